What follows belongs to an exercise in optimizing a design on an open flow for small area, a short achievable clock period and few clock cycles per item; a production flow would make more cautious choices. Function was checked by simulation only, so behaviour that the tests miss may differ from the original. Order is by start time. A run may have started before the one above it ended, and the first run may already hold edits. Some runs may be left out. An edit can pass the tests and still lose a function that they never use. No activity file was given, so power comes from the tool's default toggle rates.

===== constraint.sdc =====
create_clock -name core_clock -period 8.0 [get_ports {clk_i}]
set_input_delay 1.6000 -clock core_clock [delete_from_list [all_inputs] [get_ports {clk_i}]]
set_output_delay 1.6000 -clock core_clock [all_outputs]
set_load 0.01 [all_outputs]

===== config.mk =====
export PLATFORM = sky130hd
export DESIGN_NAME = fir_convolution_correlation_modes
export DESIGN_NICKNAME = fir_convolution_correlation_modes
export VERILOG_FILES = /design/flow/design.v
export SDC_FILE = /design/flow/constraint.sdc
export NUM_CORES = 4
export LEC_CHECK = 0
export CAP_MARGIN = 20
export CORE_MARGIN = 2
export CORE_UTILIZATION = 40
export SLEW_MARGIN = 20

===== design.v =====
`timescale 1ns / 1ps
package fccm_pkg;
  localparam int MAX_TAPS    = 32;
  localparam int SAMPLE_BITS = 16;
  localparam int RES_BITS  = 40;
  localparam int TAP_IDX_W = 5;
  localparam int SEEN_W    = 6;
  localparam int SEEN_MAX  = 63;
  localparam int REG_IDX_W = 2;
  localparam int CFG_W     = 6;
  localparam int MODE_W    = 2;
  localparam int KLEN_CFG_W = 6;
  localparam int KIDX_W = (MAX_TAPS > 1) ? $clog2(MAX_TAPS) : 1;
  localparam int KLEN_W = $clog2(MAX_TAPS + 1);
  localparam int PROD_W = 2 * SAMPLE_BITS;
  localparam int ACC_RAW_W = PROD_W + KIDX_W + 1;
  localparam int ACC_W = (ACC_RAW_W > RES_BITS) ? ACC_RAW_W : RES_BITS;
  localparam logic [REG_IDX_W-1:0] REG_CONV_MODE     = 2'd0;
  localparam logic [REG_IDX_W-1:0] REG_OPERATION     = 2'd1;
  localparam logic [REG_IDX_W-1:0] REG_KERNEL_LENGTH = 2'd2;
  localparam logic [MODE_W-1:0] MODE_FULL = 2'd0;
  localparam logic [MODE_W-1:0] MODE_SAME = 2'd1;
  localparam int MODE_VALID_BIT = 1;
  localparam logic OP_CONV = 1'b0;
  localparam logic OP_CORR = 1'b1;
  localparam logic CMD_TAP    = 1'b0;
  localparam logic CMD_SAMPLE = 1'b1;
  typedef enum logic [1:0] {
    ST_IDLE,
    ST_ISSUE,
    ST_WAIT,
    ST_OUT
  } ctrl_state_e;
  typedef struct packed {
    logic              tap_we;
    logic              shift_en;
    logic              hist_clr;
    logic              rd_en;
    logic              rd_first;
    logic              rd_last;
    logic [KIDX_W-1:0] hidx;
    logic [KIDX_W-1:0] kidx;
  } dp_cmd_t;
  typedef struct packed {
    logic sum_done;
  } dp_status_t;
endpackage
`timescale 1ns / 1ps
module fccm_dp (
  input  logic                                 clk_i,
  input  logic                                 rst_ni,
  input  fccm_pkg::dp_cmd_t                    cmd_i,
  input  logic [fccm_pkg::TAP_IDX_W-1:0]       tap_index_i,
  input  logic signed [fccm_pkg::SAMPLE_BITS-1:0] data_value_i,
  output fccm_pkg::dp_status_t                 status_o,
  output logic signed [fccm_pkg::RES_BITS-1:0] result_value_o
);
  localparam int RES_BITS_LO = fccm_pkg::RES_BITS - 1;
  logic signed [fccm_pkg::SAMPLE_BITS-1:0] kernel_mem [fccm_pkg::MAX_TAPS];
  logic signed [fccm_pkg::SAMPLE_BITS-1:0] hist_q [fccm_pkg::MAX_TAPS];
  logic signed [fccm_pkg::SAMPLE_BITS-1:0] tap_q, samp_q;
  logic signed [fccm_pkg::PROD_W-1:0]      prod_q;
  logic signed [fccm_pkg::ACC_W-1:0]       acc_q, acc_d;
  logic b_vld_q, b_first_q, b_last_q;
  logic c_vld_q, c_first_q, c_last_q;
  logic done_q;
  logic [fccm_pkg::ACC_W-RES_BITS_LO-1:0] top_bits;
  always_ff @(posedge clk_i) begin
    if (cmd_i.tap_we) begin
      kernel_mem[fccm_pkg::KIDX_W'(tap_index_i)] <= data_value_i;
    end
    tap_q <= kernel_mem[cmd_i.kidx];
  end
  always_ff @(posedge clk_i or negedge rst_ni) begin
    if (!rst_ni) begin
      for (int i = 0; i < fccm_pkg::MAX_TAPS; i++) hist_q[i] <= '0;
    end else if (cmd_i.hist_clr) begin
      for (int i = 0; i < fccm_pkg::MAX_TAPS; i++) hist_q[i] <= '0;
    end else if (cmd_i.shift_en) begin
      for (int i = fccm_pkg::MAX_TAPS - 1; i > 0; i--) hist_q[i] <= hist_q[i-1];
      hist_q[0] <= data_value_i;
    end
  end
  always_ff @(posedge clk_i) begin
    samp_q <= hist_q[cmd_i.hidx];
    prod_q <= tap_q * samp_q;
    if (c_vld_q) begin
      acc_q <= acc_d;
    end
  end
  always_comb begin
    acc_d = c_first_q ? fccm_pkg::ACC_W'(prod_q) : acc_q + fccm_pkg::ACC_W'(prod_q);
  end
  always_ff @(posedge clk_i or negedge rst_ni) begin
    if (!rst_ni) begin
      b_vld_q   <= 1'b0;
      b_first_q <= 1'b0;
      b_last_q  <= 1'b0;
      c_vld_q   <= 1'b0;
      c_first_q <= 1'b0;
      c_last_q  <= 1'b0;
      done_q    <= 1'b0;
    end else begin
      b_vld_q   <= cmd_i.rd_en;
      b_first_q <= cmd_i.rd_first;
      b_last_q  <= cmd_i.rd_last;
      c_vld_q   <= b_vld_q;
      c_first_q <= b_first_q;
      c_last_q  <= b_last_q;
      done_q    <= c_vld_q && c_last_q;
    end
  end
  assign status_o.sum_done = done_q;
  assign top_bits = acc_q[fccm_pkg::ACC_W-1:RES_BITS_LO];
  always_comb begin
    if ((&top_bits) || !(|top_bits)) begin
      result_value_o = acc_q[fccm_pkg::RES_BITS-1:0];
    end else begin
      result_value_o = {acc_q[fccm_pkg::ACC_W-1], {RES_BITS_LO{~acc_q[fccm_pkg::ACC_W-1]}}};
    end
  end
endmodule
`timescale 1ns / 1ps
module fccm_ctrl (
  input  logic                               clk_i,
  input  logic                               rst_ni,
  input  logic                               in_valid_i,
  output logic                               in_ready_o,
  input  logic                               cmd_i,
  input  logic [fccm_pkg::TAP_IDX_W-1:0]     tap_index_i,
  input  logic                               end_of_block_i,
  output logic                               out_valid_o,
  input  logic                               out_ready_i,
  output logic                               last_result_o,
  input  logic                               cfg_valid_i,
  output logic                               cfg_ready_o,
  input  logic [fccm_pkg::REG_IDX_W-1:0]     cfg_index_i,
  input  logic [fccm_pkg::CFG_W-1:0]         cfg_data_i,
  output fccm_pkg::dp_cmd_t                  cmd_o,
  input  fccm_pkg::dp_status_t               status_i
);
  fccm_pkg::ctrl_state_e state_q, state_d;
  logic [fccm_pkg::MODE_W-1:0]     conv_mode_q;
  logic                            operation_q;
  logic [fccm_pkg::KLEN_CFG_W-1:0] kernel_length_q;
  logic [fccm_pkg::KIDX_W-1:0] k_q, k_d, t_q, t_d, t_end_q, t_end_d;
  logic [fccm_pkg::SEEN_W-1:0] seen_q, seen_d;
  logic                        eob_q, eob_d;
  logic [fccm_pkg::KLEN_W-1:0] klen, klen_m1, half, kidx_full;
  logic [fccm_pkg::KIDX_W-1:0] last_t, t_start;
  logic valid_mode, same_mode, emit_any, pos_ge_half;
  logic in_acc, out_acc, k_at_end, t_at_end;
  always_ff @(posedge clk_i or negedge rst_ni) begin
    if (!rst_ni) begin
      conv_mode_q     <= fccm_pkg::MODE_FULL;
      operation_q     <= fccm_pkg::OP_CONV;
      kernel_length_q <= fccm_pkg::KLEN_CFG_W'(1);
    end else if (cfg_valid_i) begin
      case (cfg_index_i)
        fccm_pkg::REG_CONV_MODE:     conv_mode_q     <= cfg_data_i[fccm_pkg::MODE_W-1:0];
        fccm_pkg::REG_OPERATION:     operation_q     <= cfg_data_i[0];
        fccm_pkg::REG_KERNEL_LENGTH: kernel_length_q <= cfg_data_i[fccm_pkg::KLEN_CFG_W-1:0];
        default: ;
      endcase
    end
  end
  assign cfg_ready_o = 1'b1;
  always_comb begin
    if (kernel_length_q == '0) begin
      klen = fccm_pkg::KLEN_W'(1);
    end else if (int'(kernel_length_q) > fccm_pkg::MAX_TAPS) begin
      klen = fccm_pkg::KLEN_W'(fccm_pkg::MAX_TAPS);
    end else begin
      klen = fccm_pkg::KLEN_W'(kernel_length_q);
    end
  end
  assign klen_m1    = klen - fccm_pkg::KLEN_W'(1);
  assign half       = klen_m1 >> 1;
  assign valid_mode = conv_mode_q[fccm_pkg::MODE_VALID_BIT];
  assign same_mode  = !valid_mode && (conv_mode_q == fccm_pkg::MODE_SAME);
  assign pos_ge_half = int'(seen_q) >= int'(half);
  always_comb begin
    if (valid_mode) begin
      emit_any = int'(seen_q) >= int'(klen_m1);
      last_t   = '0;
    end else if (same_mode) begin
      emit_any = end_of_block_i || pos_ge_half;
      last_t   = fccm_pkg::KIDX_W'(half);
    end else begin
      emit_any = 1'b1;
      last_t   = fccm_pkg::KIDX_W'(klen_m1);
    end
    if (same_mode && !pos_ge_half) begin
      t_start = fccm_pkg::KIDX_W'(half - fccm_pkg::KLEN_W'(seen_q));
    end else begin
      t_start = '0;
    end
  end
  assign kidx_full = (operation_q == fccm_pkg::OP_CORR) ?
                     klen_m1 - fccm_pkg::KLEN_W'(k_q) : fccm_pkg::KLEN_W'(k_q);
  assign k_at_end  = fccm_pkg::KLEN_W'(k_q) == klen_m1;
  assign t_at_end  = t_q == t_end_q;
  assign in_ready_o    = state_q == fccm_pkg::ST_IDLE;
  assign out_valid_o   = state_q == fccm_pkg::ST_OUT;
  assign last_result_o = eob_q && t_at_end;
  assign in_acc        = in_valid_i && in_ready_o;
  assign out_acc       = out_valid_o && out_ready_i;
  always_ff @(posedge clk_i or negedge rst_ni) begin
    if (!rst_ni) begin
      state_q <= fccm_pkg::ST_IDLE;
      k_q     <= '0;
      t_q     <= '0;
      t_end_q <= '0;
      seen_q  <= '0;
      eob_q   <= 1'b0;
    end else begin
      state_q <= state_d;
      k_q     <= k_d;
      t_q     <= t_d;
      t_end_q <= t_end_d;
      seen_q  <= seen_d;
      eob_q   <= eob_d;
    end
  end
  always_comb begin
    state_d = state_q;
    k_d     = k_q;
    t_d     = t_q;
    t_end_d = t_end_q;
    seen_d  = seen_q;
    eob_d   = eob_q;
    cmd_o          = '0;
    cmd_o.hidx     = k_q - t_q;
    cmd_o.kidx     = fccm_pkg::KIDX_W'(kidx_full);
    cmd_o.rd_first = k_q == t_q;
    cmd_o.rd_last  = k_at_end;
    case (state_q)
      fccm_pkg::ST_IDLE: begin
        if (in_acc) begin
          if (cmd_i == fccm_pkg::CMD_TAP) begin
            cmd_o.tap_we = int'(tap_index_i) < fccm_pkg::MAX_TAPS;
          end else begin
            cmd_o.shift_en = 1'b1;
            if (int'(seen_q) < fccm_pkg::SEEN_MAX) begin
              seen_d = seen_q + fccm_pkg::SEEN_W'(1);
            end
            eob_d   = end_of_block_i;
            t_end_d = end_of_block_i ? last_t : '0;
            t_d     = t_start;
            k_d     = t_start;
            if (emit_any) begin
              state_d = fccm_pkg::ST_ISSUE;
            end else if (end_of_block_i) begin
              cmd_o.hist_clr = 1'b1;
              seen_d         = '0;
            end
          end
        end
      end
      fccm_pkg::ST_ISSUE: begin
        cmd_o.rd_en = 1'b1;
        if (k_at_end) begin
          state_d = fccm_pkg::ST_WAIT;
        end else begin
          k_d = k_q + fccm_pkg::KIDX_W'(1);
        end
      end
      fccm_pkg::ST_WAIT: begin
        if (status_i.sum_done) begin
          state_d = fccm_pkg::ST_OUT;
        end
      end
      fccm_pkg::ST_OUT: begin
        if (out_acc) begin
          if (t_at_end) begin
            if (eob_q) begin
              cmd_o.hist_clr = 1'b1;
              seen_d         = '0;
            end
            state_d = fccm_pkg::ST_IDLE;
          end else begin
            t_d     = t_q + fccm_pkg::KIDX_W'(1);
            k_d     = t_q + fccm_pkg::KIDX_W'(1);
            state_d = fccm_pkg::ST_ISSUE;
          end
        end
      end
      default: begin
        state_d = fccm_pkg::ST_IDLE;
      end
    endcase
  end
endmodule
`timescale 1ns / 1ps
module fir_convolution_correlation_modes (
  input  logic                                    clk_i,
  input  logic                                    rst_ni,
  input  logic                                    in_valid_i,
  output logic                                    in_ready_o,
  input  logic                                    cmd_i,
  input  logic [fccm_pkg::TAP_IDX_W-1:0]          tap_index_i,
  input  logic signed [fccm_pkg::SAMPLE_BITS-1:0] data_value_i,
  input  logic                                    end_of_block_i,
  output logic                                    out_valid_o,
  input  logic                                    out_ready_i,
  output logic signed [fccm_pkg::RES_BITS-1:0]    result_value_o,
  output logic                                    last_result_o,
  input  logic                                    cfg_valid_i,
  output logic                                    cfg_ready_o,
  input  logic [fccm_pkg::REG_IDX_W-1:0]          cfg_index_i,
  input  logic [fccm_pkg::CFG_W-1:0]              cfg_data_i
);
  fccm_pkg::dp_cmd_t    dp_cmd;
  fccm_pkg::dp_status_t dp_status;
  fccm_ctrl u_ctrl (
    .clk_i          (clk_i),
    .rst_ni         (rst_ni),
    .in_valid_i     (in_valid_i),
    .in_ready_o     (in_ready_o),
    .cmd_i          (cmd_i),
    .tap_index_i    (tap_index_i),
    .end_of_block_i (end_of_block_i),
    .out_valid_o    (out_valid_o),
    .out_ready_i    (out_ready_i),
    .last_result_o  (last_result_o),
    .cfg_valid_i    (cfg_valid_i),
    .cfg_ready_o    (cfg_ready_o),
    .cfg_index_i    (cfg_index_i),
    .cfg_data_i     (cfg_data_i),
    .cmd_o          (dp_cmd),
    .status_i       (dp_status)
  );
  fccm_dp u_dp (
    .clk_i          (clk_i),
    .rst_ni         (rst_ni),
    .cmd_i          (dp_cmd),
    .tap_index_i    (tap_index_i),
    .data_value_i   (data_value_i),
    .status_o       (dp_status),
    .result_value_o (result_value_o)
  );
endmodule

===== run.sh =====
#!/bin/bash
# synth_recipe.tcl (not shown) runs the flow's synth.tcl, then flattens the netlist and writes it again
# the make line also repeats each setting of config.mk as NAME=value (left out here)
make -C /OpenROAD-flow-scripts/flow DESIGN_CONFIG=/design/flow/config.mk WORK_HOME=/design/flow/orfs CLKGATE_MAP_FILE= SYNTH_SCRIPT=/design/flow/synth_recipe.tcl finish

==> results of run 1 <==
==> per-stage QoR <==
stage | std cells | setup slack [ps] | util [%]
2_1_floorplan | 5276 | 1870 | -
3_3_place_gp | 7172 | 1320 | 42.4
3_5_place_dp | 7174 | 1180 | 42.4
4_1_cts | 7405 | 1160 | 45.3
5_1_grt | 7406 | 804 | 45.4
6_report | 7408 | 1220 | 45.4
==> final timing paths <==
| kind | endpoint | slack [ps] | depth (start not counted) |
|---|---|---|---|
| hold / removal | u_dp.c_first_q$_DFF_PN0_ | 350 | 0 |
| hold reg to reg | u_dp.c_first_q$_DFF_PN0_ | 350 | 0 |
| max in group asynchronous | u_dp.hist_q[9][3]$_DFFE_PN0P_ | 5650 | 2 |
| setup reg to reg | u_dp.prod_q[30]$_DFF_P_ | 1220 | 21 |
| min in group asynchronous | u_dp.hist_q[24][15]$_DFFE_PN0P_ | 900 | 1 |
| setup / recovery | u_dp.prod_q[30]$_DFF_P_ | 1220 | 21 |
==> power groups by stage <==
| stage | registers [mW] | logic (mW) | clock network, mW |
|---|---|---|---|
| final | 7.76 | 9.30 | 6.13 |
| after global routing | 7.84 | 10.0 | 6.48 |
| after CTS | 7.79 | 9.27 | 6.26 |
| after detailed placement | 7.90 | 9.23 | 0 |
| after global placement | 7.88 | 9.13 | 0 |
| after floorplan | 7.54 | 6.07 | 0 |
==> routing by layer <==
layer  vias up  track usage [%]  routed length, µm
met2      1516             32.8              75200
met1     20859             30.9              72800
met4        12             6.32               4210
met3       254             4.45              12900
li1      18484                -                  -
met5         -                0                 69
==> worst reg2reg max path, stage by stage (launching register included) <==
cell,delay [ps]
dfxtp_1,750
nand2_1,210
inv_1,160
fa_1,430
inv_1,90
fa_1,430
fa_1,520
inv_1,50
fa_1,520
fa_1,490
inv_1,50
fa_1,470
inv_1,40
ha_1,350
nand4_1,160
or3_1,390
o31ai_1,500
a41o_1,320
a41oi_1,160
a21oi_1,250
nor3_1,90
a211o_1,220
==> logic make-up (layout without fill, tap and decap cells) <==
kind of cell | Yosys count | in the layout
AND/OR/NAND/NOR | 1692 | 1692
XOR/XNOR | 87 | 87
multiplexers | 195 | 195
adder cells (fa/ha/maj) | 418 | 418
buffers and inverters | 630 | 744
AO/OA/AOI/OAI | 1083 | 1083
flip-flops | 1168 | 1168
other | 1 | 5
==> layout make-up <==
type / instances / area, µm² / area share (%)
clock inverter: 54 / 694 / 1.02
antenna: 2 / 5.00 / 0.00737
tap: 2016 / 2520 / 3.71
clock buffer: 177 / 3680 / 5.41
timing repair buffer: 185 / 1740 / 2.57
inverter: 328 / 1230 / 1.81
multi-input combinational: 3478 / 26400 / 38.8
sequential: 1168 / 31700 / 46.6
==> flip-flops by register name, indices dropped and copies added (netlist names), 6 cells and up <==
| register | cells |
|---|---|
| u_ctrl.seen_q | 6 |
| u_dp.acc_q | 40 |
| u_dp.hist_q | 512 |
| u_dp.tap_q | 16 |
| u_dp.samp_q | 16 |
| u_dp.prod_q | 32 |
| u_dp.kernel_mem | 512 |
| u_ctrl.kernel_length_q | 6 |
==> layout by cell type (no fill, tap or decap), types with 15 or more instances in the layout <==
cell	count
a21o_1	40
a21oi_1	611
a221oi_1	86
a222oi_1	16
a22o_1	81
a22oi_1	36
and2_1	130
buf_4	93
clkbuf_1	29
clkbuf_16	136
clkdlybuf4s50_1	75
clkinv_2	17
dfrtp_1	549
dfxtp_1	64
edfxtp_1	552
fa_1	266
ha_1	152
inv_1	328
mux2_2	28
mux4_2	160
nand2_1	1245
nand2b_1	20
nand3_1	33
nand4_1	39
nor2_1	77
nor2_2	17
nor3_1	19
nor3_4	16
o21a_1	15
o21ai_0	80
xnor2_1	54
xor2_1	27
==> Yosys cell counts (8+ instances only) <==
| library cell | n |
|---|---|
| buf_4 | 8 |
| xnor2_1 | 54 |
| a22o_1 | 81 |
| ha_1 | 152 |
| edfxtp_1 | 552 |
| and2_1 | 130 |
| nand2b_1 | 20 |
| fa_1 | 266 |
| nor3b_1 | 11 |
| nor3_4 | 8 |
| a21oi_1 | 611 |
| nand4_1 | 39 |
| or3_1 | 12 |
| o31ai_1 | 8 |
| nor2_1 | 97 |
| mux4_2 | 160 |
| nor3_1 | 30 |
| o21bai_1 | 10 |
| a22oi_1 | 36 |
| o22a_1 | 9 |
| nand2_1 | 1245 |
| o21a_1 | 15 |
| nand3_1 | 34 |
| nand3b_1 | 9 |
| o21ai_0 | 82 |
| a21o_1 | 40 |
| a222oi_1 | 16 |
| clkbuf_1 | 205 |
| a31oi_1 | 11 |
| buf_1 | 13 |
| a221o_1 | 8 |
| a211oi_1 | 14 |
| dfrtp_1 | 551 |
| and3_1 | 10 |
| xor2_1 | 27 |
| mux2_2 | 28 |
| inv_1 | 328 |
| a221oi_1 | 86 |
| buf_2 | 73 |
| dfxtp_1 | 64 |
==> impl_metrics.yaml, run 1 <==
outcome:
  status: "timing/DRC/antenna clean"
cts:
  htree_levels: 4
  cts_resized: 0
  clk_path_buf_depth: 3
  clock-root-buffer: "clkbuf_16"
  cts_tree: "built"
  clkLatencyLatePin_ps: 790
  cts_made_buffers: 132
  cts_sinks: 1168
  path_clk_slew_ps: 60
  postCtsSetupRepairBufs: 0
  postCtsHoldBufs: 0
hold_path:
  hp-class: "reg2reg"
  worstHoldStart: "u_dp.b_first_q$_DFF_PN0_"
synth:
  synth_xor_xnor_area_share_pct: 1.38
  ys.flop_type: "edfxtp_1"
  syn_area_per_cell_um2: 11.4
  async_flop_share_pct: 47.3
  ys_seq_elements: 1168
  ys_types: 88
  yosys.area.top_type_share_pct: 27.5
  synth_comb_area_leader: "simple AND/OR/NAND/NOR gates"
  synthTopCellsByArea: "edfxtp_1 (27%), dfrtp_1 (23%), fa_1 (8.8%), nand2_1 (7.7%), mux4_2 (6.0%)"
  synth_edf_count: 552
  synth_cells: 5274
  synth_area_leader_cell: "edfxtp_1"
  synth_area_um2: 60300
  synth_fa_ha_area_share_pct: 12.0
  yosys_warnings: 3
  yosys.area_share.simple_pct: 12.2
  synth.mux.area_fraction_pct: 6.61
  synth_compound_gate_area_share_pct: 11.2
  ys_seq_area_share_pct: 52.5
power_and_ir_drop:
  peakVddDrop_uv: 397
  power_mw: 23.2
  switching_share_pct: 39.4
  p_int_mw: 14.1
  p_clk_share_pct: 26.4
  p_seq_share_pct: 33.5
  leakage_nw: 27.1
  p_sw_mw: 9.14
  power.density_nw_per_um2: 341
  combPwrFrac_pct: 40.1
timing:
  timing.fmax_mhz: 148
  setup_violations: 0
  final-max-slew-violation-count: 0
  min_period_ps: 6780
  worst_pin_slew_ps: 1150
  min_period_over_period_pct: 84.7
  grt_setup_unrepaired: "no"
  slew_headroom_pct: 22.7
  hold_violations: 0
  clock_skew_ps: 32.2
  tns_ps: 0
  whs_ps: 350
grt:
  track_usage_pct: 21.5
  antenna_found_initial: 8
  grt_pass1_vias: 40636
  grt_pass1_wl_mm: 252
  grt_max_degree: 231
  grt_overflow: 0
placement:
  io_buffers: 78
  gp_congestion: 0.879
  dp_hpwl_mm: 104
  place_area_um2: 63500
critical_path:
  cp_num_buf_inv: 5
  end_kind: "flop"
  worstPathRequired_ps: 8640
  worst_ep_arrival_time_ps: 7420
  path_cells: "nand2_1 > inv_1 > fa_1 > inv_1 > fa_1 > fa_1 > inv_1 > fa_1 > fa_1 > inv_1 > fa_1 > inv_1 > ha_1 > nand4_1 > or3_1 > o31ai_1 > a41o_1 > a41oi_1 > a21oi_1 > nor3_1 > a211o_1"
  crit_type: "reg2reg"
  crit_fanout: 16
  critPathTopFamily: "adder cells"
  worst_setup_path_start_kind: "flop"
  startpoint: "u_dp.samp_q[1]$_DFF_P_"
  crit_top_cell: "fa_1"
  rr_startpoint: "u_dp.samp_q[1]$_DFF_P_"
  critical_path.max_stage_delay_ps: 750
  cpMaxStageDelayCell: "dfxtp_1"
detailed_routing:
  vias: 41125
  dr.pass1.iters: 7
  drtIter0Drc: 4766
  routed_via_density: 5.55
  drc: 0
  wirelength_mm: 165
  post_drt_wl_per_cell_um: 22.3
  drtAntennaViolNets: 0
die:
  core_area_um2: 150000
  initial_core_util_pct: 40.3
  io-pin-count: 80
  core.rowCount: 142
  die_w_um: 392
  die_h_um: 392
  dieArea_um2: 154000
finish:
  drive_above_1_share_pct: 10.6
  design_area_um2: 67900
  fin_nets: 5747
  syn2layout_area_growth_pct: 12.6
  num-fill-cells: 13662
job:
  max-cap-violations: 0
Testbench counts, summed over its fixed seeds: cycles 92,208, results 3,895.
==> run 2, diff against run 1 <==
==> design.v (replaced) <==
`timescale 1ns / 1ps
package fccm_pkg;
  localparam int MAX_TAPS    = 32;
  localparam int SAMPLE_BITS = 16;
  localparam int RES_BITS    = 40;
  localparam int TAP_IDX_W   = 5;
  localparam int REG_IDX_W   = 2;
  localparam int CFG_W       = 6;
  localparam int LANES  = 8;     
  localparam int ROUNDS = 4;     
  localparam int ACC_W  = 37;    
  localparam int LANE_W = 32;    
  localparam int RBUF   = 4;     
endpackage
`timescale 1ns / 1ps
module fccm_booth (
  input  logic signed [15:0] a_i,
  output logic [23:0]        d_o
);
  logic [16:0] a_ext;
  assign a_ext = {a_i, 1'b0};
  always_comb begin
    for (int k = 0; k < 8; k++) begin
      logic [2:0] g;
      g = a_ext[2*k +: 3];
      d_o[3*k+2] = g[2];
      d_o[3*k+1] = g[1] ^ g[0];
      d_o[3*k]   = (g[2] & ~g[1] & ~g[0]) | (~g[2] & g[1] & g[0]);
    end
  end
endmodule
module fccm_lane (
  input  logic [23:0]        d_i,
  input  logic signed [15:0] b_i,
  output logic [31:0]        s_o,
  output logic [31:0]        c_o
);
  logic [16:0] bx;
  logic [16:0] b2;
  logic [7:0]  neg;
  logic [16:0] e [8];
  assign bx = {b_i[15], b_i};
  assign b2 = {b_i, 1'b0};
  always_comb begin
    for (int k = 0; k < 8; k++) begin
      neg[k] = d_i[3*k+2];
      e[k]   = ({17{d_i[3*k+1]}} & bx | {17{d_i[3*k]}} & b2) ^ {17{d_i[3*k+2]}};
    end
  end
  logic [31:0] r0;
  assign r0 = 32'({~e[0][16], e[0][15:0]}) << 0;
  logic [31:0] r1;
  assign r1 = (32'({~e[1][16], e[1][15:0]}) << 2) | (32'(neg[0]) << 0);
  logic [31:0] r2;
  assign r2 = (32'({~e[2][16], e[2][15:0]}) << 4) | (32'(neg[1]) << 2);
  logic [31:0] r3;
  assign r3 = (32'({~e[3][16], e[3][15:0]}) << 6) | (32'(neg[2]) << 4);
  logic [31:0] r4;
  assign r4 = (32'({~e[4][16], e[4][15:0]}) << 8) | (32'(neg[3]) << 6);
  logic [31:0] r5;
  assign r5 = (32'({~e[5][16], e[5][15:0]}) << 10) | (32'(neg[4]) << 8);
  logic [31:0] r6;
  assign r6 = (32'({~e[6][16], e[6][15:0]}) << 12) | (32'(neg[5]) << 10);
  logic [31:0] r7;
  assign r7 = (32'({~e[7][16], e[7][15:0]}) << 14) | (32'(neg[6]) << 12);
  logic [31:0] r8;
  assign r8 = 32'(neg[7]) << 14;
  logic [31:0] t_l0_s0, t_l0_c0;
  assign t_l0_s0 = r0 ^ r1 ^ r2;
  assign t_l0_c0 = 32'((((r0 & r1) | (r0 & r2) | (r1 & r2))) << 1);
  logic [31:0] t_l0_s1, t_l0_c1;
  assign t_l0_s1 = r3 ^ r4 ^ r5;
  assign t_l0_c1 = 32'((((r3 & r4) | (r3 & r5) | (r4 & r5))) << 1);
  logic [31:0] t_l0_s2, t_l0_c2;
  assign t_l0_s2 = r6 ^ r7 ^ r8;
  assign t_l0_c2 = 32'((((r6 & r7) | (r6 & r8) | (r7 & r8))) << 1);
  logic [31:0] t_l1_s0, t_l1_c0;
  assign t_l1_s0 = t_l0_s0 ^ t_l0_c0 ^ t_l0_s1;
  assign t_l1_c0 = 32'((((t_l0_s0 & t_l0_c0) | (t_l0_s0 & t_l0_s1) | (t_l0_c0 & t_l0_s1))) << 1);
  logic [31:0] t_l1_s1, t_l1_c1;
  assign t_l1_s1 = t_l0_c1 ^ t_l0_s2 ^ t_l0_c2;
  assign t_l1_c1 = 32'((((t_l0_c1 & t_l0_s2) | (t_l0_c1 & t_l0_c2) | (t_l0_s2 & t_l0_c2))) << 1);
  logic [31:0] t_l2_s0, t_l2_c0;
  assign t_l2_s0 = t_l1_s0 ^ t_l1_c0 ^ t_l1_s1;
  assign t_l2_c0 = 32'((((t_l1_s0 & t_l1_c0) | (t_l1_s0 & t_l1_s1) | (t_l1_c0 & t_l1_s1))) << 1);
  logic [31:0] t_l3_s0, t_l3_c0;
  assign t_l3_s0 = t_l2_s0 ^ t_l2_c0 ^ t_l1_c1;
  assign t_l3_c0 = 32'((((t_l2_s0 & t_l2_c0) | (t_l2_s0 & t_l1_c1) | (t_l2_c0 & t_l1_c1))) << 1);
  assign s_o = t_l3_s0;
  assign c_o = t_l3_c0;
endmodule
module fccm_sum (
  input  logic [255:0] ls_i,
  input  logic [255:0] lc_i,
  input  logic [36:0] fa_i,
  input  logic [36:0] fb_i,
  output logic [36:0] s_o,
  output logic [36:0] c_o
);
  logic [36:0] q0s, q0c;
  assign q0s = 37'(ls_i[0 +: 32]);
  assign q0c = 37'(lc_i[0 +: 32]);
  logic [36:0] q1s, q1c;
  assign q1s = 37'(ls_i[32 +: 32]);
  assign q1c = 37'(lc_i[32 +: 32]);
  logic [36:0] q2s, q2c;
  assign q2s = 37'(ls_i[64 +: 32]);
  assign q2c = 37'(lc_i[64 +: 32]);
  logic [36:0] q3s, q3c;
  assign q3s = 37'(ls_i[96 +: 32]);
  assign q3c = 37'(lc_i[96 +: 32]);
  logic [36:0] q4s, q4c;
  assign q4s = 37'(ls_i[128 +: 32]);
  assign q4c = 37'(lc_i[128 +: 32]);
  logic [36:0] q5s, q5c;
  assign q5s = 37'(ls_i[160 +: 32]);
  assign q5c = 37'(lc_i[160 +: 32]);
  logic [36:0] q6s, q6c;
  assign q6s = 37'(ls_i[192 +: 32]);
  assign q6c = 37'(lc_i[192 +: 32]);
  logic [36:0] q7s, q7c;
  assign q7s = 37'(ls_i[224 +: 32]);
  assign q7c = 37'(lc_i[224 +: 32]);
  logic [36:0] qk;
  assign qk = 37'h1d55580000;
  logic [36:0] u_l0_s0, u_l0_c0;
  assign u_l0_s0 = fa_i ^ fb_i ^ q0s;
  assign u_l0_c0 = 37'((((fa_i & fb_i) | (fa_i & q0s) | (fb_i & q0s))) << 1);
  logic [36:0] u_l0_s1, u_l0_c1;
  assign u_l0_s1 = q0c ^ q1s ^ q1c;
  assign u_l0_c1 = 37'((((q0c & q1s) | (q0c & q1c) | (q1s & q1c))) << 1);
  logic [36:0] u_l0_s2, u_l0_c2;
  assign u_l0_s2 = q2s ^ q2c ^ q3s;
  assign u_l0_c2 = 37'((((q2s & q2c) | (q2s & q3s) | (q2c & q3s))) << 1);
  logic [36:0] u_l0_s3, u_l0_c3;
  assign u_l0_s3 = q3c ^ q4s ^ q4c;
  assign u_l0_c3 = 37'((((q3c & q4s) | (q3c & q4c) | (q4s & q4c))) << 1);
  logic [36:0] u_l0_s4, u_l0_c4;
  assign u_l0_s4 = q5s ^ q5c ^ q6s;
  assign u_l0_c4 = 37'((((q5s & q5c) | (q5s & q6s) | (q5c & q6s))) << 1);
  logic [36:0] u_l0_s5, u_l0_c5;
  assign u_l0_s5 = q6c ^ q7s ^ q7c;
  assign u_l0_c5 = 37'((((q6c & q7s) | (q6c & q7c) | (q7s & q7c))) << 1);
  logic [36:0] u_l1_s0, u_l1_c0;
  assign u_l1_s0 = u_l0_s0 ^ u_l0_c0 ^ u_l0_s1;
  assign u_l1_c0 = 37'((((u_l0_s0 & u_l0_c0) | (u_l0_s0 & u_l0_s1) | (u_l0_c0 & u_l0_s1))) << 1);
  logic [36:0] u_l1_s1, u_l1_c1;
  assign u_l1_s1 = u_l0_c1 ^ u_l0_s2 ^ u_l0_c2;
  assign u_l1_c1 = 37'((((u_l0_c1 & u_l0_s2) | (u_l0_c1 & u_l0_c2) | (u_l0_s2 & u_l0_c2))) << 1);
  logic [36:0] u_l1_s2, u_l1_c2;
  assign u_l1_s2 = u_l0_s3 ^ u_l0_c3 ^ u_l0_s4;
  assign u_l1_c2 = 37'((((u_l0_s3 & u_l0_c3) | (u_l0_s3 & u_l0_s4) | (u_l0_c3 & u_l0_s4))) << 1);
  logic [36:0] u_l1_s3, u_l1_c3;
  assign u_l1_s3 = u_l0_c4 ^ u_l0_s5 ^ u_l0_c5;
  assign u_l1_c3 = 37'((((u_l0_c4 & u_l0_s5) | (u_l0_c4 & u_l0_c5) | (u_l0_s5 & u_l0_c5))) << 1);
  logic [36:0] u_l2_s0, u_l2_c0;
  assign u_l2_s0 = u_l1_s0 ^ u_l1_c0 ^ u_l1_s1;
  assign u_l2_c0 = 37'((((u_l1_s0 & u_l1_c0) | (u_l1_s0 & u_l1_s1) | (u_l1_c0 & u_l1_s1))) << 1);
  logic [36:0] u_l2_s1, u_l2_c1;
  assign u_l2_s1 = u_l1_c1 ^ u_l1_s2 ^ u_l1_c2;
  assign u_l2_c1 = 37'((((u_l1_c1 & u_l1_s2) | (u_l1_c1 & u_l1_c2) | (u_l1_s2 & u_l1_c2))) << 1);
  logic [36:0] u_l2_s2, u_l2_c2;
  assign u_l2_s2 = u_l1_s3 ^ u_l1_c3 ^ qk;
  assign u_l2_c2 = 37'((((u_l1_s3 & u_l1_c3) | (u_l1_s3 & qk) | (u_l1_c3 & qk))) << 1);
  logic [36:0] u_l3_s0, u_l3_c0;
  assign u_l3_s0 = u_l2_s0 ^ u_l2_c0 ^ u_l2_s1;
  assign u_l3_c0 = 37'((((u_l2_s0 & u_l2_c0) | (u_l2_s0 & u_l2_s1) | (u_l2_c0 & u_l2_s1))) << 1);
  logic [36:0] u_l3_s1, u_l3_c1;
  assign u_l3_s1 = u_l2_c1 ^ u_l2_s2 ^ u_l2_c2;
  assign u_l3_c1 = 37'((((u_l2_c1 & u_l2_s2) | (u_l2_c1 & u_l2_c2) | (u_l2_s2 & u_l2_c2))) << 1);
  logic [36:0] u_l4_s0, u_l4_c0;
  assign u_l4_s0 = u_l3_s0 ^ u_l3_c0 ^ u_l3_s1;
  assign u_l4_c0 = 37'((((u_l3_s0 & u_l3_c0) | (u_l3_s0 & u_l3_s1) | (u_l3_c0 & u_l3_s1))) << 1);
  logic [36:0] u_l5_s0, u_l5_c0;
  assign u_l5_s0 = u_l4_s0 ^ u_l4_c0 ^ u_l3_c1;
  assign u_l5_c0 = 37'((((u_l4_s0 & u_l4_c0) | (u_l4_s0 & u_l3_c1) | (u_l4_c0 & u_l3_c1))) << 1);
  assign s_o = u_l5_s0;
  assign c_o = u_l5_c0;
endmodule
`timescale 1ns / 1ps
module fccm_ctrl (
  input  logic        clk_i,
  input  logic        rst_ni,
  input  logic        in_valid_i,
  output logic        in_ready_o,
  input  logic        cmd_i,
  input  logic [4:0]  tap_index_i,
  input  logic [15:0] data_value_i,
  input  logic        end_of_block_i,
  input  logic        pop_i,
  output logic        valid_o,
  output logic        cmd_o,
  output logic [4:0]  idx_o,
  output logic [15:0] data_o,
  output logic        eob_o,
  output logic        idle_o
);
  logic [22:0] e0_q, e1_q, in_item;
  logic [1:0]  cnt_q, cnt_after_pop, cnt_d;
  logic        rdy_q, idle_q, push;
  assign in_item       = {cmd_i, tap_index_i, data_value_i, end_of_block_i};
  assign push          = in_valid_i && rdy_q;
  assign cnt_after_pop = cnt_q - 2'(pop_i);
  assign cnt_d         = cnt_after_pop + 2'(push);
  always_ff @(posedge clk_i) begin
    if (pop_i) e0_q <= e1_q;
    if (push && cnt_after_pop == 2'd0) e0_q <= in_item;
    if (push && cnt_after_pop == 2'd1) e1_q <= in_item;
  end
  always_ff @(posedge clk_i or negedge rst_ni) begin
    if (!rst_ni) begin
      cnt_q  <= 2'd0;
      rdy_q  <= 1'b1;
      idle_q <= 1'b1;
    end else begin
      cnt_q  <= cnt_d;
      rdy_q  <= cnt_d != 2'd2;
      idle_q <= cnt_d == 2'd0;
    end
  end
  assign in_ready_o = rdy_q;
  assign idle_o     = idle_q;
  assign valid_o    = cnt_q != 2'd0;
  assign {cmd_o, idx_o, data_o, eob_o} = e0_q;
endmodule
`timescale 1ns / 1ps
module fir_convolution_correlation_modes (
  input  logic                                    clk_i,
  input  logic                                    rst_ni,
  input  logic                                    in_valid_i,
  output logic                                    in_ready_o,
  input  logic                                    cmd_i,
  input  logic [fccm_pkg::TAP_IDX_W-1:0]          tap_index_i,
  input  logic signed [fccm_pkg::SAMPLE_BITS-1:0] data_value_i,
  input  logic                                    end_of_block_i,
  output logic                                    out_valid_o,
  input  logic                                    out_ready_i,
  output logic signed [fccm_pkg::RES_BITS-1:0]    result_value_o,
  output logic                                    last_result_o,
  input  logic                                    cfg_valid_i,
  output logic                                    cfg_ready_o,
  input  logic [fccm_pkg::REG_IDX_W-1:0]          cfg_index_i,
  input  logic [fccm_pkg::CFG_W-1:0]              cfg_data_i
);
  localparam int P  = 8;
  localparam int NR = 4;
  localparam int W  = 37;
  localparam int LW = 32;
  localparam int F  = 4;
  logic [1:0] mode_q;
  logic       op_q;
  logic [5:0] k_q;        
  logic [5:0] k_cfg;
  always_comb begin
    if (cfg_data_i == 6'd0) k_cfg = 6'd1;
    else if (cfg_data_i > 6'd32) k_cfg = 6'd32;
    else k_cfg = cfg_data_i;
  end
  always_ff @(posedge clk_i or negedge rst_ni) begin
    if (!rst_ni) begin
      mode_q <= 2'd0;
      op_q   <= 1'b0;
      k_q    <= 6'd1;
    end else if (cfg_valid_i && cfg_ready_o) begin
      case (cfg_index_i)
        2'd0: mode_q <= cfg_data_i[1:0];
        2'd1: op_q   <= cfg_data_i[0];
        2'd2: k_q    <= k_cfg;
        default: ;
      endcase
    end
  end
  logic       valid_m, same_m, full_m;
  logic [4:0] km1;
  logic [3:0] half;
  assign valid_m = mode_q[1];
  assign same_m  = (mode_q == 2'd1);
  assign full_m  = (mode_q == 2'd0);
  assign km1     = 5'(k_q - 6'd1);
  assign half    = km1[4:1];
  logic        ib_cmd, ib_eob;
  logic [4:0]  ib_idx;
  logic [15:0] ib_data;
  logic        ib_valid, ib_pop;
  fccm_ctrl u_ibuf (
    .clk_i        (clk_i),
    .rst_ni       (rst_ni),
    .in_valid_i   (in_valid_i),
    .in_ready_o   (in_ready_o),
    .cmd_i        (cmd_i),
    .tap_index_i  (tap_index_i),
    .data_value_i (data_value_i),
    .end_of_block_i(end_of_block_i),
    .pop_i        (ib_pop),
    .valid_o      (ib_valid),
    .cmd_o        (ib_cmd),
    .idx_o        (ib_idx),
    .data_o       (ib_data),
    .eob_o        (ib_eob),
    .idle_o       (cfg_ready_o)
  );
  logic [4:0] rot_q, rot_d, rot_tgt;
  logic       rot_busy_q;
  assign rot_tgt = op_q ? 5'(6'd32 - k_q) : 5'd0;
  assign rot_d   = rot_busy_q ? rot_q + 5'd1 : rot_q;
  always_ff @(posedge clk_i or negedge rst_ni) begin
    if (!rst_ni) begin
      rot_q      <= 5'd0;
      rot_busy_q <= 1'b0;
    end else begin
      rot_q      <= rot_d;
      rot_busy_q <= rot_d != rot_tgt;
    end
  end
  logic       act_q, last_q, first_q, rl_q, credit_q;
  logic [1:0] rnd_q, rhi_q;
  logic [5:0] lim_q;
  logic       tail_q;
  logic [4:0] tt_q, tend_q, tstart_q;
  logic [5:0] fill_q;
  logic [4:0] cnt_q;
  logic       bnew_q;
  logic [2:0] alloc_q;
  logic [NR-1:0]   rsel_q;
  logic [2*NR-1:0] ksel_q;
  logic [P-1:0]    msk_q;
  logic free;
  logic do_tail, do_tap, do_samp, shift, start;
  logic [4:0]  pos;
  logic [5:0]  fill_base, fill_new, lim_new;
  logic        emit, res_last, y0_emit, tails, y0_last;
  logic [4:0]  t_cur, t_end, t_start;
  logic        out_acc;
  assign free     = !act_q || last_q;
  assign do_tail  = free && tail_q && credit_q;
  assign do_tap   = free && !tail_q && ib_valid && !ib_cmd;
  assign do_samp  = free && !tail_q && ib_valid && ib_cmd && credit_q && !rot_busy_q;
  assign shift    = do_tail || do_samp;
  assign ib_pop   = do_tap || do_samp;
  assign pos       = bnew_q ? 5'd0 : cnt_q;
  assign fill_base = bnew_q ? 6'd0 : fill_q;
  assign fill_new  = (fill_base == 6'd32) ? 6'd32 : fill_base + 6'd1;
  assign lim_new   = (fill_new < k_q) ? fill_new : k_q;
  always_comb begin
    if (valid_m)     y0_emit = pos >= km1;
    else if (same_m) y0_emit = pos >= 5'(half);
    else             y0_emit = 1'b1;
    t_end   = full_m ? km1 : 5'(half);
    tails   = ib_eob && !valid_m && (t_end != 5'd0);
    y0_last = ib_eob && !tails;
    if (same_m && (5'(half) > pos)) t_start = 5'(half) - pos;
    else t_start = 5'd1;
    if (tail_q) begin
      t_cur    = tt_q;
      emit     = tt_q >= tstart_q;
      res_last = tt_q == tend_q;
    end else begin
      t_cur    = 5'd0;
      emit     = y0_emit;
      res_last = y0_last;
    end
  end
  assign start   = shift && emit;
  assign out_acc = out_valid_o && out_ready_i;
  logic            act_d;
  logic [1:0] rnd_d, rhi_d;
  logic [5:0]      lim_d;
  logic [2:0] alloc_d;
  always_comb begin
    act_d = act_q;
    rnd_d = rnd_q;
    rhi_d = rhi_q;
    lim_d = lim_q;
    if (start) begin
      act_d = 1'b1;
      rnd_d = 2'(t_cur >> 3);
      rhi_d = 2'((lim_new - 6'd1) >> 3);
      lim_d = lim_new;
    end else if (act_q) begin
      if (last_q) act_d = 1'b0;
      rnd_d = rnd_q + 2'(1);
    end
    alloc_d = alloc_q + 3'(start) - 3'(out_acc);
  end
  always_ff @(posedge clk_i or negedge rst_ni) begin
    if (!rst_ni) begin
      act_q    <= 1'b0;
      last_q   <= 1'b0;
      first_q  <= 1'b0;
      rl_q     <= 1'b0;
      rnd_q    <= '0;
      rhi_q    <= '0;
      lim_q    <= 6'd0;
      rsel_q   <= '0;
      ksel_q   <= '0;
      msk_q    <= '0;
      tail_q   <= 1'b0;
      tt_q     <= 5'd0;
      tend_q   <= 5'd0;
      tstart_q <= 5'd0;
      fill_q   <= 6'd0;
      cnt_q    <= 5'd0;
      bnew_q   <= 1'b1;
      alloc_q  <= '0;
      credit_q <= 1'b1;
    end else begin
      act_q    <= act_d;
      rnd_q    <= rnd_d;
      rhi_q    <= rhi_d;
      lim_q    <= lim_d;
      last_q   <= rnd_d == rhi_d;
      first_q  <= start;
      if (start) rl_q <= res_last;
      for (int r = 0; r < NR; r++) begin
        rsel_q[r]    <= rnd_d == 2'(r);
        ksel_q[r]    <= !op_q && rnd_d == 2'(r);
        ksel_q[NR+r] <= op_q && rnd_d == 2'(r);
      end
      for (int j = 0; j < P; j++) msk_q[j] <= {1'b0, rnd_d, 3'(j)} < lim_d;
      alloc_q  <= alloc_d;
      credit_q <= alloc_d < 3'(F);
      if (shift) fill_q <= fill_new;
      if (do_samp) begin
        cnt_q  <= (pos == 5'd31) ? 5'd31 : pos + 5'd1;
        bnew_q <= ib_eob && !tails;
        if (tails) begin
          tail_q   <= 1'b1;
          tt_q     <= 5'd1;
          tend_q   <= t_end;
          tstart_q <= t_start;
        end
      end
      if (do_tail) begin
        tt_q <= tt_q + 5'd1;
        if (tt_q == tend_q) begin
          tail_q <= 1'b0;
          bnew_q <= 1'b1;
        end
      end
    end
  end
  logic [511:0] kern_q;    
  logic [511:0] hist_q;    
  logic [4:0] kw_slot;
  assign kw_slot = ib_idx + rot_q + 5'(rot_busy_q);
  always_ff @(posedge clk_i) begin
    for (int s = 0; s < 32; s++) begin
      if (do_tap && kw_slot == 5'(s)) kern_q[s*16 +: 16] <= ib_data;
      else if (rot_busy_q) kern_q[s*16 +: 16] <= kern_q[((s+31)%32)*16 +: 16];
    end
    if (shift) hist_q <= {hist_q[495:0], do_samp ? ib_data : 16'd0};
  end
  logic [15:0] a_sel [P];
  logic [15:0] b_sel [P];
  logic [23:0] d_sel [P];
  always_comb begin
    a_sel[0] = {16{msk_q[0]}} & (({16{rsel_q[0]}} & hist_q[0 +: 16]) | ({16{rsel_q[1]}} & hist_q[128 +: 16]) | ({16{rsel_q[2]}} & hist_q[256 +: 16]) | ({16{rsel_q[3]}} & hist_q[384 +: 16]));
    b_sel[0] = ({16{ksel_q[0]}} & kern_q[0 +: 16]) | ({16{ksel_q[1]}} & kern_q[128 +: 16]) | ({16{ksel_q[2]}} & kern_q[256 +: 16]) | ({16{ksel_q[3]}} & kern_q[384 +: 16]) |
                 ({16{ksel_q[4]}} & kern_q[496 +: 16]) | ({16{ksel_q[5]}} & kern_q[368 +: 16]) | ({16{ksel_q[6]}} & kern_q[240 +: 16]) | ({16{ksel_q[7]}} & kern_q[112 +: 16]);
    a_sel[1] = {16{msk_q[1]}} & (({16{rsel_q[0]}} & hist_q[16 +: 16]) | ({16{rsel_q[1]}} & hist_q[144 +: 16]) | ({16{rsel_q[2]}} & hist_q[272 +: 16]) | ({16{rsel_q[3]}} & hist_q[400 +: 16]));
    b_sel[1] = ({16{ksel_q[0]}} & kern_q[16 +: 16]) | ({16{ksel_q[1]}} & kern_q[144 +: 16]) | ({16{ksel_q[2]}} & kern_q[272 +: 16]) | ({16{ksel_q[3]}} & kern_q[400 +: 16]) |
                 ({16{ksel_q[4]}} & kern_q[480 +: 16]) | ({16{ksel_q[5]}} & kern_q[352 +: 16]) | ({16{ksel_q[6]}} & kern_q[224 +: 16]) | ({16{ksel_q[7]}} & kern_q[96 +: 16]);
    a_sel[2] = {16{msk_q[2]}} & (({16{rsel_q[0]}} & hist_q[32 +: 16]) | ({16{rsel_q[1]}} & hist_q[160 +: 16]) | ({16{rsel_q[2]}} & hist_q[288 +: 16]) | ({16{rsel_q[3]}} & hist_q[416 +: 16]));
    b_sel[2] = ({16{ksel_q[0]}} & kern_q[32 +: 16]) | ({16{ksel_q[1]}} & kern_q[160 +: 16]) | ({16{ksel_q[2]}} & kern_q[288 +: 16]) | ({16{ksel_q[3]}} & kern_q[416 +: 16]) |
                 ({16{ksel_q[4]}} & kern_q[464 +: 16]) | ({16{ksel_q[5]}} & kern_q[336 +: 16]) | ({16{ksel_q[6]}} & kern_q[208 +: 16]) | ({16{ksel_q[7]}} & kern_q[80 +: 16]);
    a_sel[3] = {16{msk_q[3]}} & (({16{rsel_q[0]}} & hist_q[48 +: 16]) | ({16{rsel_q[1]}} & hist_q[176 +: 16]) | ({16{rsel_q[2]}} & hist_q[304 +: 16]) | ({16{rsel_q[3]}} & hist_q[432 +: 16]));
    b_sel[3] = ({16{ksel_q[0]}} & kern_q[48 +: 16]) | ({16{ksel_q[1]}} & kern_q[176 +: 16]) | ({16{ksel_q[2]}} & kern_q[304 +: 16]) | ({16{ksel_q[3]}} & kern_q[432 +: 16]) |
                 ({16{ksel_q[4]}} & kern_q[448 +: 16]) | ({16{ksel_q[5]}} & kern_q[320 +: 16]) | ({16{ksel_q[6]}} & kern_q[192 +: 16]) | ({16{ksel_q[7]}} & kern_q[64 +: 16]);
    a_sel[4] = {16{msk_q[4]}} & (({16{rsel_q[0]}} & hist_q[64 +: 16]) | ({16{rsel_q[1]}} & hist_q[192 +: 16]) | ({16{rsel_q[2]}} & hist_q[320 +: 16]) | ({16{rsel_q[3]}} & hist_q[448 +: 16]));
    b_sel[4] = ({16{ksel_q[0]}} & kern_q[64 +: 16]) | ({16{ksel_q[1]}} & kern_q[192 +: 16]) | ({16{ksel_q[2]}} & kern_q[320 +: 16]) | ({16{ksel_q[3]}} & kern_q[448 +: 16]) |
                 ({16{ksel_q[4]}} & kern_q[432 +: 16]) | ({16{ksel_q[5]}} & kern_q[304 +: 16]) | ({16{ksel_q[6]}} & kern_q[176 +: 16]) | ({16{ksel_q[7]}} & kern_q[48 +: 16]);
    a_sel[5] = {16{msk_q[5]}} & (({16{rsel_q[0]}} & hist_q[80 +: 16]) | ({16{rsel_q[1]}} & hist_q[208 +: 16]) | ({16{rsel_q[2]}} & hist_q[336 +: 16]) | ({16{rsel_q[3]}} & hist_q[464 +: 16]));
    b_sel[5] = ({16{ksel_q[0]}} & kern_q[80 +: 16]) | ({16{ksel_q[1]}} & kern_q[208 +: 16]) | ({16{ksel_q[2]}} & kern_q[336 +: 16]) | ({16{ksel_q[3]}} & kern_q[464 +: 16]) |
                 ({16{ksel_q[4]}} & kern_q[416 +: 16]) | ({16{ksel_q[5]}} & kern_q[288 +: 16]) | ({16{ksel_q[6]}} & kern_q[160 +: 16]) | ({16{ksel_q[7]}} & kern_q[32 +: 16]);
    a_sel[6] = {16{msk_q[6]}} & (({16{rsel_q[0]}} & hist_q[96 +: 16]) | ({16{rsel_q[1]}} & hist_q[224 +: 16]) | ({16{rsel_q[2]}} & hist_q[352 +: 16]) | ({16{rsel_q[3]}} & hist_q[480 +: 16]));
    b_sel[6] = ({16{ksel_q[0]}} & kern_q[96 +: 16]) | ({16{ksel_q[1]}} & kern_q[224 +: 16]) | ({16{ksel_q[2]}} & kern_q[352 +: 16]) | ({16{ksel_q[3]}} & kern_q[480 +: 16]) |
                 ({16{ksel_q[4]}} & kern_q[400 +: 16]) | ({16{ksel_q[5]}} & kern_q[272 +: 16]) | ({16{ksel_q[6]}} & kern_q[144 +: 16]) | ({16{ksel_q[7]}} & kern_q[16 +: 16]);
    a_sel[7] = {16{msk_q[7]}} & (({16{rsel_q[0]}} & hist_q[112 +: 16]) | ({16{rsel_q[1]}} & hist_q[240 +: 16]) | ({16{rsel_q[2]}} & hist_q[368 +: 16]) | ({16{rsel_q[3]}} & hist_q[496 +: 16]));
    b_sel[7] = ({16{ksel_q[0]}} & kern_q[112 +: 16]) | ({16{ksel_q[1]}} & kern_q[240 +: 16]) | ({16{ksel_q[2]}} & kern_q[368 +: 16]) | ({16{ksel_q[3]}} & kern_q[496 +: 16]) |
                 ({16{ksel_q[4]}} & kern_q[384 +: 16]) | ({16{ksel_q[5]}} & kern_q[256 +: 16]) | ({16{ksel_q[6]}} & kern_q[128 +: 16]) | ({16{ksel_q[7]}} & kern_q[0 +: 16]);
  end
  for (genvar j = 0; j < P; j++) begin : g_enc
    fccm_booth u_booth (
      .a_i (a_sel[j]),
      .d_o (d_sel[j])
    );
  end
  logic [23:0] d1_q [P];
  logic [15:0] b1_q [P];
  logic v1_q, f1_q, l1_q, r1_q;
  always_ff @(posedge clk_i) begin
    for (int j = 0; j < P; j++) begin
      d1_q[j] <= d_sel[j];
      b1_q[j] <= b_sel[j];
    end
    f1_q <= first_q;
    r1_q <= rl_q;
  end
  logic [P*LW-1:0] ls, lc, ls_q, lc_q;
  logic v2_q, f2_q, l2_q, r2_q;
  for (genvar j = 0; j < P; j++) begin : g_lane
    fccm_lane u_lane (
      .d_i (d1_q[j]),
      .b_i (b1_q[j]),
      .s_o (ls[j*LW +: LW]),
      .c_o (lc[j*LW +: LW])
    );
  end
  always_ff @(posedge clk_i) begin
    ls_q <= ls;
    lc_q <= lc;
    r2_q <= r1_q;
  end
  logic [W-1:0] acc_s_q, acc_c_q, sum_s, sum_c, res_s_q, res_c_q;
  logic r3_q;
  fccm_sum u_sum (
    .ls_i (ls_q),
    .lc_i (lc_q),
    .fa_i (acc_s_q),
    .fb_i (acc_c_q),
    .s_o  (sum_s),
    .c_o  (sum_c)
  );
  always_ff @(posedge clk_i or negedge rst_ni) begin
    if (!rst_ni) begin
      acc_s_q <= '0;
      acc_c_q <= '0;
    end else begin
      acc_s_q <= (v2_q && !l2_q) ? sum_s : '0;
      acc_c_q <= (v2_q && !l2_q) ? sum_c : '0;
    end
  end
  always_ff @(posedge clk_i) begin
    res_s_q <= sum_s;
    res_c_q <= sum_c;
    r3_q    <= r2_q;
  end
  logic v3_q;
  always_ff @(posedge clk_i or negedge rst_ni) begin
    if (!rst_ni) begin
      v1_q <= 1'b0;
      l1_q <= 1'b0;
      v2_q <= 1'b0;
      l2_q <= 1'b0;
      v3_q <= 1'b0;
    end else begin
      v1_q <= act_q;
      l1_q <= act_q && last_q;
      v2_q <= v1_q;
      l2_q <= l1_q;
      v3_q <= v2_q && l2_q;
    end
  end
  logic [W-1:0]    q_val_q [F];
  logic            q_last_q [F];
  logic [2:0] q_cnt_q, q_wr;
  logic            ov_q;
  logic [W-1:0]    res_sum;
  assign res_sum = res_s_q + res_c_q;
  assign q_wr    = q_cnt_q - 3'(out_acc);
  always_ff @(posedge clk_i) begin
    for (int i = 0; i < F; i++) begin
      if (v3_q && q_wr == 3'(i)) begin
        q_val_q[i]  <= res_sum;
        q_last_q[i] <= r3_q;
      end else if (out_acc && i < F - 1) begin
        q_val_q[i]  <= q_val_q[(i+1)%F];
        q_last_q[i] <= q_last_q[(i+1)%F];
      end
    end
  end
  always_ff @(posedge clk_i or negedge rst_ni) begin
    if (!rst_ni) begin
      q_cnt_q <= '0;
      ov_q    <= 1'b0;
    end else begin
      q_cnt_q <= q_wr + 3'(v3_q);
      ov_q    <= (q_wr + 3'(v3_q)) != '0;
    end
  end
  assign out_valid_o    = ov_q;
  assign result_value_o = {{(fccm_pkg::RES_BITS-W){q_val_q[0][W-1]}}, q_val_q[0]};
  assign last_result_o  = q_last_q[0];
endmodule
--- a/config.mk
+++ b/config.mk
@@ -8,4 +8,5 @@
 export CAP_MARGIN = 20
 export CORE_MARGIN = 2
 export CORE_UTILIZATION = 40
+export SETUP_SLACK_MARGIN = 4.0
 export SLEW_MARGIN = 20
==> run 2 against run 1 <==
Still clean on timing, DRC and antenna; core utilization is 0.82 points lower; non-clock buffer count increased by 74; clock skew increased by 45 ps; final area is 120% higher; worst hold slack improved by 2.3 ps; wire length grew to 2.9 times the previous value; die area rose by 120%; first-iteration DRC count rose by 120%.
==> impl_metrics.yaml, run 2 <==
critical_path:
  crit_type: "reg2reg"
  worst_ep_arrival_time_ps: 4880
  r2r_setup_slack_ps: 3820
  worstPathRequired_ps: 8700
  worst_setup_path_start_kind: "flop"
  startpoint: "rsel_q[2]$_DFF_PN0_"
  crit_fanout: 45
  rr_worst_depth: 5
  endpoint: "d1_q[7][6]$_DFF_P_"
  end_kind: "flop"
  rr_startpoint: "rsel_q[2]$_DFF_PN0_"
  worst_r2r_endpoint: "d1_q[7][6]$_DFF_P_"
timing:
  worst_pin_slew_ps: 1300
  setup_slack_ps: 3820
  hold_violations: 0
  tns_ps: 0
  timing.fmax_mhz: 239
  clock_skew_ps: 76.8
  final-max-slew-violation-count: 0
  slew_headroom_pct: 12.4
  min_period_over_period_pct: 52.3
  setup_violations: 0
  whs_ps: 352
  min_period_ps: 4180
  grt_setup_unrepaired: "yes"
grt:
  grt_max_degree: 181
  track_usage_pct: 27.3
  grt_pass1_vias: 93220
  grt_pass1_wl_mm: 684
  antenna_found_initial: 90
  grt_overflow: 0
cts:
  clk_path_buf_depth: 4
  clkLatencyLatePin_ps: 930
  postCtsHoldBufs: 0
  clock-root-buffer: "clkbuf_16"
  htree_levels: 5
  cts_tree: "built"
  path_clk_slew_ps: 60
  cts_sinks: 2246
  cts_made_buffers: 264
detailed_routing:
  routed_via_density: 5.80
  post_drt_wl_per_cell_um: 30.3
  drtIter0Drc: 10559
  dr.pass1.iters: 6
  wirelength_mm: 478
  drtAntennaViolNets: 0
  vias: 91396
  drc: 0
synth:
  synth_edf_count: 1222
  synthTopCellsByArea: "edfxtp_1 (27%), fa_1 (17%), dfxtp_1 (13%), a22oi_1 (9.3%), ha_1 (5.5%)"
  ys.flop_type: "edfxtp_1"
  ys_seq_area_share_pct: 42.7
  ys_types: 96
  ys_seq_elements: 2246
  synth.most_common_cell: "a22oi_1"
  synthTopCellsByCount: "a22oi_1 (1681), inv_1 (1329), edfxtp_1 (1222)"
  yosys_warnings: 18
  syn_area_per_cell_um2: 12.0
  synth_area_leader_cell: "edfxtp_1"
  synth_area_um2: 136000
  async_flop_share_pct: 7.35
  synth_cells: 11287
  yosys.area.top_type_share_pct: 27.0
finish:
  num-fill-cells: 30656
  layout_common_cells: "a22oi_1 (1680), inv_1 (1320), edfxtp_1 (1222)"
  drive_above_1_share_pct: 13.0
  fin_nets: 12689
  multi_input_area_um2: 69900
  ff_latch_area_um2: 58100
  reg_top3: "hist_q: 512 flops, kern_q: 512 flops, ls_q: 248 flops"
  layout_commonest_cell: "a22oi_1"
  syn2layout_area_growth_pct: 10.6
placement:
  gp_congestion: 0.969
  io_buffers: 79
  dp_hpwl_mm: 356
  dp_slack_ps: 2000
die:
  io-pin-count: 80
  initial_core_util_pct: 40.3
  core.rowCount: 213
  core_area_um2: 337000
  die_h_um: 587
  die_w_um: 587
  dieArea_um2: 344000
hold_path:
  hp-class: "reg2reg"
  min_path_cells: 0
outcome:
  status: "timing/DRC/antenna clean"
job:
  max-cap-violations: 0
## run 2: logic make-up after synthesis
kind of cell,Yosys count,share of synthesized area (%)
flip-flops,2246,42.7
AND/OR/NAND/NOR,1148,4.42
buffers and inverters,2229,6.25
XOR/XNOR,1219,7.86
multiplexers,631,5.30
AO/OA/AOI/OAI,2086,11.3
adder cells (fa/ha/maj),1728,22.2
## run 2: worst max-delay path, stage by stage (launching register included)
cell and delay (ps):
dfrtp_4 810, buf_4 590, a22oi_1 290, nand2_1 750
or3b_2 500, a21boi_1 960
## run 2: metal layers
layer,wire [µm],global-route usage (%)
met5,331,0
met4,36000,17.8
met3,45100,6.73
met2,214000,42.1
met1,183000,34.1
## run 2: repair_timing
item                                    in CTS  in global routing
gates resized for setup                     47                 74
pin swaps                                   15                 22
gates cloned                                 1                  1
setup buffers                               25                 20
endpoints found under the setup margin    1404                741
## run 2: worst min path at each step
stage,from,to,slack [ps]
2_1_floorplan,r1_q$_DFF_P_,r2_q$_DFF_P_,310
3_3_place_gp,v1_q$_DFF_PN0_,v2_q$_DFF_PN0_,340
3_5_place_dp,v1_q$_DFF_PN0_,v2_q$_DFF_PN0_,340
4_1_cts,v1_q$_DFF_PN0_,v2_q$_DFF_PN0_,350
5_1_grt,v1_q$_DFF_PN0_,v2_q$_DFF_PN0_,370
6_report,v1_q$_DFF_PN0_,v2_q$_DFF_PN0_,350
## run 2: through the flow
stage / cells / instance area (µm²) / util, %
floorplan: 11287 / 136000 / -
CTS: 15624 / 149000 / 44.3
global route: 15744 / 150000 / 44.5
global placement: 15116 / 140000 / 41.5
finish: 15766 / 150000 / 44.5
detailed placement: 15120 / 140000 / 41.5
## run 2: layout make-up
class	count	share of cell area [%]
Sequential cell	2246	38.7
Clock buffer	351	4.93
Multi-Input combinational cell	6813	46.5
Antenna cell	114	0.190
Timing Repair Buffer	259	1.58
Tap cell	4515	3.76
Clock inverter	127	0.962
Inverter	1341	3.35
Testbench counts for the RTL of run 2, summed over its fixed seeds: cycles 12,419, results 3,895.
Power of run 2 is not shown: default switching activity piles up to over one toggle a cycle in this logic, so the estimate is an artifact.
==> run 3: too many edits to list; what changed since run 2 <==
design.v: 584 -> 2457 lines; modules unchanged: 2
  fccm_lane: edited, 60 -> 336 lines
  fccm_sum1: new, 1198 lines, shown in part
  fccm_sum2: new, 451 lines, not shown
  fir_convolution_correlation_modes: edited, 358 -> 394 lines
  removed: fccm_sum
  code outside the modules changed too, not shown
==> module fccm_lane as of run 3 <==
module fccm_lane (
  input  logic [23:0]        d_i,
  input  logic signed [15:0] b_i,
  output logic [31:0]        s_o,
  output logic [31:0]        c_o
);
  logic [16:0] bx;
  logic [16:0] b2;
  logic [7:0]  neg;
  logic [16:0] e [8];
  assign bx = {b_i[15], b_i};
  assign b2 = {b_i, 1'b0};
  always_comb begin
    for (int k = 0; k < 8; k++) begin
      neg[k] = d_i[3*k+2];
      e[k]   = ({17{d_i[3*k+1]}} & bx | {17{d_i[3*k]}} & b2) ^ {17{d_i[3*k+2]}};
    end
  end
  logic ts0, tc0;
  assign ts0 = e[0][10] ^ e[1][8];
  assign tc0 = e[0][10] & e[1][8];
  logic ts1, tc1;
  assign ts1 = e[0][11] ^ e[1][9];
  assign tc1 = e[0][11] & e[1][9];
  logic ts2, tc2;
  assign ts2 = e[0][12] ^ e[1][10] ^ e[2][8];
  assign tc2 = (e[0][12] & e[1][10]) | (e[0][12] & e[2][8]) | (e[1][10] & e[2][8]);
  logic ts3, tc3;
  assign ts3 = e[3][6] ^ e[4][4];
  assign tc3 = e[3][6] & e[4][4];
  logic ts4, tc4;
  assign ts4 = e[0][13] ^ e[1][11] ^ e[2][9];
  assign tc4 = (e[0][13] & e[1][11]) | (e[0][13] & e[2][9]) | (e[1][11] & e[2][9]);
  logic ts5, tc5;
  assign ts5 = e[3][7] ^ e[4][5];
  assign tc5 = e[3][7] & e[4][5];
  logic ts6, tc6;
  assign ts6 = e[0][14] ^ e[1][12] ^ e[2][10];
  assign tc6 = (e[0][14] & e[1][12]) | (e[0][14] & e[2][10]) | (e[1][12] & e[2][10]);
  logic ts7, tc7;
  assign ts7 = e[3][8] ^ e[4][6] ^ e[5][4];
  assign tc7 = (e[3][8] & e[4][6]) | (e[3][8] & e[5][4]) | (e[4][6] & e[5][4]);
  logic ts8, tc8;
  assign ts8 = e[6][2] ^ e[7][0];
  assign tc8 = e[6][2] & e[7][0];
  logic ts9, tc9;
  assign ts9 = e[0][15] ^ e[1][13] ^ e[2][11];
  assign tc9 = (e[0][15] & e[1][13]) | (e[0][15] & e[2][11]) | (e[1][13] & e[2][11]);
  logic ts10, tc10;
  assign ts10 = e[3][9] ^ e[4][7] ^ e[5][5];
  assign tc10 = (e[3][9] & e[4][7]) | (e[3][9] & e[5][5]) | (e[4][7] & e[5][5]);
  logic ts11, tc11;
  assign ts11 = e[6][3] ^ e[7][1];
  assign tc11 = e[6][3] & e[7][1];
  logic ts12, tc12;
  assign ts12 = ~e[0][16] ^ e[1][14] ^ e[2][12];
  assign tc12 = (~e[0][16] & e[1][14]) | (~e[0][16] & e[2][12]) | (e[1][14] & e[2][12]);
  logic ts13, tc13;
  assign ts13 = e[3][10] ^ e[4][8] ^ e[5][6];
  assign tc13 = (e[3][10] & e[4][8]) | (e[3][10] & e[5][6]) | (e[4][8] & e[5][6]);
  logic ts14, tc14;
  assign ts14 = e[6][4] ^ e[7][2];
  assign tc14 = e[6][4] & e[7][2];
  logic ts15, tc15;
  assign ts15 = e[1][15] ^ e[2][13] ^ e[3][11];
  assign tc15 = (e[1][15] & e[2][13]) | (e[1][15] & e[3][11]) | (e[2][13] & e[3][11]);
  logic ts16, tc16;
  assign ts16 = e[4][9] ^ e[5][7] ^ e[6][5];
  assign tc16 = (e[4][9] & e[5][7]) | (e[4][9] & e[6][5]) | (e[5][7] & e[6][5]);
  logic ts17, tc17;
  assign ts17 = ~e[1][16] ^ e[2][14] ^ e[3][12];
  assign tc17 = (~e[1][16] & e[2][14]) | (~e[1][16] & e[3][12]) | (e[2][14] & e[3][12]);
  logic ts18, tc18;
  assign ts18 = e[4][10] ^ e[5][8];
  assign tc18 = e[4][10] & e[5][8];
  logic ts19, tc19;
  assign ts19 = e[2][15] ^ e[3][13] ^ e[4][11];
  assign tc19 = (e[2][15] & e[3][13]) | (e[2][15] & e[4][11]) | (e[3][13] & e[4][11]);
  logic ts20, tc20;
  assign ts20 = ~e[2][16] ^ e[3][14];
  assign tc20 = ~e[2][16] & e[3][14];
  logic ts21, tc21;
  assign ts21 = e[0][6] ^ e[1][4];
  assign tc21 = e[0][6] & e[1][4];
  logic ts22, tc22;
  assign ts22 = e[0][7] ^ e[1][5];
  assign tc22 = e[0][7] & e[1][5];
  logic ts23, tc23;
  assign ts23 = e[0][8] ^ e[1][6] ^ e[2][4];
  assign tc23 = (e[0][8] & e[1][6]) | (e[0][8] & e[2][4]) | (e[1][6] & e[2][4]);
  logic ts24, tc24;
  assign ts24 = e[3][2] ^ e[4][0];
  assign tc24 = e[3][2] & e[4][0];
  logic ts25, tc25;
  assign ts25 = e[0][9] ^ e[1][7] ^ e[2][5];
  assign tc25 = (e[0][9] & e[1][7]) | (e[0][9] & e[2][5]) | (e[1][7] & e[2][5]);
  logic ts26, tc26;
  assign ts26 = e[3][3] ^ e[4][1];
  assign tc26 = e[3][3] & e[4][1];
  logic ts27, tc27;
  assign ts27 = e[2][6] ^ e[3][4] ^ e[4][2];
  assign tc27 = (e[2][6] & e[3][4]) | (e[2][6] & e[4][2]) | (e[3][4] & e[4][2]);
  logic ts28, tc28;
  assign ts28 = e[5][0] ^ neg[5] ^ ts0;
  assign tc28 = (e[5][0] & neg[5]) | (e[5][0] & ts0) | (neg[5] & ts0);
  logic ts29, tc29;
  assign ts29 = e[2][7] ^ e[3][5] ^ e[4][3];
  assign tc29 = (e[2][7] & e[3][5]) | (e[2][7] & e[4][3]) | (e[3][5] & e[4][3]);
  logic ts30, tc30;
  assign ts30 = e[5][1] ^ tc0 ^ ts1;
  assign tc30 = (e[5][1] & tc0) | (e[5][1] & ts1) | (tc0 & ts1);
  logic ts31, tc31;
  assign ts31 = e[5][2] ^ e[6][0] ^ neg[6];
  assign tc31 = (e[5][2] & e[6][0]) | (e[5][2] & neg[6]) | (e[6][0] & neg[6]);
  logic ts32, tc32;
  assign ts32 = tc1 ^ ts2 ^ ts3;
  assign tc32 = (tc1 & ts2) | (tc1 & ts3) | (ts2 & ts3);
  logic ts33, tc33;
  assign ts33 = e[5][3] ^ e[6][1] ^ tc2;
  assign tc33 = (e[5][3] & e[6][1]) | (e[5][3] & tc2) | (e[6][1] & tc2);
  logic ts34, tc34;
  assign ts34 = tc3 ^ ts4 ^ ts5;
  assign tc34 = (tc3 & ts4) | (tc3 & ts5) | (ts4 & ts5);
  logic ts35, tc35;
  assign ts35 = neg[7] ^ tc4 ^ tc5;
  assign tc35 = (neg[7] & tc4) | (neg[7] & tc5) | (tc4 & tc5);
  logic ts36, tc36;
  assign ts36 = ts6 ^ ts7 ^ ts8;
  assign tc36 = (ts6 & ts7) | (ts6 & ts8) | (ts7 & ts8);
  logic ts37, tc37;
  assign ts37 = tc6 ^ tc7 ^ tc8;
  assign tc37 = (tc6 & tc7) | (tc6 & tc8) | (tc7 & tc8);
  logic ts38, tc38;
  assign ts38 = ts9 ^ ts10 ^ ts11;
  assign tc38 = (ts9 & ts10) | (ts9 & ts11) | (ts10 & ts11);
  logic ts39, tc39;
  assign ts39 = tc9 ^ tc10 ^ tc11;
  assign tc39 = (tc9 & tc10) | (tc9 & tc11) | (tc10 & tc11);
  logic ts40, tc40;
  assign ts40 = ts12 ^ ts13 ^ ts14;
  assign tc40 = (ts12 & ts13) | (ts12 & ts14) | (ts13 & ts14);
  logic ts41, tc41;
  assign ts41 = e[7][3] ^ tc12 ^ tc13;
  assign tc41 = (e[7][3] & tc12) | (e[7][3] & tc13) | (tc12 & tc13);
  logic ts42, tc42;
  assign ts42 = tc14 ^ ts15 ^ ts16;
  assign tc42 = (tc14 & ts15) | (tc14 & ts16) | (ts15 & ts16);
  logic ts43, tc43;
  assign ts43 = e[6][6] ^ e[7][4] ^ tc15;
  assign tc43 = (e[6][6] & e[7][4]) | (e[6][6] & tc15) | (e[7][4] & tc15);
  logic ts44, tc44;
  assign ts44 = tc16 ^ ts17 ^ ts18;
  assign tc44 = (tc16 & ts17) | (tc16 & ts18) | (ts17 & ts18);
  logic ts45, tc45;
  assign ts45 = e[5][9] ^ e[6][7] ^ e[7][5];
  assign tc45 = (e[5][9] & e[6][7]) | (e[5][9] & e[7][5]) | (e[6][7] & e[7][5]);
  logic ts46, tc46;
  assign ts46 = tc17 ^ tc18 ^ ts19;
  assign tc46 = (tc17 & tc18) | (tc17 & ts19) | (tc18 & ts19);
  logic ts47, tc47;
  assign ts47 = e[4][12] ^ e[5][10] ^ e[6][8];
  assign tc47 = (e[4][12] & e[5][10]) | (e[4][12] & e[6][8]) | (e[5][10] & e[6][8]);
  logic ts48, tc48;
  assign ts48 = e[7][6] ^ tc19 ^ ts20;
  assign tc48 = (e[7][6] & tc19) | (e[7][6] & ts20) | (tc19 & ts20);
  logic ts49, tc49;
  assign ts49 = e[3][15] ^ e[4][13] ^ e[5][11];
  assign tc49 = (e[3][15] & e[4][13]) | (e[3][15] & e[5][11]) | (e[4][13] & e[5][11]);
  logic ts50, tc50;
  assign ts50 = e[6][9] ^ e[7][7] ^ tc20;
  assign tc50 = (e[6][9] & e[7][7]) | (e[6][9] & tc20) | (e[7][7] & tc20);
  logic ts51, tc51;
  assign ts51 = ~e[3][16] ^ e[4][14] ^ e[5][12];
  assign tc51 = (~e[3][16] & e[4][14]) | (~e[3][16] & e[5][12]) | (e[4][14] & e[5][12]);
  logic ts52, tc52;
  assign ts52 = e[6][10] ^ e[7][8];
  assign tc52 = e[6][10] & e[7][8];
  logic ts53, tc53;
  assign ts53 = e[4][15] ^ e[5][13] ^ e[6][11];
  assign tc53 = (e[4][15] & e[5][13]) | (e[4][15] & e[6][11]) | (e[5][13] & e[6][11]);
  logic ts54, tc54;
  assign ts54 = ~e[4][16] ^ e[5][14];
  assign tc54 = ~e[4][16] & e[5][14];
  logic ts55, tc55;
  assign ts55 = e[0][4] ^ e[1][2];
  assign tc55 = e[0][4] & e[1][2];
  logic ts56, tc56;
  assign ts56 = e[0][5] ^ e[1][3];
  assign tc56 = e[0][5] & e[1][3];
  logic ts57, tc57;
  assign ts57 = e[2][2] ^ e[3][0] ^ neg[3];
  assign tc57 = (e[2][2] & e[3][0]) | (e[2][2] & neg[3]) | (e[3][0] & neg[3]);
  logic ts58, tc58;
  assign ts58 = e[2][3] ^ e[3][1] ^ tc21;
  assign tc58 = (e[2][3] & e[3][1]) | (e[2][3] & tc21) | (e[3][1] & tc21);
  logic ts59, tc59;
  assign ts59 = neg[4] ^ tc22 ^ ts23;
  assign tc59 = (neg[4] & tc22) | (neg[4] & ts23) | (tc22 & ts23);
  logic ts60, tc60;
  assign ts60 = tc23 ^ tc24 ^ ts25;
  assign tc60 = (tc23 & tc24) | (tc23 & ts25) | (tc24 & ts25);
  logic ts61, tc61;
  assign ts61 = tc25 ^ tc26 ^ ts27;
  assign tc61 = (tc25 & tc26) | (tc25 & ts27) | (tc26 & ts27);
  logic ts62, tc62;
  assign ts62 = tc27 ^ tc28 ^ ts29;
  assign tc62 = (tc27 & tc28) | (tc27 & ts29) | (tc28 & ts29);
  logic ts63, tc63;
  assign ts63 = tc29 ^ tc30 ^ ts31;
  assign tc63 = (tc29 & tc30) | (tc29 & ts31) | (tc30 & ts31);
  logic ts64, tc64;
  assign ts64 = tc31 ^ tc32 ^ ts33;
  assign tc64 = (tc31 & tc32) | (tc31 & ts33) | (tc32 & ts33);
  logic ts65, tc65;
  assign ts65 = tc33 ^ tc34 ^ ts35;
  assign tc65 = (tc33 & tc34) | (tc33 & ts35) | (tc34 & ts35);
  logic ts66, tc66;
  assign ts66 = tc35 ^ tc36 ^ ts37;
  assign tc66 = (tc35 & tc36) | (tc35 & ts37) | (tc36 & ts37);
  logic ts67, tc67;
  assign ts67 = tc37 ^ tc38 ^ ts39;
  assign tc67 = (tc37 & tc38) | (tc37 & ts39) | (tc38 & ts39);
  logic ts68, tc68;
  assign ts68 = tc39 ^ tc40 ^ ts41;
  assign tc68 = (tc39 & tc40) | (tc39 & ts41) | (tc40 & ts41);
  logic ts69, tc69;
  assign ts69 = tc41 ^ tc42 ^ ts43;
  assign tc69 = (tc41 & tc42) | (tc41 & ts43) | (tc42 & ts43);
  logic ts70, tc70;
  assign ts70 = tc43 ^ tc44 ^ ts45;
  assign tc70 = (tc43 & tc44) | (tc43 & ts45) | (tc44 & ts45);
  logic ts71, tc71;
  assign ts71 = tc45 ^ tc46 ^ ts47;
  assign tc71 = (tc45 & tc46) | (tc45 & ts47) | (tc46 & ts47);
  logic ts72, tc72;
  assign ts72 = tc47 ^ tc48 ^ ts49;
  assign tc72 = (tc47 & tc48) | (tc47 & ts49) | (tc48 & ts49);
  logic ts73, tc73;
  assign ts73 = tc49 ^ tc50 ^ ts51;
  assign tc73 = (tc49 & tc50) | (tc49 & ts51) | (tc50 & ts51);
  logic ts74, tc74;
  assign ts74 = e[7][9] ^ tc51 ^ tc52;
  assign tc74 = (e[7][9] & tc51) | (e[7][9] & tc52) | (tc51 & tc52);
  logic ts75, tc75;
  assign ts75 = e[6][12] ^ e[7][10] ^ tc53;
  assign tc75 = (e[6][12] & e[7][10]) | (e[6][12] & tc53) | (e[7][10] & tc53);
  logic ts76, tc76;
  assign ts76 = e[5][15] ^ e[6][13] ^ e[7][11];
  assign tc76 = (e[5][15] & e[6][13]) | (e[5][15] & e[7][11]) | (e[6][13] & e[7][11]);
  logic ts77, tc77;
  assign ts77 = ~e[5][16] ^ e[6][14];
  assign tc77 = ~e[5][16] & e[6][14];
  logic ts78, tc78;
  assign ts78 = e[0][2] ^ e[1][0];
  assign tc78 = e[0][2] & e[1][0];
  logic ts79, tc79;
  assign ts79 = e[0][3] ^ e[1][1];
  assign tc79 = e[0][3] & e[1][1];
  logic ts80, tc80;
  assign ts80 = e[2][0] ^ neg[2] ^ ts55;
  assign tc80 = (e[2][0] & neg[2]) | (e[2][0] & ts55) | (neg[2] & ts55);
  logic ts81, tc81;
  assign ts81 = e[2][1] ^ tc55 ^ ts56;
  assign tc81 = (e[2][1] & tc55) | (e[2][1] & ts56) | (tc55 & ts56);
  logic ts82, tc82;
  assign ts82 = ts21 ^ tc56 ^ ts57;
  assign tc82 = (ts21 & tc56) | (ts21 & ts57) | (tc56 & ts57);
  logic ts83, tc83;
  assign ts83 = ts22 ^ tc57 ^ ts58;
  assign tc83 = (ts22 & tc57) | (ts22 & ts58) | (tc57 & ts58);
  logic ts84, tc84;
  assign ts84 = ts24 ^ tc58 ^ ts59;
  assign tc84 = (ts24 & tc58) | (ts24 & ts59) | (tc58 & ts59);
  logic ts85, tc85;
  assign ts85 = ts26 ^ tc59 ^ ts60;
  assign tc85 = (ts26 & tc59) | (ts26 & ts60) | (tc59 & ts60);
  logic ts86, tc86;
  assign ts86 = ts28 ^ tc60 ^ ts61;
  assign tc86 = (ts28 & tc60) | (ts28 & ts61) | (tc60 & ts61);
  logic ts87, tc87;
  assign ts87 = ts30 ^ tc61 ^ ts62;
  assign tc87 = (ts30 & tc61) | (ts30 & ts62) | (tc61 & ts62);
  logic ts88, tc88;
  assign ts88 = ts32 ^ tc62 ^ ts63;
  assign tc88 = (ts32 & tc62) | (ts32 & ts63) | (tc62 & ts63);
  logic ts89, tc89;
  assign ts89 = ts34 ^ tc63 ^ ts64;
  assign tc89 = (ts34 & tc63) | (ts34 & ts64) | (tc63 & ts64);
  logic ts90, tc90;
  assign ts90 = ts36 ^ tc64 ^ ts65;
  assign tc90 = (ts36 & tc64) | (ts36 & ts65) | (tc64 & ts65);
  logic ts91, tc91;
  assign ts91 = ts38 ^ tc65 ^ ts66;
  assign tc91 = (ts38 & tc65) | (ts38 & ts66) | (tc65 & ts66);
  logic ts92, tc92;
  assign ts92 = ts40 ^ tc66 ^ ts67;
  assign tc92 = (ts40 & tc66) | (ts40 & ts67) | (tc66 & ts67);
  logic ts93, tc93;
  assign ts93 = ts42 ^ tc67 ^ ts68;
  assign tc93 = (ts42 & tc67) | (ts42 & ts68) | (tc67 & ts68);
  logic ts94, tc94;
  assign ts94 = ts44 ^ tc68 ^ ts69;
  assign tc94 = (ts44 & tc68) | (ts44 & ts69) | (tc68 & ts69);
  logic ts95, tc95;
  assign ts95 = ts46 ^ tc69 ^ ts70;
  assign tc95 = (ts46 & tc69) | (ts46 & ts70) | (tc69 & ts70);
  logic ts96, tc96;
  assign ts96 = ts48 ^ tc70 ^ ts71;
  assign tc96 = (ts48 & tc70) | (ts48 & ts71) | (tc70 & ts71);
  logic ts97, tc97;
  assign ts97 = ts50 ^ tc71 ^ ts72;
  assign tc97 = (ts50 & tc71) | (ts50 & ts72) | (tc71 & ts72);
  logic ts98, tc98;
  assign ts98 = ts52 ^ tc72 ^ ts73;
  assign tc98 = (ts52 & tc72) | (ts52 & ts73) | (tc72 & ts73);
  logic ts99, tc99;
  assign ts99 = ts53 ^ tc73 ^ ts74;
  assign tc99 = (ts53 & tc73) | (ts53 & ts74) | (tc73 & ts74);
  logic ts100, tc100;
  assign ts100 = ts54 ^ tc74 ^ ts75;
  assign tc100 = (ts54 & tc74) | (ts54 & ts75) | (tc74 & ts75);
  logic ts101, tc101;
  assign ts101 = tc54 ^ tc75 ^ ts76;
  assign tc101 = (tc54 & tc75) | (tc54 & ts76) | (tc75 & ts76);
  logic ts102, tc102;
  assign ts102 = e[7][12] ^ tc76 ^ ts77;
  assign tc102 = (e[7][12] & tc76) | (e[7][12] & ts77) | (tc76 & ts77);
  logic ts103, tc103;
  assign ts103 = e[6][15] ^ e[7][13] ^ tc77;
  assign tc103 = (e[6][15] & e[7][13]) | (e[6][15] & tc77) | (e[7][13] & tc77);
  logic ts104, tc104;
  assign ts104 = ~e[6][16] ^ e[7][14];
  assign tc104 = ~e[6][16] & e[7][14];
  assign s_o = {1'b0, ~e[7][16], e[7][15], tc103, tc102, tc101, tc100, tc99, tc98, tc97, tc96, tc95, tc94, tc93, tc92, tc91, tc90, tc89, tc88, tc87, tc86, tc85, tc84, tc83, tc82, tc81, tc80, tc79, tc78, neg[1], e[0][1], e[0][0]};
  assign c_o = {1'b0, 1'b0, tc104, ts104, ts103, ts102, ts101, ts100, ts99, ts98, ts97, ts96, ts95, ts94, ts93, ts92, ts91, ts90, ts89, ts88, ts87, ts86, ts85, ts84, ts83, ts82, ts81, ts80, ts79, ts78, 1'b0, neg[0]};
endmodule
==> module fccm_sum1 as of run 3, first 41 of 1198 lines <==
module fccm_sum1 (
  input  logic [255:0] ls_i,
  input  logic [255:0] lc_i,
  output logic [147:0] r_o
);
  logic us0, uc0;
  assign us0 = ls_i[0] ^ lc_i[0] ^ ls_i[32];
  assign uc0 = (ls_i[0] & lc_i[0]) | (ls_i[0] & ls_i[32]) | (lc_i[0] & ls_i[32]);
  logic us1, uc1;
  assign us1 = lc_i[32] ^ ls_i[64];
  assign uc1 = lc_i[32] & ls_i[64];
  logic us2, uc2;
  assign us2 = ls_i[1] ^ lc_i[1] ^ ls_i[33];
  assign uc2 = (ls_i[1] & lc_i[1]) | (ls_i[1] & ls_i[33]) | (lc_i[1] & ls_i[33]);
  logic us3, uc3;
  assign us3 = lc_i[33] ^ ls_i[65] ^ lc_i[65];
  assign uc3 = (lc_i[33] & ls_i[65]) | (lc_i[33] & lc_i[65]) | (ls_i[65] & lc_i[65]);
  logic us4, uc4;
  assign us4 = ls_i[97] ^ lc_i[97];
  assign uc4 = ls_i[97] & lc_i[97];
  logic us5, uc5;
  assign us5 = ls_i[2] ^ lc_i[2] ^ ls_i[34];
  assign uc5 = (ls_i[2] & lc_i[2]) | (ls_i[2] & ls_i[34]) | (lc_i[2] & ls_i[34]);
  logic us6, uc6;
  assign us6 = lc_i[34] ^ ls_i[66] ^ lc_i[66];
  assign uc6 = (lc_i[34] & ls_i[66]) | (lc_i[34] & lc_i[66]) | (ls_i[66] & lc_i[66]);
  logic us7, uc7;
  assign us7 = ls_i[98] ^ lc_i[98] ^ ls_i[130];
  assign uc7 = (ls_i[98] & lc_i[98]) | (ls_i[98] & ls_i[130]) | (lc_i[98] & ls_i[130]);
  logic us8, uc8;
  assign us8 = ls_i[3] ^ lc_i[3] ^ ls_i[35];
  assign uc8 = (ls_i[3] & lc_i[3]) | (ls_i[3] & ls_i[35]) | (lc_i[3] & ls_i[35]);
  logic us9, uc9;
  assign us9 = lc_i[35] ^ ls_i[67] ^ lc_i[67];
  assign uc9 = (lc_i[35] & ls_i[67]) | (lc_i[35] & lc_i[67]) | (ls_i[67] & lc_i[67]);
  logic us10, uc10;
  assign us10 = ls_i[99] ^ lc_i[99] ^ ls_i[131];
  assign uc10 = (ls_i[99] & lc_i[99]) | (ls_i[99] & ls_i[131]) | (lc_i[99] & ls_i[131]);
  logic us11, uc11;
  assign us11 = ls_i[4] ^ lc_i[4] ^ ls_i[36];
  assign uc11 = (ls_i[4] & lc_i[4]) | (ls_i[4] & ls_i[36]) | (lc_i[4] & ls_i[36]);
==> module fir_convolution_correlation_modes, changes in run 3 <==
@@ -20,7 +20,7 @@
   localparam int NR = 4;
   localparam int W  = 37;
   localparam int LW = 32;
-  localparam int F  = 4;
+  localparam int F  = 5;
   logic [1:0] mode_q;
   logic       op_q;
   logic [5:0] k_q;        
@@ -73,88 +73,89 @@
     .eob_o        (ib_eob),
     .idle_o       (cfg_ready_o)
   );
-  logic [4:0] rot_q, rot_d, rot_tgt;
-  logic       rot_busy_q;
-  assign rot_tgt = op_q ? 5'(6'd32 - k_q) : 5'd0;
-  assign rot_d   = rot_busy_q ? rot_q + 5'd1 : rot_q;
+  logic [4:0] rot_q, rot_d, rot_tgt_q, wr_off_q;
+  logic       rot_busy_q, rot_busy_d, cfg_wr_q, cfg_recent_q;
+  assign rot_d      = rot_busy_q ? rot_q + 5'd1 : rot_q;
+  assign rot_busy_d = rot_d != rot_tgt_q;
   always_ff @(posedge clk_i or negedge rst_ni) begin
     if (!rst_ni) begin
-      rot_q      <= 5'd0;
-      rot_busy_q <= 1'b0;
+      rot_q        <= 5'd0;
+      rot_busy_q   <= 1'b0;
+      wr_off_q     <= 5'd0;
+      rot_tgt_q    <= 5'd0;
+      cfg_wr_q     <= 1'b0;
+      cfg_recent_q <= 1'b0;
     end else begin
-      rot_q      <= rot_d;
-      rot_busy_q <= rot_d != rot_tgt;
+      rot_q        <= rot_d;
+      rot_busy_q   <= rot_busy_d;
+      wr_off_q     <= rot_d + 5'(rot_busy_d);
+      rot_tgt_q    <= op_q ? 5'(6'd32 - k_q) : 5'd0;
+      cfg_wr_q     <= cfg_valid_i && cfg_ready_o;
+      cfg_recent_q <= cfg_wr_q;
     end
   end
   logic       act_q, last_q, first_q, rl_q, credit_q;
   logic [1:0] rnd_q, rhi_q;
   logic [5:0] lim_q;
-  logic       tail_q;
+  logic       tail_q, temit_q, tlast_q, y0e_q;
   logic [4:0] tt_q, tend_q, tstart_q;
   logic [5:0] fill_q;
-  logic [4:0] cnt_q;
-  logic       bnew_q;
+  logic [4:0] pos_q;      
+  logic       bnew_q;     
   logic [2:0] alloc_q;
   logic [NR-1:0]   rsel_q;
   logic [2*NR-1:0] ksel_q;
   logic [P-1:0]    msk_q;
   logic free;
   logic do_tail, do_tap, do_samp, shift, start;
-  logic [4:0]  pos;
   logic [5:0]  fill_base, fill_new, lim_new;
-  logic        emit, res_last, y0_emit, tails, y0_last;
-  logic [4:0]  t_cur, t_end, t_start;
+  logic        res_last, tails, y0_last, y0e_a, y0e_h;
+  logic [4:0]  t_end, t_start, pos_inc, pos_a;
   logic        out_acc;
   assign free     = !act_q || last_q;
   assign do_tail  = free && tail_q && credit_q;
   assign do_tap   = free && !tail_q && ib_valid && !ib_cmd;
-  assign do_samp  = free && !tail_q && ib_valid && ib_cmd && credit_q && !rot_busy_q;
+  assign do_samp  = free && !tail_q && ib_valid && ib_cmd && credit_q && !rot_busy_q &&
+                    !cfg_recent_q;
   assign shift    = do_tail || do_samp;
   assign ib_pop   = do_tap || do_samp;
-  assign pos       = bnew_q ? 5'd0 : cnt_q;
+  assign start    = (do_samp && y0e_q) || (do_tail && temit_q);
   assign fill_base = bnew_q ? 6'd0 : fill_q;
   assign fill_new  = (fill_base == 6'd32) ? 6'd32 : fill_base + 6'd1;
   assign lim_new   = (fill_new < k_q) ? fill_new : k_q;
   always_comb begin
-    if (valid_m)     y0_emit = pos >= km1;
-    else if (same_m) y0_emit = pos >= 5'(half);
-    else             y0_emit = 1'b1;
     t_end   = full_m ? km1 : 5'(half);
     tails   = ib_eob && !valid_m && (t_end != 5'd0);
     y0_last = ib_eob && !tails;
-    if (same_m && (5'(half) > pos)) t_start = 5'(half) - pos;
+    if (same_m && (5'(half) > pos_q)) t_start = 5'(half) - pos_q;
     else t_start = 5'd1;
-    if (tail_q) begin
-      t_cur    = tt_q;
-      emit     = tt_q >= tstart_q;
-      res_last = tt_q == tend_q;
-    end else begin
-      t_cur    = 5'd0;
-      emit     = y0_emit;
-      res_last = y0_last;
-    end
+    res_last = tail_q ? tlast_q : y0_last;
+    pos_inc  = (pos_q == 5'd31) ? 5'd31 : pos_q + 5'd1;
+    pos_a    = ib_eob ? 5'd0 : pos_inc;
+    if (valid_m)     y0e_a = pos_a >= km1;
+    else if (same_m) y0e_a = pos_a >= 5'(half);
+    else             y0e_a = 1'b1;
+    if (valid_m)     y0e_h = pos_q >= km1;
+    else if (same_m) y0e_h = pos_q >= 5'(half);
+    else             y0e_h = 1'b1;
   end
-  assign start   = shift && emit;
   assign out_acc = out_valid_o && out_ready_i;
-  logic            act_d;
-  logic [1:0] rnd_d, rhi_d;
-  logic [5:0]      lim_d;
-  logic [2:0] alloc_d;
+  logic [1:0] rlo, rhi_new, rnx;
+  logic [P-1:0]    n_msk, c_msk;
+  logic            n_last, c_last;
+  logic [2:0] alloc_s, alloc_n;
+  assign rlo     = tail_q ? 2'(tt_q >> 3) : '0;
+  assign rhi_new = 2'((lim_new - 6'd1) >> 3);
+  assign rnx     = rnd_q + 2'(1);
+  assign n_last  = rlo == rhi_new;
+  assign c_last  = rnx == rhi_q;
+  assign alloc_n = alloc_q - 3'(out_acc);
+  assign alloc_s = alloc_n + 3'(1);
   always_comb begin
-    act_d = act_q;
-    rnd_d = rnd_q;
-    rhi_d = rhi_q;
-    lim_d = lim_q;
-    if (start) begin
-      act_d = 1'b1;
-      rnd_d = 2'(t_cur >> 3);
-      rhi_d = 2'((lim_new - 6'd1) >> 3);
-      lim_d = lim_new;
-    end else if (act_q) begin
-      if (last_q) act_d = 1'b0;
-      rnd_d = rnd_q + 2'(1);
+    for (int j = 0; j < P; j++) begin
+      n_msk[j] = {1'b0, rlo, 3'(j)} < lim_new;
+      c_msk[j] = {1'b0, rnx, 3'(j)} < lim_q;
     end
-    alloc_d = alloc_q + 3'(start) - 3'(out_acc);
   end
   always_ff @(posedge clk_i or negedge rst_ni) begin
     if (!rst_ni) begin
@@ -169,44 +170,65 @@
       ksel_q   <= '0;
       msk_q    <= '0;
       tail_q   <= 1'b0;
+      temit_q  <= 1'b0;
+      tlast_q  <= 1'b0;
+      y0e_q    <= 1'b1;
       tt_q     <= 5'd0;
       tend_q   <= 5'd0;
       tstart_q <= 5'd0;
       fill_q   <= 6'd0;
-      cnt_q    <= 5'd0;
+      pos_q    <= 5'd0;
       bnew_q   <= 1'b1;
       alloc_q  <= '0;
       credit_q <= 1'b1;
     end else begin
-      act_q    <= act_d;
-      rnd_q    <= rnd_d;
-      rhi_q    <= rhi_d;
-      lim_q    <= lim_d;
-      last_q   <= rnd_d == rhi_d;
-      first_q  <= start;
-      if (start) rl_q <= res_last;
-      for (int r = 0; r < NR; r++) begin
-        rsel_q[r]    <= rnd_d == 2'(r);
-        ksel_q[r]    <= !op_q && rnd_d == 2'(r);
-        ksel_q[NR+r] <= op_q && rnd_d == 2'(r);
+      act_q   <= start || (act_q && !last_q);
+      first_q <= start;
+      if (start) begin
+        rl_q   <= res_last;
+        rnd_q  <= rlo;
+        rhi_q  <= rhi_new;
+        lim_q  <= lim_new;
+        last_q <= n_last;
+        msk_q  <= n_msk;
+        for (int r = 0; r < NR; r++) begin
+          rsel_q[r]    <= rlo == 2'(r);
+          ksel_q[r]    <= !op_q && rlo == 2'(r);
+          ksel_q[NR+r] <= op_q && rlo == 2'(r);
+        end
+      end else begin
+        rnd_q  <= rnx;
+        last_q <= c_last;
+        msk_q  <= c_msk;
+        for (int r = 0; r < NR; r++) begin
+          rsel_q[r]    <= rnx == 2'(r);
+          ksel_q[r]    <= !op_q && rnx == 2'(r);
+          ksel_q[NR+r] <= op_q && rnx == 2'(r);
+        end
       end
-      for (int j = 0; j < P; j++) msk_q[j] <= {1'b0, rnd_d, 3'(j)} < lim_d;
-      alloc_q  <= alloc_d;
-      credit_q <= alloc_d < 3'(F);
+      alloc_q  <= start ? alloc_s : alloc_n;
+      credit_q <= start ? (alloc_s < 3'(F)) : (alloc_n < 3'(F));
       if (shift) fill_q <= fill_new;
       if (do_samp) begin
-        cnt_q  <= (pos == 5'd31) ? 5'd31 : pos + 5'd1;
+        pos_q  <= pos_a;
+        y0e_q  <= y0e_a;
         bnew_q <= ib_eob && !tails;
         if (tails) begin
           tail_q   <= 1'b1;
           tt_q     <= 5'd1;
           tend_q   <= t_end;
           tstart_q <= t_start;
+          temit_q  <= t_start <= 5'd1;
+          tlast_q  <= t_end == 5'd1;
         end
+      end else begin
+        y0e_q <= y0e_h;
       end
       if (do_tail) begin
-        tt_q <= tt_q + 5'd1;
-        if (tt_q == tend_q) begin
+        tt_q    <= tt_q + 5'd1;
+        temit_q <= tt_q + 5'd1 >= tstart_q;
+        tlast_q <= tt_q + 5'd1 == tend_q;
+        if (tlast_q) begin
           tail_q <= 1'b0;
           bnew_q <= 1'b1;
         end
@@ -216,7 +238,7 @@
   logic [511:0] kern_q;    
   logic [511:0] hist_q;    
   logic [4:0] kw_slot;
-  assign kw_slot = ib_idx + rot_q + 5'(rot_busy_q);
+  assign kw_slot = ib_idx + wr_off_q;
   always_ff @(posedge clk_i) begin
     for (int s = 0; s < 32; s++) begin
       if (do_tap && kw_slot == 5'(s)) kern_q[s*16 +: 16] <= ib_data;
@@ -285,11 +307,21 @@
     lc_q <= lc;
     r2_q <= r1_q;
   end
-  logic [W-1:0] acc_s_q, acc_c_q, sum_s, sum_c, res_s_q, res_c_q;
+  logic [4*W-1:0] p, p_q;
   logic r3_q;
-  fccm_sum u_sum (
+  fccm_sum1 u_sum1 (
     .ls_i (ls_q),
     .lc_i (lc_q),
+    .r_o  (p)
+  );
+  always_ff @(posedge clk_i) begin
+    p_q  <= p;
+    r3_q <= r2_q;
+  end
+  logic [W-1:0] acc_s_q, acc_c_q, sum_s, sum_c, res_s_q, res_c_q;
+  logic r4_q;
+  fccm_sum2 u_sum2 (
+    .r_i  (p_q),
     .fa_i (acc_s_q),
     .fb_i (acc_c_q),
     .s_o  (sum_s),
@@ -300,16 +332,16 @@
       acc_s_q <= '0;
       acc_c_q <= '0;
     end else begin
-      acc_s_q <= (v2_q && !l2_q) ? sum_s : '0;
-      acc_c_q <= (v2_q && !l2_q) ? sum_c : '0;
+      acc_s_q <= (v3_q && !l3_q) ? sum_s : '0;
+      acc_c_q <= (v3_q && !l3_q) ? sum_c : '0;
     end
   end
   always_ff @(posedge clk_i) begin
     res_s_q <= sum_s;
     res_c_q <= sum_c;
-    r3_q    <= r2_q;
+    r4_q    <= r3_q;
   end
-  logic v3_q;
+  logic v3_q, l3_q, v4_q;
   always_ff @(posedge clk_i or negedge rst_ni) begin
     if (!rst_ni) begin
       v1_q <= 1'b0;
@@ -317,12 +349,16 @@
       v2_q <= 1'b0;
       l2_q <= 1'b0;
       v3_q <= 1'b0;
+      l3_q <= 1'b0;
+      v4_q <= 1'b0;
     end else begin
       v1_q <= act_q;
       l1_q <= act_q && last_q;
       v2_q <= v1_q;
       l2_q <= l1_q;
-      v3_q <= v2_q && l2_q;
+      v3_q <= v2_q;
+      l3_q <= l2_q;
+      v4_q <= v3_q && l3_q;
     end
   end
   logic [W-1:0]    q_val_q [F];
@@ -334,9 +370,9 @@
   assign q_wr    = q_cnt_q - 3'(out_acc);
   always_ff @(posedge clk_i) begin
     for (int i = 0; i < F; i++) begin
-      if (v3_q && q_wr == 3'(i)) begin
+      if (v4_q && q_wr == 3'(i)) begin
         q_val_q[i]  <= res_sum;
-        q_last_q[i] <= r3_q;
+        q_last_q[i] <= r4_q;
       end else if (out_acc && i < F - 1) begin
         q_val_q[i]  <= q_val_q[(i+1)%F];
         q_last_q[i] <= q_last_q[(i+1)%F];
@@ -348,8 +384,8 @@
       q_cnt_q <= '0;
       ov_q    <= 1'b0;
     end else begin
-      q_cnt_q <= q_wr + 3'(v3_q);
-      ov_q    <= (q_wr + 3'(v3_q)) != '0;
+      q_cnt_q <= q_wr + 3'(v4_q);
+      ov_q    <= (q_wr + 3'(v4_q)) != '0;
     end
   end
   assign out_valid_o    = ov_q;
--- a/config.mk
+++ b/config.mk
@@ -8,5 +8,5 @@
 export CAP_MARGIN = 20
 export CORE_MARGIN = 2
 export CORE_UTILIZATION = 40
-export SETUP_SLACK_MARGIN = 4.0
+export SETUP_SLACK_MARGIN = 4.5
 export SLEW_MARGIN = 20
==> run 3 against run 2 <==
Clock skew rose by 19 ps; sequential share of layout area rose by 2.3 points; register-to-register slack improved by 180 ps; synthesized area rose by 1.5%; fmax rose by 4.5%; worst hold slack got worse by 20 ps; critical path depth rose by 12; critical path type unchanged.
==> impl_metrics.yaml, run 3 <==
outcome:
  status: "timing/DRC/antenna clean"
cts:
  cts_tree: "built"
  clock-root-buffer: "clkbuf_16"
  clk_path_buf_depth: 4
  cts_sinks: 2454
  postCtsHoldBufs: 0
  clkLatencyLatePin_ps: 960
  cts_made_buffers: 279
  htree_levels: 5
  path_clk_slew_ps: 60
detailed_routing:
  drtIter0Drc: 11020
  post_drt_wl_per_cell_um: 30.1
  dr.pass1.iters: 6
  wirelength_mm: 485
  vias: 92602
  routed_via_density: 5.74
  drtAntennaViolNets: 0
  drc: 0
die:
  core_area_um2: 343000
  dieArea_um2: 349000
  core.rowCount: 215
  die_w_um: 591
  io-pin-count: 80
  die_h_um: 591
  initial_core_util_pct: 40.2
hold_path:
  hp-class: "reg2reg"
  min_path_cells: 0
  worstHoldStart: "r3_q$_DFF_P_"
  worstHoldEndpoint: "r4_q$_DFF_P_"
grt:
  grt_pass1_wl_mm: 690
  grt_max_degree: 181
  grt_overflow: 0
  antenna_found_initial: 70
  grt_pass1_vias: 93934
  track_usage_pct: 27.3
timing:
  min_period_ps: 4000
  setup_slack_ps: 4000
  slew_headroom_pct: 21.0
  clock_skew_ps: 95.6
  timing.fmax_mhz: 250
  grt_setup_unrepaired: "yes"
  setup_violations: 0
  worst_pin_slew_ps: 1180
  whs_ps: 332
  final-max-slew-violation-count: 0
  tns_ps: 0
  min_period_over_period_pct: 50.1
  hold_violations: 0
finish:
  multi_input_area_um2: 66800
  syn2layout_area_growth_pct: 11.5
  reg_top3: "hist_q: 512 flops, kern_q: 512 flops, ls_q: 248 flops"
  ff_latch_area_um2: 62900
  fin_nets: 12725
  drive_above_1_share_pct: 13.6
  num-fill-cells: 31124
  layout_common_cells: "a22oi_1 (1682), inv_1 (1472), edfxtp_1 (1260)"
  layout_commonest_cell: "a22oi_1"
  stdcell_count: 16122
synth:
  synth_area_leader_cell: "edfxtp_1"
  ys_types: 84
  synth_cells: 11542
  async_flop_share_pct: 7.50
  synth_edf_count: 1260
  synthTopCellsByArea: "edfxtp_1 (27%), fa_1 (16%), dfxtp_1 (15%), a22oi_1 (9.2%), xnor2_1 (5.3%)"
  yosys_warnings: 18
  synth_area_um2: 138000
  ys_seq_elements: 2454
  ys_seq_area_share_pct: 45.5
  ys.flop_type: "edfxtp_1"
  syn_area_per_cell_um2: 11.9
  synth.most_common_cell: "a22oi_1"
  yosys.area.top_type_share_pct: 27.4
  synthTopCellsByCount: "a22oi_1 (1682), inv_1 (1474), edfxtp_1 (1260)"
job:
  max-cap-violations: 0
placement:
  gp_congestion: 0.995
  dp_hpwl_mm: 362
  dp.cells: 15485
  dp_slack_ps: 2970
  io_buffers: 79
critical_path:
  rr_worst_depth: 17
  critical_path.max_stage_delay_ps: 550
  cpMaxStageDelayCell: "dfstp_2"
  rr_startpoint: "bnew_q$_DFF_PN1_"
  path_cells: "and2b_1 > inv_1 > ha_2 > and4bb_4 > a21oi_4 > ha_2 > a21o_1 > a211o_1 > a31oi_2 > a211o_4 > a21oi_4 > ha_4 > inv_2 > or4b_4 > a32oi_4 > o32ai_1 > or3_1"
  end_kind: "flop"
  r2r_setup_slack_ps: 4000
  crit_type: "reg2reg"
  crit_fanout: 4
  worst_r2r_endpoint: "msk_q[2]$_DFF_PN0_"
  worstPathRequired_ps: 8770
  worst_ep_arrival_time_ps: 4780
  worst_setup_path_start_kind: "flop"
## run 3: cell types whose count changed after synthesis, sizes merged, moves of 18 or more
cell	change
nand2	+82
dfrtp	+18
xor2	-55
xnor2	+64
clkbuf	+54
edfxtp	+38
and2	+47
dfxtp	+151
buf	-31
inv	+154
ha	-303
or3b	-31
## run 3: cell type report
| class | count | area share, % |
|---|---|---|
| Multi-Input combinational cell | 6688 | 43.5 |
| Sequential cell | 2454 | 41.0 |
| Clock buffer | 371 | 5.00 |
| Tap cell | 4557 | 3.71 |
| Inverter | 1496 | 3.67 |
| Timing Repair Buffer | 350 | 2.07 |
| Clock inverter | 131 | 0.942 |
| Antenna cell | 74 | 0.121 |
| Timing Repair inverter | 1 | 0.0106 |
## run 3: worst max path at each step
| stage | startpoint | cells after the start | to |
|---|---|---|---|
| floorplan | bnew_q$_DFF_PN1_ | 19 | msk_q[0]$_DFF_PN0_ |
| global placement | out_ready_i | 11 | q_val_q[1][32]$_DFFE_PP_ |
| detailed placement | out_ready_i | 10 | q_val_q[3][26]$_DFFE_PP_ |
| CTS | bnew_q$_DFF_PN1_ | 17 | msk_q[2]$_DFF_PN0_ |
| global route | bnew_q$_DFF_PN1_ | 18 | msk_q[2]$_DFF_PN0_ |
| finish | bnew_q$_DFF_PN1_ | 17 | msk_q[2]$_DFF_PN0_ |
## run 3: per-stage QoR
stage / utilization, % / instance area, µm²
2_1_floorplan: - / 138000
3_3_place_gp: 41.7 / 143000
3_5_place_dp: 41.7 / 143000
4_1_cts: 44.5 / 153000
5_1_grt: 44.8 / 154000
6_report: 44.8 / 154000
## run 3: kinds of logic (layout without fill, tap and decap cells)
| group | count (synthesis) | after routing | share of synthesized area [%] |
|---|---|---|---|
| DFF | 2454 | 2454 | 45.5 |
| buffers and inverters | 2407 | 2349 | 6.60 |
| AOI/OAI and AO/OA | 2109 | 2109 | 11.2 |
| adders and majority gates | 1419 | 1419 | 19.0 |
| and+or+nand+nor | 1272 | 1279 | 4.62 |
| xor gates and xnor gates | 1228 | 1228 | 7.80 |
| muxes | 653 | 653 | 5.32 |
| other | 0 | 74 | 0 |
## run 3: critical path, delay by kind of cell (launching register included)
kind,cells,cell delay [ps]
AOI/OAI and AO/OA,8,1330
adders and majority gates,3,620
buffers and inverters,2,90
DFF,1,550
and+or+nand+nor,4,1270
## run 3: timing repair
item                                     CTS  global route
endpoints found under the setup margin  1279          1044
pin swaps                                  8            11
cloned                                     3             5
setup buffers                             15            35
resized for setup                        163           142
## run 3: metal layers
layer | track usage [%] | share of wire, % | up-vias
li1 | - | - | 38907
met1 | 33.4 | 38 | 47189
met2 | 43.1 | 46 | 5212
met3 | 6.88 | 9.5 | 1250
met4 | 17.3 | 7.1 | 44
met5 | 0 | 0.059 | -
Testbench counts for the RTL of run 3, summed over its fixed seeds: cycles 12,376, results 3,895.
Power of run 3 is left out for the same reason.
==> run 4, diff against run 3 <==
--- a/design.v
+++ b/design.v
@@ -2162,16 +2162,16 @@
   logic [5:0] lim_q;
   logic       tail_q, temit_q, tlast_q, y0e_q;
   logic [4:0] tt_q, tend_q, tstart_q;
-  logic [5:0] fill_q;
+  logic [5:0] fn_q;       
+  logic [5:0] nlim_q;     
   logic [4:0] pos_q;      
-  logic       bnew_q;     
   logic [2:0] alloc_q;
   logic [NR-1:0]   rsel_q;
   logic [2*NR-1:0] ksel_q;
   logic [P-1:0]    msk_q;
   logic free;
   logic do_tail, do_tap, do_samp, shift, start;
-  logic [5:0]  fill_base, fill_new, lim_new;
+  logic [5:0]  lim_new, fn_inc, fn_d;
   logic        res_last, tails, y0_last, y0e_a, y0e_h;
   logic [4:0]  t_end, t_start, pos_inc, pos_a;
   logic        out_acc;
@@ -2183,9 +2183,13 @@
   assign shift    = do_tail || do_samp;
   assign ib_pop   = do_tap || do_samp;
   assign start    = (do_samp && y0e_q) || (do_tail && temit_q);
-  assign fill_base = bnew_q ? 6'd0 : fill_q;
-  assign fill_new  = (fill_base == 6'd32) ? 6'd32 : fill_base + 6'd1;
-  assign lim_new   = (fill_new < k_q) ? fill_new : k_q;
+  assign lim_new = nlim_q;
+  assign fn_inc  = (fn_q == 6'd32) ? 6'd32 : fn_q + 6'd1;
+  always_comb begin
+    if (do_samp)      fn_d = (ib_eob && !tails) ? 6'd1 : fn_inc;
+    else if (do_tail) fn_d = tlast_q ? 6'd1 : fn_inc;
+    else              fn_d = fn_q;
+  end
   always_comb begin
     t_end   = full_m ? km1 : 5'(half);
     tails   = ib_eob && !valid_m && (t_end != 5'd0);
@@ -2239,9 +2243,9 @@
       tt_q     <= 5'd0;
       tend_q   <= 5'd0;
       tstart_q <= 5'd0;
-      fill_q   <= 6'd0;
+      fn_q     <= 6'd1;
+      nlim_q   <= 6'd1;
       pos_q    <= 5'd0;
-      bnew_q   <= 1'b1;
       alloc_q  <= '0;
       credit_q <= 1'b1;
     end else begin
@@ -2271,11 +2275,11 @@
       end
       alloc_q  <= start ? alloc_s : alloc_n;
       credit_q <= start ? (alloc_s < 3'(F)) : (alloc_n < 3'(F));
-      if (shift) fill_q <= fill_new;
+      fn_q   <= fn_d;
+      nlim_q <= (fn_d < k_q) ? fn_d : k_q;
       if (do_samp) begin
         pos_q  <= pos_a;
         y0e_q  <= y0e_a;
-        bnew_q <= ib_eob && !tails;
         if (tails) begin
           tail_q   <= 1'b1;
           tt_q     <= 5'd1;
@@ -2291,10 +2295,7 @@
         tt_q    <= tt_q + 5'd1;
         temit_q <= tt_q + 5'd1 >= tstart_q;
         tlast_q <= tt_q + 5'd1 == tend_q;
-        if (tlast_q) begin
-          tail_q <= 1'b0;
-          bnew_q <= 1'b1;
-        end
+        if (tlast_q) tail_q <= 1'b0;
       end
     end
   end
@@ -2368,10 +2369,11 @@
   always_ff @(posedge clk_i) begin
     ls_q <= ls;
     lc_q <= lc;
+    f2_q <= f1_q;
     r2_q <= r1_q;
   end
   logic [4*W-1:0] p, p_q;
-  logic r3_q;
+  logic f3_q, r3_q;
   fccm_sum1 u_sum1 (
     .ls_i (ls_q),
     .lc_i (lc_q),
@@ -2379,29 +2381,21 @@
   );
   always_ff @(posedge clk_i) begin
     p_q  <= p;
+    f3_q <= f2_q;
     r3_q <= r2_q;
   end
-  logic [W-1:0] acc_s_q, acc_c_q, sum_s, sum_c, res_s_q, res_c_q;
+  logic [W-1:0] acc_s_q, acc_c_q, sum_s, sum_c;
   logic r4_q;
   fccm_sum2 u_sum2 (
     .r_i  (p_q),
-    .fa_i (acc_s_q),
-    .fb_i (acc_c_q),
+    .fa_i (f3_q ? '0 : acc_s_q),
+    .fb_i (f3_q ? '0 : acc_c_q),
     .s_o  (sum_s),
     .c_o  (sum_c)
   );
-  always_ff @(posedge clk_i or negedge rst_ni) begin
-    if (!rst_ni) begin
-      acc_s_q <= '0;
-      acc_c_q <= '0;
-    end else begin
-      acc_s_q <= (v3_q && !l3_q) ? sum_s : '0;
-      acc_c_q <= (v3_q && !l3_q) ? sum_c : '0;
-    end
-  end
   always_ff @(posedge clk_i) begin
-    res_s_q <= sum_s;
-    res_c_q <= sum_c;
+    acc_s_q <= sum_s;
+    acc_c_q <= sum_c;
     r4_q    <= r3_q;
   end
   logic v3_q, l3_q, v4_q;
@@ -2429,7 +2423,7 @@
   logic [2:0] q_cnt_q, q_wr;
   logic            ov_q;
   logic [W-1:0]    res_sum;
-  assign res_sum = res_s_q + res_c_q;
+  assign res_sum = acc_s_q + acc_c_q;
   assign q_wr    = q_cnt_q - 3'(out_acc);
   always_ff @(posedge clk_i) begin
     for (int i = 0; i < F; i++) begin
--- a/config.mk
+++ b/config.mk
@@ -8,5 +8,5 @@
 export CAP_MARGIN = 20
 export CORE_MARGIN = 2
 export CORE_UTILIZATION = 40
-export SETUP_SLACK_MARGIN = 4.5
+export SETUP_SLACK_MARGIN = 4.6
 export SLEW_MARGIN = 20
==> run 4 against run 3 <==
Register-to-register slack gained 530 ps; highest routed layer unchanged; final area shrank 1.2%; flip-flop and latch count shrank 65; clock-buffer cell count shrank 7; non-clock buffer count shrank 36; synthesized cell count shrank 1.5%; critical path depth grew 5; fmax grew 15%; clock skew shrank 1.4 ps; wire length shrank 1.6%; largest cell class unchanged; critical endpoint is now tend_q[0]$_DFFE_PN0P_.
==> impl_metrics.yaml, run 4 <==
outcome:
  status: "timing/DRC/antenna clean"
placement:
  gp_congestion: 0.998
  dp_hpwl_mm: 360
  dp_slack_ps: 3360
  io_buffers: 79
  place_area_um2: 140000
hold_path:
  hp-class: "reg2reg"
  min_path_cells: 0
die:
  initial_core_util_pct: 40.3
  dieArea_um2: 344000
  die_h_um: 587
  core.rowCount: 213
  die_w_um: 587
  io-pin-count: 80
  core_area_um2: 337000
synth:
  synth_compound_gate_area_share_pct: 11.6
  synthTopCellsByCount: "a22oi_1 (1682), inv_1 (1433), edfxtp_1 (1260)"
  synth.most_common_cell: "a22oi_1"
  async_flop_share_pct: 4.86
  synth_area_leader_cell: "edfxtp_1"
  yosys.area.top_type_share_pct: 27.9
  yosys_warnings: 18
  synthTopCellsByArea: "edfxtp_1 (28%), fa_1 (17%), dfxtp_1 (15%), a22oi_1 (9.3%), xnor2_1 (5.4%)"
  ys.flop_type: "edfxtp_1"
  ys_seq_area_share_pct: 44.9
  synth_fa_ha_area_share_pct: 19.3
  synth_xor_xnor_area_share_pct: 7.89
  yosys.area_share.simple_pct: 4.39
  synth.mux.area_fraction_pct: 5.36
  ys_seq_elements: 2389
  synth_comb_area_leader: "adder cells"
  ys_types: 82
  synth_area_um2: 136000
  syn_area_per_cell_um2: 11.9
  synth_edf_count: 1260
  synth_cells: 11364
timing:
  grt_setup_unrepaired: "yes"
  setup_violations: 0
  min_period_over_period_pct: 43.4
  slew_headroom_pct: 16.1
  clock_skew_ps: 94.3
  whs_ps: 325
  setup_slack_ps: 4530
  worst_pin_slew_ps: 1260
  hold_violations: 0
  final-max-slew-violation-count: 0
  min_period_ps: 3470
  tns_ps: 0
  timing.fmax_mhz: 288
cts:
  cts_sinks: 2389
  postCtsHoldBufs: 0
  clk_path_buf_depth: 4
  path_clk_slew_ps: 60
  cts_made_buffers: 276
  clock-root-buffer: "clkbuf_16"
  htree_levels: 5
  cts_tree: "built"
  clkLatencyLatePin_ps: 950
critical_path:
  crit_type: "reg2reg"
  end_kind: "flop"
  worst_setup_path_start_kind: "flop"
  worstPathRequired_ps: 8760
  worst_ep_arrival_time_ps: 4230
  rr_worst_depth: 22
  crit_fanout: 4
finish:
  fin_nets: 12503
  syn2layout_area_growth_pct: 11.7
  ff_latch_area_um2: 61400
  num-fill-cells: 30507
  reg_top3: "hist_q: 512 flops, kern_q: 512 flops, ls_q: 248 flops"
  drive_above_1_share_pct: 15.2
  design_area_um2: 152000
  layout_commonest_cell: "a22oi_1"
  layout_common_cells: "a22oi_1 (1681), inv_1 (1429), edfxtp_1 (1260)"
  multi_input_area_um2: 66800
grt:
  grt_pass1_vias: 91832
  grt_overflow: 0
  grt_max_degree: 90
  track_usage_pct: 27.1
  antenna_found_initial: 63
  grt_pass1_wl_mm: 680
detailed_routing:
  post_drt_wl_per_cell_um: 30.1
  drtIter0Drc: 11268
  routed_via_density: 5.76
  drc: 0
  dr.pass1.iters: 6
  vias: 91441
  drtAntennaViolNets: 0
  wirelength_mm: 478
job:
  max-cap-violations: 0
==> run 4: path summary, 6_finish.rpt <==
check	start	end	slack, ps
setup / recovery	k_q[0]$_DFFE_PN1P_	tend_q[0]$_DFFE_PN0P_	4530
setup reg to reg	k_q[0]$_DFFE_PN1P_	tend_q[0]$_DFFE_PN0P_	4530
hold / removal	f1_q$_DFF_P_	f2_q$_DFF_P_	320
max in group asynchronous	rst_ni	ov_q$_DFF_PN0_	5840
min in group asynchronous	rst_ni	ksel_q[7]$_DFF_PN0_	680
hold reg to reg	f1_q$_DFF_P_	f2_q$_DFF_P_	320
==> run 4: timing repair <==
item | in CTS | in global routing
setup endpoints to repair | 1653 | 1138
hold endpoints to repair | 0 | 0
gates cloned | 6 | 2
pin swaps | 24 | 19
gates resized for setup | 345 | 143
setup buffers | 41 | 28
==> run 4: cell type report <==
class | count | area share [%]
clock inverter | 137 | 0.999
clock buffer | 364 | 5.01
timing repair inverter | 2 | 0.00660
multi-input combinational | 6616 | 44.0
inverter | 1452 | 3.60
tap | 4515 | 3.72
antenna | 90 | 0.148
timing repair buffer | 314 | 2.02
sequential | 2389 | 40.5
==> run 4: critical path: stages (launching register included) <==
cell      delay (ps)
dfstp_2          570
inv_4             50
ha_4             170
and3b_2          230
a31oi_4          190
buf_4            150
buf_4             90
buf_4             90
buf_4            100
buf_4            100
buf_4            100
buf_4            100
buf_4             90
buf_4             80
buf_4             90
buf_4             90
buf_4             90
buf_4             90
buf_4             90
a211oi_1          40
or4b_4           520
a21oi_2          150
a21oi_1           60
==> run 4: per-layer routing <==
layer	vias up	GRT usage, %	wire length, µm
met5	-	0	179
met1	46467	34.2	182000
li1	38462	-	-
met4	26	16.8	34400
met3	1152	6.20	44500
met2	5334	42.4	217000
==> run 4: cells by family after synthesis <==
logic type      after synthesis
compound gates             2169
mux                         649
simple gates               1156
xor+xnor                   1221
fa+ha+maj                  1418
flops                      2389
buf+inv                    2362
==> run 4: stage by stage <==
| stage | util (%) | cells |
|---|---|---|
| finish | 45.0 | 15879 |
| global route | 45.0 | 15816 |
| CTS | 44.6 | 15752 |
| detailed placement | 41.6 | 15204 |
| global placement | 41.6 | 15198 |
| floorplan | - | 11364 |
Testbench counts for the RTL of run 4, summed over its fixed seeds: cycles 12,376, results 3,895.
Power of run 4 is left out for the same reason.
==> run 5, diff against run 4 <==
--- a/config.mk
+++ b/config.mk
@@ -7,6 +7,8 @@
 export LEC_CHECK = 0
 export CAP_MARGIN = 20
 export CORE_MARGIN = 2
-export CORE_UTILIZATION = 40
+export CORE_UTILIZATION = 50
+export CTS_CLUSTER_DIAMETER = 100
+export CTS_CLUSTER_SIZE = 30
 export SETUP_SLACK_MARGIN = 4.6
 export SLEW_MARGIN = 20
==> run 5 against run 4 <==
Setup slack got worse by 200 ps; die area fell by 20%; core utilization is 8.7 points higher; sequential share of layout area is 1.7 points higher.
==> impl_metrics.yaml, run 5 <==
outcome:
  status: "timing/DRC/antenna clean"
detailed_routing:
  post_drt_wl_per_cell_um: 31.9
  drtIter0Drc: 11323
  vias: 89981
  drtAntennaViolNets: 0
  dr.pass1.iters: 11
  routed_via_density: 6.15
  wirelength_mm: 466
  drc: 0
timing:
  final-max-slew-violation-count: 0
  worst_pin_slew_ps: 1250
  timing.fmax_mhz: 272
  setup_slack_ps: 4330
  min_period_ps: 3670
  slew_headroom_pct: 16.5
  clock_skew_ps: 60.6
  setup_violations: 0
  min_period_over_period_pct: 45.9
  grt_setup_unrepaired: "yes"
  hold_violations: 0
synth:
  synth.most_common_cell: "a22oi_1"
  ys_seq_elements: 2389
  syn_area_per_cell_um2: 11.9
  synth_cells: 11364
  synthTopCellsByArea: "edfxtp_1 (28%), fa_1 (17%), dfxtp_1 (15%), a22oi_1 (9.3%), xnor2_1 (5.4%)"
  async_flop_share_pct: 4.86
  ys_types: 82
  synthTopCellsByCount: "a22oi_1 (1682), inv_1 (1433), edfxtp_1 (1260)"
  ys_seq_area_share_pct: 44.9
  synth_edf_count: 1260
  ys.flop_type: "edfxtp_1"
  synth_area_um2: 136000
  yosys.area.top_type_share_pct: 27.9
  synth_area_leader_cell: "edfxtp_1"
  yosys_warnings: 18
grt:
  track_usage_pct: 33.1
  grt_use_met3_pct: 8.48
  busiest_layer: "met2"
  grtUsageMet2_pct: 51.4
  grt_pass1_wl_mm: 659
  antenna_found_initial: 61
  met1_usage_pct: 42.1
  grt_pass1_vias: 89095
  grt_overflow: 0
  grt_max_degree: 215
cts:
  clock-root-buffer: "clkbuf_16"
  clk_path_buf_depth: 3
  postCtsHoldBufs: 0
  clkLatencyLatePin_ps: 850
  cts_made_buffers: 108
  htree_levels: 3
  path_clk_slew_ps: 120
  cts_tree: "built"
  cts_sinks: 2389
placement:
  io_buffers: 79
  dp_hpwl_mm: 354
  dp_slack_ps: 3160
  gp_congestion: 0.976
die:
  core.rowCount: 191
  initial_core_util_pct: 50.2
  io-pin-count: 80
  dieArea_um2: 276000
  die_h_um: 525
  die_w_um: 525
  core_area_um2: 271000
critical_path:
  rr_startpoint: "k_q[0]$_DFFE_PN1P_"
  end_kind: "flop"
  startpoint: "k_q[0]$_DFFE_PN1P_"
  crit_fanout: 5
  worst_ep_arrival_time_ps: 4390
  crit_type: "reg2reg"
  worstPathRequired_ps: 8720
  worst_setup_path_start_kind: "flop"
finish:
  syn2layout_area_growth_pct: 7.03
  layout_common_cells: "a22oi_1 (1681), inv_1 (1430), edfxtp_1 (1260)"
  drive_above_1_share_pct: 13.3
  layout_commonest_cell: "a22oi_1"
  num-fill-cells: 22994
  fin_nets: 12349
  reg_top3: "hist_q: 512 flops, kern_q: 512 flops, ls_q: 248 flops"
hold_path:
  hp-class: "reg2reg"
  worstHoldStart: "r2_q$_DFF_P_"
job:
  max-cap-violations: 0
==> run 5: per-stage QoR <==
step / setup TNS [ps] / area (µm²) / hold slack [ps] / std cells / util, %
after floorplan: -648810 / 136000 / 310 / 11364 / -
after global placement: 0 / 139000 / 316 / 14260 / 51.4
after detailed placement: 0 / 139000 / 322 / 14263 / 51.4
after CTS: 0 / 144000 / 350 / 14515 / 53.3
after global routing: 0 / 145000 / 351 / 14584 / 53.7
final: 0 / 145000 / 352 / 14634 / 53.7
==> run 5: cell families after synthesis <==
family,share of synthesized area [%]
XOR/XNOR,7.89
AO/OA/AOI/OAI,11.6
AND/OR/NAND/NOR,4.39
multiplexers,5.36
buffers and inverters,6.58
flip-flops,44.9
adder cells (fa/ha/maj),19.3
==> run 5: worst paths after layout <==
check / end / slack, ps / depth (start not counted)
setup / recovery: nlim_q[5]$_DFF_PN0_ / 4330 / 18
hold reg to reg: r3_q$_DFF_P_ / 350 / 0
hold / removal: r3_q$_DFF_P_ / 350 / 0
min in group asynchronous: mode_q[0]$_DFFE_PN0P_ / 780 / 1
max in group asynchronous: ov_q$_DFF_PN0_ / 5820 / 2
setup reg to reg: nlim_q[5]$_DFF_PN0_ / 4330 / 18
==> run 5: metal layers <==
metal  vias up  routed length (µm)
met3       954               45500
met5         -                 283
met4        40               32800
met2      4942              211000
met1     46102              177000
li1      37943                   -
==> run 5: layout make-up <==
type | count | area (µm²) | share of cell area, %
Multi-Input combinational cell | 6623 | 66900 | 46.0
Sequential cell | 2389 | 61400 | 42.2
Inverter | 1452 | 5460 | 3.76
Tap cell | 3570 | 4470 | 3.07
Timing Repair Buffer | 321 | 3060 | 2.11
Clock buffer | 149 | 2990 | 2.06
Clock inverter | 50 | 838 | 0.577
Antenna cell | 78 | 195 | 0.134
Timing Repair inverter | 2 | 10.0 | 0.00689
==> run 5: timing repair <==
action,CTS,global route
endpoints found under the setup margin,1897,998
pin swaps,25,26
gates resized for setup,319,143
setup buffers,49,24
cloned,4,9
==> run 5: critical path: stages (launching register included) <==
cell	delay, ps
dfstp_2	580
clkinvlp_4	120
ha_4	190
buf_6	120
nor2_4	120
a31oi_4	120
nor3_4	260
o21ai_4	110
a21oi_4	210
nor3_2	60
a21oi_2	160
nand2_2	100
ha_4	220
a21o_1	150
a21o_1	180
a21oi_2	160
nand3b_1	130
o21ai_4	260
mux2_4	330
Power of run 5 is left out for the same reason.
==> run 6, diff against run 5 <==
--- a/design.v
+++ b/design.v
@@ -2107,14 +2107,31 @@
       endcase
     end
   end
-  logic       valid_m, same_m, full_m;
-  logic [4:0] km1;
+  logic       valid_m, same_m, full_m, tails_m;
+  logic [4:0] km1, t_end;
   logic [3:0] half;
-  assign valid_m = mode_q[1];
-  assign same_m  = (mode_q == 2'd1);
-  assign full_m  = (mode_q == 2'd0);
-  assign km1     = 5'(k_q - 6'd1);
-  assign half    = km1[4:1];
+  logic [4:0] km1_c, t_end_c;
+  assign km1_c   = 5'(k_q - 6'd1);
+  assign t_end_c = (mode_q == 2'd0) ? km1_c : {1'b0, km1_c[4:1]};
+  always_ff @(posedge clk_i or negedge rst_ni) begin
+    if (!rst_ni) begin
+      valid_m <= 1'b0;
+      same_m  <= 1'b0;
+      full_m  <= 1'b1;
+      tails_m <= 1'b0;
+      km1     <= 5'd0;
+      half    <= 4'd0;
+      t_end   <= 5'd0;
+    end else begin
+      valid_m <= mode_q[1];
+      same_m  <= mode_q == 2'd1;
+      full_m  <= mode_q == 2'd0;
+      tails_m <= !mode_q[1] && (t_end_c != 5'd0);
+      km1     <= km1_c;
+      half    <= km1_c[4:1];
+      t_end   <= t_end_c;
+    end
+  end
   logic        ib_cmd, ib_eob;
   logic [4:0]  ib_idx;
   logic [15:0] ib_data;
@@ -2173,7 +2190,7 @@
   logic do_tail, do_tap, do_samp, shift, start;
   logic [5:0]  lim_new, fn_inc, fn_d;
   logic        res_last, tails, y0_last, y0e_a, y0e_h;
-  logic [4:0]  t_end, t_start, pos_inc, pos_a;
+  logic [4:0]  t_start, pos_inc, pos_a;
   logic        out_acc;
   assign free     = !act_q || last_q;
   assign do_tail  = free && tail_q && credit_q;
@@ -2191,8 +2208,7 @@
     else              fn_d = fn_q;
   end
   always_comb begin
-    t_end   = full_m ? km1 : 5'(half);
-    tails   = ib_eob && !valid_m && (t_end != 5'd0);
+    tails   = ib_eob && tails_m;
     y0_last = ib_eob && !tails;
     if (same_m && (5'(half) > pos_q)) t_start = 5'(half) - pos_q;
     else t_start = 5'd1;
--- a/config.mk
+++ b/config.mk
@@ -8,7 +8,7 @@
 export CAP_MARGIN = 20
 export CORE_MARGIN = 2
 export CORE_UTILIZATION = 50
-export CTS_CLUSTER_DIAMETER = 100
-export CTS_CLUSTER_SIZE = 30
+export CTS_CLUSTER_DIAMETER = 80
+export CTS_CLUSTER_SIZE = 24
 export SETUP_SLACK_MARGIN = 4.6
 export SLEW_MARGIN = 20
==> run 6 against run 5 <==
Fmax up 5.3%; critical path depth decreased by 10; via count up 0.35%; die area is 0.13% higher; register-to-register slack better by 190 ps; global-route usage rose by 0.24 points; worst hold slack lost 21 ps; synthesized area grew 0.13%; wire length rose by 0.40%; flip-flop and latch count rose by 13; clock-buffer cell count grew 35; critical path type unchanged; highest routed layer unchanged.
==> impl_metrics.yaml, run 6 <==
cts:
  htree_levels: 4
  clock-root-buffer: "clkbuf_16"
  clkLatencyLatePin_ps: 870
  path_clk_slew_ps: 100
  clk_path_buf_depth: 3
  cts_sinks: 2402
  cts_made_buffers: 147
  cts_tree: "built"
  postCtsHoldBufs: 0
grt:
  grt_max_degree: 129
  antenna_found_initial: 72
  grt_pass1_wl_mm: 666
  track_usage_pct: 33.4
  grt_pass1_vias: 90057
  grt_overflow: 0
synth:
  yosys_warnings: 18
  synth_area_leader_cell: "edfxtp_1"
  synthTopCellsByArea: "edfxtp_1 (28%), fa_1 (17%), dfxtp_1 (15%), a22oi_1 (9.3%), mux2_2 (5.5%)"
  yosys.area.top_type_share_pct: 27.8
  synth_cells: 11279
  ys.flop_type: "edfxtp_1"
  synth_area_um2: 136000
  synthTopCellsByCount: "a22oi_1 (1678), inv_1 (1368), edfxtp_1 (1260)"
  ys_seq_area_share_pct: 45.1
  ys_types: 75
  synth.most_common_cell: "a22oi_1"
  syn_area_per_cell_um2: 12.1
  async_flop_share_pct: 5.37
  synth_edf_count: 1260
  ys_seq_elements: 2402
finish:
  drive_above_1_share_pct: 14.0
  fin_nets: 12250
  layout_commonest_cell: "a22oi_1"
  num-fill-cells: 22873
  syn2layout_area_growth_pct: 7.62
  design_area_um2: 146000
  multi_input_area_um2: 66900
  layout_common_cells: "a22oi_1 (1678), inv_1 (1366), edfxtp_1 (1260)"
  reg_top3: "hist_q: 512 flops, kern_q: 512 flops, ls_q: 248 flops"
  ff_latch_area_um2: 61700
detailed_routing:
  dr.pass1.iters: 7
  drtAntennaViolNets: 0
  post_drt_wl_per_cell_um: 32.2
  routed_via_density: 6.21
  vias: 90300
  wirelength_mm: 468
  drtIter0Drc: 11401
  drc: 0
die:
  dieArea_um2: 276000
  die_w_um: 525
  io-pin-count: 80
  initial_core_util_pct: 50.3
  core.rowCount: 191
  core_area_um2: 271000
  die_h_um: 525
hold_path:
  hp-class: "reg2reg"
critical_path:
  end_kind: "flop"
  worst_setup_path_start_kind: "flop"
  worst_ep_arrival_time_ps: 4030
  crit_fanout: 18
  r2r_setup_slack_ps: 4510
  critical_path.max_stage_delay_ps: 480
  crit_type: "reg2reg"
  path_cells: "ha_1 > a21o_1 > a21oi_1 > xor2_1 > nand2_1 > nor2_4 > nand2_2 > nand2b_2"
  worstPathRequired_ps: 8550
  cpMaxStageDelayCell: "xor2_1"
placement:
  io_buffers: 79
  gp_congestion: 0.996
  dp_hpwl_mm: 353
  place_area_um2: 139000
timing:
  hold_violations: 0
  final-max-slew-violation-count: 0
  min_period_ps: 3490
  clock_skew_ps: 48.2
  slew_headroom_pct: 15.8
  timing.fmax_mhz: 287
  setup_violations: 0
  min_period_over_period_pct: 43.6
  grt_setup_unrepaired: "yes"
  worst_pin_slew_ps: 1260
job:
  max-cap-violations: 0
outcome:
  status: "timing/DRC/antenna clean"
[run 6: cell count changes in the layout (fill, tap and decap cells not counted), sizes merged, moves of 11 or more]
cell    delta
o21ai     -31
xor2      +57
a21oi     -11
clkbuf    +34
xnor2     -47
buf       -38
diode     -13
dfrtp     +13
and3      -14
and2      +15
nand2     -24
inv       -56
nor2      -28
mux2      +35
[run 6: path summary, 6_finish.rpt]
path                                    endpoint  depth (start not counted)                 startpoint
setup / recovery           kern_q[292]$_DFFE_PP_                          8  u_ibuf.e0_q[18]$_DFFE_PP_
hold / removal                      f3_q$_DFF_P_                          0               f2_q$_DFF_P_
setup reg to reg           kern_q[292]$_DFFE_PP_                          8  u_ibuf.e0_q[18]$_DFFE_PP_
hold reg to reg                     f3_q$_DFF_P_                          0               f2_q$_DFF_P_
max in group asynchronous         ov_q$_DFF_PN0_                          2                     rst_ni
min in group asynchronous  wr_off_q[4]$_DFF_PN0_                          1                     rst_ni
[run 6: layout make-up]
type	count	share of cell area, %
Clock inverter	83	0.794
Antenna cell	65	0.111
Clock buffer	184	2.67
Sequential cell	2402	42.2
Multi-Input combinational cell	6582	45.7
Timing Repair Buffer	284	1.91
Tap cell	3570	3.05
Inverter	1377	3.54
[run 6: per-layer routing]
layer	routed length, µm	vias to the layer above	track usage (%)
met5	311	-	0
met4	37200	46	22.1
met3	46600	1154	7.92
met2	211000	5319	51.4
met1	173000	46061	42.0
li1	-	37720	-
[run 6: through the flow]
step / setup WS [ps] / utilization, % / instances / hold WS [ps] / TNS [ps]
5_1_grt: 4390 / 54.0 / 14497 / 335 / 0
3_5_place_dp: 3280 / 51.5 / 14161 / 313 / 0
4_1_cts: 4260 / 53.7 / 14444 / 332 / 0
3_3_place_gp: 3380 / 51.5 / 14156 / 312 / 0
2_1_floorplan: -1950 / - / 11279 / 310 / -556440
6_report: 4510 / 54.1 / 14547 / 331 / 0
[run 6: cell families after synthesis]
kind of cell,Yosys count,share of synthesized area (%)
DFF,2402,45.1
buffers and inverters,2303,6.38
AOI/OAI and AO/OA,2121,11.4
adders and majority gates,1420,19.3
xor gates and xnor gates,1231,7.94
and+or+nand+nor,1118,4.27
muxes,684,5.65
[run 6: worst max-delay path: cells and delay by family, from the launching register on]
kind / cells / cell delay, ps
AOI/OAI and AO/OA: 2 / 440
xor gates and xnor gates: 1 / 480
adders and majority gates: 1 / 320
DFF: 1 / 430
and+or+nand+nor: 4 / 1480
[run 6: repair_timing]
action,CTS,global route
setup buffers,12,26
pin swaps,2,8
resized for setup,303,142
endpoints found under the hold margin,0,0
cloned,4,8
endpoints found under the setup margin,1689,1381
Testbench counts for the RTL of run 6, summed over its fixed seeds: cycles 12,376, results 3,895.
Power of run 6 is left out for the same reason.
==> run 7, diff against run 6 <==
--- a/config.mk
+++ b/config.mk
@@ -10,5 +10,5 @@
 export CORE_UTILIZATION = 50
 export CTS_CLUSTER_DIAMETER = 80
 export CTS_CLUSTER_SIZE = 24
-export SETUP_SLACK_MARGIN = 4.6
+export SETUP_SLACK_MARGIN = 4.8
 export SLEW_MARGIN = 20
==> run 7 against run 6 <==
Still clean; fmax is 7.5% higher; synthesized cell count stayed put; clock-buffer cell count is 2 higher; flip-flop and latch count stayed put; wire length is 2.5% higher; first-iteration DRC count is 5.2% lower; sequential share of layout area is 0.42 points lower; cell count is 1.1% higher; synthesized area stayed put; critical endpoint is now d1_q[2][21]$_DFF_P_; largest cell class unchanged.
==> impl_metrics.yaml, run 7 <==
grt:
  track_usage_pct: 34.4
  grt_pass1_wl_mm: 681
  antenna_found_initial: 54
  grt_overflow: 0
  grt_max_degree: 108
  grt_pass1_vias: 90818
finish:
  num-fill-cells: 22818
  fin_nets: 12393
  drive_above_1_share_pct: 16.0
  syn2layout_area_growth_pct: 9.42
  final_util_pct: 55.0
  layout_commonest_cell: "a22oi_1"
  reg_top3: "hist_q: 512 flops, kern_q: 512 flops, ls_q: 248 flops"
  layout_common_cells: "a22oi_1 (1660), inv_1 (1365), edfxtp_1 (1260)"
synth:
  yosys.area.top_type_share_pct: 27.8
  synth_area_um2: 136000
  yosys_warnings: 18
  ys_types: 75
  ys_seq_area_share_pct: 45.1
  synth_cells: 11279
  synth_edf_count: 1260
  synth_area_leader_cell: "edfxtp_1"
  ys_seq_elements: 2402
  syn_area_per_cell_um2: 12.1
  synth.most_common_cell: "a22oi_1"
  synthTopCellsByCount: "a22oi_1 (1678), inv_1 (1368), edfxtp_1 (1260)"
  async_flop_share_pct: 5.37
  ys.flop_type: "edfxtp_1"
  synthTopCellsByArea: "edfxtp_1 (28%), fa_1 (17%), dfxtp_1 (15%), a22oi_1 (9.3%), mux2_2 (5.5%)"
detailed_routing:
  wirelength_mm: 480
  drtIter0Drc: 10804
  post_drt_wl_per_cell_um: 32.6
  drc: 0
  routed_via_density: 6.14
  drtAntennaViolNets: 0
  dr.pass1.iters: 7
  vias: 90255
critical_path:
  cp_num_buf_inv: 1
  path_cells: "buf_4 > a22oi_1 > nand2_1 > nand4_1 > a21boi_1"
  worst_ep_arrival_time_ps: 3940
  endpoint: "d1_q[2][21]$_DFF_P_"
  rr_startpoint: "rsel_q[0]$_DFF_PN0_"
  critPathTopFamily: "compound AO/OA/AOI/OAI gates"
  critical_path.max_stage_delay_ps: 740
  worstPathRequired_ps: 8700
  rr_worst_depth: 5
  cpMaxStageDelayCell: "dfrtp_4"
  crit_type: "reg2reg"
  r2r_setup_slack_ps: 4760
  crit_fanout: 44
  worst_r2r_endpoint: "d1_q[2][21]$_DFF_P_"
  worst_setup_path_start_kind: "flop"
  end_kind: "flop"
  startpoint: "rsel_q[0]$_DFF_PN0_"
  cp.depth: 5
placement:
  gp_congestion: 1.00
  dp_hpwl_mm: 360
  io_buffers: 79
hold_path:
  hp-class: "reg2reg"
timing:
  slew_headroom_pct: 20.1
  min_period_over_period_pct: 40.5
  final-max-slew-violation-count: 0
  grt_setup_unrepaired: "yes"
  setup_violations: 0
  clock_skew_ps: 40.2
  hold_violations: 0
  worst_pin_slew_ps: 1190
  timing.fmax_mhz: 308
  min_period_ps: 3240
die:
  die_h_um: 525
  io-pin-count: 80
  core.rowCount: 191
  initial_core_util_pct: 50.3
  dieArea_um2: 276000
  core_area_um2: 271000
  die_w_um: 525
cts:
  clock-root-buffer: "clkbuf_16"
  path_clk_slew_ps: 90
  cts_tree: "built"
  cts_made_buffers: 142
  htree_levels: 4
  clk_path_buf_depth: 3
  clkLatencyLatePin_ps: 880
  cts_sinks: 2402
job:
  max-cap-violations: 0
outcome:
  status: "timing/DRC/antenna clean"
## run 7: cell count changes in the layout (fill, tap and decap cells not counted), moves of 19 or more
cell             delta
diode_2            +24
buf_4              +75
dfxtp_4           +158
nand2_2            +19
o21ai_1            +26
buf_12             +30
clkdlybuf4s50_1    -26
nand2_1            -28
dfxtp_2           -149
o21ai_0            -27
buf_6              +38
## run 7: repair_timing
item	CTS	global route
setup buffers	84	85
gates resized for setup	617	234
setup endpoints to repair	2205	1362
gates cloned	6	3
pin swaps	21	17
hold buffers	0	0
## run 7: per-layer routing
| layer | share of wire, % | GRT usage, % | vias up | wire, µm |
|---|---|---|---|---|
| li1 | - | - | 38027 | - |
| met1 | 38 | 43.4 | 46179 | 181000 |
| met2 | 45 | 52.7 | 4930 | 215000 |
| met3 | 9.7 | 8.93 | 1083 | 46500 |
| met4 | 7.6 | 21.4 | 36 | 36600 |
| met5 | 0.088 | 0.485 | - | 423 |
## run 7: kinds of logic after synthesis
kind of cell	share of synthesized area, %
buffers and inverters	6.38
AO/OA/AOI/OAI	11.4
AND/OR/NAND/NOR	4.27
XOR/XNOR	7.94
adder cells (fa/ha/maj)	19.3
flip-flops	45.1
multiplexers	5.65
## run 7: worst min-delay path by stage
| stage | start | endpoint | slack, ps | cells after the start |
|---|---|---|---|---|
| after floorplan | f1_q$_DFF_P_ | f2_q$_DFF_P_ | 310 | 0 |
| after global placement | f2_q$_DFF_P_ | f3_q$_DFF_P_ | 310 | 0 |
| after detailed placement | f1_q$_DFF_P_ | f2_q$_DFF_P_ | 310 | 0 |
| after CTS | f1_q$_DFF_P_ | f2_q$_DFF_P_ | 330 | 0 |
| after global routing | f1_q$_DFF_P_ | f2_q$_DFF_P_ | 340 | 0 |
| final | f2_q$_DFF_P_ | f3_q$_DFF_P_ | 330 | 0 |
## run 7: cell type report
type                    instances  area [µm²]  share of cell area, %
repair buffers                436        4530                   3.04
diodes                         89         223                  0.150
clock buffers                 186        3920                   2.63
multi-input cells            6578       67300                   45.3
clock inverters                72         962                  0.647
well taps                    3570        4470                   3.00
flip-flops and latches       2402       62100                   41.8
inverters                    1377        5180                   3.48
## run 7: metrics by stage
step	std cells	TNS [ps]	cell area (µm²)	worst slack, ps	hold slack, ps
finish	14710	0	149000	4760	334
global placement	14172	0	139000	2640	314
detailed placement	14181	0	140000	2960	313
global route	14648	0	149000	4750	342
floorplan	11279	-556440	136000	-1950	310
CTS	14529	0	147000	4660	335
Power of run 7 is left out for the same reason.
==> run 8, diff against run 7 <==
--- a/config.mk
+++ b/config.mk
@@ -10,5 +10,5 @@
 export CORE_UTILIZATION = 50
 export CTS_CLUSTER_DIAMETER = 80
 export CTS_CLUSTER_SIZE = 24
-export SETUP_SLACK_MARGIN = 4.8
+export SETUP_SLACK_MARGIN = 5.0
 export SLEW_MARGIN = 20
==> run 8 against run 7 <==
Still clean; worst hold slack about the same; non-clock buffer count increased by 481; register-to-register slack gained 150 ps; synthesized area is the same.
==> impl_metrics.yaml, run 8 <==
synth:
  ys.flop_type: "edfxtp_1"
  synth_fa_ha_area_share_pct: 19.3
  synthTopCellsByArea: "edfxtp_1 (28%), fa_1 (17%), dfxtp_1 (15%), a22oi_1 (9.3%), mux2_2 (5.5%)"
  synth.most_common_cell: "a22oi_1"
  yosys_warnings: 18
  synth_comb_area_leader: "adder cells"
  yosys.area_share.simple_pct: 4.27
  ys_seq_elements: 2402
  ys_seq_area_share_pct: 45.1
  yosys.area.top_type_share_pct: 27.8
  synthTopCellsByCount: "a22oi_1 (1678), inv_1 (1368), edfxtp_1 (1260)"
  synth_compound_gate_area_share_pct: 11.4
  synth.mux.area_fraction_pct: 5.65
  async_flop_share_pct: 5.37
  synth_area_um2: 136000
  synth_cells: 11279
  synth_edf_count: 1260
  ys_types: 75
  syn_area_per_cell_um2: 12.1
  synth_area_leader_cell: "edfxtp_1"
  synth_xor_xnor_area_share_pct: 7.94
finish:
  layout_common_cells: "a22oi_1 (1454), inv_1 (1292), edfxtp_1 (1260)"
  stdcell_count: 15206
  layout_commonest_cell: "a22oi_1"
  syn2layout_area_growth_pct: 14.7
  design_area_um2: 156000
  drive_above_1_share_pct: 24.8
  reg_top3: "hist_q: 512 flops, kern_q: 512 flops, ls_q: 248 flops"
  fin_nets: 12880
placement:
  dp.cells: 14181
  place_area_um2: 140000
  io_buffers: 79
  dp_hpwl_mm: 360
  gp_congestion: 1.00
critical_path:
  worstPathRequired_ps: 6400
  r2r_setup_slack_ps: 4910
  cpMaxStageDelayCell: "dfstp_2"
  crit_fanout: 2
  critical_path.max_stage_delay_ps: 560
  worst_ep_arrival_time_ps: 1530
  crit_type: "reg2out"
  critPathTopFamily: "flip-flops"
  cp_num_buf_inv: 1
  path_cells: "buf_6"
  worst_setup_path_start_kind: "flop"
  end_kind: "output port"
cts:
  cts_tree: "built"
  clock-root-buffer: "clkbuf_16"
  htree_levels: 4
  path_clk_slew_ps: 90
  clkLatencyLatePin_ps: 880
  clk_path_buf_depth: 3
  postCtsHoldBufs: 0
  cts_sinks: 2402
  cts_made_buffers: 142
detailed_routing:
  wirelength_mm: 498
  dr.pass1.iters: 8
  drtAntennaViolNets: 0
  drtIter0Drc: 11575
  post_drt_wl_per_cell_um: 32.7
  routed_via_density: 6.15
  vias: 93549
  drc: 0
die:
  io-pin-count: 80
  die_h_um: 525
  core_area_um2: 271000
  core.rowCount: 191
  initial_core_util_pct: 50.3
  dieArea_um2: 276000
  die_w_um: 525
grt:
  grt_pass1_wl_mm: 696
  grt_overflow: 0
  grt_pass1_vias: 92986
  grt_max_degree: 108
  track_usage_pct: 35.1
  antenna_found_initial: 58
timing:
  whs_ps: 334
  worst_pin_slew_ps: 1260
  slew_headroom_pct: 15.9
  hold_violations: 0
  grt_setup_unrepaired: "yes"
  clock_skew_ps: 40.7
  min_period_ps: 3130
  min_period_over_period_pct: 39.1
  final-max-slew-violation-count: 0
  setup_violations: 0
  timing.fmax_mhz: 319
outcome:
  status: "timing/DRC/antenna clean"
job:
  max-cap-violations: 0
hold_path:
  hp-class: "reg2reg"
==> run 8: logic make-up (layout without fill, tap and decap cells) <==
| group | Yosys count | in the layout |
|---|---|---|
| multiplexers | 684 | 684 |
| buffers and inverters | 2303 | 2552 |
| AO/OA/AOI/OAI | 2121 | 2121 |
| other | 0 | 98 |
| XOR/XNOR | 1231 | 1231 |
| flip-flops | 2402 | 2402 |
| adder cells (fa/ha/maj) | 1420 | 1420 |
| AND/OR/NAND/NOR | 1118 | 1128 |
==> run 8: final cells by class <==
cell class	count	area (µm²)
Sequential cell	2402	62300
Inverter	1377	5180
Multi-Input combinational cell	6584	69900
Clock inverter	72	962
Fill cell	22125	115000
Clock buffer	186	3920
Tap cell	3570	4470
Antenna cell	98	245
Timing Repair Buffer	917	8970
==> run 8: timing repair <==
item,CTS,global route
hold endpoints to repair,0,0
gates resized for setup,1132,637
cloned,11,7
setup buffers,393,254
pin swaps,110,356
endpoints found under the setup margin,2347,1554
==> run 8: final timing paths <==
check | startpoint | to | cells after the start
worst max-delay path | u_ibuf.idle_q$_DFF_PN1_ | cfg_ready_o | 1
worst min-delay path | f2_q$_DFF_P_ | f3_q$_DFF_P_ | 0
worst max register to register | d1_q[1][7]$_DFF_P_ | lc_q[52]$_DFF_P_ | 9
worst min register to register | f2_q$_DFF_P_ | f3_q$_DFF_P_ | 0
max in group asynchronous | rst_ni | rsel_q[0]$_DFF_PN0_ | 2
min in group asynchronous | rst_ni | wr_off_q[2]$_DFF_PN0_ | 1
==> run 8: metal layers <==
layer	track usage (%)	up-vias	share of wire (%)
met5	0	-	0.032
met4	22.6	26	7.8
met3	9.30	1248	10
met2	54.0	5612	45
met1	43.9	47649	37
li1	-	39014	-
==> run 8: per-stage QoR <==
step | util, % | setup WS (ps) | TNS (ps)
after floorplan | - | -1950 | -556440
after global placement | 51.5 | 2640 | 0
after detailed placement | 51.6 | 2960 | 0
after CTS | 55.8 | 4810 | 0
after global routing | 57.6 | 4820 | 0
final | 57.6 | 4870 | 0
Power of run 8 is left out for the same reason.

what the ideal ports hide:
How much do the figures lean on ideal ports? The routed layouts below were timed once more, with nothing changed but the port constraints. Step 1 sets driving cells, clkbuf_16 on the clock port and buf_2 on the other inputs (assumed; they add their load-dependent delay and slew). Step 2 times the ports against the registers' clock, not the clock port: input delays grow and output delays shrink by t, the midpoint of the rising clock arrivals with the driver on. a / b / c = ideal / step 1 / step 2; a / b = the first two.
| run | shift t [ns] | setup WS [ns] | worst hold slack (ns) | slew at the worst register clock pin (ns) |
|---|---|---|---|---|
| run 1 | 0.843 | 1.223 / 1.223 / 1.223 | 0.350 / 0.350 / 0.350 | 0.06 / 0.06 |
| run 2 | 0.995 | 3.817 / 3.817 / 3.189 | 0.352 / 0.352 / 0.352 | 0.07 / 0.07 |
| run 3 | 1.032 | 3.996 / 3.996 / 3.670 | 0.332 / 0.332 / 0.332 | 0.07 / 0.07 |
| run 4 | 1.006 | 4.526 / 4.526 / 3.752 | 0.325 / 0.325 / 0.325 | 0.08 / 0.08 |
| run 5 | 0.925 | 4.329 / 4.329 / 3.820 | 0.352 / 0.352 / 0.352 | 0.12 / 0.12 |
| run 6 | 0.951 | 4.514 / 4.514 / 3.715 | 0.331 / 0.331 / 0.331 | 0.10 / 0.10 |
| run 7 | 0.966 | 4.757 / 4.756 / 4.228 | 0.334 / 0.334 / 0.334 | 0.10 / 0.10 |
| run 8 | 0.965 | 4.869 / 4.763 / 4.270 | 0.334 / 0.334 / 0.334 | 0.10 / 0.10 |
After both steps setup and hold are still met in every run listed. The setup slack of run 6, which loses most, moves by 0.000 ns with the drivers and by -0.799 ns with both steps.
